Context: an optimization exercise on an open-source flow, tuned for small area, a short achievable clock period and few clock cycles per item. The choices shown serve that exercise and are no tape-out recipe.
The RTL was checked by simulation tests, not by an equivalence proof against the original design.
Runs are listed by start time; runs that overlapped did not see each other's results, and the first one shown may already differ from the original design.
Not every run is shown, and edits may drop behaviour that the tests do not exercise.
No activity file was given, so power comes from the tool's default toggle rates.

===== flow/design.v =====
package md5_pkg;
    typedef logic [31:0] word_t;      
    typedef logic [5:0]  step_idx_t;  
    typedef logic [3:0]  msg_idx_t;   
    typedef logic [4:0]  shift_t;     
    typedef enum logic [1:0] {
        FUNC_F = 2'd0,
        FUNC_G = 2'd1,
        FUNC_H = 2'd2,
        FUNC_I = 2'd3
    } round_func_t;
    localparam int NUM_STEPS = 64;
    localparam word_t IV_A = 32'h67452301;
    localparam word_t IV_B = 32'hefcdab89;
    localparam word_t IV_C = 32'h98badcfe;
    localparam word_t IV_D = 32'h10325476;
endpackage
`timescale 1ns/1ps
module md5_msg_regs(
    input  logic              clk,
    input  logic              load_i,
    input  logic [511:0]      msg_i,
    input  md5_pkg::msg_idx_t msg_idx_i,
    output md5_pkg::word_t    msg_word_o
);
    md5_pkg::word_t words [16];
    always_ff @(posedge clk) begin
        if (load_i) begin
            for (int i = 0; i < 16; i++) begin
                words[i] <= msg_i[i*32 +: 32];
            end
        end
    end
    assign msg_word_o = words[msg_idx_i];  
endmodule
`timescale 1ns/1ps
module md5_step_sched(
    input  logic              clk,
    input  logic              reset_n,
    input  logic              start_i,
    output logic              init_o,       
    output logic              step_en_o,    
    output logic [1:0]        func_o,       
    output md5_pkg::shift_t   shift_amt_o,
    output md5_pkg::word_t    t_const_o,    
    output logic              finish_o,     
    output md5_pkg::msg_idx_t msg_idx_o
);
    logic       busy;     
    logic       fin_q;    
    md5_pkg::step_idx_t  cnt;
    logic [1:0] round;
    md5_pkg::msg_idx_t   idx;      
    md5_pkg::word_t      t_const;
    assign round = cnt[5:4];
    assign idx   = cnt[3:0];
    assign init_o    = start_i && !busy && !fin_q;  
    assign step_en_o = busy;
    assign finish_o  = fin_q;
    always_ff @(posedge clk) begin
        if (!reset_n) begin
            busy  <= 1'b0;
            fin_q <= 1'b0;
            cnt   <= '0;
        end else begin
            fin_q <= 1'b0;
            if (init_o) begin
                busy <= 1'b1;
                cnt  <= '0;
            end else if (busy) begin
                cnt <= cnt + 1'b1;
                if (cnt == md5_pkg::step_idx_t'(md5_pkg::NUM_STEPS - 1)) begin
                    busy  <= 1'b0;
                    fin_q <= 1'b1;
                end
            end
        end
    end
    assign func_o      = round;
    always_comb begin
        case ({round, idx[1:0]})
            4'd0:    shift_amt_o = 5'd7;
            4'd1:    shift_amt_o = 5'd12;
            4'd2:    shift_amt_o = 5'd17;
            4'd3:    shift_amt_o = 5'd22;
            4'd4:    shift_amt_o = 5'd5;
            4'd5:    shift_amt_o = 5'd9;
            4'd6:    shift_amt_o = 5'd14;
            4'd7:    shift_amt_o = 5'd20;
            4'd8:    shift_amt_o = 5'd4;
            4'd9:    shift_amt_o = 5'd11;
            4'd10:   shift_amt_o = 5'd16;
            4'd11:   shift_amt_o = 5'd23;
            4'd12:   shift_amt_o = 5'd6;
            4'd13:   shift_amt_o = 5'd10;
            4'd14:   shift_amt_o = 5'd15;
            default: shift_amt_o = 5'd21;
        endcase
    end
    assign t_const_o   = t_const;
    always_comb begin
        case (round)
            2'd0:    msg_idx_o = idx;
            2'd1:    msg_idx_o = idx * 4'd5 + 4'd1;
            2'd2:    msg_idx_o = idx * 4'd3 + 4'd5;
            default: msg_idx_o = idx * 4'd7;
        endcase
    end
    always_comb begin
        case (cnt)
            6'd0:    t_const = 32'hd76aa478;
            6'd1:    t_const = 32'he8c7b756;
            6'd2:    t_const = 32'h242070db;
            6'd3:    t_const = 32'hc1bdceee;
            6'd4:    t_const = 32'hf57c0faf;
            6'd5:    t_const = 32'h4787c62a;
            6'd6:    t_const = 32'ha8304613;
            6'd7:    t_const = 32'hfd469501;
            6'd8:    t_const = 32'h698098d8;
            6'd9:    t_const = 32'h8b44f7af;
            6'd10:   t_const = 32'hffff5bb1;
            6'd11:   t_const = 32'h895cd7be;
            6'd12:   t_const = 32'h6b901122;
            6'd13:   t_const = 32'hfd987193;
            6'd14:   t_const = 32'ha679438e;
            6'd15:   t_const = 32'h49b40821;
            6'd16:   t_const = 32'hf61e2562;  
            6'd17:   t_const = 32'hc040b340;
            6'd18:   t_const = 32'h265e5a51;
            6'd19:   t_const = 32'he9b6c7aa;
            6'd20:   t_const = 32'hd62f105d;
            6'd21:   t_const = 32'h02441453;
            6'd22:   t_const = 32'hd8a1e681;
            6'd23:   t_const = 32'he7d3fbc8;
            6'd24:   t_const = 32'h21e1cde6;
            6'd25:   t_const = 32'hc33707d6;
            6'd26:   t_const = 32'hf4d50d87;
            6'd27:   t_const = 32'h455a14ed;
            6'd28:   t_const = 32'ha9e3e905;
            6'd29:   t_const = 32'hfcefa3f8;
            6'd30:   t_const = 32'h676f02d9;
            6'd31:   t_const = 32'h8d2a4c8a;
            6'd32:   t_const = 32'hfffa3942;  
            6'd33:   t_const = 32'h8771f681;
            6'd34:   t_const = 32'h6d9d6122;
            6'd35:   t_const = 32'hfde5380c;
            6'd36:   t_const = 32'ha4beea44;
            6'd37:   t_const = 32'h4bdecfa9;
            6'd38:   t_const = 32'hf6bb4b60;
            6'd39:   t_const = 32'hbebfbc70;
            6'd40:   t_const = 32'h289b7ec6;
            6'd41:   t_const = 32'heaa127fa;
            6'd42:   t_const = 32'hd4ef3085;
            6'd43:   t_const = 32'h04881d05;
            6'd44:   t_const = 32'hd9d4d039;
            6'd45:   t_const = 32'he6db99e5;
            6'd46:   t_const = 32'h1fa27cf8;
            6'd47:   t_const = 32'hc4ac5665;
            6'd48:   t_const = 32'hf4292244;  
            6'd49:   t_const = 32'h432aff97;
            6'd50:   t_const = 32'hab9423a7;
            6'd51:   t_const = 32'hfc93a039;
            6'd52:   t_const = 32'h655b59c3;
            6'd53:   t_const = 32'h8f0ccc92;
            6'd54:   t_const = 32'hffeff47d;
            6'd55:   t_const = 32'h85845dd1;
            6'd56:   t_const = 32'h6fa87e4f;
            6'd57:   t_const = 32'hfe2ce6e0;
            6'd58:   t_const = 32'ha3014314;
            6'd59:   t_const = 32'h4e0811a1;
            6'd60:   t_const = 32'hf7537e82;
            6'd61:   t_const = 32'hbd3af235;
            6'd62:   t_const = 32'h2ad7d2bb;
            default: t_const = 32'heb86d391;
        endcase
    end
endmodule
`timescale 1ns/1ps
module md5_round_datapath(
    input  logic           clk,
    input  logic           reset_n,
    input  logic           init_i,
    input  logic           step_en_i,
    input  logic [1:0]     func_i,
    input  md5_pkg::shift_t shift_amt_i,
    input  md5_pkg::word_t t_const_i,
    input  logic           finish_i,
    input  md5_pkg::word_t msg_word_i,
    output logic [127:0]   digest_o,
    output logic           done_o
);
    md5_pkg::word_t a;
    md5_pkg::word_t b;
    md5_pkg::word_t c;
    md5_pkg::word_t d;
    md5_pkg::word_t func_out;
    md5_pkg::word_t sum;
    md5_pkg::word_t rot;
    md5_pkg::word_t new_b;
    always_comb begin
        case (func_i)
            2'd0:  func_out = (b & c) | (~b & d);
            2'd1:  func_out = (b & d) | (c & ~d);
            2'd2:  func_out = b ^ c ^ d;
            default: func_out = c ^ (b | ~d);
        endcase
    end
    assign sum   = a + func_out + msg_word_i + t_const_i;
    assign rot   = (sum << shift_amt_i) | (sum >> (6'd32 - {1'b0, shift_amt_i}));
    assign new_b = b + rot;
    always_ff @(posedge clk) begin
        if (init_i) begin
            a <= md5_pkg::IV_A;
            b <= md5_pkg::IV_B;
            c <= md5_pkg::IV_C;
            d <= md5_pkg::IV_D;
        end else if (step_en_i) begin
            a <= d;      
            d <= c;
            c <= b;
            b <= new_b;
        end
    end
    always_ff @(posedge clk) begin
        if (!reset_n) begin
            digest_o <= '0;
            done_o   <= 1'b0;
        end else begin
            done_o <= finish_i;
            if (finish_i) begin
                digest_o <= {md5_pkg::IV_D + d, md5_pkg::IV_C + c, md5_pkg::IV_B + b, md5_pkg::IV_A + a};  
            end
        end
    end
endmodule
`timescale 1ns/1ps
module md5_core(
    input  logic         clk,
    input  logic         reset_n,
    input  logic         start_i,
    input  logic [511:0] msg_i,
    output logic [127:0] digest_o,
    output logic         done_o
);
    md5_pkg::msg_idx_t msg_idx;
    md5_pkg::word_t    msg_word;
    logic        init;
    logic        step_en;
    logic [1:0]  func;
    md5_pkg::shift_t      shift_amt;
    md5_pkg::word_t       t_const;
    logic        finish;
    md5_step_sched u_sched (
        .clk       (clk),
        .reset_n   (reset_n),
        .start_i   (start_i),
        .init_o      (init),
        .step_en_o   (step_en),
        .func_o      (func),
        .shift_amt_o (shift_amt),
        .t_const_o   (t_const),
        .finish_o    (finish),
        .msg_idx_o (msg_idx)
    );
    md5_msg_regs u_msg (
        .clk        (clk),
        .load_i     (init),
        .msg_i      (msg_i),
        .msg_idx_i  (msg_idx),
        .msg_word_o (msg_word)
    );
    md5_round_datapath u_dp (
        .clk        (clk),
        .reset_n    (reset_n),
        .init_i      (init),
        .step_en_i   (step_en),
        .func_i      (func),
        .shift_amt_i (shift_amt),
        .t_const_i   (t_const),
        .finish_i    (finish),
        .msg_word_i (msg_word),
        .digest_o   (digest_o),
        .done_o     (done_o)
    );
endmodule

===== flow/run.sh =====
#!/bin/bash
# synth_recipe.tcl (not shown) runs the flow's synth.tcl, then flattens the netlist and writes it again
# the make line also repeats each setting of config.mk as NAME=value (left out here)
make -C /OpenROAD-flow-scripts/flow DESIGN_CONFIG=/design/flow/config.mk WORK_HOME=/design/flow/orfs CLKGATE_MAP_FILE= SYNTH_SCRIPT=/design/flow/synth_recipe.tcl finish

===== flow/config.mk =====
export PLATFORM = sky130hd
export DESIGN_NAME = md5_core
export DESIGN_NICKNAME = md5_core
export VERILOG_FILES = /design/flow/design.v
export SDC_FILE = /design/flow/constraint.sdc
export NUM_CORES = 4
export LEC_CHECK = 0
export CAP_MARGIN = 20
export CORE_MARGIN = 2
export CORE_UTILIZATION = 40
export SLEW_MARGIN = 20

===== flow/constraint.sdc =====
create_clock -name core_clock -period 11.0 [get_ports {clk}]
set_input_delay 2.2000 -clock core_clock [delete_from_list [all_inputs] [get_ports {clk}]]
set_output_delay 2.2000 -clock core_clock [all_outputs]
set_load 0.01 [all_outputs]

==> reports/metrics.sh, run 1 <==
REGTOREGENDPOINT='u_dp.b[29]$_SDFFE_PP1P_'
WHS_PATH_DEPTH=2
POST_SYNTH_INSTANCE_AREA_UM2=44900
TOTAL_LEAKAGE_POWER_nW=21.1
ROOT_DRIVER='sky130_fd_sc_hd__clkbuf_16'
DRTITER0DRC=4498
PLACEMENT.IO_BUFFERS=643
CELL_INTERNAL_POWER_mW=10.2
PLACE_WS_NS=0.121
DRIVE_ABOVE_1_SHARE_PCT=9.54
MAXSLEWHEADROOM_PCT=24.5
POSTSYNTH.ASYNCRESETSHARE_PCT=0
PLACE_CONGESTION=0.965
SYNTH.AVG_CELL_AREA_UM2=9.74
AVGROUTEDWIREPERCELL_UM=28.0
WORST_SKEW_PAIR.LATE_LATENCY_NS=0.70
POWER_DENSITY_nW_PER_UM2=324
SHARE_CLK_OF_TOTAL_POWER_PCT=16.5
CP_SLOWEST_CELL='sky130_fd_sc_hd__or4_4'
DRC=0
INITIAL_UTILIZATION_PCT=40.5
POST-ROUTE-UTIL_PCT=51.5
TOTAL_GLOBAL_ROUTE_TRACK_USAGE_PCT=31.9
GRT_PASS1_WL_UM=270000
OUTCOME='no timing/DRC/antenna violations'
WORST_PATH_DOMINANT_CELL_FAMILY='compound AO/OA/AOI/OAI gates'
LAYOUT_COMMONEST_CELL='sky130_fd_sc_hd__clkdlybuf4s50_1'
NNETSFINAL=5865
PATH_CLK_SLEW_NS=0.06
MIN_PATH_TYPE='flip-flop to flip-flop'
AREAGROWTHSYNTHTOFINISH_PCT=27.3
FIN_CRIT_PERIOD_NS=10.52
POSTROUTEWIRELENGTH_UM=190000
YS_DOMINANT_REG_CELL='sky130_fd_sc_hd__edfxtp_1'
CRIT_PATH_MAX_INCR_DELAY_NS=0.58
COREAREA_UM2=111000
POWER.SWITCHING_FRACTION_PCT=44.8
SYNTH-EDFF-COUNT=512
LAYOUT_COMMON_CELLS='643 x sky130_fd_sc_hd__clkdlybuf4s50_1, 512 x sky130_fd_sc_hd__edfxtp_1, 449 x sky130_fd_sc_hd__nand2_1'
DIE_X_UM=339
TIMING.SETUP.CRITICAL_PATH_CLASS='flip-flop to flip-flop'
TOTAL_POWER_mW=18.5
CRIT_PATH_MAX_FANOUT=13
FINAL_MIN_PERIOD_OVER_CLOCK_PERIOD_PCT=95.6
ROWS=122
ROUTE.VIAS.TOTAL=39700
H-TREE-DEPTH=3
SYNTHESIS.YOSYS.WARNINGS=4
SWITCHINGPOWER_mW=8.30
SETUP_VIOL_COUNT_FINAL=0
HOLD_END='u_dp.digest_o[47]$_SDFFE_PN0P_'
POWER.SHARE.COMBINATIONAL_PCT=62.6
GRT_ANTENNA_BEFORE_REPAIR=29
TIMING.CRITICAL_PATH.REQUIRED_NS=11.56
DRT_PASS1_ITERATIONS=6
RRSETUPSLACK_NS=0.48
MAX_CAP_VIOLATIONS=0
POSTSYNTHCELLCOUNT=4608
SYNTH_SEQUENTIAL_AREA_RATIO_PCT=47.7
FILLERINSTANCES=10100
TIMING_WORST_SLEW_PIN_VALUE_NS=1.13
GRT_PASS1_VIAS=37500
DESIGN.DIE.AREA_UM2=115000
ANTENNA_LEFT=0
RR_WORST_DEPTH=42
SOURCE_OF_THE_WORST_REGISTER_TO_REGISTER_TIMING_PATH='u_sched.cnt[1]$_SDFFE_PP0P_'
FINALHOLDVIOLATIONS=0
WORST-PATH-BUF-INV=5
FINALWORSTSETUPSLACK_NS=0.479
POST_DRT_VIA_CELL_RATIO=5.85
TRITONCTS='built'
STARTPOINT_TYPE='flip-flop'
PIN_COUNT=644
WORST_IR_DROP_VDD_mV=0.277
FINALCLOCKSKEW_NS=0.0461
FMAXACHIEVABLE_MHz=95.0
FLIP_FLOP_AND_LATCH_COUNT_AFTER_SYNTHESIS=814
SYNTH_CELL_TYPES=97
GRT_START_MAX_NET_PINS=194
DP_HPWL_UM=146000
CP_ENDPOINT_KIND='flip-flop'
WORST_EP_ARRIVAL_TIME_NS=11.08
SEQ_POWER_SHARE_PCT=21.0
CTSLONGESTPATHBUFFERS=3
DIE-HEIGHT_UM=339
GR-TOTAL-OVERFLOW=0
CTS_INSERTED_BUFFERS=92
CLOCK-SINKS=814
MAXSLEWVIOLCOUNT=0
HOLD_SP='u_dp.digest_o[47]$_SDFFE_PN0P_'
worst max path at each step:
stage | start | cells after the start | slack (ns) | to
floorplan | u_sched.cnt[0]$_SDFFE_PP0P_ | 46 | 0.29 | u_dp.b[29]$_SDFFE_PP1P_
global placement | u_sched.cnt[2]$_SDFFE_PP0P_ | 45 | 0.20 | u_dp.b[30]$_SDFFE_PP1P_
detailed placement | u_sched.cnt[2]$_SDFFE_PP0P_ | 46 | 0.12 | u_dp.b[30]$_SDFFE_PP1P_
CTS | u_sched.cnt[2]$_SDFFE_PP0P_ | 46 | 0.07 | u_dp.b[30]$_SDFFE_PP1P_
global route | u_sched.cnt[0]$_SDFFE_PP0P_ | 46 | -0.02 | u_dp.b[29]$_SDFFE_PP1P_
finish | u_sched.cnt[1]$_SDFFE_PP0P_ | 42 | 0.48 | u_dp.b[29]$_SDFFE_PP1P_
cells in the mapped netlist (13+ instances only):
cell type | count | area [um2]
sky130_fd_sc_hd__a22o_1 | 14 | 123
sky130_fd_sc_hd__fa_1 | 65 | 1300
sky130_fd_sc_hd__mux4_2 | 26 | 586
sky130_fd_sc_hd__o21ai_0 | 283 | 1420
sky130_fd_sc_hd__o22a_1 | 29 | 254
sky130_fd_sc_hd__o22ai_1 | 28 | 175
sky130_fd_sc_hd__a22oi_1 | 126 | 946
sky130_fd_sc_hd__o21bai_1 | 14 | 105
sky130_fd_sc_hd__nor2_1 | 436 | 1640
sky130_fd_sc_hd__a31oi_1 | 58 | 363
sky130_fd_sc_hd__o211ai_1 | 38 | 285
sky130_fd_sc_hd__mux2_2 | 19 | 214
sky130_fd_sc_hd__o21ai_1 | 13 | 65.1
sky130_fd_sc_hd__nor3_1 | 126 | 631
sky130_fd_sc_hd__dfxtp_1 | 302 | 6050
sky130_fd_sc_hd__nand2b_1 | 17 | 106
sky130_fd_sc_hd__nand2_1 | 453 | 1700
sky130_fd_sc_hd__nor4_1 | 13 | 81.3
sky130_fd_sc_hd__buf_1 | 55 | 206
sky130_fd_sc_hd__a221oi_1 | 37 | 324
sky130_fd_sc_hd__o21a_1 | 20 | 150
sky130_fd_sc_hd__a21oi_1 | 362 | 1810
sky130_fd_sc_hd__inv_1 | 200 | 751
sky130_fd_sc_hd__a311oi_1 | 21 | 184
sky130_fd_sc_hd__xnor2_1 | 108 | 946
sky130_fd_sc_hd__edfxtp_1 | 512 | 15400
sky130_fd_sc_hd__a21o_1 | 30 | 225
sky130_fd_sc_hd__nor3b_1 | 36 | 270
sky130_fd_sc_hd__clkbuf_1 | 313 | 1170
sky130_fd_sc_hd__ha_1 | 91 | 1140
sky130_fd_sc_hd__nand4_1 | 42 | 263
sky130_fd_sc_hd__o221ai_1 | 22 | 193
sky130_fd_sc_hd__and3_1 | 17 | 106
sky130_fd_sc_hd__or3_1 | 15 | 93.8
sky130_fd_sc_hd__xor2_1 | 103 | 902
sky130_fd_sc_hd__mux2i_1 | 216 | 2160
sky130_fd_sc_hd__nor2b_1 | 13 | 81.3
sky130_fd_sc_hd__a211oi_1 | 74 | 556
sky130_fd_sc_hd__nand3_1 | 83 | 415
per-stage QoR:
stage,hold slack (ns),setup TNS [ns],instance area [um2],std cells
global placement,0.454,0,53700,6576
global route,0.503,-0.0158,57100,6777
floorplan,0.455,0,44900,4608
finish,0.478,0,57100,6782
detailed placement,0.470,0,53700,6576
CTS,0.479,0,56700,6747
timing repair:
| item | CTS | global route |
|---|---|---|
| gates resized for setup | 0 | 56 |
| endpoints found under the setup margin | 0 | 15 |
| setup buffers | 0 | 10 |
| hold buffers | 0 | 0 |
per-layer routing:
| layer | share of wire, % | GRT usage, % | vias up |
|---|---|---|---|
| met5 | 0.027 | 0 | - |
| li1 | - | - | 18000 |
| met4 | 5.2 | 14.1 | 8 |
| met2 | 47 | 52.9 | 2028 |
| met3 | 7.3 | 4.51 | 370 |
| met1 | 40 | 41.5 | 19200 |
power by group through the flow:
stage	logic [mW]	clock network (mW)	registers [mW]
2_1_floorplan	7.36	0	3.70
3_3_place_gp	11.0	0	3.93
3_5_place_dp	11.0	0	3.93
4_1_cts	11.1	3.09	3.87
5_1_grt	12.5	3.21	3.89
6_report	11.6	3.05	3.88
area by class of cell:
class | count | area, um2 | area share (%)
tap | 1488 | 1860 | 3.26
inverter | 210 | 798 | 1.40
clock buffer | 115 | 2400 | 4.20
clock inverter | 56 | 573 | 1.00
timing repair buffer | 867 | 8310 | 14.5
antenna | 23 | 57.6 | 0.101
sequential | 814 | 21400 | 37.5
multi-input combinational | 3209 | 21700 | 38.0
flip-flops by register name, indices dropped and copies added, names as in the netlist:
signal / cells
u_msg.words: 512
u_dp.digest_o: 128
u_dp.a: 32
u_dp.b: 32
u_dp.c: 32
u_dp.d: 32
u_dp.t_const_i: 32
u_sched.cnt: 6
u_dp.shift_amt_i: 5
u_dp.done_o: 1
u_sched.busy: 1
u_sched.fin_q: 1
worst reg2reg max path, delay by kind of cell, from the launching register on:
family / cells / cell delay (ns)
AO/OA/AOI/OAI: 18 / 3.86
XOR/XNOR: 3 / 0.47
adder cells (fa/ha/maj): 6 / 2.49
buffers and inverters: 5 / 0.57
flip-flops: 1 / 0.33
multiplexers: 2 / 0.89
AND/OR/NAND/NOR: 8 / 1.81
kinds of logic (layout without fill, tap and decap cells):
logic type	Yosys count	count (layout)	synth area share (%)
adders and majority gates	156	156	5.43
xor gates and xnor gates	213	213	4.21
and+or+nand+nor	1291	1291	12.7
AOI/OAI and AO/OA	1285	1285	18.4
buffers and inverters	586	1248	4.95
muxes	263	264	6.65
DFF	814	814	47.7
other	0	23	0
Testbench counts, summed over its fixed seeds: cycles 12,680, items 192.
==> inputs of run 2 (changes only) <==
==> flow/design.v (replaced) <==
package md5_pkg;
    localparam logic [31:0] IV_A = 32'h67452301;
    localparam logic [31:0] IV_B = 32'hefcdab89;
    localparam logic [31:0] IV_C = 32'h98badcfe;
    localparam logic [31:0] IV_D = 32'h10325476;
    localparam logic [31:0] C0F  = 32'hd76aa477;
    function automatic logic [3:0] ring_slot(input logic [3:0] w);
        case (w)
            4'd0: ring_slot = 4'd9;
            4'd1: ring_slot = 4'd2;
            4'd2: ring_slot = 4'd0;
            4'd3: ring_slot = 4'd3;
            4'd4: ring_slot = 4'd5;
            4'd5: ring_slot = 4'd6;
            4'd6: ring_slot = 4'd12;
            4'd7: ring_slot = 4'd7;
            4'd8: ring_slot = 4'd1;
            4'd9: ring_slot = 4'd10;
            4'd10: ring_slot = 4'd8;
            4'd11: ring_slot = 4'd11;
            4'd12: ring_slot = 4'd13;
            4'd13: ring_slot = 4'd14;
            4'd14: ring_slot = 4'd4;
            4'd15: ring_slot = 4'd15;
            default: ring_slot = 4'd0;
        endcase
    endfunction
    function automatic logic [3:0] tap_slot(input logic [2:0] j);
        case (j)
            3'd0: tap_slot = 4'd1;
            3'd1: tap_slot = 4'd2;
            3'd2: tap_slot = 4'd3;
            3'd3: tap_slot = 4'd4;
            3'd4: tap_slot = 4'd7;
            3'd5: tap_slot = 4'd10;
            3'd6: tap_slot = 4'd12;
            3'd7: tap_slot = 4'd15;
            default: tap_slot = 4'd0;
        endcase
    endfunction
    function automatic logic [7:0] tap_sel(input logic [5:0] n);
        case (n)
            6'd0: tap_sel = 8'b00000010;
            6'd1: tap_sel = 8'b10000000;
            6'd2: tap_sel = 8'b00000001;
            6'd3: tap_sel = 8'b00000010;
            6'd4: tap_sel = 8'b00000010;
            6'd5: tap_sel = 8'b00010000;
            6'd6: tap_sel = 8'b00000001;
            6'd7: tap_sel = 8'b00100000;
            6'd8: tap_sel = 8'b00000010;
            6'd9: tap_sel = 8'b10000000;
            6'd10: tap_sel = 8'b00000001;
            6'd11: tap_sel = 8'b00000010;
            6'd12: tap_sel = 8'b00000010;
            6'd13: tap_sel = 8'b00010000;
            6'd14: tap_sel = 8'b00000001;
            6'd15: tap_sel = 8'b00000100;
            6'd16: tap_sel = 8'b01000000;
            6'd17: tap_sel = 8'b00100000;
            6'd18: tap_sel = 8'b00010000;
            6'd19: tap_sel = 8'b00000100;
            6'd20: tap_sel = 8'b00001000;
            6'd21: tap_sel = 8'b00100000;
            6'd22: tap_sel = 8'b10000000;
            6'd23: tap_sel = 8'b00000100;
            6'd24: tap_sel = 8'b01000000;
            6'd25: tap_sel = 8'b00100000;
            6'd26: tap_sel = 8'b00010000;
            6'd27: tap_sel = 8'b00000100;
            6'd28: tap_sel = 8'b00001000;
            6'd29: tap_sel = 8'b00100000;
            6'd30: tap_sel = 8'b10000000;
            6'd31: tap_sel = 8'b00010000;
            6'd32: tap_sel = 8'b00000001;
            6'd33: tap_sel = 8'b00100000;
            6'd34: tap_sel = 8'b00000010;
            6'd35: tap_sel = 8'b10000000;
            6'd36: tap_sel = 8'b00000001;
            6'd37: tap_sel = 8'b00000010;
            6'd38: tap_sel = 8'b00000010;
            6'd39: tap_sel = 8'b00010000;
            6'd40: tap_sel = 8'b00000001;
            6'd41: tap_sel = 8'b00100000;
            6'd42: tap_sel = 8'b00000010;
            6'd43: tap_sel = 8'b10000000;
            6'd44: tap_sel = 8'b00000001;
            6'd45: tap_sel = 8'b00000010;
            6'd46: tap_sel = 8'b00000010;
            6'd47: tap_sel = 8'b00100000;
            6'd48: tap_sel = 8'b00010000;
            6'd49: tap_sel = 8'b00000100;
            6'd50: tap_sel = 8'b00001000;
            6'd51: tap_sel = 8'b00100000;
            6'd52: tap_sel = 8'b10000000;
            6'd53: tap_sel = 8'b00000100;
            6'd54: tap_sel = 8'b01000000;
            6'd55: tap_sel = 8'b00100000;
            6'd56: tap_sel = 8'b00010000;
            6'd57: tap_sel = 8'b00000100;
            6'd58: tap_sel = 8'b00001000;
            6'd59: tap_sel = 8'b00100000;
            6'd60: tap_sel = 8'b10000000;
            6'd61: tap_sel = 8'b00000100;
            6'd62: tap_sel = 8'b01000000;
            default: tap_sel = 8'b0;
        endcase
    endfunction
    function automatic logic [31:0] k_next(input logic [5:0] n);
        case (n)
            6'd0: k_next = 32'he8c7b756;
            6'd1: k_next = 32'h242070db;
            6'd2: k_next = 32'hc1bdceee;
            6'd3: k_next = 32'hf57c0faf;
            6'd4: k_next = 32'h4787c62a;
            6'd5: k_next = 32'ha8304613;
            6'd6: k_next = 32'hfd469501;
            6'd7: k_next = 32'h698098d8;
            6'd8: k_next = 32'h8b44f7af;
            6'd9: k_next = 32'hffff5bb1;
            6'd10: k_next = 32'h895cd7be;
            6'd11: k_next = 32'h6b901122;
            6'd12: k_next = 32'hfd987193;
            6'd13: k_next = 32'ha679438e;
            6'd14: k_next = 32'h49b40821;
            6'd15: k_next = 32'hf61e2562;
            6'd16: k_next = 32'hc040b340;
            6'd17: k_next = 32'h265e5a51;
            6'd18: k_next = 32'he9b6c7aa;
            6'd19: k_next = 32'hd62f105d;
            6'd20: k_next = 32'h02441453;
            6'd21: k_next = 32'hd8a1e681;
            6'd22: k_next = 32'he7d3fbc8;
            6'd23: k_next = 32'h21e1cde6;
            6'd24: k_next = 32'hc33707d6;
            6'd25: k_next = 32'hf4d50d87;
            6'd26: k_next = 32'h455a14ed;
            6'd27: k_next = 32'ha9e3e905;
            6'd28: k_next = 32'hfcefa3f8;
            6'd29: k_next = 32'h676f02d9;
            6'd30: k_next = 32'h8d2a4c8a;
            6'd31: k_next = 32'hfffa3942;
            6'd32: k_next = 32'h8771f681;
            6'd33: k_next = 32'h6d9d6122;
            6'd34: k_next = 32'hfde5380c;
            6'd35: k_next = 32'ha4beea44;
            6'd36: k_next = 32'h4bdecfa9;
            6'd37: k_next = 32'hf6bb4b60;
            6'd38: k_next = 32'hbebfbc70;
            6'd39: k_next = 32'h289b7ec6;
            6'd40: k_next = 32'heaa127fa;
            6'd41: k_next = 32'hd4ef3085;
            6'd42: k_next = 32'h04881d05;
            6'd43: k_next = 32'hd9d4d039;
            6'd44: k_next = 32'he6db99e5;
            6'd45: k_next = 32'h1fa27cf8;
            6'd46: k_next = 32'hc4ac5665;
            6'd47: k_next = 32'hf4292244;
            6'd48: k_next = 32'h432aff97;
            6'd49: k_next = 32'hab9423a7;
            6'd50: k_next = 32'hfc93a039;
            6'd51: k_next = 32'h655b59c3;
            6'd52: k_next = 32'h8f0ccc92;
            6'd53: k_next = 32'hffeff47d;
            6'd54: k_next = 32'h85845dd1;
            6'd55: k_next = 32'h6fa87e4f;
            6'd56: k_next = 32'hfe2ce6e0;
            6'd57: k_next = 32'ha3014314;
            6'd58: k_next = 32'h4e0811a1;
            6'd59: k_next = 32'hf7537e82;
            6'd60: k_next = 32'hbd3af235;
            6'd61: k_next = 32'h2ad7d2bb;
            6'd62: k_next = 32'heb86d391;
            default: k_next = 32'h67452301;
        endcase
    endfunction
    function automatic logic [8:0] rot_sel(input logic [5:0] n);
        case ({n[5:4], n[1:0]})
            4'd0: rot_sel = {5'b00001, 4'b1000};   
            4'd1: rot_sel = {5'b00100, 4'b0001};   
            4'd2: rot_sel = {5'b01000, 4'b0010};   
            4'd3: rot_sel = {5'b10000, 4'b0100};   
            4'd4: rot_sel = {5'b00001, 4'b0010};   
            4'd5: rot_sel = {5'b00010, 4'b0010};   
            4'd6: rot_sel = {5'b00100, 4'b0100};   
            4'd7: rot_sel = {5'b10000, 4'b0001};   
            4'd8: rot_sel = {5'b00001, 4'b0001};   
            4'd9: rot_sel = {5'b00010, 4'b1000};   
            4'd10: rot_sel = {5'b01000, 4'b0001};   
            4'd11: rot_sel = {5'b10000, 4'b1000};   
            4'd12: rot_sel = {5'b00001, 4'b0100};   
            4'd13: rot_sel = {5'b00010, 4'b0100};   
            4'd14: rot_sel = {5'b00100, 4'b1000};   
            4'd15: rot_sel = {5'b10000, 4'b0010};   
            default: rot_sel = 9'b0;
        endcase
    endfunction
endpackage
`timescale 1ns/1ps
module md5_msg_regs(
    input  logic         clk,
    input  logic         busy_i,
    input  logic [511:0] msg_i,
    input  logic [7:0]   tap_sel_i,   
    output logic [31:0]  word_o
);
    logic [31:0] ring [16];
    always_ff @(posedge clk) begin
        for (int w = 0; w < 16; w++) begin
            if (busy_i) ring[w] <= ring[(w + 1) % 16];
            else        ring[md5_pkg::ring_slot(4'(w))] <= msg_i[w*32 +: 32];
        end
    end
    always_comb begin
        word_o = '0;
        for (int j = 0; j < 8; j++) begin
            word_o = word_o | ({32{tap_sel_i[j]}} & ring[md5_pkg::tap_slot(3'(j))]);
        end
    end
endmodule
`timescale 1ns/1ps
module md5_step_sched(
    input  logic       clk,
    input  logic       reset_n,
    input  logic       start_i,
    output logic       busy_o,
    output logic       last_o,      
    output logic [5:0] cnt_o,
    output logic [4:0] fsel_o,      
    output logic [4:0] qsel_o,      
    output logic [3:0] rsel_o,      
    output logic [7:0] tap_sel_o,   
    output logic       done_o
);
    logic       busy, last;
    logic [5:0] cnt, nstep;
    assign nstep = busy ? cnt + 6'd1 : 6'd0;
    always_ff @(posedge clk) begin
        if (!reset_n) begin
            busy   <= 1'b0;
            last   <= 1'b0;
            done_o <= 1'b0;
        end else begin
            done_o <= last;
            last   <= busy && (cnt == 6'd62);
            if (busy) busy <= !last;
            else      busy <= start_i;
        end
    end
    always_ff @(posedge clk) begin
        cnt <= nstep;
        if (!busy) fsel_o <= 5'b10000;
        else begin
            case (nstep[5:4])
                2'd0:    fsel_o <= 5'b00001;
                2'd1:    fsel_o <= 5'b00010;
                2'd2:    fsel_o <= 5'b00100;
                default: fsel_o <= 5'b01000;
            endcase
        end
        {qsel_o, rsel_o} <= md5_pkg::rot_sel(nstep);
        tap_sel_o        <= md5_pkg::tap_sel(nstep);
    end
    assign busy_o = busy;
    assign last_o = last;
    assign cnt_o  = cnt;
endmodule
`timescale 1ns/1ps
module md5_round_datapath(
    input  logic         clk,
    input  logic         busy_i,
    input  logic         last_i,
    input  logic [5:0]   cnt_i,
    input  logic [4:0]   fsel_i,
    input  logic [4:0]   qsel_i,
    input  logic [3:0]   rsel_i,
    input  logic [31:0]  msg0_i,    
    input  logic [31:0]  word_i,    
    output logic [127:0] digest_o
);
    logic [31:0] b, c, d, p;
    logic [31:0] f, sum, rq, rot, bsel, new_b;
    assign f = ({32{fsel_i[0]}} & ((b & c) | (~b & d)))
             | ({32{fsel_i[1]}} & ((b & d) | (c & ~d)))
             | ({32{fsel_i[2]}} & (b ^ c ^ d))
             | ({32{fsel_i[3]}} & (c ^ (b | ~d)))
             | ({32{fsel_i[4]}} & md5_pkg::C0F);
    assign sum = p + f;
    assign rq = ({32{qsel_i[0]}} & {sum[27:0], sum[31:28]})
              | ({32{qsel_i[1]}} & {sum[23:0], sum[31:24]})
              | ({32{qsel_i[2]}} & {sum[19:0], sum[31:20]})
              | ({32{qsel_i[3]}} & {sum[15:0], sum[31:16]})
              | ({32{qsel_i[4]}} & {sum[11:0], sum[31:12]});
    assign rot = ({32{rsel_i[0]}} & rq)
               | ({32{rsel_i[1]}} & {rq[30:0], rq[31]})
               | ({32{rsel_i[2]}} & {rq[29:0], rq[31:30]})
               | ({32{rsel_i[3]}} & {rq[28:0], rq[31:29]});
    assign bsel  = last_i ? b + md5_pkg::IV_B : b;
    assign new_b = bsel + rot;
    always_ff @(posedge clk) begin
        if (!busy_i) begin
            b <= md5_pkg::IV_B;
            c <= md5_pkg::IV_C;
            d <= md5_pkg::IV_D;
            p <= msg0_i;
        end else begin
            b <= new_b;
            c <= last_i ? b + md5_pkg::IV_C : b;
            d <= last_i ? c + md5_pkg::IV_D : c;
            p <= d + word_i + md5_pkg::k_next(cnt_i);
        end
    end
    assign digest_o = {d, c, b, p};
endmodule
`timescale 1ns/1ps
module md5_core(
    input  logic         clk,
    input  logic         reset_n,
    input  logic         start_i,
    input  logic [511:0] msg_i,
    output logic [127:0] digest_o,
    output logic         done_o
);
    logic        busy, last;
    logic [5:0]  cnt;
    logic [4:0]  fsel, qsel;
    logic [3:0]  rsel;
    logic [7:0]  tap_sel;
    logic [31:0] word;
    md5_step_sched u_sched (
        .clk       (clk),
        .reset_n   (reset_n),
        .start_i   (start_i),
        .busy_o    (busy),
        .last_o    (last),
        .cnt_o     (cnt),
        .fsel_o    (fsel),
        .qsel_o    (qsel),
        .rsel_o    (rsel),
        .tap_sel_o (tap_sel),
        .done_o    (done_o)
    );
    md5_msg_regs u_msg (
        .clk       (clk),
        .busy_i    (busy),
        .msg_i     (msg_i),
        .tap_sel_i (tap_sel),
        .word_o    (word)
    );
    md5_round_datapath u_dp (
        .clk      (clk),
        .busy_i   (busy),
        .last_i   (last),
        .cnt_i    (cnt),
        .fsel_i   (fsel),
        .qsel_i   (qsel),
        .rsel_i   (rsel),
        .msg0_i   (msg_i[31:0]),
        .word_i   (word),
        .digest_o (digest_o)
    );
endmodule
--- a/flow/config.mk
+++ b/flow/config.mk
@@ -9,3 +9,4 @@
 export CORE_MARGIN = 2
 export CORE_UTILIZATION = 40
+export SETUP_SLACK_MARGIN = 5
 export SLEW_MARGIN = 20
==> reports/metrics.sh, run 2 <==
POST-ROUTE-CELL-AREA_UM2=49800
POST-SYNTH-TOP-AREA-CELL='sky130_fd_sc_hd__dfxtp_1'
SYNTH.MUX.AREA_FRACTION_PCT=16.3
TOTAL_POWER_mW=12.1
DRTITER0DRC=4187
FINALHOLDVIOLATIONS=0
INITIAL_UTILIZATION_PCT=40.5
SETUP-TNS-FINAL_NS=0
SOURCE_OF_THE_WORST_REGISTER_TO_REGISTER_TIMING_PATH='u_dp.d[5]$_SDFF_PN1_'
DP_HPWL_UM=129000
POWER_DENSITY_nW_PER_UM2=244
FRACTION_OF_SYNTHESIZED_CELL_AREA_IN_XOR_AND_XNOR_CELLS_PCT=4.70
WORST-PATH-BUF-INV=4
LARGEST_REGISTER_FFS=512
SYNTHESIS.YOSYS.WARNINGS=4
COMPOUND_GATE_PORTION_OF_THE_SYNTHESIZED_AREA_PCT=19.4
RRSETUPSLACK_NS=4.31
CP_NUM_CELLS=28
H-TREE-DEPTH=3
MAXSLEWVIOLCOUNT=0
TIMING_WORST_SLEW_PIN_VALUE_NS=1.13
ARITHMETIC_CELL_SHARE_OF_THE_SYNTHESIZED_AREA_COUNTING_FULL_ADDERS_HALF_ADDERS_AND_MAJORITY_GATES_PCT=5.79
AREAGROWTHSYNTHTOFINISH_PCT=33.8
SETUP_VIOL_COUNT_FINAL=0
ROWS=111
TRITONCTS='built'
REGTOREGENDPOINT='u_dp.b[30]$_SDFF_PN1_'
POSTROUTEWIRELENGTH_UM=173000
CTSLONGESTPATHBUFFERS=3
CTS_INSERTED_BUFFERS=81
DRT_PASS1_ITERATIONS=7
WHS_PATH_DEPTH=2
TIMING.CRITICAL_PATH.REQUIRED_NS=11.52
ANTENNA_LEFT=0
WORST_EP_ARRIVAL_TIME_NS=7.21
PATH_CLK_SLEW_NS=0.06
LAYOUT_COMMONEST_CELL='sky130_fd_sc_hd__dfxtp_1'
AVGROUTEDWIREPERCELL_UM=29.3
SYNTH_SEQUENTIAL_AREA_RATIO_PCT=37.8
SYNTH_CELL_TYPES=88
GRT-BUSIEST-LAYER='met2'
ROOT_DRIVER='sky130_fd_sc_hd__clkbuf_16'
CP_ENDPOINT_KIND='flip-flop'
POST_DRT_VIA_CELL_RATIO=5.96
FMAXACHIEVABLE_MHz=149
GRT.MET2_USAGE_PCT=54.8
NETLIST_TOP_CELLS_AREA='sky130_fd_sc_hd__dfxtp_1 38%, sky130_fd_sc_hd__mux2_2 16%, sky130_fd_sc_hd__ha_1 4.0%'
PIN_COUNT=644
TIMING.SETUP.CRITICAL_PATH_CLASS='flip-flop to flip-flop'
OUTCOME='no timing/DRC/antenna violations'
POSTSYNTHCELLCOUNT=3976
CP_SLOWEST_CELL='sky130_fd_sc_hd__or3b_4'
MAX_CAP_VIOLATIONS=0
FIN_CRIT_PERIOD_NS=6.69
FINAL_MIN_PERIOD_OVER_CLOCK_PERIOD_PCT=60.8
DIE-HEIGHT_UM=309
LARGEST_FAMILY_OF_LOGIC_CELLS_BY_SYNTHESIZED_AREA='compound AO/OA/AOI/OAI gates'
PLACEMENT.CELL_AREA_UM2=44600
TOTAL_GLOBAL_ROUTE_TRACK_USAGE_PCT=34.7
FLIP_FLOP_AND_LATCH_COUNT_AFTER_SYNTHESIS=703
GRT_PASS1_VIAS=33500
SYNTH.AVG_CELL_AREA_UM2=9.36
WORST_PATH_DOMINANT_CELL_FAMILY='compound AO/OA/AOI/OAI gates'
POSTSYNTH.ASYNCRESETSHARE_PCT=0
DIE_X_UM=309
GRT_PASS1_WL_UM=241000
NETLIST_TOP_CELLS_COUNT='703 x sky130_fd_sc_hd__dfxtp_1, 526 x sky130_fd_sc_hd__mux2_2, 376 x sky130_fd_sc_hd__nand2_1'
CLOCK-SINKS=703
WORST_IR_DROP_VDD_mV=0.142
FINALCLOCKSKEW_NS=0.0370
MIN_PATH_TYPE='flip-flop to flip-flop'
DESIGN.DIE.AREA_UM2=95500
CRITPATHLAUNCH='u_dp.d[5]$_SDFF_PN1_'
DRC=0
MET3_USAGE_PCT=9.43
DOMINANT_CELL_BY_COUNT_IN_THE_SYNTHESIZED_NETLIST='sky130_fd_sc_hd__dfxtp_1'
COREAREA_UM2=91900
GRT_SETUP_UNREPAIRED='yes'
YS_DOMINANT_REG_CELL='sky130_fd_sc_hd__dfxtp_1'
MAXSLEWHEADROOM_PCT=23.8
POST_SYNTH_INSTANCE_AREA_UM2=37200
DRIVE_ABOVE_1_SHARE_PCT=23.7
GRT_ANTENNA_BEFORE_REPAIR=51
SETUP.WORST_PATH.END='u_dp.b[30]$_SDFF_PN1_'
NNETSFINAL=5241
SYNTH-EDFF-COUNT=0
RR_WORST_DEPTH=28
TOTAL_LEAKAGE_POWER_nW=18.9
POST_SYNTHESIS_SHARE_OF_CELL_AREA_SPENT_ON_AND_OR_NAND_AND_NOR_GATES_PCT=12.1
YOSYS.AREA.TOP_TYPE_SHARE_PCT=37.8
STARTPOINT_TYPE='flip-flop'
GRT_UTIL_MET1_PCT=43.3
GRT_START_MAX_NET_PINS=87
CRIT_PATH_MAX_INCR_DELAY_NS=0.42
LAYOUT_COMMON_CELLS='648 x sky130_fd_sc_hd__dfxtp_1, 643 x sky130_fd_sc_hd__clkdlybuf4s50_1, 525 x sky130_fd_sc_hd__mux2_2'
ROUTE.VIAS.TOTAL=35200
CRIT_PATH_MAX_FANOUT=4
LARGEST-REGISTER='u_msg.ring'
GR-TOTAL-OVERFLOW=0
PLACE_CONGESTION=0.994
WORST_SKEW_PAIR.LATE_LATENCY_NS=0.68
PLACEMENT.IO_BUFFERS=643
## run 2: how the worst min path moves through the flow
stage          slack (ns)                         to                        from
2_1_floorplan        0.43  u_msg.ring[9][10]$_DFF_P_  u_msg.ring[10][10]$_DFF_P_
3_3_place_gp         0.44   u_msg.ring[7][9]$_DFF_P_    u_msg.ring[8][9]$_DFF_P_
3_5_place_dp         0.44  u_msg.ring[12][8]$_DFF_P_   u_msg.ring[13][8]$_DFF_P_
4_1_cts              0.44  u_msg.ring[10][8]$_DFF_P_   u_msg.ring[11][8]$_DFF_P_
5_1_grt              0.46  u_msg.ring[10][8]$_DFF_P_   u_msg.ring[11][8]$_DFF_P_
6_report             0.44   u_msg.ring[9][1]$_DFF_P_   u_msg.ring[10][1]$_DFF_P_
## run 2: cell families (layout without fill, tap and decap cells)
group | count (synthesis) | count (layout)
AOI/OAI and AO/OA | 1045 | 1045
xor gates and xnor gates | 198 | 198
adders and majority gates | 152 | 152
buffers and inverters | 376 | 1039
DFF | 703 | 703
muxes | 540 | 540
other | 0 | 22
and+or+nand+nor | 962 | 962
## run 2: worst reg2reg max path, delay by kind of cell (launching register included)
family / cells / cell delay (ns)
AOI/OAI and AO/OA: 18 / 3.73
adders and majority gates: 2 / 0.62
buffers and inverters: 4 / 0.60
DFF: 1 / 0.39
muxes: 2 / 0.56
and+or+nand+nor: 2 / 0.67
## run 2: timing repair
| item | in CTS | in global routing |
|---|---|---|
| setup endpoints to repair | 34 | 29 |
| gates resized for setup | 216 | 91 |
| cloned | 4 | 1 |
| setup buffers | 84 | 34 |
| pin swaps | 97 | 87 |
| hold buffers | 0 | 0 |
## run 2: final cells by class
type,count,area (um2)
repair buffers,822,7980
fillers,8514,42100
well taps,1243,1560
clock inverters,35,512
diodes,22,55.1
flip-flops and latches,703,14200
inverters,68,265
clock buffers,113,2330
repair inverters,1,7.51
multi-input cells,2897,22900
## run 2: power breakdown
group          switching [mW]  total (mW)  internal, mW  leakage [nW]
Sequential              0.485        3.37          2.89          5.91
Combinational            3.17        5.90          2.72          11.6
Clock                    1.18        2.88          1.71          1.38
Total                    4.83        12.1          7.32          18.9
## run 2: per-stage QoR
step                hold slack, ns  util, %  setup slack (ns)  cells
detailed placement           0.439     48.5              3.15   5611
CTS                          0.442     53.4              4.55   5847
floorplan                    0.427        -              4.90   3976
global route                 0.458     54.1              4.08   5896
finish                       0.443     54.2              4.31   5904
global placement             0.436     48.5              3.22   5611
## run 2: routing by layer
metal	part of all wire, %	vias up
met1	40	17100
met4	5.5	42
met3	9.4	430
li1	-	15800
met2	45	1848
met5	0.16	-
Testbench counts for the RTL of run 2, summed over its fixed seeds: cycles 12,488, items 192.
==> inputs of run 3 (changes only) <==
--- a/flow/design.v
+++ b/flow/design.v
@@ -5,4 +5,5 @@
     localparam logic [31:0] IV_D = 32'h10325476;
     localparam logic [31:0] C0F  = 32'hd76aa477;
+    localparam logic [31:0] K1_LAST = 32'hefadab89;
     function automatic logic [3:0] ring_slot(input logic [3:0] w);
         case (w)
@@ -107,70 +108,57 @@
         endcase
     endfunction
-    function automatic logic [31:0] k_next(input logic [5:0] n);
-        case (n)
-            6'd0: k_next = 32'he8c7b756;
-            6'd1: k_next = 32'h242070db;
-            6'd2: k_next = 32'hc1bdceee;
-            6'd3: k_next = 32'hf57c0faf;
-            6'd4: k_next = 32'h4787c62a;
-            6'd5: k_next = 32'ha8304613;
-            6'd6: k_next = 32'hfd469501;
-            6'd7: k_next = 32'h698098d8;
-            6'd8: k_next = 32'h8b44f7af;
-            6'd9: k_next = 32'hffff5bb1;
-            6'd10: k_next = 32'h895cd7be;
-            6'd11: k_next = 32'h6b901122;
-            6'd12: k_next = 32'hfd987193;
-            6'd13: k_next = 32'ha679438e;
-            6'd14: k_next = 32'h49b40821;
-            6'd15: k_next = 32'hf61e2562;
-            6'd16: k_next = 32'hc040b340;
-            6'd17: k_next = 32'h265e5a51;
-            6'd18: k_next = 32'he9b6c7aa;
-            6'd19: k_next = 32'hd62f105d;
-            6'd20: k_next = 32'h02441453;
-            6'd21: k_next = 32'hd8a1e681;
-            6'd22: k_next = 32'he7d3fbc8;
-            6'd23: k_next = 32'h21e1cde6;
-            6'd24: k_next = 32'hc33707d6;
-            6'd25: k_next = 32'hf4d50d87;
-            6'd26: k_next = 32'h455a14ed;
-            6'd27: k_next = 32'ha9e3e905;
-            6'd28: k_next = 32'hfcefa3f8;
-            6'd29: k_next = 32'h676f02d9;
-            6'd30: k_next = 32'h8d2a4c8a;
-            6'd31: k_next = 32'hfffa3942;
-            6'd32: k_next = 32'h8771f681;
-            6'd33: k_next = 32'h6d9d6122;
-            6'd34: k_next = 32'hfde5380c;
-            6'd35: k_next = 32'ha4beea44;
-            6'd36: k_next = 32'h4bdecfa9;
-            6'd37: k_next = 32'hf6bb4b60;
-            6'd38: k_next = 32'hbebfbc70;
-            6'd39: k_next = 32'h289b7ec6;
-            6'd40: k_next = 32'heaa127fa;
-            6'd41: k_next = 32'hd4ef3085;
-            6'd42: k_next = 32'h04881d05;
-            6'd43: k_next = 32'hd9d4d039;
-            6'd44: k_next = 32'he6db99e5;
-            6'd45: k_next = 32'h1fa27cf8;
-            6'd46: k_next = 32'hc4ac5665;
-            6'd47: k_next = 32'hf4292244;
-            6'd48: k_next = 32'h432aff97;
-            6'd49: k_next = 32'hab9423a7;
-            6'd50: k_next = 32'hfc93a039;
-            6'd51: k_next = 32'h655b59c3;
-            6'd52: k_next = 32'h8f0ccc92;
-            6'd53: k_next = 32'hffeff47d;
-            6'd54: k_next = 32'h85845dd1;
-            6'd55: k_next = 32'h6fa87e4f;
-            6'd56: k_next = 32'hfe2ce6e0;
-            6'd57: k_next = 32'ha3014314;
-            6'd58: k_next = 32'h4e0811a1;
-            6'd59: k_next = 32'hf7537e82;
-            6'd60: k_next = 32'hbd3af235;
-            6'd61: k_next = 32'h2ad7d2bb;
-            6'd62: k_next = 32'heb86d391;
-            default: k_next = 32'h67452301;
+    function automatic logic [31:0] k_next(input logic [7:0] h, input logic [7:0] l);
+        k_next[0] = (h[0] & (l[1] | l[3] | l[5] | l[6])) | (h[1] & (l[0] | l[1] | l[4] | l[6])) | (h[2] & (l[1] | l[3] | l[4] | l[5])) | (h[3] & (l[1] | l[2] | l[3] | l[5])) | (h[4] & (l[0] | l[4])) | (h[5] & (l[1] | l[2] | l[3] | l[4] | l[6])) | (h[6] & (l[0] | l[1] | l[2] | l[3] | l[5] | l[6] | l[7])) | (h[7] & (l[2] | l[4] | l[5] | l[6] | l[7]));
+        k_next[1] = (h[0] & (l[0] | l[1] | l[2] | l[3] | l[4] | l[5])) | (h[1] & (l[0] | l[2] | l[3] | l[4] | l[5] | l[7])) | (h[2] & (l[2] | l[4] | l[7])) | (h[3] & (l[0] | l[1] | l[6] | l[7])) | (h[4] & (l[1] | l[7])) | (h[5] & (l[0])) | (h[6] & (l[0] | l[1] | l[3] | l[4] | l[7])) | (h[7] & (l[3] | l[5]));
+        k_next[2] = (h[0] & (l[0] | l[2] | l[3])) | (h[1] & (l[0] | l[2] | l[5])) | (h[2] & (l[3] | l[7])) | (h[3] & (l[0] | l[1] | l[2] | l[3])) | (h[4] & (l[2] | l[3] | l[7])) | (h[5] & (l[1] | l[2] | l[4] | l[6] | l[7])) | (h[6] & (l[0] | l[1] | l[5] | l[7])) | (h[7] & (l[1] | l[4]));
+        k_next[3] = (h[0] & (l[1] | l[2] | l[3] | l[4] | l[7])) | (h[1] & (l[0] | l[2] | l[5])) | (h[2] & (l[2] | l[3] | l[6])) | (h[3] & (l[2] | l[4] | l[5] | l[6])) | (h[4] & (l[2] | l[4])) | (h[5] & (l[0] | l[3] | l[5])) | (h[6] & (l[2] | l[5] | l[7])) | (h[7] & (l[5]));
+        k_next[4] = (h[0] & (l[0] | l[1] | l[5] | l[7])) | (h[1] & (l[1] | l[2] | l[4])) | (h[2] & (l[1] | l[3] | l[4])) | (h[3] & (l[0] | l[4] | l[5])) | (h[4] & (l[6])) | (h[5] & (l[0] | l[3] | l[5])) | (h[6] & (l[0] | l[2] | l[4] | l[5] | l[6])) | (h[7] & (l[1] | l[4] | l[5] | l[6]));
+        k_next[5] = (h[0] & (l[2] | l[3] | l[4])) | (h[1] & (l[0] | l[1] | l[2] | l[3] | l[6] | l[7])) | (h[2] & (l[2] | l[7])) | (h[3] & (l[2] | l[4])) | (h[4] & (l[1] | l[4] | l[5] | l[6])) | (h[5] & (l[0] | l[3] | l[4] | l[5] | l[6])) | (h[6] & (l[1] | l[2] | l[5])) | (h[7] & (l[0] | l[2] | l[4] | l[5]));
+        k_next[6] = (h[0] & (l[0] | l[1] | l[2] | l[7])) | (h[1] & (l[7])) | (h[2] & (l[0] | l[1] | l[3] | l[4] | l[6] | l[7])) | (h[3] & (l[0] | l[2] | l[4] | l[5] | l[7])) | (h[4] & (l[3] | l[5] | l[6] | l[7])) | (h[5] & (l[0] | l[4] | l[5] | l[6] | l[7])) | (h[6] & (l[3] | l[5] | l[6] | l[7])) | (h[7] & (l[0]));
+        k_next[7] = (h[0] & (l[1] | l[2] | l[3] | l[7])) | (h[1] & (l[0] | l[1] | l[2] | l[4] | l[5])) | (h[2] & (l[2] | l[5] | l[6] | l[7])) | (h[3] & (l[0] | l[1] | l[2] | l[4] | l[5] | l[6])) | (h[4] & (l[0] | l[4] | l[7])) | (h[5] & (l[0] | l[1] | l[4] | l[5])) | (h[6] & (l[0] | l[1] | l[3] | l[4] | l[6])) | (h[7] & (l[0] | l[2] | l[3] | l[5] | l[6]));
+        k_next[8] = (h[0] & (l[0] | l[3] | l[6])) | (h[1] & (l[0] | l[1] | l[2] | l[3] | l[4] | l[5] | l[7])) | (h[2] & (l[0] | l[2] | l[6] | l[7])) | (h[3] & (l[0] | l[1] | l[3] | l[4] | l[7])) | (h[4] & (l[1] | l[4] | l[5])) | (h[5] & (l[0] | l[2] | l[4])) | (h[6] & (l[0] | l[1] | l[3] | l[6])) | (h[7] & (l[1] | l[2] | l[6] | l[7]));
+        k_next[9] = (h[0] & (l[0] | l[2] | l[3] | l[4] | l[5])) | (h[1] & (l[0] | l[1] | l[2] | l[5])) | (h[2] & (l[0] | l[1] | l[2] | l[5] | l[6])) | (h[3] & (l[0] | l[4] | l[5])) | (h[4] & (l[0] | l[3] | l[4] | l[5] | l[7])) | (h[5] & (l[0] | l[6] | l[7])) | (h[6] & (l[0] | l[1] | l[7])) | (h[7] & (l[0] | l[1] | l[3] | l[4] | l[5] | l[6] | l[7]));
+        k_next[10] = (h[0] & (l[0] | l[2] | l[3] | l[4] | l[5] | l[6])) | (h[1] & (l[0] | l[2] | l[7])) | (h[2] & (l[2] | l[4] | l[5] | l[7])) | (h[3] & (l[0] | l[1] | l[2] | l[6])) | (h[4] & (l[0] | l[4] | l[6] | l[7])) | (h[5] & (l[0] | l[2] | l[5] | l[6])) | (h[6] & (l[0] | l[4] | l[5] | l[6] | l[7])) | (h[7] & (l[0] | l[3]));
+        k_next[11] = (h[0] & (l[2] | l[3] | l[7])) | (h[1] & (l[1] | l[6])) | (h[2] & (l[1] | l[6] | l[7])) | (h[3] & (l[1] | l[3] | l[6] | l[7])) | (h[4] & (l[2] | l[3] | l[4] | l[5] | l[6] | l[7])) | (h[5] & (l[2] | l[4] | l[5])) | (h[6] & (l[0] | l[3] | l[4] | l[6] | l[7])) | (h[7] & (l[3]));
+        k_next[12] = (h[0] & (l[0] | l[1] | l[6] | l[7])) | (h[1] & (l[0] | l[1] | l[2] | l[3] | l[4])) | (h[2] & (l[0] | l[1] | l[3] | l[4] | l[6])) | (h[3] & (l[2] | l[7])) | (h[4] & (l[0] | l[2] | l[6] | l[7])) | (h[5] & (l[1] | l[2] | l[3] | l[4] | l[5] | l[6])) | (h[6] & (l[0] | l[3] | l[5] | l[6] | l[7])) | (h[7] & (l[2] | l[3] | l[4] | l[5] | l[6]));
+        k_next[13] = (h[0] & (l[0] | l[1])) | (h[1] & (l[0] | l[4] | l[7])) | (h[2] & (l[0] | l[5] | l[6])) | (h[3] & (l[3] | l[4] | l[7])) | (h[4] & (l[0] | l[1] | l[2] | l[3] | l[6] | l[7])) | (h[5] & (l[0] | l[1] | l[5] | l[7])) | (h[6] & (l[0] | l[1] | l[2] | l[5] | l[7])) | (h[7] & (l[0] | l[3] | l[4] | l[7]));
+        k_next[14] = (h[0] & (l[1] | l[2] | l[4] | l[5])) | (h[1] & (l[0] | l[1] | l[2] | l[4] | l[5])) | (h[2] & (l[1] | l[2] | l[5] | l[6] | l[7])) | (h[3] & (l[3] | l[6])) | (h[4] & (l[0] | l[1] | l[3] | l[4] | l[5] | l[7])) | (h[5] & (l[3] | l[5] | l[6])) | (h[6] & (l[0] | l[3] | l[4] | l[5] | l[6] | l[7])) | (h[7] & (l[0] | l[1] | l[3] | l[4] | l[5] | l[6]));
+        k_next[15] = (h[0] & (l[0] | l[2] | l[4] | l[6] | l[7])) | (h[1] & (l[0] | l[2])) | (h[2] & (l[0] | l[2] | l[5] | l[6] | l[7])) | (h[3] & (l[3] | l[4])) | (h[4] & (l[0] | l[3] | l[4] | l[6])) | (h[5] & (l[3] | l[4])) | (h[6] & (l[0] | l[2] | l[4] | l[5])) | (h[7] & (l[0] | l[4] | l[5] | l[6]));
+        k_next[16] = (h[0] & (l[0] | l[2] | l[4])) | (h[1] & (l[1] | l[5])) | (h[2] & (l[3] | l[5] | l[6] | l[7])) | (h[3] & (l[0] | l[1] | l[3] | l[4] | l[5])) | (h[4] & (l[0] | l[1] | l[2] | l[5] | l[6] | l[7])) | (h[5] & (l[0] | l[1] | l[4] | l[7])) | (h[6] & (l[2] | l[3] | l[5])) | (h[7] & (l[1] | l[3] | l[5] | l[7]));
+        k_next[17] = (h[0] & (l[0] | l[4] | l[6])) | (h[1] & (l[1] | l[7])) | (h[2] & (l[1] | l[2] | l[3] | l[6])) | (h[3] & (l[0] | l[2] | l[3] | l[4] | l[5] | l[6] | l[7])) | (h[4] & (l[3] | l[4] | l[5] | l[6] | l[7])) | (h[5] & (l[1] | l[4] | l[5])) | (h[6] & (l[0] | l[2] | l[3] | l[5])) | (h[7] & (l[3] | l[4] | l[5] | l[6]));
+        k_next[18] = (h[0] & (l[0] | l[2] | l[3] | l[4] | l[6])) | (h[1] & (l[0] | l[1] | l[2] | l[6] | l[7])) | (h[2] & (l[1] | l[2] | l[3] | l[4])) | (h[3] & (l[0] | l[1] | l[4] | l[5])) | (h[4] & (l[1] | l[2] | l[3] | l[4] | l[6])) | (h[5] & (l[1] | l[3] | l[6])) | (h[6] & (l[1] | l[4] | l[5] | l[6])) | (h[7] & (l[0] | l[5] | l[6] | l[7]));
+        k_next[19] = (h[0] & (l[2] | l[3])) | (h[1] & (l[1] | l[2] | l[4] | l[5] | l[7])) | (h[2] & (l[1] | l[3])) | (h[3] & (l[2] | l[4] | l[5] | l[6] | l[7])) | (h[4] & (l[1] | l[3] | l[4] | l[5] | l[6] | l[7])) | (h[5] & (l[1] | l[2] | l[4] | l[6] | l[7])) | (h[6] & (l[0] | l[3] | l[4] | l[5] | l[7])) | (h[7] & (l[0] | l[2] | l[4]));
+        k_next[20] = (h[0] & (l[2] | l[3] | l[5])) | (h[1] & (l[1] | l[2] | l[3] | l[4] | l[5] | l[6] | l[7])) | (h[2] & (l[1] | l[2] | l[6])) | (h[3] & (l[0] | l[1] | l[2] | l[7])) | (h[4] & (l[0] | l[1] | l[3] | l[4] | l[5] | l[6] | l[7])) | (h[5] & (l[3] | l[4])) | (h[6] & (l[1] | l[2] | l[3])) | (h[7] & (l[3] | l[4] | l[5]));
+        k_next[21] = (h[0] & (l[1] | l[2] | l[3] | l[5])) | (h[1] & (l[1] | l[5] | l[6])) | (h[2] & (l[2] | l[3] | l[5] | l[7])) | (h[3] & (l[0] | l[3] | l[4] | l[5] | l[6] | l[7])) | (h[4] & (l[0] | l[2] | l[3] | l[5] | l[6])) | (h[5] & (l[0] | l[1] | l[5] | l[6] | l[7])) | (h[6] & (l[0] | l[5] | l[7])) | (h[7] & (l[0] | l[4]));
+        k_next[22] = (h[0] & (l[0] | l[3] | l[6])) | (h[1] & (l[0] | l[1] | l[2] | l[5])) | (h[2] & (l[0] | l[1] | l[4] | l[6] | l[7])) | (h[3] & (l[1] | l[2] | l[3] | l[4] | l[5] | l[7])) | (h[4] & (l[0] | l[2] | l[4])) | (h[5] & (l[1] | l[3] | l[4])) | (h[6] & (l[3] | l[5])) | (h[7] & (l[3] | l[5] | l[7]));
+        k_next[23] = (h[0] & (l[0] | l[2] | l[4] | l[7])) | (h[1] & (l[1] | l[3] | l[4] | l[6])) | (h[2] & (l[2] | l[5] | l[6] | l[7])) | (h[3] & (l[1] | l[3] | l[4] | l[7])) | (h[4] & (l[1] | l[2] | l[3] | l[4] | l[5] | l[6] | l[7])) | (h[5] & (l[0] | l[1] | l[2] | l[3] | l[4] | l[5] | l[6])) | (h[6] & (l[1] | l[2] | l[5] | l[6] | l[7])) | (h[7] & (l[5] | l[6]));
+        k_next[24] = (h[0] & (l[2] | l[3] | l[4] | l[6] | l[7])) | (h[1] & (l[0] | l[1] | l[2] | l[3] | l[4] | l[6])) | (h[2] & (l[2] | l[6] | l[7])) | (h[3] & (l[0] | l[2] | l[3] | l[5] | l[6] | l[7])) | (h[4] & (l[0] | l[1] | l[2] | l[4])) | (h[5] & (l[3] | l[5])) | (h[6] & (l[0] | l[1] | l[3] | l[4] | l[5] | l[6] | l[7])) | (h[7] & (l[1] | l[3] | l[4] | l[6] | l[7]));
+        k_next[25] = (h[0] & (l[4])) | (h[1] & (l[0] | l[1] | l[3] | l[5] | l[7])) | (h[2] & (l[1] | l[3] | l[4] | l[6])) | (h[3] & (l[0] | l[5] | l[7])) | (h[4] & (l[0] | l[4] | l[5] | l[6])) | (h[5] & (l[0] | l[4] | l[5])) | (h[6] & (l[0] | l[1] | l[4] | l[5] | l[7])) | (h[7] & (l[0] | l[1] | l[2] | l[3] | l[5] | l[6] | l[7]));
+        k_next[26] = (h[0] & (l[1] | l[3] | l[4] | l[6])) | (h[1] & (l[1] | l[4] | l[5] | l[7])) | (h[2] & (l[1] | l[3] | l[6])) | (h[3] & (l[1] | l[2] | l[4] | l[5] | l[6] | l[7])) | (h[4] & (l[0] | l[1] | l[2] | l[3] | l[5] | l[6])) | (h[5] & (l[1] | l[2] | l[4] | l[5] | l[6] | l[7])) | (h[6] & (l[2] | l[3] | l[4] | l[5] | l[6] | l[7])) | (h[7] & (l[0] | l[2] | l[3] | l[4] | l[7]));
+        k_next[27] = (h[0] & (l[0] | l[5] | l[6] | l[7])) | (h[1] & (l[0] | l[1] | l[2] | l[3] | l[4] | l[6])) | (h[2] & (l[2] | l[5])) | (h[3] & (l[3] | l[4] | l[6] | l[7])) | (h[4] & (l[1] | l[2] | l[4] | l[6] | l[7])) | (h[5] & (l[0] | l[3] | l[5])) | (h[6] & (l[1] | l[2] | l[4] | l[5] | l[7])) | (h[7] & (l[0] | l[2] | l[4] | l[5] | l[6]));
+        k_next[28] = (h[0] & (l[3] | l[6])) | (h[1] & (l[1] | l[4] | l[7])) | (h[2] & (l[3] | l[5])) | (h[3] & (l[1] | l[4] | l[7])) | (h[4] & (l[2] | l[5] | l[6])) | (h[5] & (l[1] | l[3] | l[5] | l[7])) | (h[6] & (l[2] | l[5])) | (h[7] & (l[0] | l[3] | l[4]));
+        k_next[29] = (h[0] & (l[0] | l[1] | l[3] | l[5] | l[6] | l[7])) | (h[1] & (l[1] | l[3] | l[4] | l[5] | l[7])) | (h[2] & (l[1] | l[2] | l[6] | l[7])) | (h[3] & (l[1] | l[3] | l[4] | l[5] | l[7])) | (h[4] & (l[1] | l[2] | l[3] | l[5] | l[6] | l[7])) | (h[5] & (l[0] | l[4] | l[7])) | (h[6] & (l[1] | l[2] | l[3] | l[5] | l[7])) | (h[7] & (l[0] | l[1] | l[3] | l[4] | l[5] | l[6] | l[7]));
+        k_next[30] = (h[0] & (l[0] | l[2] | l[3] | l[4] | l[6] | l[7])) | (h[1] & (l[1] | l[3] | l[4] | l[6] | l[7])) | (h[2] & (l[0] | l[2] | l[3] | l[5] | l[6])) | (h[3] & (l[0] | l[1] | l[2] | l[4] | l[5] | l[7])) | (h[4] & (l[1] | l[2] | l[4] | l[5])) | (h[5] & (l[0] | l[1] | l[3] | l[4] | l[6] | l[7])) | (h[6] & (l[0] | l[2] | l[3] | l[5] | l[7])) | (h[7] & (l[0] | l[2] | l[3] | l[6] | l[7]));
+        k_next[31] = (h[0] & (l[0] | l[2] | l[3] | l[5] | l[6])) | (h[1] & (l[0] | l[1] | l[2] | l[4] | l[5] | l[7])) | (h[2] & (l[0] | l[2] | l[3] | l[5] | l[6])) | (h[3] & (l[0] | l[1] | l[3] | l[4] | l[6] | l[7])) | (h[4] & (l[0] | l[2] | l[3] | l[5] | l[6])) | (h[5] & (l[0] | l[1] | l[3] | l[4] | l[6] | l[7])) | (h[6] & (l[1] | l[2] | l[4] | l[5] | l[6])) | (h[7] & (l[0] | l[1] | l[3] | l[4] | l[6]));
+    endfunction
+    function automatic logic [4:0] shift_of(input logic [3:0] i);
+        case (i)
+            4'd0: shift_of = 5'd7;
+            4'd1: shift_of = 5'd12;
+            4'd2: shift_of = 5'd17;
+            4'd3: shift_of = 5'd22;
+            4'd4: shift_of = 5'd5;
+            4'd5: shift_of = 5'd9;
+            4'd6: shift_of = 5'd14;
+            4'd7: shift_of = 5'd20;
+            4'd8: shift_of = 5'd4;
+            4'd9: shift_of = 5'd11;
+            4'd10: shift_of = 5'd16;
+            4'd11: shift_of = 5'd23;
+            4'd12: shift_of = 5'd6;
+            4'd13: shift_of = 5'd10;
+            4'd14: shift_of = 5'd15;
+            4'd15: shift_of = 5'd21;
+            default: shift_of = 5'd0;
         endcase
     endfunction
@@ -221,19 +209,23 @@
 `timescale 1ns/1ps
 module md5_step_sched(
-    input  logic       clk,
-    input  logic       reset_n,
-    input  logic       start_i,
-    output logic       busy_o,
-    output logic       last_o,      
-    output logic [5:0] cnt_o,
-    output logic [4:0] fsel_o,      
-    output logic [4:0] qsel_o,      
-    output logic [3:0] rsel_o,      
-    output logic [7:0] tap_sel_o,   
-    output logic       done_o
+    input  logic        clk,
+    input  logic        reset_n,
+    input  logic        start_i,
+    output logic        busy_o,
+    output logic        last_o,      
+    output logic [3:0]  fn_o,        
+    output logic [4:0]  qsel_o,      
+    output logic [3:0]  rsel_o,      
+    output logic [15:0] ssel_o,      
+    output logic [31:0] k1_o,        
+    output logic [7:0]  tap_sel_o,   
+    output logic [7:0]  kh_o,        
+    output logic [7:0]  kl_o,        
+    output logic        done_o
 );
     logic       busy, last;
-    logic [5:0] cnt, nstep;
+    logic [5:0] cnt, nstep, nnext;
     assign nstep = busy ? cnt + 6'd1 : 6'd0;
+    assign nnext = busy ? cnt + 6'd2 : 6'd1;
     always_ff @(posedge clk) begin
         if (!reset_n) begin
@@ -250,19 +242,15 @@
     always_ff @(posedge clk) begin
         cnt <= nstep;
-        if (!busy) fsel_o <= 5'b10000;
-        else begin
-            case (nstep[5:4])
-                2'd0:    fsel_o <= 5'b00001;
-                2'd1:    fsel_o <= 5'b00010;
-                2'd2:    fsel_o <= 5'b00100;
-                default: fsel_o <= 5'b01000;
-            endcase
-        end
+        fn_o             <= 4'd1 << nnext[5:4];
         {qsel_o, rsel_o} <= md5_pkg::rot_sel(nstep);
+        ssel_o           <= 16'd1 << {nstep[5:4], nstep[1:0]};
+        if (busy && cnt == 6'd62) k1_o <= md5_pkg::K1_LAST;
+        else k1_o <= ~32'd0 << md5_pkg::shift_of({nstep[5:4], nstep[1:0]});
         tap_sel_o        <= md5_pkg::tap_sel(nstep);
+        kh_o             <= 8'd1 << nstep[5:3];
+        kl_o             <= 8'd1 << nstep[2:0];
     end
     assign busy_o = busy;
     assign last_o = last;
-    assign cnt_o  = cnt;
 endmodule
 `timescale 1ns/1ps
@@ -271,31 +259,96 @@
     input  logic         busy_i,
     input  logic         last_i,
-    input  logic [5:0]   cnt_i,
-    input  logic [4:0]   fsel_i,
+    input  logic [3:0]   fn_i,
     input  logic [4:0]   qsel_i,
     input  logic [3:0]   rsel_i,
+    input  logic [15:0]  ssel_i,
+    input  logic [31:0]  k1_i,      
+    input  logic [7:0]   kh_i,
+    input  logic [7:0]   kl_i,
     input  logic [31:0]  msg0_i,    
     input  logic [31:0]  word_i,    
     output logic [127:0] digest_o
 );
-    logic [31:0] b, c, d, p;
-    logic [31:0] f, sum, rq, rot, bsel, new_b;
-    assign f = ({32{fsel_i[0]}} & ((b & c) | (~b & d)))
-             | ({32{fsel_i[1]}} & ((b & d) | (c & ~d)))
-             | ({32{fsel_i[2]}} & (b ^ c ^ d))
-             | ({32{fsel_i[3]}} & (c ^ (b | ~d)))
-             | ({32{fsel_i[4]}} & md5_pkg::C0F);
-    assign sum = p + f;
-    assign rq = ({32{qsel_i[0]}} & {sum[27:0], sum[31:28]})
-              | ({32{qsel_i[1]}} & {sum[23:0], sum[31:24]})
-              | ({32{qsel_i[2]}} & {sum[19:0], sum[31:20]})
-              | ({32{qsel_i[3]}} & {sum[15:0], sum[31:16]})
-              | ({32{qsel_i[4]}} & {sum[11:0], sum[31:12]});
-    assign rot = ({32{rsel_i[0]}} & rq)
-               | ({32{rsel_i[1]}} & {rq[30:0], rq[31]})
-               | ({32{rsel_i[2]}} & {rq[29:0], rq[31:30]})
-               | ({32{rsel_i[3]}} & {rq[28:0], rq[31:29]});
-    assign bsel  = last_i ? b + md5_pkg::IV_B : b;
-    assign new_b = bsel + rot;
+    logic [31:0] b, c, d, p, x0, x1, nx0, nx1;
+    logic [31:0] f, rp, rf, k0, k1;
+    logic [31:0] e0s, e0c, e1s, e1c, u0, v0, u1, v1, z0, z1, new_b;
+    logic [31:0] e0m, e1m, v0m, v1m;
+    logic [31:0] pg;    
+    logic        cw;    
+    function automatic logic [31:0] rotate(input logic [31:0] x,
+                                           input logic [4:0] q,
+                                           input logic [3:0] r);
+        logic [31:0] y;
+        y = ({32{q[0]}} & {x[27:0], x[31:28]})
+          | ({32{q[1]}} & {x[23:0], x[31:24]})
+          | ({32{q[2]}} & {x[19:0], x[31:20]})
+          | ({32{q[3]}} & {x[15:0], x[31:16]})
+          | ({32{q[4]}} & {x[11:0], x[31:12]});
+        rotate = ({32{r[0]}} & y)
+             | ({32{r[1]}} & {y[30:0], y[31]})
+             | ({32{r[2]}} & {y[29:0], y[31:30]})
+             | ({32{r[3]}} & {y[28:0], y[31:29]});
+    endfunction
+    function automatic logic [63:0] prefix(input logic [31:0] g, input logic [31:0] t);
+        logic [31:0] gg, tt, gn, tn;
+        gg = g;
+        tt = t;
+        for (int sp = 1; sp < 32; sp = sp * 2) begin
+            gn = gg;
+            tn = tt;
+            for (int i = sp; i < 32; i++) begin
+                gn[i] = gg[i] | (tt[i] & gg[i - sp]);
+                tn[i] = tt[i] & tt[i - sp];
+            end
+            gg = gn;
+            tt = tn;
+        end
+        prefix = {tt, gg};
+    endfunction
+    function automatic logic [31:0] add_ci(input logic [31:0] x, input logic [31:0] y,
+                                           input logic ci);
+        logic [31:0] h, gg, tt, s;
+        h = x ^ y;
+        {tt, gg} = prefix(x & y, h);
+        s[0] = h[0] ^ ci;
+        for (int i = 1; i < 32; i++) s[i] = h[i] ^ (gg[i-1] | (tt[i-1] & ci));
+        add_ci = s;
+    endfunction
+    assign f = (b & x1) | (~b & x0);
+    assign nx1 = ({32{fn_i[0]}} & b)
+               | ({32{fn_i[1]}} & (b | c))
+               | ({32{fn_i[2]}} & ~(b ^ c))
+               | ({32{fn_i[3]}} & ~b);
+    assign nx0 = ({32{fn_i[0]}} & c)
+               | ({32{fn_i[1]}} & (b & ~c))
+               | ({32{fn_i[2]}} & (b ^ c))
+               | ({32{fn_i[3]}} & ~(b ^ c));
+    logic [31:0] pt_unused;
+    assign {pt_unused, pg} = prefix(p & f, p ^ f);
+    always_comb begin
+        cw = 1'b0;
+        for (int i = 0; i < 16; i++) begin
+            cw = cw | (ssel_i[i] & pg[31 - md5_pkg::shift_of(4'(i))]);
+        end
+    end
+    assign k0 = {32{last_i}} & md5_pkg::IV_B;
+    assign k1 = k1_i;
+    assign rp = rotate(p, qsel_i, rsel_i);
+    assign rf = rotate(f, qsel_i, rsel_i);
+    assign e0s = b ^ rp ^ k0;
+    assign e0m = (b & rp) | (b & k0) | (rp & k0);
+    assign e0c = {e0m[30:0], 1'b0};
+    assign e1s = b ^ rp ^ k1;
+    assign e1m = (b & rp) | (b & k1) | (rp & k1);
+    assign e1c = {e1m[30:0], 1'b0};
+    assign u0  = e0s ^ e0c ^ rf;
+    assign v0m = (e0s & e0c) | (e0s & rf) | (e0c & rf);
+    assign v0  = {v0m[30:0], 1'b0};
+    assign u1  = e1s ^ e1c ^ rf;
+    assign v1m = (e1s & e1c) | (e1s & rf) | (e1c & rf);
+    assign v1  = {v1m[30:0], 1'b0};
+    assign z0    = add_ci(u0, v0, cw);
+    assign z1    = add_ci(u1, v1, cw);
+    assign new_b = pg[31] ? z1 : z0;
     always_ff @(posedge clk) begin
         if (!busy_i) begin
@@ -304,9 +357,13 @@
             d <= md5_pkg::IV_D;
             p <= msg0_i;
+            x0 <= md5_pkg::C0F;
+            x1 <= md5_pkg::C0F;
         end else begin
+            x0 <= nx0;
+            x1 <= nx1;
             b <= new_b;
             c <= last_i ? b + md5_pkg::IV_C : b;
             d <= last_i ? c + md5_pkg::IV_D : c;
-            p <= d + word_i + md5_pkg::k_next(cnt_i);
+            p <= d + word_i + md5_pkg::k_next(kh_i, kl_i);
         end
     end
@@ -323,9 +380,10 @@
 );
     logic        busy, last;
-    logic [5:0]  cnt;
-    logic [4:0]  fsel, qsel;
+    logic [4:0]  qsel;
+    logic [3:0]  fn;
     logic [3:0]  rsel;
-    logic [7:0]  tap_sel;
-    logic [31:0] word;
+    logic [15:0] ssel;
+    logic [7:0]  tap_sel, kh, kl;
+    logic [31:0] word, k1;
     md5_step_sched u_sched (
         .clk       (clk),
@@ -334,9 +392,12 @@
         .busy_o    (busy),
         .last_o    (last),
-        .cnt_o     (cnt),
-        .fsel_o    (fsel),
+        .fn_o      (fn),
         .qsel_o    (qsel),
         .rsel_o    (rsel),
+        .ssel_o    (ssel),
+        .k1_o      (k1),
         .tap_sel_o (tap_sel),
+        .kh_o      (kh),
+        .kl_o      (kl),
         .done_o    (done_o)
     );
@@ -352,8 +413,11 @@
         .busy_i   (busy),
         .last_i   (last),
-        .cnt_i    (cnt),
-        .fsel_i   (fsel),
+        .fn_i     (fn),
         .qsel_i   (qsel),
         .rsel_i   (rsel),
+        .ssel_i   (ssel),
+        .k1_i     (k1),
+        .kh_i     (kh),
+        .kl_i     (kl),
         .msg0_i   (msg_i[31:0]),
         .word_i   (word),
==> flow/flow/run.sh (new file) <==
#!/bin/bash
# Standard ORFS layout, with plain buf_1 cells as port buffers and a
# tighter setup-repair target; every tool's output is kept in the ORFS logs
# and in standard.log.
set -euo pipefail
export BUFFER_PORTS_ARGS="-buffer_cell sky130_fd_sc_hd__buf_1"
export SETUP_SLACK_MARGIN=7
bash standard.sh > standard.log 2>&1
==> flow/standard.sh (new file) <==
#!/bin/bash
# synth_recipe.tcl (not shown) runs the flow's synth.tcl, then flattens the netlist and writes it again
# the make line also repeats each setting of config.mk as NAME=value (left out here)
make -C /OpenROAD-flow-scripts/flow DESIGN_CONFIG=/design/flow/config.mk WORK_HOME=/design/flow/orfs CLKGATE_MAP_FILE= SYNTH_SCRIPT=/design/flow/synth_recipe.tcl "${@:-finish}"
--- a/flow/config.mk
+++ b/flow/config.mk
@@ -8,5 +8,4 @@
 export CAP_MARGIN = 20
 export CORE_MARGIN = 2
-export CORE_UTILIZATION = 40
-export SETUP_SLACK_MARGIN = 5
+export CORE_UTILIZATION = 55
 export SLEW_MARGIN = 20
removed: flow/run.sh
==> reports/metrics.sh, run 3 <==
MET2_LENGTH_UM=82600
DOMINANT_CELL_BY_COUNT_IN_THE_SYNTHESIZED_NETLIST='sky130_fd_sc_hd__dfxtp_1'
POST_DRT_VIA_CELL_RATIO=6.34
CTS_INSERTED_BUFFERS=85
GRT_START_MAX_NET_PINS=192
POSTSYNTHCELLCOUNT=4493
COREAREA_UM2=78700
CP_SLOWEST_CELL='sky130_fd_sc_hd__fa_2'
DESIGN.DIE.AREA_UM2=81600
SETUP-TNS-FINAL_NS=0
POSTROUTEWIRELENGTH_UM=182000
CP_ENDPOINT_KIND='flip-flop'
DETAILROUTE.WIRELENGTH.MET3_UM=18900
POST-SYNTH-TOP-AREA-CELL='sky130_fd_sc_hd__dfxtp_1'
CLOCK-SINKS=797
TRITONCTS='built'
CRIT_PATH_MAX_INCR_DELAY_NS=0.63
RRSETUPSLACK_NS=5.67
NNETSFINAL=5976
YS_DOMINANT_REG_CELL='sky130_fd_sc_hd__dfxtp_1'
DIE-HEIGHT_UM=286
MET1WIRELENGTH_UM=66400
POSTSYNTH.ASYNCRESETSHARE_PCT=0
LARGEST_REGISTER_FFS=512
TIMING_WORST_SLEW_PIN_VALUE_NS=1.13
SYNTHESIS.YOSYS.WARNINGS=4
PLACE_CONGESTION=1.11
DP_HPWL_UM=132000
TOTAL_LEAKAGE_POWER_nW=22.0
WORST_IR_DROP_VDD_mV=0.242
AREAGROWTHSYNTHTOFINISH_PCT=21.6
H-TREE-DEPTH=3
TOP_SIGNAL_LAYER_USED='met5'
DRC=0
GRT_PASS1_VIAS=39000
COMPOUND_GATE_PORTION_OF_THE_SYNTHESIZED_AREA_PCT=18.0
SYNTH.MUX.AREA_FRACTION_PCT=14.8
FMAXACHIEVABLE_MHz=188
WHS_PATH_DEPTH=1
FIN_CRIT_PERIOD_NS=5.33
FRACTION_OF_SYNTHESIZED_CELL_AREA_IN_XOR_AND_XNOR_CELLS_PCT=2.71
OUTCOME='no timing/DRC/antenna violations'
YOSYS.AREA.TOP_TYPE_SHARE_PCT=36.6
FINALHOLDVIOLATIONS=0
ROOT_DRIVER='sky130_fd_sc_hd__clkbuf_16'
REGTOREGENDPOINT='u_dp.b[26]$_SDFF_PN1_'
PLACEMENT.IO_BUFFERS=643
LAYOUTNONFILLERINSTCOUNT=6248
NETLIST_TOP_CELLS_AREA='sky130_fd_sc_hd__dfxtp_1 37%, sky130_fd_sc_hd__mux2_2 14%, sky130_fd_sc_hd__fa_1 6.5%'
MAXSLEWVIOLCOUNT=0
INITIAL_UTILIZATION_PCT=55.4
SYNTH-EDFF-COUNT=0
DIE_X_UM=286
SETUP_VIOL_COUNT_FINAL=0
GRT_ANTENNA_BEFORE_REPAIR=37
SYNTH_SEQUENTIAL_AREA_RATIO_PCT=36.6
SOURCE_OF_THE_WORST_REGISTER_TO_REGISTER_TIMING_PATH='u_dp.b[3]$_SDFF_PN1_'
CRITPATHLAUNCH='u_dp.b[3]$_SDFF_PN1_'
NETLIST_TOP_CELLS_COUNT='797 x sky130_fd_sc_hd__dfxtp_1, 546 x sky130_fd_sc_hd__mux2_2, 395 x sky130_fd_sc_hd__inv_1'
FINAL_MIN_PERIOD_OVER_CLOCK_PERIOD_PCT=48.5
MAX_CAP_VIOLATIONS=0
MAXSLEWHEADROOM_PCT=24.6
STARTPOINT_TYPE='flip-flop'
SETUP.WORST_PATH.END='u_dp.b[26]$_SDFF_PN1_'
LARGEST_FAMILY_OF_LOGIC_CELLS_BY_SYNTHESIZED_AREA='compound AO/OA/AOI/OAI gates'
WORST_PATH_DOMINANT_CELL_FAMILY='compound AO/OA/AOI/OAI gates'
SYNTH_CELL_TYPES=77
WORST-PATH-BUF-INV=3
WORST_SKEW_PAIR.LATE_LATENCY_NS=0.69
LAYOUT_COMMONEST_CELL='sky130_fd_sc_hd__dfxtp_1'
CRIT_CHAIN='mux2_2 > a222oi_1 > nand2_1 > buf_4 > a221o_1 > fa_2 > ha_4 > or3_1 > o21ai_1 > a31oi_2 > a21oi_2 > nor2_1 > a211oi_2 > o21ai_2 > a221o_2 > a31oi_4 > buf_4 > buf_6 > xnor2_2 > o21ai_1'
FLIP_FLOP_AND_LATCH_COUNT_AFTER_SYNTHESIS=797
AVGROUTEDWIREPERCELL_UM=29.1
PIN_COUNT=644
GR-TOTAL-OVERFLOW=0
ROUTE.VIAS.TOTAL=39600
GRT_SETUP_UNREPAIRED='yes'
PLACEMENT.CELL_AREA_UM2=46900
DRTITER0DRC=5393
ANTENNA_LEFT=0
MIN_PATH_TYPE='flip-flop to flip-flop'
LARGEST-REGISTER='u_msg.ring'
DRIVE_ABOVE_1_SHARE_PCT=23.7
RR_WORST_DEPTH=20
CRIT_PATH_MAX_FANOUT=8
FINALCLOCKSKEW_NS=0.0563
ROWS=103
CTSLONGESTPATHBUFFERS=3
TOTAL_GLOBAL_ROUTE_TRACK_USAGE_PCT=43.2
DP_CELLS=5957
ARITHMETIC_CELL_SHARE_OF_THE_SYNTHESIZED_AREA_COUNTING_FULL_ADDERS_HALF_ADDERS_AND_MAJORITY_GATES_PCT=12.5
DRT_PASS1_ITERATIONS=12
POST_SYNTHESIS_SHARE_OF_CELL_AREA_SPENT_ON_AND_OR_NAND_AND_NOR_GATES_PCT=9.53
SYNTH.AVG_CELL_AREA_UM2=9.71
POWER_DENSITY_nW_PER_UM2=299
POST_SYNTH_INSTANCE_AREA_UM2=43600
GRT_PASS1_WL_UM=261000
TIMING.CRITICAL_PATH.REQUIRED_NS=11.56
LAYOUT_COMMON_CELLS='729 x sky130_fd_sc_hd__dfxtp_1, 643 x sky130_fd_sc_hd__buf_1, 517 x sky130_fd_sc_hd__mux2_2'
POST-ROUTE-CELL-AREA_UM2=53000
TIMING.SETUP.CRITICAL_PATH_CLASS='flip-flop to flip-flop'
CP_NUM_CELLS=20
WORST_EP_ARRIVAL_TIME_NS=5.89
PATH_CLK_SLEW_NS=0.06
-- run 3: changes by cell type in the layout (fill, tap and decap cells not counted), sizes merged, moves of 89 or more --
| cell | change |
|---|---|
| dfxtp | +94 |
| ha | +89 |
| inv | +330 |
| buf | +636 |
| clkdlybuf4s50 | -643 |
| fa | +108 |
-- run 3: power by group --
group	leakage (nW)	total, mW	switching, mW	internal [mW]
clock	1.43	3.01	1.29	1.71
sequential	6.69	3.77	0.504	3.26
combinational	13.9	9.06	5.07	4.00
total	22.0	15.8	6.86	8.97
-- run 3: per-layer routing --
layer	global-route usage, %	up-vias
li1	-	17500
met1	50.9	19100
met2	68.9	2297
met3	12.5	648
met4	27.6	30
met5	0	-
-- run 3: area by class of cell --
class	instances	area [um2]
fillers	6509	25700
repair inverters	1	5.00
flip-flops and latches	797	16100
well taps	1050	1310
repair buffers	816	4060
diodes	17	42.5
clock buffers	121	2400
inverters	397	1500
multi-input cells	3014	27100
clock inverters	35	536
-- run 3: logic make-up (layout without fill, tap and decap cells) --
logic type	count (synthesis)	after routing
flops	797	797
xor+xnor	135	135
mux	578	578
compound gates	1089	1089
buf+inv	682	1370
other cells	0	17
simple gates	863	863
fa+ha+maj	349	349
-- run 3: metrics by stage --
step	utilization [%]	hold WS [ns]	setup slack, ns	power (mW)
after floorplan	-	0.427	6.04	8.72
after global placement	59.6	0.436	5.04	10.8
after detailed placement	59.6	0.439	4.99	10.8
after CTS	66.1	0.425	5.76	14.9
after global routing	67.3	0.445	5.53	16.6
final	67.4	0.421	5.67	15.8
-- run 3: what timing repair did --
item	4_1_cts	5_1_grt
endpoints found under the setup margin	62	65
resized for setup	308	154
cloned	6	1
setup buffers	81	30
pin swaps	125	99
hold buffers	0	0
-- run 3: worst min path at each step --
stage,start,end,slack (ns)
2_1_floorplan,u_msg.ring[10][0]$_DFF_P_,u_msg.ring[9][0]$_DFF_P_,0.43
3_3_place_gp,u_msg.ring[8][16]$_DFF_P_,u_msg.ring[7][16]$_DFF_P_,0.44
3_5_place_dp,u_msg.ring[8][31]$_DFF_P_,u_msg.ring[7][31]$_DFF_P_,0.44
4_1_cts,u_msg.ring[9][22]$_DFF_P_,u_msg.ring[8][22]$_DFF_P_,0.42
5_1_grt,u_msg.ring[10][26]$_DFF_P_,u_msg.ring[9][26]$_DFF_P_,0.44
6_report,u_msg.ring[9][22]$_DFF_P_,u_msg.ring[8][22]$_DFF_P_,0.42
Testbench counts for the RTL of run 3, summed over its fixed seeds: cycles 12,488, items 192.
==> inputs of run 4 (changes only) <==
--- a/flow/design.v
+++ b/flow/design.v
@@ -163,23 +163,23 @@
         endcase
     endfunction
-    function automatic logic [8:0] rot_sel(input logic [5:0] n);
+    function automatic logic [7:0] rot_sel(input logic [5:0] n);
         case ({n[5:4], n[1:0]})
-            4'd0: rot_sel = {5'b00001, 4'b1000};   
-            4'd1: rot_sel = {5'b00100, 4'b0001};   
-            4'd2: rot_sel = {5'b01000, 4'b0010};   
-            4'd3: rot_sel = {5'b10000, 4'b0100};   
-            4'd4: rot_sel = {5'b00001, 4'b0010};   
-            4'd5: rot_sel = {5'b00010, 4'b0010};   
-            4'd6: rot_sel = {5'b00100, 4'b0100};   
-            4'd7: rot_sel = {5'b10000, 4'b0001};   
-            4'd8: rot_sel = {5'b00001, 4'b0001};   
-            4'd9: rot_sel = {5'b00010, 4'b1000};   
-            4'd10: rot_sel = {5'b01000, 4'b0001};   
-            4'd11: rot_sel = {5'b10000, 4'b1000};   
-            4'd12: rot_sel = {5'b00001, 4'b0100};   
-            4'd13: rot_sel = {5'b00010, 4'b0100};   
-            4'd14: rot_sel = {5'b00100, 4'b1000};   
-            4'd15: rot_sel = {5'b10000, 4'b0010};   
-            default: rot_sel = 9'b0;
+            4'd0: rot_sel = {4'b0001, 4'b1000};   
+            4'd1: rot_sel = {4'b0010, 4'b1000};   
+            4'd2: rot_sel = {4'b0100, 4'b1000};   
+            4'd3: rot_sel = {4'b1000, 4'b0100};   
+            4'd4: rot_sel = {4'b0001, 4'b0010};   
+            4'd5: rot_sel = {4'b0010, 4'b0001};   
+            4'd6: rot_sel = {4'b0100, 4'b0001};   
+            4'd7: rot_sel = {4'b1000, 4'b0001};   
+            4'd8: rot_sel = {4'b0001, 4'b0001};   
+            4'd9: rot_sel = {4'b0010, 4'b0100};   
+            4'd10: rot_sel = {4'b0100, 4'b0100};   
+            4'd11: rot_sel = {4'b1000, 4'b1000};   
+            4'd12: rot_sel = {4'b0001, 4'b0100};   
+            4'd13: rot_sel = {4'b0010, 4'b0010};   
+            4'd14: rot_sel = {4'b0100, 4'b0010};   
+            4'd15: rot_sel = {4'b1000, 4'b0010};   
+            default: rot_sel = 8'b0;
         endcase
     endfunction
@@ -215,6 +215,8 @@
     output logic        last_o,      
     output logic [3:0]  fn_o,        
-    output logic [4:0]  qsel_o,      
+    output logic [3:0]  qsel_o,      
     output logic [3:0]  rsel_o,      
+    output logic [3:0]  qseln_o,     
+    output logic [3:0]  rseln_o,
     output logic [15:0] ssel_o,      
     output logic [31:0] k1_o,        
@@ -243,5 +245,6 @@
         cnt <= nstep;
         fn_o             <= 4'd1 << nnext[5:4];
-        {qsel_o, rsel_o} <= md5_pkg::rot_sel(nstep);
+        {qsel_o, rsel_o}   <= md5_pkg::rot_sel(nstep);
+        {qseln_o, rseln_o} <= ~md5_pkg::rot_sel(nstep);
         ssel_o           <= 16'd1 << {nstep[5:4], nstep[1:0]};
         if (busy && cnt == 6'd62) k1_o <= md5_pkg::K1_LAST;
@@ -260,6 +263,8 @@
     input  logic         last_i,
     input  logic [3:0]   fn_i,
-    input  logic [4:0]   qsel_i,
+    input  logic [3:0]   qsel_i,      
     input  logic [3:0]   rsel_i,
+    input  logic [3:0]   qseln_i,     
+    input  logic [3:0]   rseln_i,
     input  logic [15:0]  ssel_i,
     input  logic [31:0]  k1_i,      
@@ -277,16 +282,15 @@
     logic        cw;    
     function automatic logic [31:0] rotate(input logic [31:0] x,
-                                           input logic [4:0] q,
+                                           input logic [3:0] q,
                                            input logic [3:0] r);
         logic [31:0] y;
         y = ({32{q[0]}} & {x[27:0], x[31:28]})
-          | ({32{q[1]}} & {x[23:0], x[31:24]})
-          | ({32{q[2]}} & {x[19:0], x[31:20]})
-          | ({32{q[3]}} & {x[15:0], x[31:16]})
-          | ({32{q[4]}} & {x[11:0], x[31:12]});
+          | ({32{q[1]}} & {x[22:0], x[31:23]})
+          | ({32{q[2]}} & {x[17:0], x[31:18]})
+          | ({32{q[3]}} & {x[11:0], x[31:12]});
         rotate = ({32{r[0]}} & y)
-             | ({32{r[1]}} & {y[30:0], y[31]})
-             | ({32{r[2]}} & {y[29:0], y[31:30]})
-             | ({32{r[3]}} & {y[28:0], y[31:29]});
+               | ({32{r[1]}} & {y[30:0], y[31]})
+               | ({32{r[2]}} & {y[29:0], y[31:30]})
+               | ({32{r[3]}} & {y[28:0], y[31:29]});
     endfunction
     function automatic logic [63:0] prefix(input logic [31:0] g, input logic [31:0] t);
@@ -334,5 +338,5 @@
     assign k0 = {32{last_i}} & md5_pkg::IV_B;
     assign k1 = k1_i;
-    assign rp = rotate(p, qsel_i, rsel_i);
+    assign rp = rotate(p, ~qseln_i, ~rseln_i);
     assign rf = rotate(f, qsel_i, rsel_i);
     assign e0s = b ^ rp ^ k0;
@@ -380,5 +384,5 @@
 );
     logic        busy, last;
-    logic [4:0]  qsel;
+    logic [3:0]  qsel, qseln, rseln;
     logic [3:0]  fn;
     logic [3:0]  rsel;
@@ -395,4 +399,6 @@
         .qsel_o    (qsel),
         .rsel_o    (rsel),
+        .qseln_o   (qseln),
+        .rseln_o   (rseln),
         .ssel_o    (ssel),
         .k1_o      (k1),
@@ -416,4 +422,6 @@
         .qsel_i   (qsel),
         .rsel_i   (rsel),
+        .qseln_i  (qseln),
+        .rseln_i  (rseln),
         .ssel_i   (ssel),
         .k1_i     (k1),
--- a/flow/config.mk
+++ b/flow/config.mk
@@ -8,4 +8,5 @@
 export CAP_MARGIN = 20
 export CORE_MARGIN = 2
-export CORE_UTILIZATION = 55
+export CORE_UTILIZATION = 40
+export CTS_BUF_LIST = sky130_fd_sc_hd__clkbuf_4 sky130_fd_sc_hd__clkbuf_8
 export SLEW_MARGIN = 20
==> reports/metrics.sh, run 4 <==
OUTCOME='no timing/DRC/antenna violations'
SYNTH_CELL_TYPES=73
PIN_COUNT=644
MAXSLEWHEADROOM_PCT=13.7
POST-ROUTE-UTIL_PCT=50.4
PATH_CLK_SLEW_NS=0.08
FILLERINSTANCES=10200
ROWS=121
PLACE_CONGESTION=0.999
NNETSFINAL=6210
LAYOUT_COMMON_CELLS='712 x sky130_fd_sc_hd__dfxtp_1, 640 x sky130_fd_sc_hd__buf_1, 497 x sky130_fd_sc_hd__mux2_2'
NETLIST_TOP_CELLS_COUNT='804 x sky130_fd_sc_hd__dfxtp_1, 533 x sky130_fd_sc_hd__mux2_2, 443 x sky130_fd_sc_hd__inv_1'
DOMINANT_CELL_BY_COUNT_IN_THE_SYNTHESIZED_NETLIST='sky130_fd_sc_hd__dfxtp_1'
GRT_ANTENNA_BEFORE_REPAIR=40
MULTI_INPUT_COMB_AREA_UM2=27500
WORST_EP_ARRIVAL_TIME_NS=5.77
CP_SLOWEST_CELL='sky130_fd_sc_hd__fa_1'
CRIT_PATH_MAX_FANOUT=5
TRITONCTS='built'
TOTAL_GLOBAL_ROUTE_TRACK_USAGE_PCT=33.7
DP_HPWL_UM=146000
GR-TOTAL-OVERFLOW=0
GRT_START_MAX_NET_PINS=93
TIMING_WORST_SLEW_PIN_VALUE_NS=1.29
FIN_CRIT_PERIOD_NS=5.05
NETLIST_TOP_CELLS_AREA='sky130_fd_sc_hd__dfxtp_1 37%, sky130_fd_sc_hd__mux2_2 14%, sky130_fd_sc_hd__fa_1 6.5%'
SYNTH.AVG_CELL_AREA_UM2=9.52
SYNTH_SEQUENTIAL_AREA_RATIO_PCT=36.7
WORST_SKEW_PAIR.LATE_LATENCY_NS=0.88
ROUTE.VIAS.TOTAL=40300
POST_DRT_VIA_CELL_RATIO=5.86
GRT_PASS1_VIAS=39900
TIMING.CRITICAL_PATH.REQUIRED_NS=11.72
MAXSLEWVIOLCOUNT=0
CTS.HOLD.BUFFERS_ADDED=0
DIE-HEIGHT_UM=335
DIE_X_UM=335
POST_SYNTH_INSTANCE_AREA_UM2=43900
FINALHOLDVIOLATIONS=0
CRIT_CHAIN='inv_1 > o22ai_1 > a221oi_4 > o22ai_1 > nor2_2 > fa_1 > fa_1 > inv_1 > ha_1 > inv_2 > o21bai_1 > a21o_1 > a21oi_2 > o21ai_1 > a211o_1 > and3_4 > o31a_1 > o21a_4 > or2_4 > a2111oi_4 > a221oi_2'
CTSLONGESTPATHBUFFERS=3
POSTSYNTH.ASYNCRESETSHARE_PCT=0
CRIT_PATH_MAX_INCR_DELAY_NS=0.54
DRIVE_ABOVE_1_SHARE_PCT=26.8
DRTITER0DRC=4160
CLOCK-SINKS=804
FLIP_FLOP_AND_LATCH_COUNT_AFTER_SYNTHESIS=804
CP_ENDPOINT_KIND='flip-flop'
YS_DOMINANT_REG_CELL='sky130_fd_sc_hd__dfxtp_1'
H-TREE-DEPTH=4
TOTAL_LEAKAGE_POWER_nW=22.9
MIN_PATH_TYPE='flip-flop to flip-flop'
WORST_IR_DROP_VDD_mV=0.185
SETUP_VIOL_COUNT_FINAL=0
GRT_SETUP_UNREPAIRED='yes'
POST-SYNTH-TOP-AREA-CELL='sky130_fd_sc_hd__dfxtp_1'
DRC=0
PLACEMENT.IO_BUFFERS=643
FINALCLOCKSKEW_NS=0.0740
TIMING.SETUP.CRITICAL_PATH_CLASS='flip-flop to flip-flop'
LARGEST_REGISTER_FFS=512
SETUP-TNS-FINAL_NS=0
CTS_INSERTED_BUFFERS=142
POWER_DENSITY_nW_PER_UM2=288
ROOT_DRIVER='sky130_fd_sc_hd__clkbuf_8'
SYNTHESIS.YOSYS.WARNINGS=4
COREAREA_UM2=109000
LARGEST-REGISTER='u_msg.ring'
ANTENNA_LEFT=0
INITIAL_UTILIZATION_PCT=40.3
AREAGROWTHSYNTHTOFINISH_PCT=25.0
FINAL_MIN_PERIOD_OVER_CLOCK_PERIOD_PCT=45.9
GRT_PASS1_WL_UM=278000
POSTSYNTHCELLCOUNT=4612
MAX_CAP_VIOLATIONS=0
SYNTH-EDFF-COUNT=0
FMAXACHIEVABLE_MHz=198
STARTPOINT_TYPE='flip-flop'
DRT_PASS1_ITERATIONS=8
POSTROUTEWIRELENGTH_UM=196000
YOSYS.AREA.TOP_TYPE_SHARE_PCT=36.7
REGAREA_UM2=16300
AVGROUTEDWIREPERCELL_UM=28.6
DESIGN.DIE.AREA_UM2=112000
LAYOUT_COMMONEST_CELL='sky130_fd_sc_hd__dfxtp_1'
run 4: cell types whose count changed after synthesis, sizes merged, moves of 12 or more:
cell | previous run | this run
o22ai | 11 | 87
a222oi | 91 | 22
inv | 396 | 444
a22o | 63 | 29
nor2 | 162 | 195
a221o | 21 | 1
o21ai | 197 | 216
a21o | 35 | 48
a221oi | 54 | 67
mux2 | 547 | 534
and3 | 37 | 25
run 4: area by class of cell:
type                            instances  share of cell area [%]
Multi-Input combinational cell       3083                    50.1
Timing Repair Buffer                  867                    8.12
Antenna cell                           12                  0.0547
Timing Repair inverter                  2                  0.0319
Tap cell                             1414                    3.22
Sequential cell                       804                    29.7
Clock inverter                         31                   0.757
Inverter                              445                    3.09
Clock buffer                          217                    4.88
run 4: path summary, 6_finish.rpt:
kind                            depth (start not counted)                   endpoint                 startpoint  slack, ns
worst max-delay path                                   21      u_dp.b[27]$_SDFF_PN1_         u_dp.p[31]$_DFF_P_       5.95
worst min-delay path                                    1  u_msg.ring[13][6]$_DFF_P_  u_msg.ring[14][6]$_DFF_P_       0.43
worst max register to register                         21      u_dp.b[27]$_SDFF_PN1_         u_dp.p[31]$_DFF_P_       5.95
worst min register to register                          1  u_msg.ring[13][6]$_DFF_P_  u_msg.ring[14][6]$_DFF_P_       0.43
run 4: metrics by stage:
stage | hold slack [ns] | std cells | total power, mW | worst slack [ns] | cell area [um2]
after floorplan | 0.427 | 4612 | 8.72 | 6.17 | 44500
after global routing | 0.444 | 6873 | 16.7 | 5.80 | 54900
after CTS | 0.424 | 6821 | 15.2 | 5.97 | 53900
after global placement | 0.436 | 6442 | 10.9 | 5.09 | 47800
after detailed placement | 0.438 | 6442 | 10.9 | 5.04 | 47800
final | 0.429 | 6875 | 15.8 | 5.95 | 54900
run 4: report_power, final:
group / switching (mW) / leakage, nW / total (mW) / internal [mW]
clock: 1.39 / 1.64 / 3.01 / 1.62
combinational: 5.11 / 14.5 / 9.05 / 3.93
sequential: 0.441 / 6.75 / 3.75 / 3.31
run 4: worst max-delay path, delay by kind of cell, from the launching register on:
kind / cells / cell delay (ns)
buffers and inverters: 3 / 0.27
AND/OR/NAND/NOR: 3 / 0.64
flip-flops: 1 / 0.39
adder cells (fa/ha/maj): 3 / 1.31
AO/OA/AOI/OAI: 12 / 2.25
run 4: what timing repair did:
item / CTS / global route
resized for setup: 434 / 128
pin swaps: 154 / 78
setup endpoints to repair: 69 / 68
setup buffers: 126 / 38
cloned: 5 / 1
run 4: cell families (layout without fill, tap and decap cells):
group / Yosys count / in the layout / synth area share, %
simple gates: 896 / 896 / 9.76
other cells: 0 / 12 / 0
mux: 569 / 569 / 14.5
xor+xnor: 131 / 131 / 2.61
compound gates: 1137 / 1137 / 17.8
fa+ha+maj: 350 / 350 / 12.4
flops: 804 / 804 / 36.7
buf+inv: 725 / 1562 / 6.20
run 4: layer usage:
metal	vias up	GRT usage (%)	routed length, um
li1	18000	-	-
met4	34	19.2	12800
met3	555	8.56	16900
met5	-	0	238
met2	2078	55.5	91800
met1	19600	39.9	74700
Testbench counts for the RTL of run 4, summed over its fixed seeds: cycles 12,488, items 192.
==> inputs of run 5 (changes only) <==
--- a/flow/design.v
+++ b/flow/design.v
@@ -5,4 +5,5 @@
     localparam logic [31:0] IV_D = 32'h10325476;
     localparam logic [31:0] C0F  = 32'hd76aa477;
+    localparam logic [31:0] K_1  = 32'he8c7b756;
     localparam logic [31:0] K1_LAST = 32'hefadab89;
     function automatic logic [3:0] ring_slot(input logic [3:0] w);
@@ -29,12 +30,12 @@
     function automatic logic [3:0] tap_slot(input logic [2:0] j);
         case (j)
-            3'd0: tap_slot = 4'd1;
-            3'd1: tap_slot = 4'd2;
-            3'd2: tap_slot = 4'd3;
-            3'd3: tap_slot = 4'd4;
-            3'd4: tap_slot = 4'd7;
-            3'd5: tap_slot = 4'd10;
-            3'd6: tap_slot = 4'd12;
-            3'd7: tap_slot = 4'd15;
+            3'd0: tap_slot = 4'd2;
+            3'd1: tap_slot = 4'd3;
+            3'd2: tap_slot = 4'd4;
+            3'd3: tap_slot = 4'd5;
+            3'd4: tap_slot = 4'd8;
+            3'd5: tap_slot = 4'd11;
+            3'd6: tap_slot = 4'd13;
+            3'd7: tap_slot = 4'd0;
             default: tap_slot = 4'd0;
         endcase
@@ -217,6 +218,6 @@
     output logic [3:0]  qsel_o,      
     output logic [3:0]  rsel_o,      
-    output logic [3:0]  qseln_o,     
-    output logic [3:0]  rseln_o,
+    output logic [3:0]  qnx_o,       
+    output logic [3:0]  rnx_o,
     output logic [15:0] ssel_o,      
     output logic [31:0] k1_o,        
@@ -246,11 +247,11 @@
         fn_o             <= 4'd1 << nnext[5:4];
         {qsel_o, rsel_o}   <= md5_pkg::rot_sel(nstep);
-        {qseln_o, rseln_o} <= ~md5_pkg::rot_sel(nstep);
+        {qnx_o, rnx_o}     <= md5_pkg::rot_sel(nnext);
         ssel_o           <= 16'd1 << {nstep[5:4], nstep[1:0]};
         if (busy && cnt == 6'd62) k1_o <= md5_pkg::K1_LAST;
         else k1_o <= ~32'd0 << md5_pkg::shift_of({nstep[5:4], nstep[1:0]});
-        tap_sel_o        <= md5_pkg::tap_sel(nstep);
-        kh_o             <= 8'd1 << nstep[5:3];
-        kl_o             <= 8'd1 << nstep[2:0];
+        tap_sel_o        <= md5_pkg::tap_sel(nnext);
+        kh_o             <= 8'd1 << nnext[5:3];
+        kl_o             <= 8'd1 << nnext[2:0];
     end
     assign busy_o = busy;
@@ -265,6 +266,6 @@
     input  logic [3:0]   qsel_i,      
     input  logic [3:0]   rsel_i,
-    input  logic [3:0]   qseln_i,     
-    input  logic [3:0]   rseln_i,
+    input  logic [3:0]   qnx_i,       
+    input  logic [3:0]   rnx_i,
     input  logic [15:0]  ssel_i,
     input  logic [31:0]  k1_i,      
@@ -272,9 +273,10 @@
     input  logic [7:0]   kl_i,
     input  logic [31:0]  msg0_i,    
+    input  logic [31:0]  msg1_i,    
     input  logic [31:0]  word_i,    
     output logic [127:0] digest_o
 );
-    logic [31:0] b, c, d, p, x0, x1, nx0, nx1;
-    logic [31:0] f, rp, rf, k0, k1;
+    logic [31:0] b, c, d, p, rp, x0, x1, nx0, nx1, np, w, k;
+    logic [31:0] f, rf, k0, k1;
     logic [31:0] e0s, e0c, e1s, e1c, u0, v0, u1, v1, z0, z1, new_b;
     logic [31:0] e0m, e1m, v0m, v1m;
@@ -338,5 +340,4 @@
     assign k0 = {32{last_i}} & md5_pkg::IV_B;
     assign k1 = k1_i;
-    assign rp = rotate(p, ~qseln_i, ~rseln_i);
     assign rf = rotate(f, qsel_i, rsel_i);
     assign e0s = b ^ rp ^ k0;
@@ -352,4 +353,5 @@
     assign v1m = (e1s & e1c) | (e1s & rf) | (e1c & rf);
     assign v1  = {v1m[30:0], 1'b0};
+    assign np = d + w + k;
     assign z0    = add_ci(u0, v0, cw);
     assign z1    = add_ci(u1, v1, cw);
@@ -361,4 +363,7 @@
             d <= md5_pkg::IV_D;
             p <= msg0_i;
+            w <= msg1_i;
+            k <= md5_pkg::K_1;
+            rp <= {msg0_i[24:0], msg0_i[31:25]};   
             x0 <= md5_pkg::C0F;
             x1 <= md5_pkg::C0F;
@@ -369,5 +374,8 @@
             c <= last_i ? b + md5_pkg::IV_C : b;
             d <= last_i ? c + md5_pkg::IV_D : c;
-            p <= d + word_i + md5_pkg::k_next(kh_i, kl_i);
+            p <= np;
+            w <= word_i;
+            k <= md5_pkg::k_next(kh_i, kl_i);
+            rp <= rotate(np, qnx_i, rnx_i);
         end
     end
@@ -384,5 +392,5 @@
 );
     logic        busy, last;
-    logic [3:0]  qsel, qseln, rseln;
+    logic [3:0]  qsel, qnx, rnx;
     logic [3:0]  fn;
     logic [3:0]  rsel;
@@ -399,6 +407,6 @@
         .qsel_o    (qsel),
         .rsel_o    (rsel),
-        .qseln_o   (qseln),
-        .rseln_o   (rseln),
+        .qnx_o     (qnx),
+        .rnx_o     (rnx),
         .ssel_o    (ssel),
         .k1_o      (k1),
@@ -422,6 +430,6 @@
         .qsel_i   (qsel),
         .rsel_i   (rsel),
-        .qseln_i  (qseln),
-        .rseln_i  (rseln),
+        .qnx_i    (qnx),
+        .rnx_i    (rnx),
         .ssel_i   (ssel),
         .k1_i     (k1),
@@ -429,4 +437,5 @@
         .kl_i     (kl),
         .msg0_i   (msg_i[31:0]),
+        .msg1_i   (msg_i[63:32]),
         .word_i   (word),
         .digest_o (digest_o)
==> reports/metrics.sh, run 5 <==
LARGEST_REGISTER_FFS=512
DIE_X_UM=347
CTSLONGESTPATHBUFFERS=3
DRTITER0DRC=4680
POSTSYNTH.ASYNCRESETSHARE_PCT=0
FINALHOLDVIOLATIONS=0
NNETSFINAL=6466
SETUP_VIOL_COUNT_FINAL=0
PLACEMENT.IO_BUFFERS=643
DP_HPWL_UM=158000
DRC=0
FIN_CRIT_PERIOD_NS=4.88
GRT_ANTENNA_BEFORE_REPAIR=59
CP_NUM_CELLS=24
WORST-PATH-BUF-INV=6
GRT_SETUP_UNREPAIRED='yes'
GR-TOTAL-OVERFLOW=0
COREAREA_UM2=117000
TRITONCTS='built'
DESIGN.DIE.AREA_UM2=121000
POST-SYNTH-TOP-AREA-CELL='sky130_fd_sc_hd__dfxtp_1'
DOMINANT_CELL_BY_COUNT_IN_THE_SYNTHESIZED_NETLIST='sky130_fd_sc_hd__dfxtp_1'
NETLIST_TOP_CELLS_COUNT='900 x sky130_fd_sc_hd__dfxtp_1, 538 x sky130_fd_sc_hd__mux2_2, 433 x sky130_fd_sc_hd__nand2_1'
MIN_PATH_TYPE='flip-flop to flip-flop'
MAX_CAP_VIOLATIONS=0
GRT_PASS1_VIAS=41400
YS_DOMINANT_REG_CELL='sky130_fd_sc_hd__dfxtp_1'
ANTENNA_LEFT=0
FINALCLOCKSKEW_NS=0.0649
WORST_PATH_DOMINANT_CELL_FAMILY='compound AO/OA/AOI/OAI gates'
SYNTH-EDFF-COUNT=0
MET3_USAGE_PCT=9.94
DP_CELLS=6797
DRIVE_ABOVE_1_SHARE_PCT=25.5
FLIP_FLOP_AND_LATCH_COUNT_AFTER_SYNTHESIS=900
SYNTH.AVG_CELL_AREA_UM2=9.70
CP_COMMON_CELL='sky130_fd_sc_hd__buf_6'
PLACE_CONGESTION=1.02
RR_WORST_DEPTH=24
LAYOUTNONFILLERINSTCOUNT=7250
CLOCK-SINKS=900
H-TREE-DEPTH=4
TIMING.CRITICAL_PATH.REQUIRED_NS=11.78
NETLIST_TOP_CELLS_AREA='sky130_fd_sc_hd__dfxtp_1 38%, sky130_fd_sc_hd__mux2_2 13%, sky130_fd_sc_hd__fa_1 6.0%'
LARGEST-REGISTER='u_msg.ring'
GRT_START_MAX_NET_PINS=199
POWER_DENSITY_nW_PER_UM2=287
PIN_COUNT=644
DRT_PASS1_ITERATIONS=11
INITIAL_UTILIZATION_PCT=40.5
MULTI_INPUT_COMB_AREA_UM2=28900
POST_SYNTH_INSTANCE_AREA_UM2=47200
POST_DRT_VIA_CELL_RATIO=5.91
AREAGROWTHSYNTHTOFINISH_PCT=23.2
POST-ROUTE-UTIL_PCT=49.9
ROWS=125
TOTAL_LEAKAGE_POWER_nW=24.1
GRT_PASS1_WL_UM=293000
CRIT_CHAIN='mux2_4 > a22oi_2 > nand2_2 > a22o_1 > a221oi_4 > fa_2 > inv_2 > ha_4 > a211oi_2 > o21bai_1 > a21o_1 > a21oi_2 > o21a_1 > nor4bb_2 > and4bb_4 > buf_6 > buf_6 > buf_6 > buf_6 > o41ai_4 > buf_4 > a31oi_4 > xor2_1 > a22oi_1'
CP_SLOWEST_CELL='sky130_fd_sc_hd__fa_2'
TIMING_WORST_SLEW_PIN_VALUE_NS=1.17
CTS_INSERTED_BUFFERS=156
LAYOUT_COMMON_CELLS='831 x sky130_fd_sc_hd__dfxtp_1, 639 x sky130_fd_sc_hd__buf_1, 507 x sky130_fd_sc_hd__mux2_2'
MAXSLEWVIOLCOUNT=0
ROUTE.VIAS.TOTAL=42900
ROOT_DRIVER='sky130_fd_sc_hd__clkbuf_8'
SYNTH_SEQUENTIAL_AREA_RATIO_PCT=38.2
AVGROUTEDWIREPERCELL_UM=28.8
TOTAL_GLOBAL_ROUTE_TRACK_USAGE_PCT=33.3
WORST_IR_DROP_VDD_mV=0.198
PATH_CLK_SLEW_NS=0.06
WHS_PATH_DEPTH=2
FINAL_MIN_PERIOD_OVER_CLOCK_PERIOD_PCT=44.3
WORST_SKEW_PAIR.LATE_LATENCY_NS=0.90
FMAXACHIEVABLE_MHz=205
GRT_UTIL_MET1_PCT=41.0
TIMING.SETUP.CRITICAL_PATH_CLASS='flip-flop to flip-flop'
STARTPOINT_TYPE='flip-flop'
REGAREA_UM2=18200
CRIT_PATH_MAX_INCR_DELAY_NS=0.51
POSTSYNTHCELLCOUNT=4865
WORST_EP_ARRIVAL_TIME_NS=5.66
POSTROUTEWIRELENGTH_UM=209000
GRT-BUSIEST-LAYER='met2'
GRT.MET2_USAGE_PCT=52.7
SYNTHESIS.YOSYS.WARNINGS=4
SYNTH_CELL_TYPES=93
CP_ENDPOINT_KIND='flip-flop'
CTS.HOLD.BUFFERS_ADDED=0
OUTCOME='no timing/DRC/antenna violations'
DIE-HEIGHT_UM=347
MAXSLEWHEADROOM_PCT=21.8
YOSYS.AREA.TOP_TYPE_SHARE_PCT=38.2
FILLERINSTANCES=10900
CRIT_PATH_MAX_FANOUT=4
LAYOUT_COMMONEST_CELL='sky130_fd_sc_hd__dfxtp_1'
SETUP-TNS-FINAL_NS=0
==> run 5: cell count changes in the layout (fill, tap and decap cells not counted), sizes merged, moves of 48 or more <==
cell,before,now
nand2,327,433
nor2,195,243
a31oi,18,68
a22oi,232,138
a221oi,67,119
dfxtp,804,900
inv,455,341
a22o,29,87
o22ai,87,13
==> run 5: area by class of cell <==
cell class | instances | area share [%]
clock inverter | 31 | 0.689
tap | 1524 | 3.28
multi-input combinational | 3324 | 49.8
clock buffer | 235 | 5.08
sequential | 900 | 31.3
inverter | 335 | 2.17
timing repair buffer | 880 | 7.64
antenna | 21 | 0.0904
==> run 5: stage by stage <==
step	hold WS, ns	power, mW	worst slack [ns]	instance area, um2
CTS	0.399	15.9	6.24	56900
finish	0.416	16.7	6.12	58100
detailed placement	0.410	11.4	5.59	51200
floorplan	0.403	9.12	6.58	47500
global route	0.435	17.6	6.04	58100
global placement	0.410	11.4	5.61	51200
==> run 5: kinds of logic (layout without fill, tap and decap cells) <==
logic type | after synthesis | count (layout) | synth area share [%]
compound gates | 1205 | 1205 | 18.5
simple gates | 1027 | 1027 | 9.92
flops | 900 | 900 | 38.2
buf+inv | 641 | 1481 | 5.11
mux | 585 | 585 | 13.8
fa+ha+maj | 354 | 354 | 11.6
xor+xnor | 153 | 153 | 2.84
other cells | 0 | 21 | 0
==> run 5: routing by layer <==
layer | up-vias | share of wire, %
met4 | 44 | 5.7
met1 | 20700 | 39
met2 | 2436 | 45
li1 | 19000 | -
met3 | 626 | 10
met5 | - | 0.13
==> run 5: path summary, 6_finish.rpt <==
check	start	end	slack (ns)
setup reg to reg	u_dp.b[13]$_SDFF_PN1_	u_dp.b[16]$_SDFF_PN1_	6.12
hold reg to reg	u_msg.ring[10][17]$_DFF_P_	u_msg.ring[9][17]$_DFF_P_	0.42
hold / removal	u_msg.ring[10][17]$_DFF_P_	u_msg.ring[9][17]$_DFF_P_	0.42
setup / recovery	u_dp.b[13]$_SDFF_PN1_	u_dp.b[16]$_SDFF_PN1_	6.12
==> run 5: what timing repair did <==
action                     in CTS  in global routing
gates resized for setup       288                180
pin swaps                     129                123
gates cloned                    1                  0
setup buffers                 115                 50
setup endpoints to repair     106                 72
==> run 5: where the power goes <==
| part | total (mW) | internal (mW) | switching (mW) |
|---|---|---|---|
| Clock | 3.32 | 1.86 | 1.46 |
| Sequential | 4.15 | 3.69 | 0.454 |
| Combinational | 9.23 | 3.94 | 5.29 |
==> run 5: worst reg2reg max path: cells and delay by family, from the launching register on <==
family          cells  cell delay (ns)
xor+xnor            1             0.15
mux                 1             0.34
buf+inv             6             0.72
flops               1             0.37
fa+ha+maj           2             0.64
simple gates        3             0.55
compound gates     11             2.01
Testbench counts for the RTL of run 5, summed over its fixed seeds: cycles 12,488, items 192.
==> inputs of run 6 (changes only) <==
==> flow/design.v: back to that of run 4 <==
==> flow/flow/run.sh (replaced) <==
#!/bin/bash
# Standard ORFS layout, with plain buf_1 cells as port buffers, a tighter
# setup-repair target and no dummy loads in the clock tree; every tool's
# output is kept in the ORFS logs and in standard.log.
set -euo pipefail
export BUFFER_PORTS_ARGS="-buffer_cell sky130_fd_sc_hd__buf_1"
export SETUP_SLACK_MARGIN=8
export CTS_ARGS="-sink_clustering_enable -repair_clock_nets -dont_use_dummy_load -buf_list {sky130_fd_sc_hd__clkbuf_4 sky130_fd_sc_hd__clkbuf_8}"
bash standard.sh > standard.log 2>&1
--- a/flow/config.mk
+++ b/flow/config.mk
@@ -8,5 +8,4 @@
 export CAP_MARGIN = 20
 export CORE_MARGIN = 2
-export CORE_UTILIZATION = 40
-export CTS_BUF_LIST = sky130_fd_sc_hd__clkbuf_4 sky130_fd_sc_hd__clkbuf_8
+export CORE_UTILIZATION = 35
 export SLEW_MARGIN = 20
==> reports/metrics.sh, run 6 <==
PIN_COUNT=644
CELL_INTERNAL_POWER_mW=8.66
TRITONCTS='built'
DRTITER0DRC=3564
CP_ENDPOINT_KIND='flip-flop'
TIMING_WORST_SLEW_PIN_VALUE_NS=1.16
SEQ_POWER_SHARE_PCT=24.1
LAYOUTNONFILLERINSTCOUNT=7097
CLOCK-SINKS=804
MAX_CAP_VIOLATIONS=0
POST_DRT_VIA_CELL_RATIO=5.76
LAYOUT_COMMON_CELLS='651 x sky130_fd_sc_hd__dfxtp_1, 515 x sky130_fd_sc_hd__buf_1, 499 x sky130_fd_sc_hd__mux2_2'
PLACE_CONGESTION=0.988
STARTPOINT_TYPE='flip-flop'
POSTROUTEWIRELENGTH_UM=202000
RR_WORST_DEPTH=23
POWER.SHARE.COMBINATIONAL_PCT=60.8
WORST_HOLD_SLACK_NS=0.389
POSTSYNTH.ASYNCRESETSHARE_PCT=0
SYNTHESIS.YOSYS.WARNINGS=4
ANTENNA_LEFT=0
YS_DOMINANT_REG_CELL='sky130_fd_sc_hd__dfxtp_1'
FLIP_FLOP_AND_LATCH_COUNT_AFTER_SYNTHESIS=804
NETLIST_TOP_CELLS_COUNT='804 x sky130_fd_sc_hd__dfxtp_1, 533 x sky130_fd_sc_hd__mux2_2, 443 x sky130_fd_sc_hd__inv_1'
GRT_SETUP_UNREPAIRED='yes'
SYNTH_CELL_TYPES=73
MIN_PATH_TYPE='flip-flop to flip-flop'
COREAREA_UM2=124000
AREAGROWTHSYNTHTOFINISH_PCT=28.6
SETUP_VIOL_COUNT_FINAL=0
DP_CELLS=6666
RRSETUPSLACK_NS=5.89
SWITCHINGPOWER_mW=6.78
SYNTH_SEQUENTIAL_AREA_RATIO_PCT=36.7
DESIGN.DIE.AREA_UM2=128000
MAXSLEWHEADROOM_PCT=22.4
REGTOREGENDPOINT='u_dp.p[31]$_DFF_P_'
CTS.HOLD.BUFFERS_ADDED=0
POSTSYNTHCELLCOUNT=4612
GRT_PASS1_WL_UM=283000
FINALHOLDVIOLATIONS=0
DRC=0
FINALCLOCKSKEW_NS=0.109
LARGEST-REGISTER='u_msg.ring'
GRT_ANTENNA_BEFORE_REPAIR=28
H-TREE-DEPTH=4
TOTAL_GLOBAL_ROUTE_TRACK_USAGE_PCT=30.3
TOTAL_LEAKAGE_POWER_nW=23.5
ROWS=129
DIE-HEIGHT_UM=358
INITIAL_UTILIZATION_PCT=35.4
SHARE_CLK_OF_TOTAL_POWER_PCT=15.1
DRT_PASS1_ITERATIONS=7
ROOT_DRIVER='sky130_fd_sc_hd__clkbuf_8'
DOMINANT_CELL_BY_COUNT_IN_THE_SYNTHESIZED_NETLIST='sky130_fd_sc_hd__dfxtp_1'
LARGEST_REGISTER_FFS=512
FMAXACHIEVABLE_MHz=196
YOSYS.AREA.TOP_TYPE_SHARE_PCT=36.7
GRT_PASS1_VIAS=40300
POWER.SWITCHING_FRACTION_PCT=43.9
POST_SYNTH_INSTANCE_AREA_UM2=43900
AVGROUTEDWIREPERCELL_UM=28.4
DP_HPWL_UM=149000
DIE_X_UM=358
DRIVE_ABOVE_1_SHARE_PCT=31.2
MAXSLEWVIOLCOUNT=0
CRIT_PATH_MAX_FANOUT=29
POST-SYNTH-TOP-AREA-CELL='sky130_fd_sc_hd__dfxtp_1'
PATH_CLK_SLEW_NS=0.06
ROUTE.VIAS.TOTAL=40900
HOLD_SP='u_msg.ring[9][30]$_DFF_P_'
POST-ROUTE-UTIL_PCT=45.5
CTSLONGESTPATHBUFFERS=3
TIMING.CRITICAL_PATH.REQUIRED_NS=11.73
OUTCOME='no timing/DRC/antenna violations'
HOLD_END='u_msg.ring[8][30]$_DFF_P_'
CTS_INSERTED_BUFFERS=145
PLACEMENT.IO_BUFFERS=643
FIN_CRIT_PERIOD_NS=5.11
FINAL_MIN_PERIOD_OVER_CLOCK_PERIOD_PCT=46.4
SYNTH.AVG_CELL_AREA_UM2=9.52
TIMING.SETUP.CRITICAL_PATH_CLASS='flip-flop to flip-flop'
NNETSFINAL=6317
LAYOUT_COMMONEST_CELL='sky130_fd_sc_hd__dfxtp_1'
SOURCE_OF_THE_WORST_REGISTER_TO_REGISTER_TIMING_PATH='u_sched.kl_o[4]$_DFF_P_'
WORST_SKEW_PAIR.LATE_LATENCY_NS=0.87
WORST_EP_ARRIVAL_TIME_NS=5.83
FILLERINSTANCES=12000
GR-TOTAL-OVERFLOW=0
WORST_IR_DROP_VDD_mV=0.173
POWER_DENSITY_nW_PER_UM2=273
GRT_START_MAX_NET_PINS=200
WHS_PATH_DEPTH=1
NETLIST_TOP_CELLS_AREA='sky130_fd_sc_hd__dfxtp_1 37%, sky130_fd_sc_hd__mux2_2 14%, sky130_fd_sc_hd__fa_1 6.5%'
SYNTH-EDFF-COUNT=0
SETUP-TNS-FINAL_NS=0
==> run 6: area by class of cell <==
cell class	count	area (um2)	area share, %
Tap cell	1637	2050	3.63
Clock buffer	145	2000	3.54
Antenna cell	10	25.0	0.0443
Sequential cell	804	16600	29.4
Timing Repair inverter	2	17.5	0.0310
Inverter	445	1720	3.05
Multi-Input combinational cell	3083	27800	49.3
Timing Repair Buffer	971	6230	11.0
==> run 6: per-stage QoR <==
stage	area, um2	setup slack [ns]	power [mW]
final	56500	5.89	15.4
after global placement	48400	5.05	10.9
after global routing	56400	5.79	16.3
after detailed placement	48500	5.16	10.9
after floorplan	44800	6.17	8.82
after CTS	55100	5.91	14.6
==> run 6: worst max-delay path by stage <==
stage | from | end | slack, ns
2_1_floorplan | u_sched.qseln_o[2]$_DFF_P_ | u_dp.b[27]$_SDFF_PN1_ | 6.17
3_5_place_dp | u_sched.kl_o[5]$_DFF_P_ | u_dp.p[31]$_DFF_P_ | 5.16
3_3_place_gp | u_sched.kl_o[5]$_DFF_P_ | u_dp.p[31]$_DFF_P_ | 5.05
4_1_cts | u_sched.kl_o[7]$_DFF_P_ | u_dp.p[31]$_DFF_P_ | 5.91
6_report | u_sched.kl_o[4]$_DFF_P_ | u_dp.p[31]$_DFF_P_ | 5.89
5_1_grt | u_sched.qseln_o[0]$_DFF_P_ | u_dp.b[27]$_SDFF_PN1_ | 5.79
==> run 6: logic make-up after synthesis <==
group	synth area share [%]
AOI/OAI and AO/OA	17.8
and+or+nand+nor	9.76
DFF	36.7
buffers and inverters	6.20
muxes	14.5
adders and majority gates	12.4
xor gates and xnor gates	2.61
==> run 6: worst max-delay path, stage by stage (launching register included) <==
cell                       delay, ns
sky130_fd_sc_hd__dfxtp_1        0.30
sky130_fd_sc_hd__buf_4          0.25
sky130_fd_sc_hd__or3_4          0.45
sky130_fd_sc_hd__a22oi_2        0.21
sky130_fd_sc_hd__nand4_1        0.17
sky130_fd_sc_hd__a21oi_2        0.22
sky130_fd_sc_hd__fa_1           0.43
sky130_fd_sc_hd__inv_2          0.08
sky130_fd_sc_hd__ha_4           0.13
sky130_fd_sc_hd__inv_2          0.03
sky130_fd_sc_hd__fa_2           0.34
sky130_fd_sc_hd__nor2b_2        0.13
sky130_fd_sc_hd__o21ai_2        0.08
sky130_fd_sc_hd__a21boi_2       0.19
sky130_fd_sc_hd__o21ai_2        0.07
sky130_fd_sc_hd__buf_6          0.15
sky130_fd_sc_hd__a31o_4         0.23
sky130_fd_sc_hd__o211ai_1       0.21
sky130_fd_sc_hd__a31oi_2        0.14
sky130_fd_sc_hd__o31a_1         0.31
sky130_fd_sc_hd__o211ai_1       0.28
sky130_fd_sc_hd__a31oi_1        0.18
sky130_fd_sc_hd__xnor2_1        0.18
sky130_fd_sc_hd__a21oi_2        0.22
==> run 6: power by group through the flow <==
stage / Clock (mW) / Combinational, mW / Sequential [mW]
2_1_floorplan: 0 / 5.23 / 3.60
3_3_place_gp: 0 / 7.12 / 3.76
6_report: 2.33 / 9.39 / 3.72
3_5_place_dp: 0 / 7.14 / 3.77
5_1_grt: 2.48 / 10.1 / 3.74
4_1_cts: 2.36 / 8.53 / 3.71
==> run 6: per-layer routing <==
layer | global-route usage [%] | vias up | share of wire [%]
met1 | 36.1 | 20100 | 38
met5 | 0 | - | 0.078
met2 | 49.8 | 2164 | 47
met4 | 15.6 | 24 | 5.7
met3 | 8.67 | 510 | 9.6
li1 | - | 18100 | -
==> run 6: timing repair <==
item                       in CTS  in global routing
gates resized for setup       896                165
cloned                          5                  2
pin swaps                     153                 96
setup buffers                 202                 67
setup endpoints to repair     451                222
Testbench counts for the RTL of run 6, summed over its fixed seeds: cycles 12,488, items 192.
==> inputs of run 7 (changes only) <==
--- a/flow/design.v
+++ b/flow/design.v
@@ -328,6 +328,5 @@
                | ({32{fn_i[2]}} & (b ^ c))
                | ({32{fn_i[3]}} & ~(b ^ c));
-    logic [31:0] pt_unused;
-    assign {pt_unused, pg} = prefix(p & f, p ^ f);
+    md5_carries u_car (.x_i(p), .y_i(f), .c_o(pg));
     always_comb begin
         cw = 1'b0;
@@ -352,6 +351,6 @@
     assign v1m = (e1s & e1c) | (e1s & rf) | (e1c & rf);
     assign v1  = {v1m[30:0], 1'b0};
-    assign z0    = add_ci(u0, v0, cw);
-    assign z1    = add_ci(u1, v1, cw);
+    md5_add_ci u_add0 (.x_i(u0), .y_i(v0), .ci_i(cw), .s_o(z0));
+    md5_add_ci u_add1 (.x_i(u1), .y_i(v1), .ci_i(cw), .s_o(z1));
     assign new_b = pg[31] ? z1 : z0;
     always_ff @(posedge clk) begin
@@ -374,4 +373,51 @@
     assign digest_o = {d, c, b, p};
 endmodule
+module md5_add_ci(
+    input  logic [31:0] x_i,
+    input  logic [31:0] y_i,
+    input  logic        ci_i,
+    output logic [31:0] s_o
+);
+    logic [31:0] h, gg, tt, gn, tn;
+    always_comb begin
+        h  = x_i ^ y_i;
+        gg = x_i & y_i;
+        tt = h;
+        for (int sp = 1; sp < 32; sp = sp * 2) begin
+            gn = gg;
+            tn = tt;
+            for (int i = sp; i < 32; i++) begin
+                gn[i] = gg[i] | (tt[i] & gg[i - sp]);
+                tn[i] = tt[i] & tt[i - sp];
+            end
+            gg = gn;
+            tt = tn;
+        end
+        s_o[0] = h[0] ^ ci_i;
+        for (int i = 1; i < 32; i++) s_o[i] = h[i] ^ (gg[i-1] | (tt[i-1] & ci_i));
+    end
+endmodule
+module md5_carries(
+    input  logic [31:0] x_i,
+    input  logic [31:0] y_i,
+    output logic [31:0] c_o
+);
+    logic [31:0] gg, tt, gn, tn;
+    always_comb begin
+        gg = x_i & y_i;
+        tt = x_i ^ y_i;
+        for (int sp = 1; sp < 32; sp = sp * 2) begin
+            gn = gg;
+            tn = tt;
+            for (int i = sp; i < 32; i++) begin
+                gn[i] = gg[i] | (tt[i] & gg[i - sp]);
+                tn[i] = tt[i] & tt[i - sp];
+            end
+            gg = gn;
+            tt = tn;
+        end
+        c_o = gg;
+    end
+endmodule
 `timescale 1ns/1ps
 module md5_core(
==> flow/flow/run.sh (replaced) <==
#!/bin/bash
# Standard ORFS layout, with plain buf_1 cells as port buffers and a
# tighter setup-repair target; every tool's output is kept in the ORFS logs
# and in standard.log.
set -euo pipefail
export BUFFER_PORTS_ARGS="-buffer_cell sky130_fd_sc_hd__buf_1"
export SETUP_SLACK_MARGIN=7
bash standard.sh > standard.log 2>&1
--- a/flow/config.mk
+++ b/flow/config.mk
@@ -8,4 +8,7 @@
 export CAP_MARGIN = 20
 export CORE_MARGIN = 2
-export CORE_UTILIZATION = 35
+export CORE_UTILIZATION = 40
+export CTS_BUF_LIST = sky130_fd_sc_hd__clkbuf_4 sky130_fd_sc_hd__clkbuf_8
 export SLEW_MARGIN = 20
+export SYNTH_HIERARCHICAL = 1
+export SYNTH_MINIMUM_KEEP_SIZE = 0
==> reports/metrics.sh, run 7 <==
OUTCOME='no timing/DRC/antenna violations'
STARTPOINT_TYPE='flip-flop'
POSTROUTEWIRELENGTH_UM=193000
PIN_COUNT=644
DIE-HEIGHT_UM=338
GRT_PASS1_VIAS=38900
MAXSLEWVIOLCOUNT=0
GRT_ANTENNA_BEFORE_REPAIR=22
LAYOUT_COMMONEST_CELL='sky130_fd_sc_hd__dfxtp_1'
WORST_HOLD_SLACK_NS=0.434
TOTAL_LEAKAGE_POWER_nW=22.2
FMAXACHIEVABLE_MHz=206
DP_HPWL_UM=145000
DRTITER0DRC=3760
GRT_SETUP_UNREPAIRED='yes'
MAX_CAP_VIOLATIONS=0
CLOCK-SINKS=803
FINALHOLDVIOLATIONS=0
NNETSFINAL=6063
MULTI_INPUT_COMB_AREA_UM2=28100
PATH_CLK_SLEW_NS=0.07
CRIT_PATH_MAX_INCR_DELAY_NS=0.39
MAXSLEWHEADROOM_PCT=23.7
WORST_IR_DROP_VDD_mV=0.381
COREAREA_UM2=111000
DESIGN.DIE.AREA_UM2=115000
LAYOUTNONFILLERINSTCOUNT=6813
AREAGROWTHSYNTHTOFINISH_PCT=22.8
DP_CELLS=6392
SETUP_VIOL_COUNT_FINAL=0
FIN_CRIT_PERIOD_NS=4.85
ROOT_DRIVER='sky130_fd_sc_hd__clkbuf_8'
POST_DRT_VIA_CELL_RATIO=5.88
PLACEMENT.IO_BUFFERS=643
LARGEST-REGISTER='u_msg.ring'
FINALCLOCKSKEW_NS=0.0584
TIMING_WORST_SLEW_PIN_VALUE_NS=1.14
CTS_INSERTED_BUFFERS=143
POST-ROUTE-CELL-AREA_UM2=54900
MIN_PATH_TYPE='flip-flop to flip-flop'
PLACE_CONGESTION=1.01
FINAL_MIN_PERIOD_OVER_CLOCK_PERIOD_PCT=44.0
DRIVE_ABOVE_1_SHARE_PCT=27.3
SETUP-TNS-FINAL_NS=0
LAYOUT_COMMON_CELLS='726 x sky130_fd_sc_hd__dfxtp_1, 631 x sky130_fd_sc_hd__buf_1, 537 x sky130_fd_sc_hd__mux2_2'
DIE_X_UM=338
TIMING.CRITICAL_PATH.REQUIRED_NS=11.71
PLACEMENT.CELL_AREA_UM2=48200
TIMING.SETUP.CRITICAL_PATH_CLASS='flip-flop to flip-flop'
ROUTE.VIAS.TOTAL=40000
TOTAL_GLOBAL_ROUTE_TRACK_USAGE_PCT=32.2
CP_COMMON_CELL='sky130_fd_sc_hd__a21oi_4'
CTSLONGESTPATHBUFFERS=3
CTS.HOLD.BUFFERS_ADDED=0
POSTSYNTHCELLCOUNT=4487
WORST_EP_ARRIVAL_TIME_NS=5.56
CP_SLOWEST_CELL='sky130_fd_sc_hd__dfxtp_4'
SYNTHESIS.YOSYS.WARNINGS=12
TRITONCTS='built'
DRT_PASS1_ITERATIONS=10
GR-TOTAL-OVERFLOW=0
FILLERINSTANCES=10500
POST_SYNTH_INSTANCE_AREA_UM2=44700
INITIAL_UTILIZATION_PCT=40.4
WORST_SKEW_PAIR.LATE_LATENCY_NS=0.86
H-TREE-DEPTH=4
LARGEST_REGISTER_FFS=512
CRIT_CHAIN='mux2_4 > ha_4 > a21oi_4 > o21ai_4 > a2111oi_4 > a21oi_4 > a31o_4 > a2bb2oi_2 > a21o_1 > a22o_1 > a221oi_2 > nand4_1 > buf_6 > a211oi_4 > o211ai_4 > a21oi_4 > o31ai_4 > buf_4 > a2111oi_4 > o21ai_1 > xor2_1 > mux2i_1 > nand2_1'
POST-ROUTE-UTIL_PCT=49.6
GRT_PASS1_WL_UM=274000
SYNTH.AVG_CELL_AREA_UM2=9.97
ROWS=122
AVGROUTEDWIREPERCELL_UM=28.3
REGAREA_UM2=16300
ANTENNA_LEFT=0
CRIT_PATH_MAX_FANOUT=5
DRC=0
POWER_DENSITY_nW_PER_UM2=316
CP_ENDPOINT_KIND='flip-flop'
GRT_START_MAX_NET_PINS=159
==> run 7: repair_timing <==
action	in CTS	in global routing
pin swaps	114	105
setup buffers	89	57
setup endpoints to repair	95	62
gates cloned	2	2
resized for setup	349	179
==> run 7: worst paths after layout <==
path	cells after the start	slack, ns	startpoint	end
max	23	6.15	u_dp.b[9]$_SDFF_PN1_	u_dp.b[25]$_SDFF_PN1_
min	1	0.43	u_msg.ring[13][20]$_DFF_P_	u_msg.ring[12][20]$_DFF_P_
max reg2reg	23	6.15	u_dp.b[9]$_SDFF_PN1_	u_dp.b[25]$_SDFF_PN1_
min reg2reg	1	0.43	u_msg.ring[13][20]$_DFF_P_	u_msg.ring[12][20]$_DFF_P_
==> run 7: cell type report <==
| type | count | share of cell area, % |
|---|---|---|
| multi-input combinational | 3122 | 51.2 |
| sequential | 803 | 29.6 |
| clock inverter | 32 | 0.772 |
| antenna | 16 | 0.0729 |
| clock buffer | 223 | 5.11 |
| inverter | 274 | 1.87 |
| tap | 1488 | 3.39 |
| timing repair buffer | 855 | 7.96 |
==> run 7: critical path: cells and delay by family, from the launching register on <==
family	cells	cell delay, ns
xor+xnor	1	0.16
flops	1	0.39
compound gates	15	2.82
mux	2	0.53
simple gates	2	0.19
buf+inv	2	0.34
fa+ha+maj	1	0.26
==> run 7: metal layers <==
metal  vias up  share of wire [%]  global-route usage, %
met2      2071                 45                   51.2
met3       481                8.8                   7.60
met5         -              0.018                      0
met4         6                5.1                   15.3
met1     19700                 41                   41.1
li1      17800                  -                      -
==> run 7: stage by stage <==
stage                     total power, mW  worst slack, ns
after floorplan                      9.92             6.57
after global placement               12.3             5.37
after detailed placement             12.3             5.32
after CTS                            16.4             6.15
after global routing                 18.3             6.02
final                                17.3             6.15
==> run 7: power by group <==
group	internal, mW	switching (mW)
logic	4.46	5.93
registers	3.31	0.499
clock network	1.77	1.38
total	9.54	7.81
Testbench counts for the RTL of run 7, summed over its fixed seeds: cycles 12,488, items 192.
==> inputs of run 8 (changes only) <==
--- a/flow/design.v
+++ b/flow/design.v
@@ -278,5 +278,5 @@
     logic [31:0] f, rp, rf, k0, k1;
     logic [31:0] e0s, e0c, e1s, e1c, u0, v0, u1, v1, z0, z1, new_b;
-    logic [31:0] e0m, e1m, v0m, v1m;
+    logic [31:0] e0m, e1m, v0m, v1m, h0, g0, t0, h1, g1, t1;
     logic [31:0] pg;    
     logic        cw;    
@@ -351,6 +351,8 @@
     assign v1m = (e1s & e1c) | (e1s & rf) | (e1c & rf);
     assign v1  = {v1m[30:0], 1'b0};
-    md5_add_ci u_add0 (.x_i(u0), .y_i(v0), .ci_i(cw), .s_o(z0));
-    md5_add_ci u_add1 (.x_i(u1), .y_i(v1), .ci_i(cw), .s_o(z1));
+    md5_prefix u_pre0 (.x_i(u0), .y_i(v0), .h_o(h0), .g_o(g0), .t_o(t0));
+    md5_prefix u_pre1 (.x_i(u1), .y_i(v1), .h_o(h1), .g_o(g1), .t_o(t1));
+    assign z0 = h0 ^ {g0[30:0] | (t0[30:0] & {31{cw}}), cw};
+    assign z1 = h1 ^ {g1[30:0] | (t1[30:0] & {31{cw}}), cw};
     assign new_b = pg[31] ? z1 : z0;
     always_ff @(posedge clk) begin
@@ -373,15 +375,16 @@
     assign digest_o = {d, c, b, p};
 endmodule
-module md5_add_ci(
+module md5_prefix(
     input  logic [31:0] x_i,
     input  logic [31:0] y_i,
-    input  logic        ci_i,
-    output logic [31:0] s_o
+    output logic [31:0] h_o,
+    output logic [31:0] g_o,
+    output logic [31:0] t_o
 );
-    logic [31:0] h, gg, tt, gn, tn;
+    logic [31:0] gg, tt, gn, tn;
     always_comb begin
-        h  = x_i ^ y_i;
-        gg = x_i & y_i;
-        tt = h;
+        h_o = x_i ^ y_i;
+        gg  = x_i & y_i;
+        tt  = h_o;
         for (int sp = 1; sp < 32; sp = sp * 2) begin
             gn = gg;
@@ -394,6 +397,6 @@
             tt = tn;
         end
-        s_o[0] = h[0] ^ ci_i;
-        for (int i = 1; i < 32; i++) s_o[i] = h[i] ^ (gg[i-1] | (tt[i-1] & ci_i));
+        g_o = gg;
+        t_o = tt;
     end
 endmodule
==> reports/metrics.sh, run 8 <==
CRIT_CHAIN='buf_12 > or2_4 > buf_4 > nand2_1 > nand2_1 > a221o_1 > a211oi_1 > nand4_1 > fa_1 > ha_1 > nand3_1 > o21ai_0 > inv_1 > a311o_1 > and3_4 > o31ai_2'
GRT_ANTENNA_BEFORE_REPAIR=28
AVGROUTEDWIREPERCELL_UM=28.5
TIMING_WORST_SLEW_PIN_VALUE_NS=1.18
DIE-HEIGHT_UM=340
FINALCLOCKSKEW_NS=0.0619
DRTITER0DRC=4340
FINAL_MIN_PERIOD_OVER_CLOCK_PERIOD_PCT=43.5
MAX_CAP_VIOLATIONS=0
ANTENNA_LEFT=0
ROWS=123
MAXSLEWVIOLCOUNT=0
LARGEST_REGISTER_FFS=512
PATH_CLK_SLEW_NS=0.06
DESIGN.DIE.AREA_UM2=116000
DIE_X_UM=340
SYNTH.AVG_CELL_AREA_UM2=9.76
DRT_PASS1_ITERATIONS=9
PLACE_WS_NS=5.75
POWER_DENSITY_nW_PER_UM2=342
PLACE_CONGESTION=0.982
PIN_COUNT=644
TIMING.CRITICAL_PATH.REQUIRED_NS=11.77
H-TREE-DEPTH=4
AREAGROWTHSYNTHTOFINISH_PCT=27.9
SETUP-TNS-FINAL_NS=0
CTS_INSERTED_BUFFERS=142
GR-TOTAL-OVERFLOW=0
CRIT_PATH_MAX_INCR_DELAY_NS=0.75
OUTCOME='no timing/DRC/antenna violations'
TOTAL_GLOBAL_ROUTE_TRACK_USAGE_PCT=33.1
CLOCK-SINKS=803
GRT_PASS1_WL_UM=283000
DRIVE_ABOVE_1_SHARE_PCT=31.0
TOTAL_LEAKAGE_POWER_nW=23.3
LARGEST-REGISTER='u_msg.ring'
POSTSYNTHCELLCOUNT=4635
DP_HPWL_UM=146000
SYNTHESIS.YOSYS.WARNINGS=12
STARTPOINT_TYPE='flip-flop'
POST_DRT_VIA_CELL_RATIO=5.92
DRC=0
POST_SYNTH_INSTANCE_AREA_UM2=45200
TRITONCTS='built'
GRT_PASS1_VIAS=40200
WORST_EP_ARRIVAL_TIME_NS=5.55
LAYOUT_COMMONEST_CELL='sky130_fd_sc_hd__dfxtp_1'
PLACEMENT.IO_BUFFERS=643
COREAREA_UM2=112000
WORST_IR_DROP_VDD_mV=0.287
ROOT_DRIVER='sky130_fd_sc_hd__clkbuf_8'
POST-ROUTE-UTIL_PCT=51.5
MIN_PATH_TYPE='flip-flop to flip-flop'
FINALWORSTSETUPSLACK_NS=6.22
CP_ENDPOINT_KIND='flip-flop'
CTSLONGESTPATHBUFFERS=3
NNETSFINAL=6301
FIN_CRIT_PERIOD_NS=4.78
FINALHOLDVIOLATIONS=0
MAXSLEWHEADROOM_PCT=20.7
CRIT_PATH_MAX_FANOUT=12
TOTAL_POWER_mW=19.8
ROUTE.VIAS.TOTAL=41800
WORST_SKEW_PAIR.LATE_LATENCY_NS=0.89
TIMING.SETUP.CRITICAL_PATH_CLASS='flip-flop to flip-flop'
SETUP_VIOL_COUNT_FINAL=0
GRT_START_MAX_NET_PINS=87
INITIAL_UTILIZATION_PCT=40.3
LAYOUT_COMMON_CELLS='716 x sky130_fd_sc_hd__dfxtp_1, 633 x sky130_fd_sc_hd__buf_1, 545 x sky130_fd_sc_hd__mux2_2'
GRT_SETUP_UNREPAIRED='yes'
CTS.HOLD.BUFFERS_ADDED=0
FMAXACHIEVABLE_MHz=209
CP_SLOWEST_CELL='sky130_fd_sc_hd__a211oi_1'
CP_COMMON_CELL='sky130_fd_sc_hd__nand2_1'
POSTROUTEWIRELENGTH_UM=201000
==> run 8: layout make-up <==
type / instances / area, um2
fill: 10200 / 54500
inverter: 299 / 1140
timing repair buffer: 938 / 5350
clock buffer: 212 / 2640
tap: 1500 / 1880
multi-input combinational: 3250 / 29900
sequential: 803 / 16300
antenna: 19 / 47.5
timing repair inverter: 3 / 40.0
clock inverter: 38 / 510
==> run 8: per-stage QoR <==
| step | instances | hold slack (ns) | cell area [um2] |
|---|---|---|---|
| 6_report | 7062 | 0.434 | 57900 |
| 5_1_grt | 7054 | 0.459 | 57900 |
| 4_1_cts | 6989 | 0.438 | 56500 |
| 3_5_place_dp | 6551 | 0.439 | 49400 |
| 3_3_place_gp | 6551 | 0.436 | 49400 |
| 2_1_floorplan | 4638 | 0.433 | 46500 |
==> run 8: layer usage <==
| metal | vias to the layer above | wire length (um) | GRT usage [%] |
|---|---|---|---|
| met5 | - | 81 | 0 |
| met4 | 12 | 12400 | 18.2 |
| met3 | 593 | 18800 | 8.62 |
| met2 | 2315 | 91300 | 52.5 |
| met1 | 20400 | 78900 | 40.9 |
| li1 | 18500 | - | - |
==> run 8: repair_timing <==
action,4_1_cts,5_1_grt
cloned,12,0
setup buffers,176,54
pin swaps,197,144
gates resized for setup,558,179
endpoints found under the setup margin,96,55
hold endpoints to repair,0,0
==> run 8: critical path, delay by kind of cell, from the launching register on <==
kind            cells  cell delay [ns]
fa+ha+maj           2             0.97
simple gates        6             1.31
flops               1             0.35
compound gates      5             1.70
buf+inv             3             0.36
==> run 8: path summary, 6_finish.rpt <==
path / start / end / slack, ns / cells past startpoint
setup / recovery: u_sched.kl_o[2]$_DFF_P_ / u_dp.p[31]$_DFF_P_ / 6.22 / 16
hold / removal: u_msg.ring[5][20]$_DFF_P_ / u_msg.ring[4][20]$_DFF_P_ / 0.43 / 1
setup reg to reg: u_sched.kl_o[2]$_DFF_P_ / u_dp.p[31]$_DFF_P_ / 6.22 / 16
hold reg to reg: u_msg.ring[5][20]$_DFF_P_ / u_msg.ring[4][20]$_DFF_P_ / 0.43 / 1
==> run 8: where the power goes <==
| part | switching (mW) | leakage, nW | internal, mW | total [mW] |
|---|---|---|---|---|
| Sequential | 0.476 | 6.75 | 3.31 | 3.78 |
| Combinational | 7.19 | 14.9 | 5.67 | 12.9 |
| Clock | 1.38 | 1.67 | 1.75 | 3.13 |
| Total | 9.05 | 23.3 | 10.7 | 19.8 |
Testbench counts for the RTL of run 8, summed over its fixed seeds: cycles 12,488, items 192.
==> inputs of run 9 (changes only) <==
==> flow/flow/run.sh (replaced) <==
#!/bin/bash
# Standard ORFS layout, with plain buf_1 cells as port buffers, a tighter
# setup-repair target and a clock tree with larger sink clusters and no
# dummy loads; every tool's output is kept in the ORFS logs and in
# standard.log.
set -euo pipefail
export BUFFER_PORTS_ARGS="-buffer_cell sky130_fd_sc_hd__buf_1"
export SETUP_SLACK_MARGIN=7
export CTS_ARGS="-sink_clustering_enable -repair_clock_nets -dont_use_dummy_load -sink_clustering_size 16 -sink_clustering_max_diameter 80 -buf_list {sky130_fd_sc_hd__clkbuf_4 sky130_fd_sc_hd__clkbuf_8}"
bash standard.sh > standard.log 2>&1
--- a/flow/config.mk
+++ b/flow/config.mk
@@ -9,5 +9,4 @@
 export CORE_MARGIN = 2
 export CORE_UTILIZATION = 40
-export CTS_BUF_LIST = sky130_fd_sc_hd__clkbuf_4 sky130_fd_sc_hd__clkbuf_8
 export SLEW_MARGIN = 20
 export SYNTH_HIERARCHICAL = 1
==> reports/metrics.sh, run 9 <==
OUTCOME='no timing/DRC/antenna violations'
CLOCK-SINKS=803
DIE_X_UM=340
AREAGROWTHSYNTHTOFINISH_PCT=20.5
DESIGN.DIE.AREA_UM2=116000
COREAREA_UM2=112000
POST_SYNTH_INSTANCE_AREA_UM2=45200
TOTAL_LEAKAGE_POWER_nW=21.7
WORST_HOLD_SLACK_NS=0.435
FINAL_MIN_PERIOD_OVER_CLOCK_PERIOD_PCT=43.1
SEQ_POWER_SHARE_PCT=22.2
TOTAL_GLOBAL_ROUTE_TRACK_USAGE_PCT=31.9
INITIAL_UTILIZATION_PCT=40.3
TIMING.CRITICAL_PATH.REQUIRED_NS=11.70
TIMING.SETUP.CRITICAL_PATH_CLASS='flip-flop to flip-flop'
MAX_CAP_VIOLATIONS=0
ROOT_DRIVER='sky130_fd_sc_hd__clkbuf_8'
WORST_EP_ARRIVAL_TIME_NS=5.44
LARGEST_REGISTER_FFS=512
WORST_IR_DROP_VDD_mV=0.264
FINALHOLDVIOLATIONS=0
GRT_SETUP_UNREPAIRED='yes'
TRITONCTS='built'
DRT_PASS1_ITERATIONS=9
ROUTE.VIAS.TOTAL=40600
DRTITER0DRC=4119
POWER.SWITCHING_FRACTION_PCT=48.1
PIN_COUNT=644
DRIVE_ABOVE_1_SHARE_PCT=26.7
DIE-HEIGHT_UM=340
CELL_INTERNAL_POWER_mW=8.88
WORST_SKEW_PAIR.LATE_LATENCY_NS=0.80
PLACE_CONGESTION=0.982
CTSLONGESTPATHBUFFERS=3
DRC=0
FILLERINSTANCES=10600
PATH_CLK_SLEW_NS=0.11
SYNTHESIS.YOSYS.WARNINGS=12
GRT_PASS1_VIAS=38300
FIN_CRIT_PERIOD_NS=4.75
SWITCHINGPOWER_mW=8.23
SETUP-TNS-FINAL_NS=0
MAXSLEWHEADROOM_PCT=8.44
LARGEST-REGISTER='u_msg.ring'
SYNTH.AVG_CELL_AREA_UM2=9.76
SHARE_CLK_OF_TOTAL_POWER_PCT=8.6
CP_ENDPOINT_KIND='flip-flop'
TIMING_WORST_SLEW_PIN_VALUE_NS=1.36
POWER_DENSITY_nW_PER_UM2=314
DP_HPWL_UM=146000
MAXSLEWVIOLCOUNT=0
POST_DRT_VIA_CELL_RATIO=5.96
GR-TOTAL-OVERFLOW=0
ROWS=123
NNETSFINAL=6166
STARTPOINT_TYPE='flip-flop'
PLACEMENT.IO_BUFFERS=643
GRT_PASS1_WL_UM=273000
POWER.SHARE.COMBINATIONAL_PCT=69.2
POSTSYNTHCELLCOUNT=4635
LAYOUT_COMMON_CELLS='714 x sky130_fd_sc_hd__dfxtp_1, 636 x sky130_fd_sc_hd__buf_1, 544 x sky130_fd_sc_hd__mux2_2'
POSTROUTEWIRELENGTH_UM=196000
ANTENNA_LEFT=0
FINALCLOCKSKEW_NS=0.0873
H-TREE-DEPTH=2
MIN_PATH_TYPE='flip-flop to flip-flop'
CRIT_PATH_MAX_FANOUT=9
FMAXACHIEVABLE_MHz=211
GRT_START_MAX_NET_PINS=87
AVGROUTEDWIREPERCELL_UM=28.8
SETUP_VIOL_COUNT_FINAL=0
GRT_ANTENNA_BEFORE_REPAIR=29
CTS_INSERTED_BUFFERS=61
LAYOUT_COMMONEST_CELL='sky130_fd_sc_hd__dfxtp_1'
[run 9: per-stage QoR]
stage / setup slack [ns] / utilization (%) / power [mW] / area (um2) / std cells
floorplan: 6.50 / - / 10.5 / 46500 / 4638
global placement: 5.84 / 44.0 / 13.0 / 49400 / 6551
detailed placement: 5.75 / 44.0 / 13.0 / 49400 / 6551
CTS: 6.30 / 46.5 / 15.2 / 52200 / 6697
finish: 6.25 / 48.5 / 17.1 / 54500 / 6815
global route: 6.12 / 48.5 / 18.1 / 54500 / 6812
[run 9: final timing paths]
| path | from | end | slack (ns) | cells after the start |
|---|---|---|---|---|
| worst max-delay path | u_sched.kl_o[2]$_DFF_P_ | u_dp.p[31]$_DFF_P_ | 6.25 | 16 |
| worst min-delay path | u_msg.ring[9][3]$_DFF_P_ | u_msg.ring[8][3]$_DFF_P_ | 0.44 | 1 |
| worst max register to register | u_sched.kl_o[2]$_DFF_P_ | u_dp.p[31]$_DFF_P_ | 6.25 | 16 |
| worst min register to register | u_msg.ring[9][3]$_DFF_P_ | u_msg.ring[8][3]$_DFF_P_ | 0.44 | 1 |
[run 9: worst max-delay path: stages, from the launching register on]
cell	delay, ns
sky130_fd_sc_hd__dfxtp_4	0.36
sky130_fd_sc_hd__buf_12	0.14
sky130_fd_sc_hd__or2_4	0.27
sky130_fd_sc_hd__or3_4	0.38
sky130_fd_sc_hd__a222oi_1	0.38
sky130_fd_sc_hd__nand4_1	0.21
sky130_fd_sc_hd__fa_1	0.48
sky130_fd_sc_hd__ha_1	0.47
sky130_fd_sc_hd__o21a_1	0.18
sky130_fd_sc_hd__o211ai_1	0.12
sky130_fd_sc_hd__a2111o_1	0.56
sky130_fd_sc_hd__a21oi_4	0.25
sky130_fd_sc_hd__o41ai_4	0.13
sky130_fd_sc_hd__buf_4	0.15
sky130_fd_sc_hd__a311o_1	0.26
sky130_fd_sc_hd__and3_4	0.18
sky130_fd_sc_hd__o31ai_2	0.15
[run 9: repair_timing]
action / CTS / global route
endpoints found under the setup margin: 86 / 55
hold buffers: 0 / 0
cloned: 8 / 7
gates resized for setup: 310 / 304
setup buffers: 77 / 96
pin swaps: 69 / 159
[run 9: layer usage]
| metal | track usage (%) | wire length [um] | part of all wire (%) |
|---|---|---|---|
| met1 | 41.1 | 78100 | 40 |
| met2 | 51.2 | 88700 | 45 |
| met3 | 5.89 | 16900 | 8.6 |
| met4 | 16.0 | 12200 | 6.2 |
| met5 | 0 | 107 | 0.055 |
[run 9: cell type report]
| type | count | area, um2 | share of cell area (%) |
|---|---|---|---|
| sequential | 803 | 16300 | 30.0 |
| timing repair buffer | 885 | 4750 | 8.72 |
| clock buffer | 61 | 840 | 1.54 |
| tap | 1500 | 1880 | 3.44 |
| antenna | 15 | 37.5 | 0.0688 |
| inverter | 299 | 1140 | 2.09 |
| timing repair inverter | 2 | 20.0 | 0.0367 |
| multi-input combinational | 3250 | 29500 | 54.2 |
[run 9: power by group through the flow]
stage          combinational, mW  clock (mW)  sequential, mW
2_1_floorplan               6.90           0            3.62
6_report                    11.8        1.48            3.79
5_1_grt                     12.7        1.60            3.81
4_1_cts                     9.97        1.51            3.77
3_5_place_dp                9.17           0            3.84
3_3_place_gp                9.18           0            3.83
==> inputs of run 10 (changes only) <==
--- a/flow/flow/run.sh
+++ b/flow/flow/run.sh
@@ -6,5 +6,5 @@
 set -euo pipefail
 export BUFFER_PORTS_ARGS="-buffer_cell sky130_fd_sc_hd__buf_1"
-export SETUP_SLACK_MARGIN=7
+export SETUP_SLACK_MARGIN=6.2
 export CTS_ARGS="-sink_clustering_enable -repair_clock_nets -dont_use_dummy_load -sink_clustering_size 16 -sink_clustering_max_diameter 80 -buf_list {sky130_fd_sc_hd__clkbuf_4 sky130_fd_sc_hd__clkbuf_8}"
 bash standard.sh > standard.log 2>&1
==> reports/metrics.sh, run 10 <==
OUTCOME='no timing/DRC/antenna violations'
TOTAL_LEAKAGE_POWER_nW=20.6
DP_HPWL_UM=148000
AREAGROWTHSYNTHTOFINISH_PCT=14.4
TRITONCTS='built'
CTS_INSERTED_BUFFERS=69
SETUP-TNS-FINAL_NS=0
MAX_CAP_VIOLATIONS=0
FINALHOLDVIOLATIONS=0
RRSETUPSLACK_NS=6.24
GRT_PASS1_VIAS=37700
TIMING.CRITICAL_PATH.REQUIRED_NS=11.53
FINALCLOCKSKEW_NS=0.134
H-TREE-DEPTH=3
DP_CELLS=6564
POSTROUTEWIRELENGTH_UM=191000
LAYOUT_COMMON_CELLS='737 x sky130_fd_sc_hd__dfxtp_1, 643 x sky130_fd_sc_hd__buf_1, 563 x sky130_fd_sc_hd__mux2_2'
SYNTH.AVG_CELL_AREA_UM2=9.76
POSTSYNTHCELLCOUNT=4635
CTSLONGESTPATHBUFFERS=3
CRIT_PATH_MAX_INCR_DELAY_NS=0.61
TIMING_WORST_SLEW_PIN_VALUE_NS=1.10
PATH_CLK_SLEW_NS=0.11
HOLD_SP='u_msg.ring[0][17]$_DFF_P_'
ROUTE.VIAS.TOTAL=39900
FIN_CRIT_PERIOD_NS=4.76
WORST_EP_ARRIVAL_TIME_NS=5.29
WORST_IR_DROP_VDD_mV=0.273
POST-ROUTE-UTIL_PCT=46.1
MAXSLEWVIOLCOUNT=0
CLOCK-SINKS=803
HOLD_END='u_msg.ring[15][17]$_DFF_P_'
DRC=0
WORST-PATH-BUF-INV=1
GRT_START_MAX_NET_PINS=170
STARTPOINT_TYPE='flip-flop'
LARGEST-REGISTER='u_msg.ring'
PLACEMENT.IO_BUFFERS=643
GRT_ANTENNA_BEFORE_REPAIR=30
MAXSLEWHEADROOM_PCT=26.4
INITIAL_UTILIZATION_PCT=40.3
SETUP_VIOL_COUNT_FINAL=0
SOURCE_OF_THE_WORST_REGISTER_TO_REGISTER_TIMING_PATH='u_dp.b[14]$_SDFF_PN0_'
DIE_X_UM=340
LARGEST_REGISTER_FFS=512
POST_DRT_VIA_CELL_RATIO=5.94
DRTITER0DRC=4397
TIMING.SETUP.CRITICAL_PATH_CLASS='flip-flop to flip-flop'
POWER_DENSITY_nW_PER_UM2=289
DIE-HEIGHT_UM=340
WORST_PATH_DOMINANT_CELL_FAMILY='simple AND/OR/NAND/NOR gates'
POST_SYNTH_INSTANCE_AREA_UM2=45200
ANTENNA_LEFT=0
GR-TOTAL-OVERFLOW=0
CP_ENDPOINT_KIND='flip-flop'
AVGROUTEDWIREPERCELL_UM=28.5
CRIT_CHAIN='buf_4 > mux2_2 > a22oi_1 > nand2_1 > a22oi_1 > nand2_1 > fa_1 > ha_4 > nand3_2 > nor4_4 > nand3_2 > nor3_4 > nand3_2 > nor3_2 > a21oi_1 > xnor2_1 > nand2_1 > o211ai_1'
FINAL_MIN_PERIOD_OVER_CLOCK_PERIOD_PCT=43.2
SYNTHESIS.YOSYS.WARNINGS=12
CRIT_PATH_MAX_FANOUT=9
REGTOREGENDPOINT='u_dp.b[29]$_SDFF_PN1_'
MIN_PATH_TYPE='flip-flop to flip-flop'
LAYOUTNONFILLERINSTCOUNT=6725
GRT_SETUP_UNREPAIRED='yes'
COREAREA_UM2=112000
PIN_COUNT=644
CP_SLOWEST_CELL='sky130_fd_sc_hd__fa_1'
DRT_PASS1_ITERATIONS=6
WHS_PATH_DEPTH=1
ROWS=123
DESIGN.DIE.AREA_UM2=116000
RR_WORST_DEPTH=18
PLACE_CONGESTION=0.973
DRIVE_ABOVE_1_SHARE_PCT=21.0
CTS.HOLD.BUFFERS_ADDED=0
GRT_PASS1_WL_UM=269000
NNETSFINAL=6069
ROOT_DRIVER='sky130_fd_sc_hd__clkbuf_8'
WORST_SKEW_PAIR.LATE_LATENCY_NS=0.78
FMAXACHIEVABLE_MHz=210
LAYOUT_COMMONEST_CELL='sky130_fd_sc_hd__dfxtp_1'
TOTAL_GLOBAL_ROUTE_TRACK_USAGE_PCT=31.5
run 10: metrics by stage:
stage / worst slack [ns] / hold slack (ns) / power [mW] / instance area (um2)
final: 6.24 / 0.421 / 15.0 / 51700
after global routing: 6.04 / 0.424 / 15.9 / 51700
after CTS: 6.13 / 0.414 / 14.1 / 50200
after detailed placement: 5.27 / 0.439 / 12.3 / 48600
after global placement: 5.28 / 0.436 / 12.3 / 48600
after floorplan: 6.28 / 0.433 / 9.85 / 45300
run 10: how the worst max path moves through the flow:
| stage | start | endpoint | slack [ns] | depth (start not counted) |
|---|---|---|---|---|
| floorplan | u_sched.qseln_o[0]$_DFF_P_ | u_dp.b[29]$_SDFF_PN1_ | 6.28 | 20 |
| global placement | u_sched.kl_o[0]$_DFF_P_ | u_dp.p[27]$_DFF_P_ | 5.28 | 15 |
| detailed placement | u_sched.kl_o[0]$_DFF_P_ | u_dp.p[27]$_DFF_P_ | 5.27 | 15 |
| CTS | u_dp.p[21]$_DFF_P_ | u_dp.b[29]$_SDFF_PN1_ | 6.13 | 18 |
| global route | u_sched.qseln_o[2]$_DFF_P_ | u_dp.b[28]$_SDFF_PN0_ | 6.04 | 20 |
| finish | u_dp.b[14]$_SDFF_PN0_ | u_dp.b[29]$_SDFF_PN1_ | 6.24 | 18 |
run 10: where the power goes:
part           switching, mW  total, mW  internal, mW
Clock                   1.01       1.57         0.563
Sequential             0.489       3.78          3.29
Combinational           5.75       9.62          3.87
Total                   7.25       15.0          7.72
run 10: timing repair:
item / in CTS / in global routing
setup buffers: 22 / 42
resized for setup: 139 / 217
pin swaps: 18 / 43
gates cloned: 2 / 2
setup endpoints to repair: 51 / 40
run 10: final cells by class:
class                           instances  area, um2
Antenna cell                           22       55.1
Clock buffer                           69        950
Fill cell                           10900      60600
Inverter                              299       1130
Multi-Input combinational cell       3250      27800
Sequential cell                       803      16200
Tap cell                             1500       1880
Timing Repair Buffer                  780       3670
Timing Repair inverter                  2       15.0
run 10: routing by layer:
metal / vias to the layer above / global-route usage (%) / share of wire [%]
met1: 19500 / 40.7 / 40
met3: 391 / 5.46 / 8.1
met2: 2041 / 51.3 / 46
met4: 14 / 14.1 / 5.2
met5: - / 0 / 0.052
li1: 17900 / - / -
==> inputs of run 11 (changes only) <==
--- a/flow/design.v
+++ b/flow/design.v
@@ -278,5 +278,5 @@
     logic [31:0] f, rp, rf, k0, k1;
     logic [31:0] e0s, e0c, e1s, e1c, u0, v0, u1, v1, z0, z1, new_b;
-    logic [31:0] e0m, e1m, v0m, v1m, h0, g0, t0, h1, g1, t1;
+    logic [31:0] e0m, e1m, v0m, v1m;
     logic [31:0] pg;    
     logic        cw;    
@@ -351,8 +351,6 @@
     assign v1m = (e1s & e1c) | (e1s & rf) | (e1c & rf);
     assign v1  = {v1m[30:0], 1'b0};
-    md5_prefix u_pre0 (.x_i(u0), .y_i(v0), .h_o(h0), .g_o(g0), .t_o(t0));
-    md5_prefix u_pre1 (.x_i(u1), .y_i(v1), .h_o(h1), .g_o(g1), .t_o(t1));
-    assign z0 = h0 ^ {g0[30:0] | (t0[30:0] & {31{cw}}), cw};
-    assign z1 = h1 ^ {g1[30:0] | (t1[30:0] & {31{cw}}), cw};
+    md5_add_ci u_add0 (.x_i(u0), .y_i(v0), .ci_i(cw), .s_o(z0));
+    md5_add_ci u_add1 (.x_i(u1), .y_i(v1), .ci_i(cw), .s_o(z1));
     assign new_b = pg[31] ? z1 : z0;
     always_ff @(posedge clk) begin
@@ -375,16 +373,15 @@
     assign digest_o = {d, c, b, p};
 endmodule
-module md5_prefix(
+module md5_add_ci(
     input  logic [31:0] x_i,
     input  logic [31:0] y_i,
-    output logic [31:0] h_o,
-    output logic [31:0] g_o,
-    output logic [31:0] t_o
+    input  logic        ci_i,
+    output logic [31:0] s_o
 );
-    logic [31:0] gg, tt, gn, tn;
+    logic [31:0] h, gg, tt, gn, tn;
     always_comb begin
-        h_o = x_i ^ y_i;
-        gg  = x_i & y_i;
-        tt  = h_o;
+        h  = x_i ^ y_i;
+        gg = x_i & y_i;
+        tt = h;
         for (int sp = 1; sp < 32; sp = sp * 2) begin
             gn = gg;
@@ -397,6 +394,6 @@
             tt = tn;
         end
-        g_o = gg;
-        t_o = tt;
+        s_o[0] = h[0] ^ ci_i;
+        for (int i = 1; i < 32; i++) s_o[i] = h[i] ^ (gg[i-1] | (tt[i-1] & ci_i));
     end
 endmodule
--- a/flow/flow/run.sh
+++ b/flow/flow/run.sh
@@ -6,5 +6,5 @@
 set -euo pipefail
 export BUFFER_PORTS_ARGS="-buffer_cell sky130_fd_sc_hd__buf_1"
-export SETUP_SLACK_MARGIN=6.2
+export SETUP_SLACK_MARGIN=7
 export CTS_ARGS="-sink_clustering_enable -repair_clock_nets -dont_use_dummy_load -sink_clustering_size 16 -sink_clustering_max_diameter 80 -buf_list {sky130_fd_sc_hd__clkbuf_4 sky130_fd_sc_hd__clkbuf_8}"
 bash standard.sh > standard.log 2>&1
==> reports/metrics.sh, run 11 <==
CP_SLOWEST_CELL='sky130_fd_sc_hd__dfxtp_4'
GRT_START_MAX_NET_PINS=159
POWER_DENSITY_nW_PER_UM2=305
SWITCHINGPOWER_mW=7.63
RR_WORST_DEPTH=22
CLOCK-SINKS=803
CRITPATHLAUNCH='u_dp.b[8]$_SDFF_PN1_'
SETUP_VIOL_COUNT_FINAL=0
TOTAL_POWER_mW=16.3
WORST_SKEW_PAIR.LATE_LATENCY_NS=0.77
DESIGN.DIE.AREA_UM2=115000
TOTAL_GLOBAL_ROUTE_TRACK_USAGE_PCT=32.0
GR-TOTAL-OVERFLOW=0
WORST_EP_ARRIVAL_TIME_NS=5.40
DIE-HEIGHT_UM=338
LAYOUTNONFILLERINSTCOUNT=6681
POSTSYNTHCELLCOUNT=4487
PIN_COUNT=644
DP_CELLS=6392
CP_NUM_CELLS=22
WHS_PATH_DEPTH=1
ROOT_DRIVER='sky130_fd_sc_hd__clkbuf_8'
MIN_PATH_TYPE='flip-flop to flip-flop'
GRT_ANTENNA_BEFORE_REPAIR=26
ANTENNA_LEFT=0
LAYOUT_COMMON_CELLS='726 x sky130_fd_sc_hd__dfxtp_1, 640 x sky130_fd_sc_hd__buf_1, 536 x sky130_fd_sc_hd__mux2_2'
DP_HPWL_UM=145000
MAXSLEWHEADROOM_PCT=27.1
FMAXACHIEVABLE_MHz=210
CTSLONGESTPATHBUFFERS=3
OUTCOME='no timing/DRC/antenna violations'
DRT_PASS1_ITERATIONS=7
SEQ_POWER_SHARE_PCT=23.2
SYNTHESIS.YOSYS.WARNINGS=12
LARGEST-REGISTER='u_msg.ring'
GRT_PASS1_VIAS=38100
CRIT_PATH_MAX_INCR_DELAY_NS=0.40
WORST-PATH-BUF-INV=1
LAYOUT_COMMONEST_CELL='sky130_fd_sc_hd__dfxtp_1'
LARGEST_REGISTER_FFS=512
SOURCE_OF_THE_WORST_REGISTER_TO_REGISTER_TIMING_PATH='u_dp.b[8]$_SDFF_PN1_'
NNETSFINAL=6044
CRIT_PATH_MAX_FANOUT=6
POST-ROUTE-CELL-AREA_UM2=53600
TIMING.SETUP.CRITICAL_PATH_CLASS='flip-flop to flip-flop'
GRT_SETUP_UNREPAIRED='yes'
DIE_X_UM=338
HOLD_SP='u_msg.ring[8][20]$_DFF_P_'
PLACEMENT.IO_BUFFERS=643
WORST_PATH_DOMINANT_CELL_FAMILY='compound AO/OA/AOI/OAI gates'
INITIAL_UTILIZATION_PCT=40.4
TIMING.CRITICAL_PATH.REQUIRED_NS=11.63
TOTAL_LEAKAGE_POWER_nW=21.3
FINALHOLDVIOLATIONS=0
CP_ENDPOINT_KIND='flip-flop'
DRIVE_ABOVE_1_SHARE_PCT=25.8
POST_DRT_VIA_CELL_RATIO=5.96
FIN_CRIT_PERIOD_NS=4.77
MAX_CAP_VIOLATIONS=0
WORST_IR_DROP_VDD_mV=0.375
POST_SYNTH_INSTANCE_AREA_UM2=44700
CELL_INTERNAL_POWER_mW=8.69
SHARE_CLK_OF_TOTAL_POWER_PCT=9.6
TIMING_WORST_SLEW_PIN_VALUE_NS=1.09
CTS_INSERTED_BUFFERS=67
CP_COMMON_CELL='sky130_fd_sc_hd__a21oi_4'
DRC=0
PATH_CLK_SLEW_NS=0.11
POWER.SHARE.COMBINATIONAL_PCT=67.2
PLACE_CONGESTION=1.01
ROWS=122
SETUP-TNS-FINAL_NS=0
AVGROUTEDWIREPERCELL_UM=28.8
DRTITER0DRC=3930
PLACEMENT.CELL_AREA_UM2=48200
ROUTE.VIAS.TOTAL=39900
FINALCLOCKSKEW_NS=0.154
POWER.SWITCHING_FRACTION_PCT=46.8
CRIT_CHAIN='mux2_4 > ha_4 > a21oi_4 > o21ai_4 > a2111oi_4 > a21oi_4 > a31o_4 > a2bb2oi_4 > a21o_1 > a22o_1 > a221oi_2 > nand4_1 > buf_6 > a211oi_4 > o211ai_4 > a21oi_4 > o31ai_4 > a2111oi_4 > o21ai_1 > xor2_1 > mux2i_1 > nand2_1'
FINAL_MIN_PERIOD_OVER_CLOCK_PERIOD_PCT=43.4
GRT_PASS1_WL_UM=273000
MAXSLEWVIOLCOUNT=0
COREAREA_UM2=111000
SYNTH.AVG_CELL_AREA_UM2=9.97
H-TREE-DEPTH=3
TRITONCTS='built'
STARTPOINT_TYPE='flip-flop'
WORST_HOLD_SLACK_NS=0.383
POSTROUTEWIRELENGTH_UM=193000
AREAGROWTHSYNTHTOFINISH_PCT=19.8
==> run 11: cell count changes in the layout (fill, tap and decap cells not counted), moves of 24 or more <==
cell,before,now
sky130_fd_sc_hd__ha_4,17,43
sky130_fd_sc_hd__mux2_2,563,536
sky130_fd_sc_hd__buf_6,8,44
sky130_fd_sc_hd__inv_1,286,261
sky130_fd_sc_hd__mux2i_1,44,73
sky130_fd_sc_hd__mux2_4,1,32
sky130_fd_sc_hd__buf_4,114,205
sky130_fd_sc_hd__nor2_1,208,152
sky130_fd_sc_hd__a21o_1,72,48
sky130_fd_sc_hd__a21oi_1,220,140
==> run 11: final cells by class <==
cell class,count,area [um2]
Clock buffer,67,922
Inverter,274,1030
Multi-Input combinational cell,3122,28500
Tap cell,1488,1860
Fill cell,10600,57200
Antenna cell,15,37.5
Sequential cell,803,16300
Timing Repair Buffer,912,4900
==> run 11: metrics by stage <==
| step | util (%) | setup slack [ns] |
|---|---|---|
| global route | 48.3 | 6.07 |
| finish | 48.4 | 6.23 |
| detailed placement | 43.5 | 5.32 |
| CTS | 47.0 | 6.26 |
| global placement | 43.5 | 5.37 |
| floorplan | - | 6.57 |
==> run 11: routing by layer <==
layer | GRT usage, % | routed length (um)
met5 | 0 | 77
met4 | 15.1 | 10100
met3 | 6.61 | 17000
met2 | 51.2 | 87400
met1 | 41.3 | 78000
==> run 11: worst paths after layout <==
| check | to | slack [ns] |
|---|---|---|
| setup / recovery | u_dp.b[25]$_SDFF_PN1_ | 6.23 |
| hold / removal | u_msg.ring[7][20]$_DFF_P_ | 0.38 |
| setup reg to reg | u_dp.b[25]$_SDFF_PN1_ | 6.23 |
| hold reg to reg | u_msg.ring[7][20]$_DFF_P_ | 0.38 |
==> run 11: what timing repair did <==
item                                    4_1_cts  5_1_grt
hold buffers                                  0        0
setup buffers                               117       83
endpoints found under the setup margin       68       59
resized for setup                           416      181
cloned                                        5        2
pin swaps                                   140      102
==> run 11: power by group through the flow <==
stage | clock, mW | sequential, mW | combinational [mW]
detailed placement | 0 | 3.83 | 8.49
global placement | 0 | 3.83 | 8.48
CTS | 1.59 | 3.75 | 9.75
finish | 1.56 | 3.78 | 11.0
floorplan | 0 | 3.61 | 6.30
global route | 1.70 | 3.80 | 11.7
Testbench counts for the RTL of run 11, summed over its fixed seeds: cycles 12,488, items 192.
==> inputs of run 12 (changes only) <==
--- a/flow/design.v
+++ b/flow/design.v
@@ -5,4 +5,5 @@
     localparam logic [31:0] IV_D = 32'h10325476;
     localparam logic [31:0] C0F  = 32'hd76aa477;
+    localparam logic [31:0] K_1  = 32'he8c7b756;
     localparam logic [31:0] K1_LAST = 32'hefadab89;
     function automatic logic [3:0] ring_slot(input logic [3:0] w);
@@ -251,6 +252,6 @@
         else k1_o <= ~32'd0 << md5_pkg::shift_of({nstep[5:4], nstep[1:0]});
         tap_sel_o        <= md5_pkg::tap_sel(nstep);
-        kh_o             <= 8'd1 << nstep[5:3];
-        kl_o             <= 8'd1 << nstep[2:0];
+        kh_o             <= 8'd1 << nnext[5:3];
+        kl_o             <= 8'd1 << nnext[2:0];
     end
     assign busy_o = busy;
@@ -275,8 +276,8 @@
     output logic [127:0] digest_o
 );
-    logic [31:0] b, c, d, p, x0, x1, nx0, nx1;
+    logic [31:0] b, c, d, p, x0, x1, nx0, nx1, k;
     logic [31:0] f, rp, rf, k0, k1;
     logic [31:0] e0s, e0c, e1s, e1c, u0, v0, u1, v1, z0, z1, new_b;
-    logic [31:0] e0m, e1m, v0m, v1m;
+    logic [31:0] e0m, e1m, v0m, v1m, h0, g0, t0, h1, g1, t1;
     logic [31:0] pg;    
     logic        cw;    
@@ -351,6 +352,8 @@
     assign v1m = (e1s & e1c) | (e1s & rf) | (e1c & rf);
     assign v1  = {v1m[30:0], 1'b0};
-    md5_add_ci u_add0 (.x_i(u0), .y_i(v0), .ci_i(cw), .s_o(z0));
-    md5_add_ci u_add1 (.x_i(u1), .y_i(v1), .ci_i(cw), .s_o(z1));
+    md5_prefix u_pre0 (.x_i(u0), .y_i(v0), .h_o(h0), .g_o(g0), .t_o(t0));
+    md5_prefix u_pre1 (.x_i(u1), .y_i(v1), .h_o(h1), .g_o(g1), .t_o(t1));
+    assign z0 = h0 ^ {g0[30:0] | (t0[30:0] & {31{cw}}), cw};
+    assign z1 = h1 ^ {g1[30:0] | (t1[30:0] & {31{cw}}), cw};
     assign new_b = pg[31] ? z1 : z0;
     always_ff @(posedge clk) begin
@@ -360,4 +363,5 @@
             d <= md5_pkg::IV_D;
             p <= msg0_i;
+            k <= md5_pkg::K_1;
             x0 <= md5_pkg::C0F;
             x1 <= md5_pkg::C0F;
@@ -368,20 +372,22 @@
             c <= last_i ? b + md5_pkg::IV_C : b;
             d <= last_i ? c + md5_pkg::IV_D : c;
-            p <= d + word_i + md5_pkg::k_next(kh_i, kl_i);
+            p <= d + word_i + k;
+            k <= md5_pkg::k_next(kh_i, kl_i);
         end
     end
     assign digest_o = {d, c, b, p};
 endmodule
-module md5_add_ci(
+module md5_prefix(
     input  logic [31:0] x_i,
     input  logic [31:0] y_i,
-    input  logic        ci_i,
-    output logic [31:0] s_o
+    output logic [31:0] h_o,
+    output logic [31:0] g_o,
+    output logic [31:0] t_o
 );
-    logic [31:0] h, gg, tt, gn, tn;
+    logic [31:0] gg, tt, gn, tn;
     always_comb begin
-        h  = x_i ^ y_i;
-        gg = x_i & y_i;
-        tt = h;
+        h_o = x_i ^ y_i;
+        gg  = x_i & y_i;
+        tt  = h_o;
         for (int sp = 1; sp < 32; sp = sp * 2) begin
             gn = gg;
@@ -394,6 +400,6 @@
             tt = tn;
         end
-        s_o[0] = h[0] ^ ci_i;
-        for (int i = 1; i < 32; i++) s_o[i] = h[i] ^ (gg[i-1] | (tt[i-1] & ci_i));
+        g_o = gg;
+        t_o = tt;
     end
 endmodule
==> reports/metrics.sh, run 12 <==
OUTCOME='no timing/DRC/antenna violations'
WORST_SKEW_PAIR.LATE_LATENCY_NS=0.76
DP_HPWL_UM=154000
FIN_CRIT_PERIOD_NS=4.51
POST_DRT_VIA_CELL_RATIO=5.94
POSTSYNTHCELLCOUNT=4681
GR-TOTAL-OVERFLOW=0
ROOT_DRIVER='sky130_fd_sc_hd__clkbuf_8'
CTS_INSERTED_BUFFERS=67
SYNTHESIS.YOSYS.WARNINGS=12
GRT_SETUP_UNREPAIRED='yes'
TIMING.CRITICAL_PATH.REQUIRED_NS=11.54
GRT_ANTENNA_BEFORE_REPAIR=20
FINALCLOCKSKEW_NS=0.0877
LARGEST_REGISTER_FFS=512
DESIGN.DIE.AREA_UM2=118000
POWER_DENSITY_nW_PER_UM2=319
AVGROUTEDWIREPERCELL_UM=29.7
WORST_EP_ARRIVAL_TIME_NS=5.05
ANTENNA_LEFT=0
DRT_PASS1_ITERATIONS=9
REGTOREGENDPOINT='u_dp.b[30]$_SDFF_PN1_'
DIE_X_UM=344
SYNTH.AVG_CELL_AREA_UM2=9.88
SOURCE_OF_THE_WORST_REGISTER_TO_REGISTER_TIMING_PATH='u_sched.qseln_o[1]$_DFF_P_'
TIMING_WORST_SLEW_PIN_VALUE_NS=1.17
FINALHOLDVIOLATIONS=0
SETUP_VIOL_COUNT_FINAL=0
GRT_START_MAX_NET_PINS=174
ROUTE.VIAS.TOTAL=40600
POST-ROUTE-UTIL_PCT=47.8
CTS.HOLD.BUFFERS_ADDED=0
PLACEMENT.IO_BUFFERS=643
GRT_PASS1_VIAS=38800
POST_SYNTH_INSTANCE_AREA_UM2=46300
FMAXACHIEVABLE_MHz=222
CTSLONGESTPATHBUFFERS=3
PIN_COUNT=644
GRT_PASS1_WL_UM=282000
COREAREA_UM2=115000
TRITONCTS='built'
PLACE_CONGESTION=0.962
CP_ENDPOINT_KIND='flip-flop'
FINAL_MIN_PERIOD_OVER_CLOCK_PERIOD_PCT=41.0
LAYOUTNONFILLERINSTCOUNT=6825
RRSETUPSLACK_NS=6.49
MIN_PATH_TYPE='flip-flop to flip-flop'
SETUP-TNS-FINAL_NS=0
TOTAL_GLOBAL_ROUTE_TRACK_USAGE_PCT=32.8
INITIAL_UTILIZATION_PCT=40.4
MAXSLEWVIOLCOUNT=0
TIMING.SETUP.CRITICAL_PATH_CLASS='flip-flop to flip-flop'
CRIT_PATH_MAX_FANOUT=16
MAX_CAP_VIOLATIONS=0
MAXSLEWHEADROOM_PCT=22.1
ROWS=124
PATH_CLK_SLEW_NS=0.11
RR_WORST_DEPTH=18
DP_CELLS=6612
AREAGROWTHSYNTHTOFINISH_PCT=18.3
DIE-HEIGHT_UM=344
DRC=0
CRITPATHLAUNCH='u_sched.qseln_o[1]$_DFF_P_'
NNETSFINAL=6176
LAYOUT_COMMONEST_CELL='sky130_fd_sc_hd__dfxtp_1'
TOTAL_LEAKAGE_POWER_nW=21.5
SETUP.WORST_PATH.END='u_dp.b[30]$_SDFF_PN1_'
WORST_IR_DROP_VDD_mV=0.257
STARTPOINT_TYPE='flip-flop'
POSTROUTEWIRELENGTH_UM=203000
LARGEST-REGISTER='u_msg.ring'
PLACEMENT.CELL_AREA_UM2=50300
H-TREE-DEPTH=3
POST-ROUTE-CELL-AREA_UM2=54700
LAYOUT_COMMON_CELLS='762 x sky130_fd_sc_hd__dfxtp_1, 643 x sky130_fd_sc_hd__buf_1, 542 x sky130_fd_sc_hd__mux2_2'
CLOCK-SINKS=835
DRIVE_ABOVE_1_SHARE_PCT=24.9
DRTITER0DRC=4287
## run 12: repair_timing
item                                    CTS  global route
gates cloned                              8             2
gates resized for setup                 392           127
pin swaps                                82            88
endpoints found under the setup margin   81            75
setup buffers                            76            48
## run 12: how the worst min path moves through the flow
stage,start,to,slack (ns),cells past startpoint
final,u_msg.ring[5][28]$_DFF_P_,u_msg.ring[4][28]$_DFF_P_,0.42,1
after global routing,u_msg.ring[9][22]$_DFF_P_,u_msg.ring[8][22]$_DFF_P_,0.44,1
after CTS,u_msg.ring[5][28]$_DFF_P_,u_msg.ring[4][28]$_DFF_P_,0.43,1
after detailed placement,u_msg.ring[8][18]$_DFF_P_,u_msg.ring[7][18]$_DFF_P_,0.44,1
after global placement,u_msg.ring[6][1]$_DFF_P_,u_msg.ring[5][1]$_DFF_P_,0.44,1
after floorplan,u_msg.ring[11][0]$_DFF_P_,u_msg.ring[10][0]$_DFF_P_,0.43,1
## run 12: critical path, cell delays in order (launching register included)
cell	delay, ns
sky130_fd_sc_hd__dfxtp_4	0.44
sky130_fd_sc_hd__buf_12	0.18
sky130_fd_sc_hd__o22ai_2	0.09
sky130_fd_sc_hd__a221oi_4	0.31
sky130_fd_sc_hd__o22a_1	0.20
sky130_fd_sc_hd__o221ai_2	0.18
sky130_fd_sc_hd__fa_1	0.57
sky130_fd_sc_hd__fa_1	0.46
sky130_fd_sc_hd__ha_4	0.33
sky130_fd_sc_hd__nand4_1	0.20
sky130_fd_sc_hd__nor4_4	0.37
sky130_fd_sc_hd__and3b_2	0.26
sky130_fd_sc_hd__and2_4	0.15
sky130_fd_sc_hd__nand2_1	0.07
sky130_fd_sc_hd__nor2_1	0.12
sky130_fd_sc_hd__a21oi_1	0.09
sky130_fd_sc_hd__xnor2_1	0.15
sky130_fd_sc_hd__nand2_1	0.07
sky130_fd_sc_hd__o211ai_1	0.09
## run 12: power breakdown
| group | switching [mW] | internal, mW |
|---|---|---|
| Sequential | 0.466 | 3.43 |
| Combinational | 6.93 | 5.06 |
| Clock | 1.04 | 0.548 |
## run 12: layout make-up
type,instances,area [um2]
tap,1512,1890
clock buffer,67,922
fill,11000,59800
timing repair inverter,1,8.76
multi-input combinational,3264,29400
timing repair buffer,842,4420
sequential,835,16900
inverter,292,1130
antenna,12,30.0
## run 12: per-layer routing
layer,share of wire (%),global-route usage [%],vias up
li1,-,-,18200
met1,40,41.0,19900
met2,46,52.9,2025
met3,7.9,5.88,459
met4,6.8,19.5,12
met5,0.035,0,-
## run 12: per-stage QoR
stage                     hold slack, ns  power [mW]  setup slack, ns
after detailed placement           0.439        13.5             5.75
after floorplan                    0.433        10.7             6.96
after global placement             0.435        13.6             5.69
final                              0.423        17.5             6.49
after global routing               0.440        18.5             6.33
after CTS                          0.432        16.6             6.57
Testbench counts for the RTL of run 12, summed over its fixed seeds: cycles 12,488, items 192.
==> inputs of run 13 (changes only) <==
==> flow/flow/run.sh (replaced) <==
#!/bin/bash
# Standard ORFS layout, with plain buf_1 cells as port buffers, a tighter
# setup-repair target and a clock tree with larger sink clusters and no
# dummy loads; every tool's output is kept in the ORFS logs and in
# standard.log.
set -euo pipefail
export BUFFER_PORTS_ARGS="-buffer_cell sky130_fd_sc_hd__buf_1"
export SETUP_SLACK_MARGIN=6.0
export CTS_ARGS="-sink_clustering_enable -repair_clock_nets -dont_use_dummy_load -sink_clustering_size 14 -sink_clustering_max_diameter 70 -buf_list {sky130_fd_sc_hd__clkbuf_4 sky130_fd_sc_hd__clkbuf_8}"
bash standard.sh > standard.log 2>&1
==> reports/metrics.sh, run 13 <==
OUTCOME='no timing/DRC/antenna violations'
FIN_CRIT_PERIOD_NS=4.95
RR_WORST_DEPTH=18
INITIAL_UTILIZATION_PCT=40.4
MAX_CAP_VIOLATIONS=0
DP_HPWL_UM=149000
CTSLONGESTPATHBUFFERS=3
DRIVE_ABOVE_1_SHARE_PCT=18.9
MULTI_INPUT_COMB_AREA_UM2=27600
GRT_PASS1_WL_UM=272000
REGTOREGENDPOINT='u_dp.b[31]$_SDFF_PN1_'
MAXSLEWHEADROOM_PCT=20.1
GRT_ANTENNA_BEFORE_REPAIR=24
DIE-HEIGHT_UM=344
ROOT_DRIVER='sky130_fd_sc_hd__clkbuf_8'
CLOCK-SINKS=835
WHS_PATH_DEPTH=1
PLACEMENT.CELL_AREA_UM2=49600
SYNTHESIS.YOSYS.WARNINGS=12
COREAREA_UM2=115000
DRT_PASS1_ITERATIONS=7
GRT_PASS1_VIAS=38800
FMAXACHIEVABLE_MHz=202
LAYOUT_COMMON_CELLS='786 x sky130_fd_sc_hd__dfxtp_1, 643 x sky130_fd_sc_hd__buf_1, 564 x sky130_fd_sc_hd__mux2_2'
POST_DRT_VIA_CELL_RATIO=5.92
POST-ROUTE-UTIL_PCT=45.2
PLACE_CONGESTION=0.978
FINALCLOCKSKEW_NS=0.154
LARGEST-REGISTER='u_msg.ring'
FILLERINSTANCES=11200
LAYOUT_COMMONEST_CELL='sky130_fd_sc_hd__dfxtp_1'
DRC=0
GR-TOTAL-OVERFLOW=0
CRIT_PATH_MAX_FANOUT=7
CTS_INSERTED_BUFFERS=83
ANTENNA_LEFT=0
SETUP-TNS-FINAL_NS=0
MAXSLEWVIOLCOUNT=0
REGAREA_UM2=16800
STARTPOINT_TYPE='flip-flop'
WORST_SKEW_PAIR.LATE_LATENCY_NS=0.80
LARGEST_REGISTER_FFS=512
TIMING.SETUP.CRITICAL_PATH_CLASS='flip-flop to flip-flop'
FINALHOLDVIOLATIONS=0
H-TREE-DEPTH=3
CP_ENDPOINT_KIND='flip-flop'
POSTROUTEWIRELENGTH_UM=194000
LAYOUTNONFILLERINSTCOUNT=6741
PLACEMENT.IO_BUFFERS=643
AREAGROWTHSYNTHTOFINISH_PCT=11.8
WORST_IR_DROP_VDD_mV=0.319
TRITONCTS='built'
SETUP_VIOL_COUNT_FINAL=0
SYNTH.AVG_CELL_AREA_UM2=9.88
RRSETUPSLACK_NS=6.05
GRT_START_MAX_NET_PINS=198
DRTITER0DRC=4342
ROWS=124
GRT_SETUP_UNREPAIRED='yes'
TOTAL_LEAKAGE_POWER_nW=20.6
NNETSFINAL=6086
MIN_PATH_TYPE='flip-flop to flip-flop'
POST-ROUTE-CELL-AREA_UM2=51700
WORST_EP_ARRIVAL_TIME_NS=5.51
HOLD_SP='u_msg.ring[6][24]$_DFF_P_'
PIN_COUNT=644
HOLD_END='u_msg.ring[5][24]$_DFF_P_'
SOURCE_OF_THE_WORST_REGISTER_TO_REGISTER_TIMING_PATH='u_dp.p[1]$_DFF_P_'
FINAL_MIN_PERIOD_OVER_CLOCK_PERIOD_PCT=45.0
POWER_DENSITY_nW_PER_UM2=295
DP_CELLS=6624
POSTSYNTHCELLCOUNT=4681
POST_SYNTH_INSTANCE_AREA_UM2=46300
PATH_CLK_SLEW_NS=0.09
TIMING_WORST_SLEW_PIN_VALUE_NS=1.20
WORST_HOLD_SLACK_NS=0.402
ROUTE.VIAS.TOTAL=39900
TOTAL_GLOBAL_ROUTE_TRACK_USAGE_PCT=31.4
DESIGN.DIE.AREA_UM2=118000
DIE_X_UM=344
TIMING.CRITICAL_PATH.REQUIRED_NS=11.56
AVGROUTEDWIREPERCELL_UM=28.7
run 13: what timing repair did:
action / in CTS / in global routing
gates resized for setup: 66 / 105
pin swaps: 1 / 8
setup endpoints to repair: 30 / 26
hold buffers: 0 / 0
setup buffers: 7 / 7
gates cloned: 2 / 0
run 13: layer usage:
layer | global-route usage (%) | wire [um] | vias to the layer above
met5 | 0 | 65 | -
met2 | 50.7 | 88700 | 2105
li1 | - | - | 18000
met1 | 38.6 | 75300 | 19300
met4 | 17.7 | 11500 | 12
met3 | 7.30 | 18100 | 471
run 13: layout make-up:
type	count	area share (%)
diodes	18	0.0870
clock buffers	83	2.21
inverters	292	2.13
multi-input cells	3264	53.2
flip-flops and latches	835	32.5
well taps	1512	3.66
repair buffers	735	6.16
repair inverters	2	0.0290
run 13: metrics by stage:
stage / power, mW / worst slack, ns
global route: 16.3 / 5.87
floorplan: 10.1 / 6.22
CTS: 14.8 / 5.96
detailed placement: 12.9 / 5.28
finish: 15.3 / 6.05
global placement: 13.0 / 5.38
run 13: how the worst max path moves through the flow:
stage                                     startpoint                     to  slack (ns)  depth (start not counted)
after floorplan              u_sched.last$_SDFF_PN0_  u_dp.b[29]$_SDFF_PN1_        6.22                         16
after global placement    u_sched.qseln_o[1]$_DFF_P_  u_dp.b[21]$_SDFF_PN0_        5.38                         20
after detailed placement  u_sched.qseln_o[1]$_DFF_P_  u_dp.b[21]$_SDFF_PN0_        5.28                         20
after CTS                 u_sched.qseln_o[2]$_DFF_P_  u_dp.b[21]$_SDFF_PN0_        5.96                         21
after global routing      u_sched.qseln_o[2]$_DFF_P_  u_dp.b[31]$_SDFF_PN1_        5.87                         19
final                              u_dp.p[1]$_DFF_P_  u_dp.b[31]$_SDFF_PN1_        6.05                         18
run 13: report_power, final:
group / internal [mW] / switching [mW] / total [mW]
combinational: 3.72 / 5.91 / 9.63
sequential: 3.41 / 0.500 / 3.91
clock: 0.669 / 1.07 / 1.74
run 13: worst max-delay path, cell delays in order (launching register included):
cell and delay, ns:
sky130_fd_sc_hd__dfxtp_1 0.70, sky130_fd_sc_hd__inv_1 0.14, sky130_fd_sc_hd__o22ai_1 0.26, sky130_fd_sc_hd__a221oi_4 0.08, sky130_fd_sc_hd__o221ai_1 0.33, sky130_fd_sc_hd__inv_1 0.15
sky130_fd_sc_hd__fa_1 0.51, sky130_fd_sc_hd__inv_1 0.06, sky130_fd_sc_hd__fa_1 0.48, sky130_fd_sc_hd__ha_2 0.42, sky130_fd_sc_hd__nand4_2 0.17, sky130_fd_sc_hd__nor4_4 0.37
sky130_fd_sc_hd__nand2_1 0.17, sky130_fd_sc_hd__nor2_1 0.21, sky130_fd_sc_hd__inv_2 0.06, sky130_fd_sc_hd__nor4_1 0.32, sky130_fd_sc_hd__a21oi_1 0.13, sky130_fd_sc_hd__xor2_1 0.15
sky130_fd_sc_hd__o211ai_1 0.09
==> inputs of run 14 (changes only) <==
--- a/flow/design.v
+++ b/flow/design.v
@@ -5,5 +5,4 @@
     localparam logic [31:0] IV_D = 32'h10325476;
     localparam logic [31:0] C0F  = 32'hd76aa477;
-    localparam logic [31:0] K_1  = 32'he8c7b756;
     localparam logic [31:0] K1_LAST = 32'hefadab89;
     function automatic logic [3:0] ring_slot(input logic [3:0] w);
@@ -252,6 +251,6 @@
         else k1_o <= ~32'd0 << md5_pkg::shift_of({nstep[5:4], nstep[1:0]});
         tap_sel_o        <= md5_pkg::tap_sel(nstep);
-        kh_o             <= 8'd1 << nnext[5:3];
-        kl_o             <= 8'd1 << nnext[2:0];
+        kh_o             <= 8'd1 << nstep[5:3];
+        kl_o             <= 8'd1 << nstep[2:0];
     end
     assign busy_o = busy;
@@ -276,5 +275,5 @@
     output logic [127:0] digest_o
 );
-    logic [31:0] b, c, d, p, x0, x1, nx0, nx1, k;
+    logic [31:0] b, c, d, p, x0, x1, nx0, nx1;
     logic [31:0] f, rp, rf, k0, k1;
     logic [31:0] e0s, e0c, e1s, e1c, u0, v0, u1, v1, z0, z1, new_b;
@@ -363,5 +362,4 @@
             d <= md5_pkg::IV_D;
             p <= msg0_i;
-            k <= md5_pkg::K_1;
             x0 <= md5_pkg::C0F;
             x1 <= md5_pkg::C0F;
@@ -372,6 +370,5 @@
             c <= last_i ? b + md5_pkg::IV_C : b;
             d <= last_i ? c + md5_pkg::IV_D : c;
-            p <= d + word_i + k;
-            k <= md5_pkg::k_next(kh_i, kl_i);
+            p <= d + word_i + md5_pkg::k_next(kh_i, kl_i);
         end
     end
==> flow/flow/run.sh (replaced) <==
#!/bin/bash
# Standard ORFS layout, with plain buf_1 cells as port buffers, a tighter
# setup-repair target and a clock tree with larger sink clusters and no
# dummy loads; every tool's output is kept in the ORFS logs and in
# standard.log.
set -euo pipefail
export BUFFER_PORTS_ARGS="-buffer_cell sky130_fd_sc_hd__buf_1"
export SETUP_SLACK_MARGIN=5.6
export CTS_ARGS="-sink_clustering_enable -repair_clock_nets -dont_use_dummy_load -sink_clustering_size 16 -sink_clustering_max_diameter 80 -buf_list {sky130_fd_sc_hd__clkbuf_4 sky130_fd_sc_hd__clkbuf_8}"
bash standard.sh > standard.log 2>&1
==> reports/metrics.sh, run 14 <==
NNETSFINAL=6007
FMAXACHIEVABLE_MHz=188
POSTSYNTHCELLCOUNT=4635
POST_DRT_VIA_CELL_RATIO=5.91
GR-TOTAL-OVERFLOW=0
AVGROUTEDWIREPERCELL_UM=28.1
WORST_IR_DROP_VDD_mV=0.196
LAYOUTNONFILLERINSTCOUNT=6655
PLACE_CONGESTION=0.991
CTS.HOLD.BUFFERS_ADDED=0
CRIT_CHAIN='buf_4 > or2_4 > or3_1 > or2_2 > a22oi_1 > nand4_1 > fa_1 > ha_1 > a21o_1 > a211oi_1 > a2111o_1 > a21oi_4 > o41ai_4 > a21boi_2 > mux2_1 > a221o_1'
PATH_CLK_SLEW_NS=0.10
SETUP-TNS-FINAL_NS=0
LARGEST_REGISTER_FFS=512
FIN_CRIT_PERIOD_NS=5.32
SYNTH.AVG_CELL_AREA_UM2=9.76
POWER_DENSITY_nW_PER_UM2=283
GRT_PASS1_WL_UM=265000
ROUTE.VIAS.TOTAL=39300
DP_HPWL_UM=146000
ROWS=123
FINALCLOCKSKEW_NS=0.0998
CLOCK-SINKS=803
STARTPOINT_TYPE='flip-flop'
SETUP.WORST_PATH.END='u_dp.p[27]$_DFF_P_'
CP_NUM_CELLS=16
TIMING.SETUP.CRITICAL_PATH_CLASS='flip-flop to flip-flop'
DESIGN.DIE.AREA_UM2=116000
ROOT_DRIVER='sky130_fd_sc_hd__clkbuf_8'
LARGEST-REGISTER='u_msg.ring'
CP_SLOWEST_CELL='sky130_fd_sc_hd__or3_1'
REGTOREGENDPOINT='u_dp.p[27]$_DFF_P_'
RR_WORST_DEPTH=16
CTS_INSERTED_BUFFERS=68
LAYOUT_COMMONEST_CELL='sky130_fd_sc_hd__dfxtp_1'
DIE_X_UM=340
CRITPATHLAUNCH='u_sched.kl_o[2]$_DFF_P_'
GRT_PASS1_VIAS=37500
MAX_CAP_VIOLATIONS=0
RRSETUPSLACK_NS=5.68
COREAREA_UM2=112000
TOTAL_LEAKAGE_POWER_nW=20.2
SETUP_VIOL_COUNT_FINAL=0
WORST_SKEW_PAIR.LATE_LATENCY_NS=0.78
WORST-PATH-BUF-INV=1
GRT_ANTENNA_BEFORE_REPAIR=27
PIN_COUNT=644
CP_ENDPOINT_KIND='flip-flop'
DRC=0
SYNTHESIS.YOSYS.WARNINGS=12
TOTAL_GLOBAL_ROUTE_TRACK_USAGE_PCT=31.0
TIMING.CRITICAL_PATH.REQUIRED_NS=11.59
OUTCOME='no timing/DRC/antenna violations'
POST_SYNTH_INSTANCE_AREA_UM2=45200
AREAGROWTHSYNTHTOFINISH_PCT=10.4
ANTENNA_LEFT=0
WHS_PATH_DEPTH=1
CRIT_PATH_MAX_FANOUT=30
POSTROUTEWIRELENGTH_UM=187000
INITIAL_UTILIZATION_PCT=40.3
CTSLONGESTPATHBUFFERS=3
CRIT_PATH_MAX_INCR_DELAY_NS=0.47
DP_CELLS=6559
GRT_START_MAX_NET_PINS=176
TRITONCTS='built'
DIE-HEIGHT_UM=340
FINAL_MIN_PERIOD_OVER_CLOCK_PERIOD_PCT=48.4
MIN_PATH_TYPE='flip-flop to flip-flop'
TIMING_WORST_SLEW_PIN_VALUE_NS=1.17
SOURCE_OF_THE_WORST_REGISTER_TO_REGISTER_TIMING_PATH='u_sched.kl_o[2]$_DFF_P_'
PLACEMENT.IO_BUFFERS=643
DRT_PASS1_ITERATIONS=9
GRT_SETUP_UNREPAIRED='yes'
WORST_PATH_DOMINANT_CELL_FAMILY='compound AO/OA/AOI/OAI gates'
FINALHOLDVIOLATIONS=0
WORST_EP_ARRIVAL_TIME_NS=5.91
POST-ROUTE-UTIL_PCT=44.5
H-TREE-DEPTH=3
MAXSLEWHEADROOM_PCT=21.6
MAXSLEWVIOLCOUNT=0
LAYOUT_COMMON_CELLS='773 x sky130_fd_sc_hd__dfxtp_1, 643 x sky130_fd_sc_hd__buf_1, 563 x sky130_fd_sc_hd__mux2_2'
DRTITER0DRC=4025
DRIVE_ABOVE_1_SHARE_PCT=16.8
==> run 14: stage by stage <==
stage                     instance area [um2]  worst slack [ns]  hold WS, ns  power, mW
after detailed placement                48500              5.26        0.439       12.3
after CTS                               49500              5.59        0.427       13.9
after floorplan                         45300              6.15        0.433       9.85
after global placement                  48500              5.26        0.436       12.3
final                                   50000              5.68        0.422       14.1
after global routing                    50000              5.55        0.437       15.1
==> run 14: worst min-delay path by stage <==
stage,slack (ns),startpoint,endpoint
4_1_cts,0.43,u_msg.ring[8][4]$_DFF_P_,u_msg.ring[7][4]$_DFF_P_
3_5_place_dp,0.44,u_msg.ring[6][16]$_DFF_P_,u_msg.ring[5][16]$_DFF_P_
5_1_grt,0.44,u_msg.ring[5][9]$_DFF_P_,u_msg.ring[4][9]$_DFF_P_
6_report,0.42,u_msg.ring[8][4]$_DFF_P_,u_msg.ring[7][4]$_DFF_P_
2_1_floorplan,0.43,u_msg.ring[11][0]$_DFF_P_,u_msg.ring[10][0]$_DFF_P_
3_3_place_gp,0.44,u_msg.ring[8][4]$_DFF_P_,u_msg.ring[7][4]$_DFF_P_
==> run 14: layout make-up <==
cell class                      instances  area [um2]
Timing Repair inverter                  2        15.0
Sequential cell                       803       16100
Inverter                              299        1130
Clock buffer                           68         936
Multi-Input combinational cell       3250       26800
Antenna cell                           14        35.0
Tap cell                             1500        1880
Timing Repair Buffer                  719        3050
Fill cell                           11100       62400
==> run 14: routing by layer <==
| layer | wire length [um] | track usage (%) | vias to the layer above | part of all wire [%] |
|---|---|---|---|---|
| met4 | 9000 | 13.8 | 12 | 4.8 |
| li1 | - | - | 17800 | - |
| met5 | 83 | 0 | - | 0.044 |
| met2 | 87500 | 50.8 | 1941 | 47 |
| met1 | 76500 | 39.9 | 19200 | 41 |
| met3 | 14300 | 5.51 | 375 | 7.6 |
==> run 14: repair_timing <==
action | in CTS | in global routing
setup buffers | 0 | 11
gates resized for setup | 6 | 68
cloned | 0 | 2
endpoints found under the setup margin | 24 | 27
pin swaps | 0 | 5
==> run 14: report_power, final <==
part | internal [mW] | switching, mW | total, mW
clock network | 0.555 | 1.01 | 1.57
logic | 3.42 | 5.37 | 8.80
registers | 3.27 | 0.489 | 3.76
Testbench counts for the RTL of run 14, summed over its fixed seeds: cycles 12,488, items 192.
==> inputs of run 15 (changes only) <==
--- a/flow/design.v
+++ b/flow/design.v
@@ -5,4 +5,5 @@
     localparam logic [31:0] IV_D = 32'h10325476;
     localparam logic [31:0] C0F  = 32'hd76aa477;
+    localparam logic [31:0] K_1  = 32'he8c7b756;
     localparam logic [31:0] K1_LAST = 32'hefadab89;
     function automatic logic [3:0] ring_slot(input logic [3:0] w);
@@ -251,6 +252,6 @@
         else k1_o <= ~32'd0 << md5_pkg::shift_of({nstep[5:4], nstep[1:0]});
         tap_sel_o        <= md5_pkg::tap_sel(nstep);
-        kh_o             <= 8'd1 << nstep[5:3];
-        kl_o             <= 8'd1 << nstep[2:0];
+        kh_o             <= 8'd1 << nnext[5:3];
+        kl_o             <= 8'd1 << nnext[2:0];
     end
     assign busy_o = busy;
@@ -275,5 +276,5 @@
     output logic [127:0] digest_o
 );
-    logic [31:0] b, c, d, p, x0, x1, nx0, nx1;
+    logic [31:0] b, c, d, p, x0, x1, nx0, nx1, k;
     logic [31:0] f, rp, rf, k0, k1;
     logic [31:0] e0s, e0c, e1s, e1c, u0, v0, u1, v1, z0, z1, new_b;
@@ -362,4 +363,5 @@
             d <= md5_pkg::IV_D;
             p <= msg0_i;
+            k <= md5_pkg::K_1;
             x0 <= md5_pkg::C0F;
             x1 <= md5_pkg::C0F;
@@ -370,5 +372,6 @@
             c <= last_i ? b + md5_pkg::IV_C : b;
             d <= last_i ? c + md5_pkg::IV_D : c;
-            p <= d + word_i + md5_pkg::k_next(kh_i, kl_i);
+            p <= d + word_i + k;
+            k <= md5_pkg::k_next(kh_i, kl_i);
         end
     end
--- a/flow/flow/run.sh
+++ b/flow/flow/run.sh
@@ -6,5 +6,5 @@
 set -euo pipefail
 export BUFFER_PORTS_ARGS="-buffer_cell sky130_fd_sc_hd__buf_1"
-export SETUP_SLACK_MARGIN=5.6
+export SETUP_SLACK_MARGIN=6.5
 export CTS_ARGS="-sink_clustering_enable -repair_clock_nets -dont_use_dummy_load -sink_clustering_size 16 -sink_clustering_max_diameter 80 -buf_list {sky130_fd_sc_hd__clkbuf_4 sky130_fd_sc_hd__clkbuf_8}"
 bash standard.sh > standard.log 2>&1
==> reports/metrics.sh, run 15 <==
CRIT_PATH_MAX_FANOUT=8
LAYOUT_COMMON_CELLS='782 x sky130_fd_sc_hd__dfxtp_1, 643 x sky130_fd_sc_hd__buf_1, 556 x sky130_fd_sc_hd__mux2_2'
FINAL_MIN_PERIOD_OVER_CLOCK_PERIOD_PCT=42.5
DRIVE_ABOVE_1_SHARE_PCT=22.6
PLACE_CONGESTION=0.990
SOURCE_OF_THE_WORST_REGISTER_TO_REGISTER_TIMING_PATH='u_sched.qseln_o[3]$_DFF_P_'
DP_HPWL_UM=149000
PLACEMENT.IO_BUFFERS=643
PIN_COUNT=644
CTS_INSERTED_BUFFERS=70
CTSLONGESTPATHBUFFERS=3
TIMING_WORST_SLEW_PIN_VALUE_NS=1.03
DRTITER0DRC=4277
POSTROUTEWIRELENGTH_UM=197000
COREAREA_UM2=115000
NNETSFINAL=6164
POWER.SWITCHING_FRACTION_PCT=48.3
DESIGN.DIE.AREA_UM2=118000
AVGROUTEDWIREPERCELL_UM=28.8
CLOCK-SINKS=835
ANTENNA_LEFT=0
HOLD_SP='u_msg.ring[4][20]$_DFF_P_'
TOTAL_POWER_mW=16.7
INITIAL_UTILIZATION_PCT=40.4
ROUTE.VIAS.TOTAL=40500
RR_WORST_DEPTH=20
DRC=0
CP_ENDPOINT_KIND='flip-flop'
CELL_INTERNAL_POWER_mW=8.63
TIMING.CRITICAL_PATH.REQUIRED_NS=11.62
WORST_IR_DROP_VDD_mV=0.333
MIN_PATH_TYPE='flip-flop to flip-flop'
POWER.SHARE.COMBINATIONAL_PCT=66.9
GRT_PASS1_VIAS=38600
FINALCLOCKSKEW_NS=0.0914
CP_NUM_CELLS=20
SYNTHESIS.YOSYS.WARNINGS=12
FMAXACHIEVABLE_MHz=214
WORST-PATH-BUF-INV=5
WORST_SKEW_PAIR.LATE_LATENCY_NS=0.75
GRT_START_MAX_NET_PINS=94
RRSETUPSLACK_NS=6.33
POST-ROUTE-UTIL_PCT=46.9
SEQ_POWER_SHARE_PCT=23.4
SHARE_CLK_OF_TOTAL_POWER_PCT=9.7
CTS.HOLD.BUFFERS_ADDED=0
SWITCHINGPOWER_mW=8.07
DRT_PASS1_ITERATIONS=18
FINALHOLDVIOLATIONS=0
ROWS=124
H-TREE-DEPTH=3
LARGEST-REGISTER='u_msg.ring'
WORST_PATH_DOMINANT_CELL_FAMILY='compound AO/OA/AOI/OAI gates'
CRITPATHLAUNCH='u_sched.qseln_o[3]$_DFF_P_'
CP_SLOWEST_CELL='sky130_fd_sc_hd__fa_1'
GRT_ANTENNA_BEFORE_REPAIR=35
POWER_DENSITY_nW_PER_UM2=311
SETUP-TNS-FINAL_NS=0
PATH_CLK_SLEW_NS=0.10
MAX_CAP_VIOLATIONS=0
SETUP.WORST_PATH.END='u_dp.b[31]$_SDFF_PN1_'
TOTAL_GLOBAL_ROUTE_TRACK_USAGE_PCT=31.6
GRT_PASS1_WL_UM=274000
TOTAL_LEAKAGE_POWER_nW=21.2
LARGEST_REGISTER_FFS=512
LAYOUT_COMMONEST_CELL='sky130_fd_sc_hd__dfxtp_1'
FIN_CRIT_PERIOD_NS=4.67
GRT_SETUP_UNREPAIRED='yes'
TIMING.SETUP.CRITICAL_PATH_CLASS='flip-flop to flip-flop'
SETUP_VIOL_COUNT_FINAL=0
POSTSYNTHCELLCOUNT=4681
GR-TOTAL-OVERFLOW=0
ROOT_DRIVER='sky130_fd_sc_hd__clkbuf_8'
CRIT_PATH_MAX_INCR_DELAY_NS=0.55
TRITONCTS='built'
MAXSLEWVIOLCOUNT=0
MAXSLEWHEADROOM_PCT=31.1
AREAGROWTHSYNTHTOFINISH_PCT=16.1
POST_DRT_VIA_CELL_RATIO=5.93
WORST_EP_ARRIVAL_TIME_NS=5.30
CRIT_CHAIN='clkinvlp_4 > buf_12 > a221oi_4 > o22a_1 > o221ai_4 > inv_2 > fa_1 > fa_1 > inv_2 > ha_4 > nand4_1 > buf_4 > nor2_1 > o21ai_2 > a31oi_2 > a21oi_2 > o221ai_1 > a21oi_1 > xor2_1 > o211ai_1'
DIE_X_UM=344
DIE-HEIGHT_UM=344
POST_SYNTH_INSTANCE_AREA_UM2=46300
SYNTH.AVG_CELL_AREA_UM2=9.88
OUTCOME='no timing/DRC/antenna violations'
REGTOREGENDPOINT='u_dp.b[31]$_SDFF_PN1_'
STARTPOINT_TYPE='flip-flop'
## run 15: final cells by class
type / instances / area [um2]
Inverter: 292 / 1100
Sequential cell: 835 / 16900
Fill cell: 11000 / 60800
Timing Repair inverter: 2 / 15.0
Timing Repair Buffer: 826 / 4050
Antenna cell: 28 / 70.1
Clock buffer: 70 / 963
Multi-Input combinational cell: 3264 / 28700
Tap cell: 1512 / 1890
## run 15: timing repair
action / CTS / global route
pin swaps: 32 / 62
gates resized for setup: 241 / 202
gates cloned: 4 / 1
setup buffers: 43 / 54
setup endpoints to repair: 45 / 47
## run 15: worst reg2reg max path: stages, from the launching register on
cell and delay (ns):
sky130_fd_sc_hd__dfxtp_4 0.40, sky130_fd_sc_hd__clkinvlp_4 0.15, sky130_fd_sc_hd__buf_12 0.19, sky130_fd_sc_hd__a221oi_4 0.36, sky130_fd_sc_hd__o22a_1 0.24, sky130_fd_sc_hd__o221ai_4 0.13, sky130_fd_sc_hd__inv_2 0.09, sky130_fd_sc_hd__fa_1 0.42
sky130_fd_sc_hd__fa_1 0.55, sky130_fd_sc_hd__inv_2 0.05, sky130_fd_sc_hd__ha_4 0.31, sky130_fd_sc_hd__nand4_1 0.22, sky130_fd_sc_hd__buf_4 0.21, sky130_fd_sc_hd__nor2_1 0.14, sky130_fd_sc_hd__o21ai_2 0.10, sky130_fd_sc_hd__a31oi_2 0.32
sky130_fd_sc_hd__a21oi_2 0.12, sky130_fd_sc_hd__o221ai_1 0.18, sky130_fd_sc_hd__a21oi_1 0.08, sky130_fd_sc_hd__xor2_1 0.15, sky130_fd_sc_hd__o211ai_1 0.15
## run 15: power groups by stage
| stage | combinational [mW] | sequential (mW) | clock [mW] |
|---|---|---|---|
| detailed placement | 8.96 | 3.92 | 0 |
| floorplan | 6.40 | 3.73 | 0 |
| global placement | 8.99 | 3.93 | 0 |
| CTS | 9.89 | 3.88 | 1.65 |
| finish | 11.2 | 3.91 | 1.62 |
| global route | 12.0 | 3.92 | 1.74 |
## run 15: per-layer routing
| layer | track usage [%] | vias to the layer above | share of wire, % |
|---|---|---|---|
| met5 | 0 | - | 0.049 |
| met4 | 17.9 | 14 | 6.1 |
| met3 | 6.43 | 457 | 8.6 |
| met2 | 50.4 | 1982 | 45 |
| met1 | 39.9 | 19900 | 40 |
| li1 | - | 18200 | - |
## run 15: worst min path at each step
stage | end | slack (ns) | cells after the start
floorplan | u_msg.ring[10][0]$_DFF_P_ | 0.43 | 1
global placement | u_msg.ring[13][5]$_DFF_P_ | 0.44 | 1
detailed placement | u_msg.ring[5][29]$_DFF_P_ | 0.44 | 1
CTS | u_msg.ring[3][20]$_DFF_P_ | 0.40 | 1
global route | u_msg.ring[3][20]$_DFF_P_ | 0.40 | 1
finish | u_msg.ring[3][20]$_DFF_P_ | 0.38 | 1
## run 15: through the flow
stage / cells / hold slack [ns] / cell area [um2] / setup slack, ns
floorplan: 4682 / 0.433 / 46300 / 6.52
global placement: 6629 / 0.435 / 49600 / 5.45
detailed placement: 6629 / 0.438 / 49600 / 5.39
CTS: 6746 / 0.397 / 52200 / 6.43
global route: 6820 / 0.398 / 53700 / 6.14
finish: 6829 / 0.383 / 53700 / 6.33
Testbench counts for the RTL of run 15, summed over its fixed seeds: cycles 12,488, items 192.
==> inputs of run 16 (changes only) <==
--- a/flow/design.v
+++ b/flow/design.v
@@ -5,5 +5,4 @@
     localparam logic [31:0] IV_D = 32'h10325476;
     localparam logic [31:0] C0F  = 32'hd76aa477;
-    localparam logic [31:0] K_1  = 32'he8c7b756;
     localparam logic [31:0] K1_LAST = 32'hefadab89;
     function automatic logic [3:0] ring_slot(input logic [3:0] w);
@@ -252,6 +251,6 @@
         else k1_o <= ~32'd0 << md5_pkg::shift_of({nstep[5:4], nstep[1:0]});
         tap_sel_o        <= md5_pkg::tap_sel(nstep);
-        kh_o             <= 8'd1 << nnext[5:3];
-        kl_o             <= 8'd1 << nnext[2:0];
+        kh_o             <= 8'd1 << nstep[5:3];
+        kl_o             <= 8'd1 << nstep[2:0];
     end
     assign busy_o = busy;
@@ -276,5 +275,5 @@
     output logic [127:0] digest_o
 );
-    logic [31:0] b, c, d, p, x0, x1, nx0, nx1, k;
+    logic [31:0] b, c, d, p, x0, x1, nx0, nx1;
     logic [31:0] f, rp, rf, k0, k1;
     logic [31:0] e0s, e0c, e1s, e1c, u0, v0, u1, v1, z0, z1, new_b;
@@ -363,5 +362,4 @@
             d <= md5_pkg::IV_D;
             p <= msg0_i;
-            k <= md5_pkg::K_1;
             x0 <= md5_pkg::C0F;
             x1 <= md5_pkg::C0F;
@@ -372,6 +370,5 @@
             c <= last_i ? b + md5_pkg::IV_C : b;
             d <= last_i ? c + md5_pkg::IV_D : c;
-            p <= d + word_i + k;
-            k <= md5_pkg::k_next(kh_i, kl_i);
+            p <= d + word_i + md5_pkg::k_next(kh_i, kl_i);
         end
     end
--- a/flow/flow/run.sh
+++ b/flow/flow/run.sh
@@ -6,5 +6,5 @@
 set -euo pipefail
 export BUFFER_PORTS_ARGS="-buffer_cell sky130_fd_sc_hd__buf_1"
-export SETUP_SLACK_MARGIN=6.5
+export SETUP_SLACK_MARGIN=6.4
 export CTS_ARGS="-sink_clustering_enable -repair_clock_nets -dont_use_dummy_load -sink_clustering_size 16 -sink_clustering_max_diameter 80 -buf_list {sky130_fd_sc_hd__clkbuf_4 sky130_fd_sc_hd__clkbuf_8}"
 bash standard.sh > standard.log 2>&1
==> reports/metrics.sh, run 16 <==
POST-ROUTE-CELL-AREA_UM2=52000
PLACEMENT.IO_BUFFERS=643
FINALHOLDVIOLATIONS=0
SETUP_VIOL_COUNT_FINAL=0
LAYOUT_COMMONEST_CELL='sky130_fd_sc_hd__dfxtp_1'
PIN_COUNT=644
TOTAL_GLOBAL_ROUTE_TRACK_USAGE_PCT=31.8
POWER_DENSITY_nW_PER_UM2=293
LAYOUT_COMMON_CELLS='732 x sky130_fd_sc_hd__dfxtp_1, 643 x sky130_fd_sc_hd__buf_1, 556 x sky130_fd_sc_hd__mux2_2'
TOTAL_LEAKAGE_POWER_nW=20.8
GRT_ANTENNA_BEFORE_REPAIR=24
GRT_SETUP_UNREPAIRED='yes'
DRT_PASS1_ITERATIONS=6
WORST_SKEW_PAIR.LATE_LATENCY_NS=0.75
LARGEST-REGISTER='u_msg.ring'
H-TREE-DEPTH=3
PLACEMENT.CELL_AREA_UM2=48600
POWER.SHARE.COMBINATIONAL_PCT=65.1
CRIT_PATH_MAX_INCR_DELAY_NS=0.57
NNETSFINAL=6083
STARTPOINT_TYPE='flip-flop'
DP_HPWL_UM=148000
MET2_LENGTH_UM=88700
MAXSLEWVIOLCOUNT=0
SOURCE_OF_THE_WORST_REGISTER_TO_REGISTER_TIMING_PATH='u_sched.kl_o[4]$_DFF_P_'
POWER.SWITCHING_FRACTION_PCT=48.4
FMAXACHIEVABLE_MHz=202
CTSLONGESTPATHBUFFERS=3
FINAL_MIN_PERIOD_OVER_CLOCK_PERIOD_PCT=45.0
DRC=0
MAX_CAP_VIOLATIONS=0
GRT_START_MAX_NET_PINS=206
TIMING.CRITICAL_PATH.REQUIRED_NS=11.56
SETUP-TNS-FINAL_NS=0
ROOT_DRIVER='sky130_fd_sc_hd__clkbuf_8'
WORST_IR_DROP_VDD_mV=0.280
COREAREA_UM2=112000
CP_NUM_CELLS=17
CRIT_CHAIN='buf_12 > or3_4 > or3_1 > a221o_1 > fa_1 > ha_2 > inv_1 > fa_2 > nand2b_4 > a21o_1 > a2111o_1 > a21oi_4 > o41ai_4 > buf_4 > a21boi_2 > mux2_4 > a221o_1'
ROUTE.VIAS.TOTAL=39900
PLACE_CONGESTION=1.01
WORST_EP_ARRIVAL_TIME_NS=5.51
RRSETUPSLACK_NS=6.05
GRT_PASS1_WL_UM=272000
TIMING_WORST_SLEW_PIN_VALUE_NS=1.31
DIE-HEIGHT_UM=340
FILLERINSTANCES=11000
GR-TOTAL-OVERFLOW=0
DETAILROUTE.WIRELENGTH.MET3_UM=15600
GRT_PASS1_VIAS=38100
SWITCHINGPOWER_mW=7.38
POST_DRT_VIA_CELL_RATIO=5.93
CRIT_PATH_MAX_FANOUT=11
DRTITER0DRC=4501
AVGROUTEDWIREPERCELL_UM=28.7
POSTROUTEWIRELENGTH_UM=193000
DRIVE_ABOVE_1_SHARE_PCT=22.0
SEQ_POWER_SHARE_PCT=24.7
PATH_CLK_SLEW_NS=0.10
LARGEST_REGISTER_FFS=512
WORST-PATH-BUF-INV=3
DIE_X_UM=340
FINALCLOCKSKEW_NS=0.106
DP_CELLS=6563
WHS_PATH_DEPTH=1
POST_SYNTH_INSTANCE_AREA_UM2=45200
CP_SLOWEST_CELL='sky130_fd_sc_hd__a2111o_1'
FIN_CRIT_PERIOD_NS=4.95
OUTCOME='no timing/DRC/antenna violations'
POSTSYNTHCELLCOUNT=4635
SHARE_CLK_OF_TOTAL_POWER_PCT=10.3
TRITONCTS='built'
CELL_INTERNAL_POWER_mW=7.87
TOP_SIGNAL_LAYER_USED='met5'
INITIAL_UTILIZATION_PCT=40.3
AREAGROWTHSYNTHTOFINISH_PCT=15.0
LAYOUTNONFILLERINSTCOUNT=6731
MET1WIRELENGTH_UM=77800
CTS_INSERTED_BUFFERS=68
ANTENNA_LEFT=0
CP_COMMON_CELL='sky130_fd_sc_hd__a221o_1'
MIN_PATH_TYPE='flip-flop to flip-flop'
MAXSLEWHEADROOM_PCT=12.5
WORST_PATH_DOMINANT_CELL_FAMILY='compound AO/OA/AOI/OAI gates'
ROWS=123
TIMING.SETUP.CRITICAL_PATH_CLASS='flip-flop to flip-flop'
RR_WORST_DEPTH=17
SYNTH.AVG_CELL_AREA_UM2=9.76
CP_ENDPOINT_KIND='flip-flop'
SYNTHESIS.YOSYS.WARNINGS=12
CLOCK-SINKS=803
HOLD_SP='u_msg.ring[6][24]$_DFF_P_'
TOTAL_POWER_mW=15.2
DESIGN.DIE.AREA_UM2=116000
CRITPATHLAUNCH='u_sched.kl_o[4]$_DFF_P_'
-- run 16: cell count changes in the layout (fill, tap and decap cells not counted), sizes merged, moves of 8 or more --
cell   change
a21oi     -15
nor2      +23
diode     -14
a22oi      +9
nand4     +10
buf       -30
nand3      -9
dfxtp     -32
a41oi      -8
a21o       +8
ha         -9
-- run 16: stage by stage --
stage / hold WS [ns] / setup slack [ns] / util (%)
after floorplan: 0.433 / 6.39 / -
after global placement: 0.437 / 5.47 / 43.2
after detailed placement: 0.439 / 5.43 / 43.2
after CTS: 0.381 / 6.00 / 45.0
after global routing: 0.393 / 6.02 / 46.3
final: 0.377 / 6.05 / 46.3
-- run 16: power groups by stage --
stage | Sequential (mW) | Clock [mW] | Combinational [mW]
6_report | 3.76 | 1.56 | 9.92
5_1_grt | 3.79 | 1.69 | 10.8
4_1_cts | 3.74 | 1.59 | 8.90
3_5_place_dp | 3.77 | 0 | 8.56
3_3_place_gp | 3.77 | 0 | 8.59
2_1_floorplan | 3.59 | 0 | 6.26
-- run 16: worst paths after layout --
kind	to
worst max register to register	u_dp.p[27]$_DFF_P_
worst min register to register	u_msg.ring[5][24]$_DFF_P_
worst min-delay path	u_msg.ring[5][24]$_DFF_P_
worst max-delay path	u_dp.p[27]$_DFF_P_
-- run 16: repair_timing --
item                       in CTS  in global routing
hold buffers                    0                  0
setup endpoints to repair      52                 49
gates cloned                    3                  2
gates resized for setup       210                201
setup buffers                  32                 49
pin swaps                      22                 62
-- run 16: layout make-up --
class | count | area (um2) | share of cell area [%]
multi-input combinational | 3250 | 28000 | 53.9
tap | 1500 | 1880 | 3.61
timing repair buffer | 795 | 3750 | 7.21
sequential | 803 | 16200 | 31.2
timing repair inverter | 2 | 15.0 | 0.0289
inverter | 299 | 1130 | 2.17
clock buffer | 68 | 936 | 1.80
antenna | 14 | 35.0 | 0.0673
-- run 16: layer usage --
layer	GRT usage, %	vias to the layer above
li1	-	18000
met1	40.9	19500
met2	51.2	2001
met3	5.84	464
met4	15.4	6
met5	0	-
Testbench counts for the RTL of run 16, summed over its fixed seeds: cycles 12,488, items 192.
==> inputs of run 17 (changes only) <==
--- a/flow/design.v
+++ b/flow/design.v
@@ -5,4 +5,5 @@
     localparam logic [31:0] IV_D = 32'h10325476;
     localparam logic [31:0] C0F  = 32'hd76aa477;
+    localparam logic [31:0] K_1  = 32'he8c7b756;
     localparam logic [31:0] K1_LAST = 32'hefadab89;
     function automatic logic [3:0] ring_slot(input logic [3:0] w);
@@ -217,6 +218,6 @@
     output logic [3:0]  qsel_o,      
     output logic [3:0]  rsel_o,      
-    output logic [3:0]  qseln_o,     
-    output logic [3:0]  rseln_o,
+    output logic [3:0]  qnx_o,       
+    output logic [3:0]  rnx_o,
     output logic [15:0] ssel_o,      
     output logic [31:0] k1_o,        
@@ -246,11 +247,11 @@
         fn_o             <= 4'd1 << nnext[5:4];
         {qsel_o, rsel_o}   <= md5_pkg::rot_sel(nstep);
-        {qseln_o, rseln_o} <= ~md5_pkg::rot_sel(nstep);
+        {qnx_o, rnx_o}     <= md5_pkg::rot_sel(nnext);
         ssel_o           <= 16'd1 << {nstep[5:4], nstep[1:0]};
         if (busy && cnt == 6'd62) k1_o <= md5_pkg::K1_LAST;
         else k1_o <= ~32'd0 << md5_pkg::shift_of({nstep[5:4], nstep[1:0]});
         tap_sel_o        <= md5_pkg::tap_sel(nstep);
-        kh_o             <= 8'd1 << nstep[5:3];
-        kl_o             <= 8'd1 << nstep[2:0];
+        kh_o             <= 8'd1 << nnext[5:3];
+        kl_o             <= 8'd1 << nnext[2:0];
     end
     assign busy_o = busy;
@@ -265,6 +266,6 @@
     input  logic [3:0]   qsel_i,      
     input  logic [3:0]   rsel_i,
-    input  logic [3:0]   qseln_i,     
-    input  logic [3:0]   rseln_i,
+    input  logic [3:0]   qnx_i,       
+    input  logic [3:0]   rnx_i,
     input  logic [15:0]  ssel_i,
     input  logic [31:0]  k1_i,      
@@ -275,6 +276,6 @@
     output logic [127:0] digest_o
 );
-    logic [31:0] b, c, d, p, x0, x1, nx0, nx1;
-    logic [31:0] f, rp, rf, k0, k1;
+    logic [31:0] b, c, d, p, rp, x0, x1, nx0, nx1, k, np;
+    logic [31:0] f, rf, k0, k1;
     logic [31:0] e0s, e0c, e1s, e1c, u0, v0, u1, v1, z0, z1, new_b;
     logic [31:0] e0m, e1m, v0m, v1m, h0, g0, t0, h1, g1, t1;
@@ -337,5 +338,4 @@
     assign k0 = {32{last_i}} & md5_pkg::IV_B;
     assign k1 = k1_i;
-    assign rp = rotate(p, ~qseln_i, ~rseln_i);
     assign rf = rotate(f, qsel_i, rsel_i);
     assign e0s = b ^ rp ^ k0;
@@ -351,4 +351,5 @@
     assign v1m = (e1s & e1c) | (e1s & rf) | (e1c & rf);
     assign v1  = {v1m[30:0], 1'b0};
+    assign np = d + word_i + k;
     md5_prefix u_pre0 (.x_i(u0), .y_i(v0), .h_o(h0), .g_o(g0), .t_o(t0));
     md5_prefix u_pre1 (.x_i(u1), .y_i(v1), .h_o(h1), .g_o(g1), .t_o(t1));
@@ -362,4 +363,6 @@
             d <= md5_pkg::IV_D;
             p <= msg0_i;
+            rp <= {msg0_i[24:0], msg0_i[31:25]};   
+            k <= md5_pkg::K_1;
             x0 <= md5_pkg::C0F;
             x1 <= md5_pkg::C0F;
@@ -370,5 +373,7 @@
             c <= last_i ? b + md5_pkg::IV_C : b;
             d <= last_i ? c + md5_pkg::IV_D : c;
-            p <= d + word_i + md5_pkg::k_next(kh_i, kl_i);
+            p <= np;
+            rp <= rotate(np, qnx_i, rnx_i);
+            k <= md5_pkg::k_next(kh_i, kl_i);
         end
     end
@@ -433,5 +438,5 @@
 );
     logic        busy, last;
-    logic [3:0]  qsel, qseln, rseln;
+    logic [3:0]  qsel, qnx, rnx;
     logic [3:0]  fn;
     logic [3:0]  rsel;
@@ -448,6 +453,6 @@
         .qsel_o    (qsel),
         .rsel_o    (rsel),
-        .qseln_o   (qseln),
-        .rseln_o   (rseln),
+        .qnx_o     (qnx),
+        .rnx_o     (rnx),
         .ssel_o    (ssel),
         .k1_o      (k1),
@@ -471,6 +476,6 @@
         .qsel_i   (qsel),
         .rsel_i   (rsel),
-        .qseln_i  (qseln),
-        .rseln_i  (rseln),
+        .qnx_i    (qnx),
+        .rnx_i    (rnx),
         .ssel_i   (ssel),
         .k1_i     (k1),
--- a/flow/flow/run.sh
+++ b/flow/flow/run.sh
@@ -6,5 +6,5 @@
 set -euo pipefail
 export BUFFER_PORTS_ARGS="-buffer_cell sky130_fd_sc_hd__buf_1"
-export SETUP_SLACK_MARGIN=6.4
+export SETUP_SLACK_MARGIN=7
 export CTS_ARGS="-sink_clustering_enable -repair_clock_nets -dont_use_dummy_load -sink_clustering_size 16 -sink_clustering_max_diameter 80 -buf_list {sky130_fd_sc_hd__clkbuf_4 sky130_fd_sc_hd__clkbuf_8}"
 bash standard.sh > standard.log 2>&1
==> reports/metrics.sh, run 17 <==
TIMING_WORST_SLEW_PIN_VALUE_NS=1.13
POSTSYNTHCELLCOUNT=5021
POST-ROUTE-CELL-AREA_UM2=59100
FIN_CRIT_PERIOD_NS=4.63
ROUTE.VIAS.TOTAL=44200
PLACE_CONGESTION=1.01
ROWS=127
LAYOUT_COMMONEST_CELL='sky130_fd_sc_hd__dfxtp_1'
SYNTH.AVG_CELL_AREA_UM2=9.61
DP_HPWL_UM=162000
REGTOREGENDPOINT='u_dp.rp[9]$_DFF_P_'
GRT_SETUP_UNREPAIRED='yes'
CTS.HOLD.BUFFERS_ADDED=0
CRIT_PATH_MAX_INCR_DELAY_NS=0.56
WORST_IR_DROP_VDD_mV=0.291
WORST-PATH-BUF-INV=4
DRTITER0DRC=5454
PATH_CLK_SLEW_NS=0.10
DIE_X_UM=351
H-TREE-DEPTH=3
GRT_START_MAX_NET_PINS=187
WHS_PATH_DEPTH=1
PIN_COUNT=644
CP_SLOWEST_CELL='sky130_fd_sc_hd__fa_1'
CTSLONGESTPATHBUFFERS=3
DRT_PASS1_ITERATIONS=9
FINAL_MIN_PERIOD_OVER_CLOCK_PERIOD_PCT=42.1
CTS_INSERTED_BUFFERS=71
SOURCE_OF_THE_WORST_REGISTER_TO_REGISTER_TIMING_PATH='u_sched.tap_sel_o[6]$_DFF_P_'
GRT_PASS1_VIAS=42100
PLACEMENT.CELL_AREA_UM2=51600
POST_DRT_VIA_CELL_RATIO=6.02
MAXSLEWHEADROOM_PCT=24.5
STARTPOINT_TYPE='flip-flop'
POST_SYNTH_INSTANCE_AREA_UM2=48300
RR_WORST_DEPTH=18
TIMING.SETUP.CRITICAL_PATH_CLASS='flip-flop to flip-flop'
FINALCLOCKSKEW_NS=0.152
WORST_SKEW_PAIR.LATE_LATENCY_NS=0.79
HOLD_SP='u_msg.ring[8][11]$_DFF_P_'
TOTAL_GLOBAL_ROUTE_TRACK_USAGE_PCT=33.9
MET1WIRELENGTH_UM=90900
OUTCOME='no timing/DRC/antenna violations'
MAXSLEWVIOLCOUNT=0
LAYOUT_COMMON_CELLS='821 x sky130_fd_sc_hd__dfxtp_1, 642 x sky130_fd_sc_hd__buf_1, 541 x sky130_fd_sc_hd__mux2_2'
HOLD_END='u_msg.ring[7][11]$_DFF_P_'
INITIAL_UTILIZATION_PCT=40.3
FMAXACHIEVABLE_MHz=216
SETUP_VIOL_COUNT_FINAL=0
ANTENNA_LEFT=0
DRC=0
SETUP-TNS-FINAL_NS=0
FILLERINSTANCES=11300
AVGROUTEDWIREPERCELL_UM=29.5
GR-TOTAL-OVERFLOW=0
MIN_PATH_TYPE='flip-flop to flip-flop'
SYNTHESIS.YOSYS.WARNINGS=12
FINALHOLDVIOLATIONS=0
MAX_CAP_VIOLATIONS=0
GRT_ANTENNA_BEFORE_REPAIR=41
ROOT_DRIVER='sky130_fd_sc_hd__clkbuf_8'
WORST_HOLD_SLACK_NS=0.405
MET2_LENGTH_UM=93100
DETAILROUTE.WIRELENGTH.MET3_UM=21700
DIE-HEIGHT_UM=351
CRIT_PATH_MAX_FANOUT=6
PLACEMENT.IO_BUFFERS=643
POWER_DENSITY_nW_PER_UM2=319
CP_ENDPOINT_KIND='flip-flop'
TOP_SIGNAL_LAYER_USED='met5'
TIMING.CRITICAL_PATH.REQUIRED_NS=11.63
CLOCK-SINKS=868
TRITONCTS='built'
WORST_EP_ARRIVAL_TIME_NS=5.26
LARGEST_REGISTER_FFS=512
RRSETUPSLACK_NS=6.37
TOTAL_LEAKAGE_POWER_nW=23.5
CP_COMMON_CELL='sky130_fd_sc_hd__buf_4'
POSTROUTEWIRELENGTH_UM=217000
COREAREA_UM2=120000
DESIGN.DIE.AREA_UM2=123000
GRT_PASS1_WL_UM=304000
WORST_PATH_DOMINANT_CELL_FAMILY='compound AO/OA/AOI/OAI gates'
NNETSFINAL=6597
AREAGROWTHSYNTHTOFINISH_PCT=22.4
LARGEST-REGISTER='u_msg.ring'
CRIT_CHAIN='buf_12 > a22oi_2 > nand4_1 > fa_1 > ha_2 > fa_2 > a21o_1 > a221oi_4 > buf_6 > buf_4 > nor3_2 > o211ai_2 > and4_1 > o21ai_0 > o211ai_1 > buf_4 > a221oi_1 > a21oi_1'
DRIVE_ABOVE_1_SHARE_PCT=28.1
==> run 17: repair_timing <==
item	in CTS	in global routing
setup buffers	181	44
gates cloned	8	1
gates resized for setup	707	198
pin swaps	340	193
setup endpoints to repair	87	71
==> run 17: where the power goes <==
| group | switching, mW | internal [mW] |
|---|---|---|
| combinational | 7.43 | 5.68 |
| clock | 1.08 | 0.580 |
| sequential | 0.506 | 3.57 |
| total | 9.01 | 9.83 |
==> run 17: area by class of cell <==
cell class,count,area (um2),area share [%]
diodes,17,42.5,0.0720
clock buffers,71,977,1.65
multi-input cells,3470,31900,54.1
well taps,1612,2020,3.41
flip-flops and latches,868,17500,29.6
inverters,368,1380,2.34
repair buffers,942,5210,8.82
==> run 17: worst max path at each step <==
| stage | startpoint | end | cells after the start |
|---|---|---|---|
| 2_1_floorplan | u_dp.b[23]$_SDFF_PN1_ | u_dp.b[29]$_SDFF_PN1_ | 18 |
| 3_3_place_gp | u_sched.tap_sel_o[4]$_DFF_P_ | u_dp.rp[7]$_DFF_P_ | 13 |
| 3_5_place_dp | u_sched.tap_sel_o[4]$_DFF_P_ | u_dp.rp[26]$_DFF_P_ | 12 |
| 4_1_cts | u_sched.tap_sel_o[6]$_DFF_P_ | u_dp.rp[1]$_DFF_P_ | 13 |
| 5_1_grt | u_sched.tap_sel_o[6]$_DFF_P_ | u_dp.rp[5]$_DFF_P_ | 16 |
| 6_report | u_sched.tap_sel_o[6]$_DFF_P_ | u_dp.rp[9]$_DFF_P_ | 18 |
==> run 17: metal layers <==
metal / vias up / global-route usage (%)
li1: 19400 / -
met2: 2508 / 50.9
met1: 21800 / 46.1
met4: 18 / 15.2
met5: - / 0
met3: 452 / 8.12
==> run 17: metrics by stage <==
stage | util [%] | worst slack, ns | cells | power [mW]
after detailed placement | 43.1 | 5.80 | 7026 | 12.8
after global placement | 43.1 | 5.84 | 7026 | 12.8
after CTS | 48.1 | 6.49 | 7286 | 17.3
after global routing | 49.3 | 6.24 | 7338 | 19.8
after floorplan | - | 7.01 | 5022 | 10.1
final | 49.3 | 6.37 | 7348 | 18.8
==> run 17: worst reg2reg max path: stages (launching register included) <==
cell and delay [ns]:
sky130_fd_sc_hd__dfxtp_4 0.42, sky130_fd_sc_hd__buf_12 0.17, sky130_fd_sc_hd__a22oi_2 0.21, sky130_fd_sc_hd__nand4_1 0.21, sky130_fd_sc_hd__fa_1 0.56, sky130_fd_sc_hd__ha_2 0.20, sky130_fd_sc_hd__fa_2 0.20, sky130_fd_sc_hd__a21o_1 0.18
sky130_fd_sc_hd__a221oi_4 0.08, sky130_fd_sc_hd__buf_6 0.13, sky130_fd_sc_hd__buf_4 0.14, sky130_fd_sc_hd__nor3_2 0.38, sky130_fd_sc_hd__o211ai_2 0.19, sky130_fd_sc_hd__and4_1 0.21, sky130_fd_sc_hd__o21ai_0 0.30, sky130_fd_sc_hd__o211ai_1 0.31
sky130_fd_sc_hd__buf_4 0.26, sky130_fd_sc_hd__a221oi_1 0.27, sky130_fd_sc_hd__a21oi_1 0.12
Testbench counts for the RTL of run 17, summed over its fixed seeds: cycles 12,488, items 192.
==> inputs of run 18 (changes only) <==
==> flow/design.v: back to that of run 8 <==
--- a/flow/flow/run.sh
+++ b/flow/flow/run.sh
@@ -6,5 +6,5 @@
 set -euo pipefail
 export BUFFER_PORTS_ARGS="-buffer_cell sky130_fd_sc_hd__buf_1"
-export SETUP_SLACK_MARGIN=7
+export SETUP_SLACK_MARGIN=6.2
 export CTS_ARGS="-sink_clustering_enable -repair_clock_nets -dont_use_dummy_load -sink_clustering_size 16 -sink_clustering_max_diameter 80 -buf_list {sky130_fd_sc_hd__clkbuf_4 sky130_fd_sc_hd__clkbuf_8}"
 bash standard.sh > standard.log 2>&1
--- a/flow/config.mk
+++ b/flow/config.mk
@@ -8,5 +8,5 @@
 export CAP_MARGIN = 20
 export CORE_MARGIN = 2
-export CORE_UTILIZATION = 40
+export CORE_UTILIZATION = 50
 export SLEW_MARGIN = 20
 export SYNTH_HIERARCHICAL = 1
==> reports/metrics.sh, run 18 <==
AREAGROWTHSYNTHTOFINISH_PCT=14.1
LAYOUT_COMMON_CELLS='732 x sky130_fd_sc_hd__dfxtp_1, 643 x sky130_fd_sc_hd__buf_1, 561 x sky130_fd_sc_hd__mux2_2'
PLACE_CONGESTION=1.06
COREAREA_UM2=89900
CTS.HOLD.BUFFERS_ADDED=0
ANTENNA_LEFT=0
STARTPOINT_TYPE='flip-flop'
LARGEST-REGISTER='u_msg.ring'
TIMING_WORST_SLEW_PIN_VALUE_NS=1.17
CTSLONGESTPATHBUFFERS=3
GRT_SETUP_UNREPAIRED='yes'
PLACEMENT.IO_BUFFERS=643
SYNTHESIS.YOSYS.WARNINGS=12
TOTAL_POWER_mW=15.1
POSTSYNTHCELLCOUNT=4635
MAXSLEWVIOLCOUNT=0
CP_ENDPOINT_KIND='flip-flop'
TRITONCTS='built'
CRIT_PATH_MAX_FANOUT=13
SETUP_VIOL_COUNT_FINAL=0
TIMING.SETUP.CRITICAL_PATH_CLASS='flip-flop to flip-flop'
INITIAL_UTILIZATION_PCT=50.3
POSTROUTEWIRELENGTH_UM=186000
PLACEMENT.CELL_AREA_UM2=48100
FINALCLOCKSKEW_NS=0.0964
TIMING.CRITICAL_PATH.REQUIRED_NS=11.64
DIE-HEIGHT_UM=305
FINAL_MIN_PERIOD_OVER_CLOCK_PERIOD_PCT=44.4
PATH_CLK_SLEW_NS=0.11
LAYOUT_COMMONEST_CELL='sky130_fd_sc_hd__dfxtp_1'
CLOCK-SINKS=803
SYNTH.AVG_CELL_AREA_UM2=9.76
ROWS=110
FIN_CRIT_PERIOD_NS=4.89
CTS_INSERTED_BUFFERS=60
FINALWORSTSETUPSLACK_NS=6.11
WORST_SKEW_PAIR.LATE_LATENCY_NS=0.76
WORST_IR_DROP_VDD_mV=0.356
GRT_ANTENNA_BEFORE_REPAIR=31
WORST_EP_ARRIVAL_TIME_NS=5.53
FMAXACHIEVABLE_MHz=205
H-TREE-DEPTH=2
SETUP-TNS-FINAL_NS=0
POST_SYNTH_INSTANCE_AREA_UM2=45200
MAXSLEWHEADROOM_PCT=22.0
OUTCOME='no timing/DRC/antenna violations'
DIE_X_UM=305
MAX_CAP_VIOLATIONS=0
DRTITER0DRC=4273
LARGEST_REGISTER_FFS=512
GRT_PASS1_WL_UM=266000
MIN_PATH_TYPE='flip-flop to flip-flop'
TOTAL_GLOBAL_ROUTE_TRACK_USAGE_PCT=38.5
NNETSFINAL=6074
GRT_PASS1_VIAS=37900
ROOT_DRIVER='sky130_fd_sc_hd__clkbuf_8'
POWER_DENSITY_nW_PER_UM2=292
PIN_COUNT=644
TOTAL_LEAKAGE_POWER_nW=20.7
POST_DRT_VIA_CELL_RATIO=6.23
GR-TOTAL-OVERFLOW=0
GRT_START_MAX_NET_PINS=161
DP_HPWL_UM=142000
DESIGN.DIE.AREA_UM2=92900
ROUTE.VIAS.TOTAL=39900
DRIVE_ABOVE_1_SHARE_PCT=21.5
DRT_PASS1_ITERATIONS=7
DRC=0
AVGROUTEDWIREPERCELL_UM=29.1
POST-ROUTE-UTIL_PCT=57.5
POST-ROUTE-CELL-AREA_UM2=51600
FINALHOLDVIOLATIONS=0
PLACE_WS_NS=5.34
-- run 18: final timing paths --
kind / startpoint / end / slack (ns) / depth (start not counted)
setup reg to reg: u_sched.kl_o[5]$_DFF_P_ / u_dp.p[27]$_DFF_P_ / 6.11 / 18
setup / recovery: u_sched.kl_o[5]$_DFF_P_ / u_dp.p[27]$_DFF_P_ / 6.11 / 18
hold reg to reg: u_msg.ring[9][7]$_DFF_P_ / u_msg.ring[8][7]$_DFF_P_ / 0.42 / 1
hold / removal: u_msg.ring[9][7]$_DFF_P_ / u_msg.ring[8][7]$_DFF_P_ / 0.42 / 1
-- run 18: per-stage QoR --
stage,hold slack [ns],cells
2_1_floorplan,0.433,4638
3_3_place_gp,0.435,6236
3_5_place_dp,0.438,6236
4_1_cts,0.417,6329
5_1_grt,0.439,6397
6_report,0.417,6404
-- run 18: critical path: stages, from the launching register on --
cell,delay (ns)
sky130_fd_sc_hd__dfxtp_4,0.36
sky130_fd_sc_hd__buf_12,0.12
sky130_fd_sc_hd__buf_12,0.14
sky130_fd_sc_hd__or2_2,0.38
sky130_fd_sc_hd__or3_1,0.44
sky130_fd_sc_hd__nand2_1,0.16
sky130_fd_sc_hd__nand4_1,0.10
sky130_fd_sc_hd__or2_1,0.32
sky130_fd_sc_hd__fa_1,0.39
sky130_fd_sc_hd__ha_1,0.40
sky130_fd_sc_hd__a21oi_4,0.20
sky130_fd_sc_hd__o21ai_2,0.14
sky130_fd_sc_hd__a311oi_2,0.43
sky130_fd_sc_hd__a21oi_4,0.12
sky130_fd_sc_hd__o41ai_4,0.29
sky130_fd_sc_hd__buf_4,0.19
sky130_fd_sc_hd__a21boi_2,0.07
sky130_fd_sc_hd__mux2_4,0.29
sky130_fd_sc_hd__a221o_1,0.26
-- run 18: final cells by class --
cell class,instances,area [um2]
Antenna cell,20,50.0
Clock buffer,60,826
Fill cell,8235,38200
Inverter,299,1130
Multi-Input combinational cell,3250,28100
Sequential cell,803,16200
Tap cell,1176,1470
Timing Repair Buffer,794,3800
Timing Repair inverter,2,15.0
-- run 18: timing repair --
| action | 4_1_cts | 5_1_grt |
|---|---|---|
| gates cloned | 4 | 2 |
| resized for setup | 154 | 237 |
| setup buffers | 29 | 53 |
| pin swaps | 24 | 77 |
| hold endpoints to repair | 0 | 0 |
| endpoints found under the setup margin | 45 | 47 |
-- run 18: metal layers --
metal  wire (um)  vias up  global-route usage (%)
met5         129        -                       0
met4       11300       16                    19.6
met3       13600      533                    6.16
met2       86000     1991                    62.8
met1       75000    19400                    49.4
li1            -    17900                       -
-- run 18: where the power goes --
group	switching, mW	total [mW]	internal (mW)
logic	5.73	9.81	4.08
registers	0.501	3.79	3.29
clock network	0.986	1.47	0.485
Testbench counts for the RTL of run 18, summed over its fixed seeds: cycles 12,488, items 192.
==> inputs of run 19 (changes only) <==
--- a/flow/design.v
+++ b/flow/design.v
@@ -5,4 +5,5 @@
     localparam logic [31:0] IV_D = 32'h10325476;
     localparam logic [31:0] C0F  = 32'hd76aa477;
+    localparam logic [31:0] K_1  = 32'he8c7b756;
     localparam logic [31:0] K1_LAST = 32'hefadab89;
     function automatic logic [3:0] ring_slot(input logic [3:0] w);
@@ -251,6 +252,6 @@
         else k1_o <= ~32'd0 << md5_pkg::shift_of({nstep[5:4], nstep[1:0]});
         tap_sel_o        <= md5_pkg::tap_sel(nstep);
-        kh_o             <= 8'd1 << nstep[5:3];
-        kl_o             <= 8'd1 << nstep[2:0];
+        kh_o             <= 8'd1 << nnext[5:3];
+        kl_o             <= 8'd1 << nnext[2:0];
     end
     assign busy_o = busy;
@@ -275,5 +276,5 @@
     output logic [127:0] digest_o
 );
-    logic [31:0] b, c, d, p, x0, x1, nx0, nx1;
+    logic [31:0] b, c, d, p, x0, x1, nx0, nx1, k;
     logic [31:0] f, rp, rf, k0, k1;
     logic [31:0] e0s, e0c, e1s, e1c, u0, v0, u1, v1, z0, z1, new_b;
@@ -362,4 +363,5 @@
             d <= md5_pkg::IV_D;
             p <= msg0_i;
+            k <= md5_pkg::K_1;
             x0 <= md5_pkg::C0F;
             x1 <= md5_pkg::C0F;
@@ -370,5 +372,6 @@
             c <= last_i ? b + md5_pkg::IV_C : b;
             d <= last_i ? c + md5_pkg::IV_D : c;
-            p <= d + word_i + md5_pkg::k_next(kh_i, kl_i);
+            p <= d + word_i + k;
+            k <= md5_pkg::k_next(kh_i, kl_i);
         end
     end
--- a/flow/flow/run.sh
+++ b/flow/flow/run.sh
@@ -6,5 +6,5 @@
 set -euo pipefail
 export BUFFER_PORTS_ARGS="-buffer_cell sky130_fd_sc_hd__buf_1"
-export SETUP_SLACK_MARGIN=6.2
+export SETUP_SLACK_MARGIN=6.3
 export CTS_ARGS="-sink_clustering_enable -repair_clock_nets -dont_use_dummy_load -sink_clustering_size 16 -sink_clustering_max_diameter 80 -buf_list {sky130_fd_sc_hd__clkbuf_4 sky130_fd_sc_hd__clkbuf_8}"
 bash standard.sh > standard.log 2>&1
--- a/flow/config.mk
+++ b/flow/config.mk
@@ -8,5 +8,5 @@
 export CAP_MARGIN = 20
 export CORE_MARGIN = 2
-export CORE_UTILIZATION = 50
+export CORE_UTILIZATION = 40
 export SLEW_MARGIN = 20
 export SYNTH_HIERARCHICAL = 1
==> reports/metrics.sh, run 19 <==
OUTCOME='no timing/DRC/antenna violations'
FINAL_MIN_PERIOD_OVER_CLOCK_PERIOD_PCT=42.8
GR-TOTAL-OVERFLOW=0
CLOCK-SINKS=835
WORST_EP_ARRIVAL_TIME_NS=5.30
POSTSYNTHCELLCOUNT=4681
FIN_CRIT_PERIOD_NS=4.70
AREAGROWTHSYNTHTOFINISH_PCT=13.9
CP_COMMON_CELL='sky130_fd_sc_hd__inv_1'
CRIT_CHAIN='inv_1 > o22ai_1 > a221oi_4 > o221ai_2 > inv_1 > fa_1 > fa_1 > inv_1 > ha_1 > a21oi_1 > o21bai_1 > a21o_1 > a311oi_1 > inv_1 > a21oi_1 > xor2_1 > nor2_1 > a21oi_1 > nor2_1'
POST_DRT_VIA_CELL_RATIO=5.94
CP_ENDPOINT_KIND='flip-flop'
CRIT_PATH_MAX_INCR_DELAY_NS=0.65
WORST-PATH-BUF-INV=4
MAX_CAP_VIOLATIONS=0
TOTAL_POWER_mW=15.9
GRT_ANTENNA_BEFORE_REPAIR=33
LAYOUT_COMMON_CELLS='783 x sky130_fd_sc_hd__dfxtp_1, 643 x sky130_fd_sc_hd__buf_1, 561 x sky130_fd_sc_hd__mux2_2'
TIMING_WORST_SLEW_PIN_VALUE_NS=1.02
TOTAL_GLOBAL_ROUTE_TRACK_USAGE_PCT=31.3
H-TREE-DEPTH=3
CTS_INSERTED_BUFFERS=70
SETUP_VIOL_COUNT_FINAL=0
DP_HPWL_UM=149000
GRT_SETUP_UNREPAIRED='yes'
CRIT_PATH_MAX_FANOUT=6
DIE_X_UM=344
FINALCLOCKSKEW_NS=0.0901
ROOT_DRIVER='sky130_fd_sc_hd__clkbuf_8'
DRTITER0DRC=4439
TIMING.CRITICAL_PATH.REQUIRED_NS=11.60
CTS.HOLD.BUFFERS_ADDED=0
MAXSLEWVIOLCOUNT=0
ROWS=124
POWER_DENSITY_nW_PER_UM2=301
LARGEST_REGISTER_FFS=512
TOTAL_LEAKAGE_POWER_nW=20.9
AVGROUTEDWIREPERCELL_UM=28.6
PATH_CLK_SLEW_NS=0.10
ANTENNA_LEFT=0
LAYOUTNONFILLERINSTCOUNT=6796
SYNTH.AVG_CELL_AREA_UM2=9.88
COREAREA_UM2=115000
PLACEMENT.IO_BUFFERS=643
POSTROUTEWIRELENGTH_UM=194000
SETUP-TNS-FINAL_NS=0
PLACE_CONGESTION=0.990
WORST_IR_DROP_VDD_mV=0.281
FMAXACHIEVABLE_MHz=213
TRITONCTS='built'
DRIVE_ABOVE_1_SHARE_PCT=21.0
DRT_PASS1_ITERATIONS=8
NNETSFINAL=6132
MAXSLEWHEADROOM_PCT=31.9
POST_SYNTH_INSTANCE_AREA_UM2=46300
CTSLONGESTPATHBUFFERS=3
DRC=0
DIE-HEIGHT_UM=344
WORST_HOLD_SLACK_NS=0.384
LAYOUT_COMMONEST_CELL='sky130_fd_sc_hd__dfxtp_1'
TIMING.SETUP.CRITICAL_PATH_CLASS='flip-flop to flip-flop'
CP_SLOWEST_CELL='sky130_fd_sc_hd__dfxtp_2'
WORST_SKEW_PAIR.LATE_LATENCY_NS=0.74
WORST_PATH_DOMINANT_CELL_FAMILY='compound AO/OA/AOI/OAI gates'
LARGEST-REGISTER='u_msg.ring'
DP_CELLS=6629
STARTPOINT_TYPE='flip-flop'
PIN_COUNT=644
PLACE_WS_NS=5.39
FINALHOLDVIOLATIONS=0
GRT_PASS1_WL_UM=271000
FINALWORSTSETUPSLACK_NS=6.30
GRT_PASS1_VIAS=38300
INITIAL_UTILIZATION_PCT=40.4
ROUTE.VIAS.TOTAL=40300
SYNTHESIS.YOSYS.WARNINGS=12
DESIGN.DIE.AREA_UM2=118000
GRT_START_MAX_NET_PINS=94
MIN_PATH_TYPE='flip-flop to flip-flop'
run 19: layout make-up:
type                       count  area (um2)
fill                       11100       61800
multi-input combinational   3264       28100
sequential                   835       16900
timing repair buffer         794        3690
tap                         1512        1890
inverter                     292        1100
clock buffer                  70         963
antenna                       27        67.6
timing repair inverter         2        15.0
run 19: what timing repair did:
item                                    in CTS  in global routing
hold endpoints to repair                     0                  0
cloned                                       3                  0
pin swaps                                    8                 49
gates resized for setup                    143                160
endpoints found under the setup margin      36                 41
setup buffers                               15                 52
run 19: stage by stage:
step / util (%) / instance area, um2
2_1_floorplan: - / 46300
3_3_place_gp: 43.3 / 49600
3_5_place_dp: 43.3 / 49600
4_1_cts: 44.9 / 51400
5_1_grt: 46.0 / 52700
6_report: 46.0 / 52700
run 19: worst reg2reg max path: stages, from the launching register on:
cell                       delay [ns]
sky130_fd_sc_hd__dfxtp_2         0.65
sky130_fd_sc_hd__inv_1           0.19
sky130_fd_sc_hd__o22ai_1         0.33
sky130_fd_sc_hd__a221oi_4        0.10
sky130_fd_sc_hd__o221ai_2        0.33
sky130_fd_sc_hd__inv_1           0.11
sky130_fd_sc_hd__fa_1            0.48
sky130_fd_sc_hd__fa_1            0.54
sky130_fd_sc_hd__inv_1           0.05
sky130_fd_sc_hd__ha_1            0.39
sky130_fd_sc_hd__a21oi_1         0.27
sky130_fd_sc_hd__o21bai_1        0.09
sky130_fd_sc_hd__a21o_1          0.21
sky130_fd_sc_hd__a311oi_1        0.25
sky130_fd_sc_hd__inv_1           0.06
sky130_fd_sc_hd__a21oi_1         0.14
sky130_fd_sc_hd__xor2_1          0.16
sky130_fd_sc_hd__nor2_1          0.05
sky130_fd_sc_hd__a21oi_1         0.14
sky130_fd_sc_hd__nor2_1          0.05
run 19: final timing paths:
kind	from	end	slack, ns	cells after the start
worst min-delay path	u_msg.ring[4][20]$_DFF_P_	u_msg.ring[3][20]$_DFF_P_	0.38	1
worst max-delay path	u_dp.p[20]$_DFF_P_	u_dp.b[28]$_SDFF_PN0_	6.30	19
worst max register to register	u_dp.p[20]$_DFF_P_	u_dp.b[28]$_SDFF_PN0_	6.30	19
worst min register to register	u_msg.ring[4][20]$_DFF_P_	u_msg.ring[3][20]$_DFF_P_	0.38	1
run 19: report_power, final:
| part | internal (mW) | switching, mW |
|---|---|---|
| logic | 4.19 | 6.14 |
| registers | 3.42 | 0.503 |
| clock network | 0.571 | 1.05 |
run 19: metal layers:
layer / part of all wire (%) / GRT usage [%] / up-vias / wire [um]
met4: 5.9 / 17.2 / 10 / 11500
met3: 8.5 / 6.27 / 441 / 16500
met2: 45 / 50.2 / 2099 / 88300
li1: - / - / 18100 / -
met1: 40 / 39.5 / 19700 / 77900
met5: 0.036 / 0 / - / 69
Testbench counts for the RTL of run 19, summed over its fixed seeds: cycles 12,488, items 192.

-- separate check: timing with driven ports --
The flow's constraints put no driver on any port. The routed layouts listed below were extracted and timed again, unchanged, in two steps. Step 1 assumes that a clkbuf_16 drives the clock port and a buf_2 every other input. Step 2, shift: input delay + t, output delay - t, t = (earliest + latest rising clock arrival at the registers) / 2. This alone moves slack from input paths to output paths. a / b / c = ideal ports / drivers / drivers and shift; a / b = the first two.
| run | t, ns | slack for setup (ns) | worst register clock-pin slew, ns |
|---|---|---|---|
| run 1 | 0.747 | 0.479 / 0.479 / 0.479 | 0.07 / 0.07 |
| run 2 | 0.731 | 4.308 / 4.308 / 4.308 | 0.07 / 0.07 |
| run 3 | 0.734 | 5.667 / 5.667 / 5.667 | 0.07 / 0.07 |
| run 4 | 0.932 | 5.951 / 5.951 / 5.951 | 0.08 / 0.08 |
| run 5 | 0.942 | 6.124 / 6.124 / 6.124 | 0.07 / 0.07 |
| run 6 | 0.915 | 5.893 / 5.893 / 5.893 | 0.06 / 0.06 |
| run 7 | 0.906 | 6.155 / 6.155 / 6.155 | 0.07 / 0.07 |
| run 8 | 0.931 | 6.218 / 6.218 / 6.218 | 0.07 / 0.07 |
| run 9 | 0.820 | 6.254 / 6.254 / 6.254 | 0.11 / 0.11 |
| run 10 | 0.789 | 6.245 / 6.245 / 6.245 | 0.11 / 0.11 |
| run 11 | 0.765 | 6.231 / 6.231 / 6.231 | 0.12 / 0.12 |
| run 12 | 0.787 | 6.486 / 6.486 / 6.486 | 0.11 / 0.11 |
| run 13 | 0.802 | 6.047 / 6.047 / 6.047 | 0.10 / 0.10 |
| run 14 | 0.804 | 5.680 / 5.680 / 5.680 | 0.12 / 0.12 |
| run 15 | 0.785 | 6.328 / 6.328 / 6.328 | 0.12 / 0.12 |
| run 16 | 0.764 | 6.054 / 6.054 / 6.054 | 0.12 / 0.12 |
| run 17 | 0.785 | 6.372 / 6.372 / 6.372 | 0.11 / 0.11 |
| run 18 | 0.763 | 6.111 / 6.111 / 6.111 | 0.12 / 0.12 |
| run 19 | 0.783 | 6.295 / 6.295 / 6.295 | 0.11 / 0.11 |
After both steps every run listed still meets setup and hold.
